What follows belongs to an exercise in optimizing a design on an open flow for small area, a short achievable clock period and few clock cycles; a production flow would make more cautious choices.
Only simulation tests tie the RTL to the original design; equivalence was not proved.
Runs are listed by start time; runs that overlapped did not see each other's results, and the first one shown may already differ from the original design.
Not every run is shown, and edits may drop behaviour that the tests do not exercise.

--- flow/run.sh ---
#!/bin/bash
# synth_recipe.tcl (not shown) runs the flow's synth.tcl, then flattens the netlist and writes it again
# the make line also repeats each setting of config.mk as NAME=value (left out here)
make -C /OpenROAD-flow-scripts/flow DESIGN_CONFIG=/design/flow/config.mk WORK_HOME=/design/flow/orfs CLKGATE_MAP_FILE= SYNTH_SCRIPT=/design/flow/synth_recipe.tcl finish
--- flow/config.mk ---
export PLATFORM = sky130hd
export DESIGN_NAME = ntt_core
export DESIGN_NICKNAME = ntt_core
export VERILOG_FILES = /design/flow/design.v
export SDC_FILE = /design/flow/constraint.sdc
export NUM_CORES = 4
export LEC_CHECK = 0
export CAP_MARGIN = 20
export CORE_MARGIN = 2
export CORE_UTILIZATION = 40
export SLEW_MARGIN = 20
--- flow/constraint.sdc ---
create_clock -name core_clock -period 12.0 [get_ports {clk}]
set_input_delay 2.4000 -clock core_clock [delete_from_list [all_inputs] [get_ports {clk}]]
set_output_delay 2.4000 -clock core_clock [all_outputs]
set_load 0.01 [all_outputs]
--- flow/design.v ---
`default_nettype none
module coef_ram (
    input  logic        clk,
    input  logic [3:0]  rd_addr_a,
    input  logic [3:0]  rd_addr_b,
    output logic [12:0] rd_data_a,
    output logic [12:0] rd_data_b,
    input  logic        wr_en,       
    input  logic [3:0]  wr_addr_a,
    input  logic [3:0]  wr_addr_b,
    input  logic [12:0] wr_data_a,
    input  logic [12:0] wr_data_b,
    input  logic        ld_en,       
    input  logic [3:0]  ld_addr,
    input  logic [12:0] ld_data
);
    logic [12:0] regs [16];
    always_ff @(posedge clk) begin
        if (ld_en) begin
            regs[ld_addr] <= ld_data;
        end else if (wr_en) begin
            regs[wr_addr_a] <= wr_data_a;   
            regs[wr_addr_b] <= wr_data_b;   
        end
    end
    assign rd_data_a = regs[rd_addr_a];
    assign rd_data_b = regs[rd_addr_b];
endmodule
`default_nettype wire
`default_nettype none
module butterfly_unit (
    input  logic        clk,
    input  logic        reset,
    input  logic        issue,
    input  logic [2:0]  tw_addr,
    input  logic        tw_we,
    input  logic [12:0] tw_wdata,
    output logic        idle,
    input  logic [3:0]  rd_addr_a,
    input  logic [3:0]  rd_addr_b,
    input  logic [12:0] rd_data_a,
    input  logic [12:0] rd_data_b,
    output logic        wr_en,
    output logic [3:0]  wr_addr_a,
    output logic [3:0]  wr_addr_b,
    output logic [12:0] wr_data_a,
    output logic [12:0] wr_data_b
);
    localparam int MODULUS   = 7681;
    localparam int COEF_W    = 13;
    localparam int PROD_W    = 2 * COEF_W;
    localparam int BARRETT_K = PROD_W;
    localparam int BARRETT_M = (1 << BARRETT_K) / MODULUS;   
    localparam int BARRETT_W = $clog2(BARRETT_M + 1);
    localparam int EST_W = PROD_W + BARRETT_W;
    localparam int REM_W = COEF_W + 2;   
    localparam int SUM_W = COEF_W + 1;
    function automatic logic [COEF_W-1:0] mod_add(input logic [COEF_W-1:0] x,
                                                  input logic [COEF_W-1:0] y);
        logic [SUM_W-1:0] s;
        s = {1'b0, x} + {1'b0, y};
        if (s >= SUM_W'(MODULUS)) begin
            s = s - SUM_W'(MODULUS);
        end
        mod_add = s[COEF_W-1:0];
    endfunction
    function automatic logic [COEF_W-1:0] mod_sub(input logic [COEF_W-1:0] x,
                                                  input logic [COEF_W-1:0] y);
        logic [SUM_W-1:0] d;
        d = {1'b0, x} - {1'b0, y};
        if (x < y) begin
            d = d + SUM_W'(MODULUS);   
        end
        mod_sub = d[COEF_W-1:0];
    endfunction
    logic [COEF_W-1:0] tw_mem [8];
    logic              v1, v2, v3;   
    logic [COEF_W-1:0] s1_a, s1_b, s1_tw;
    logic [3:0]        s1_addr_a, s1_addr_b;
    logic [COEF_W-1:0] s2_a;
    logic [PROD_W-1:0] s2_prod;
    logic [3:0]        s2_addr_a, s2_addr_b;
    logic [COEF_W-1:0] s3_sum, s3_diff;
    logic [3:0]        s3_addr_a, s3_addr_b;
    logic [EST_W-1:0]     est;
    logic [BARRETT_W-1:0] quot;
    logic [REM_W-1:0]     rem;
    logic [COEF_W-1:0]    t_red;
    always_ff @(posedge clk) begin
        if (tw_we) begin
            tw_mem[tw_addr] <= tw_wdata;
        end
    end
    always_ff @(posedge clk or posedge reset) begin
        if (reset) begin
            v1 <= 1'b0;
            v2 <= 1'b0;
            v3 <= 1'b0;
        end else begin
            v1 <= issue;
            v2 <= v1;
            v3 <= v2;
        end
    end
    always_comb begin
        est   = EST_W'(s2_prod) * EST_W'(BARRETT_M);
        quot  = est[EST_W-1:BARRETT_K];
        rem   = REM_W'(s2_prod) - REM_W'(quot * MODULUS);   
        if (rem >= REM_W'(MODULUS)) begin
            rem = rem - REM_W'(MODULUS);
        end
        if (rem >= REM_W'(MODULUS)) begin
            rem = rem - REM_W'(MODULUS);
        end
        t_red = rem[COEF_W-1:0];
    end
    always_ff @(posedge clk) begin
        s1_a      <= rd_data_a;
        s1_b      <= rd_data_b;
        s1_addr_a <= rd_addr_a;
        s1_addr_b <= rd_addr_b;
        s1_tw     <= tw_mem[tw_addr];
        s2_prod   <= s1_b * s1_tw;
        s2_a      <= s1_a;
        s2_addr_a <= s1_addr_a;
        s2_addr_b <= s1_addr_b;
        s3_sum    <= mod_add(s2_a, t_red);
        s3_diff   <= mod_sub(s2_a, t_red);
        s3_addr_a <= s2_addr_a;
        s3_addr_b <= s2_addr_b;
    end
    assign wr_en     = v3;
    assign wr_addr_a = s3_addr_a;
    assign wr_addr_b = s3_addr_b;
    assign wr_data_a = s3_sum;
    assign wr_data_b = s3_diff;
    assign idle = !(v1 || v2);
endmodule
`default_nettype wire
`default_nettype none
module ntt_sequencer (
    input  logic        clk,
    input  logic        reset,
    input  logic        cmd_valid,
    output logic        cmd_ready,
    input  logic [1:0]  cmd,
    input  logic        in_valid,
    output logic        in_ready,
    input  logic [12:0] in_data,
    output logic        out_valid,
    input  logic        out_ready,
    output logic [12:0] out_data,
    output logic        busy,
    output logic        issue,
    output logic [2:0]  tw_addr,
    output logic        tw_we,
    output logic [12:0] tw_wdata,
    input  logic        idle,
    output logic [3:0]  rd_addr_a,
    output logic [3:0]  rd_addr_b,
    input  logic [12:0] rd_data_a,
    output logic        ld_en,
    output logic [3:0]  ld_addr,
    output logic [12:0] ld_data
);
    localparam int RING_SIZE      = 16;
    localparam int RING_DEPTH     = 4;   
    localparam int BFLY_PER_STAGE = RING_SIZE / 2;
    localparam int TW_BEATS       = BFLY_PER_STAGE;   
    localparam int DATA_BEATS     = RING_SIZE;
    localparam int LAST_STAGE     = RING_DEPTH - 1;
    localparam logic [1:0] CMD_LOAD_TW   = 2'd0;
    localparam logic [1:0] CMD_LOAD_DATA = 2'd1;
    localparam logic [1:0] CMD_RUN       = 2'd2;
    localparam logic [2:0] IDLE      = 3'd0;
    localparam logic [2:0] LOAD_TW   = 3'd1;
    localparam logic [2:0] LOAD_DATA = 3'd2;
    localparam logic [2:0] RUN       = 3'd3;
    localparam logic [2:0] DRAIN     = 3'd4;   
    localparam logic [2:0] UNLOAD    = 3'd5;
    logic [2:0] state;
    logic [3:0] beat_cnt;   
    logic [1:0] stage;
    logic [2:0] bfly_cnt;
    logic       cmd_fire, in_fire, out_fire;
    logic [3:0] beat_rev;
    logic [3:0] half_span;
    logic [3:0] low_mask;
    logic [3:0] bfly_ext;
    logic [3:0] bfly_addr;
    logic [2:0] bfly_tw;
    assign cmd_ready = (state == IDLE);
    assign in_ready  = (state == LOAD_TW) || (state == LOAD_DATA);
    assign out_valid = (state == UNLOAD);
    assign busy      = (state != IDLE);
    assign cmd_fire = cmd_valid && cmd_ready;
    assign in_fire  = in_valid && in_ready;
    assign out_fire = out_valid && out_ready;
    always_comb begin
        for (int i = 0; i < RING_DEPTH; i++) begin
            beat_rev[i] = beat_cnt[RING_DEPTH-1-i];
        end
    end
    assign half_span = 4'd1 << stage;
    assign low_mask  = half_span - 4'd1;
    assign bfly_ext  = {1'b0, bfly_cnt};
    assign bfly_addr = ((bfly_ext & ~low_mask) << 1) | (bfly_ext & low_mask);
    assign bfly_tw   = 3'((bfly_ext & low_mask) << (LAST_STAGE - int'(stage)));
    assign issue    = (state == RUN);
    assign tw_addr  = (state == LOAD_TW) ? beat_cnt[2:0] : bfly_tw;
    assign tw_we    = (state == LOAD_TW) && in_fire;
    assign tw_wdata = in_data;
    assign ld_en     = (state == LOAD_DATA) && in_fire;
    assign ld_addr   = beat_rev;
    assign ld_data   = in_data;
    assign rd_addr_a = (state == UNLOAD) ? beat_cnt : bfly_addr;
    assign rd_addr_b = bfly_addr | half_span;
    assign out_data = rd_data_a;
    always_ff @(posedge clk or posedge reset) begin
        if (reset) begin
            state    <= IDLE;
            beat_cnt <= '0;
            stage    <= '0;
            bfly_cnt <= '0;
        end else begin
            case (state)
                IDLE: begin
                    beat_cnt <= '0;
                    stage    <= '0;
                    bfly_cnt <= '0;
                    if (cmd_fire) begin
                        case (cmd)
                            CMD_LOAD_TW:   state <= LOAD_TW;
                            CMD_LOAD_DATA: state <= LOAD_DATA;
                            CMD_RUN:       state <= RUN;
                            default:       state <= IDLE;   
                        endcase
                    end
                end
                LOAD_TW: begin
                    if (in_fire) begin
                        beat_cnt <= beat_cnt + 4'd1;
                        if (beat_cnt == 4'(TW_BEATS - 1)) begin
                            state <= IDLE;
                        end
                    end
                end
                LOAD_DATA: begin
                    if (in_fire) begin
                        beat_cnt <= beat_cnt + 4'd1;
                        if (beat_cnt == 4'(DATA_BEATS - 1)) begin
                            state <= IDLE;
                        end
                    end
                end
                RUN: begin
                    bfly_cnt <= bfly_cnt + 3'd1;   
                    if (bfly_cnt == 3'(BFLY_PER_STAGE - 1)) begin
                        state <= DRAIN;
                    end
                end
                DRAIN: begin
                    if (idle) begin
                        if (int'(stage) == LAST_STAGE) begin
                            state <= UNLOAD;
                        end else begin
                            stage <= stage + 2'd1;
                            state <= RUN;
                        end
                    end
                end
                UNLOAD: begin
                    if (out_fire) begin
                        beat_cnt <= beat_cnt + 4'd1;
                        if (beat_cnt == 4'(DATA_BEATS - 1)) begin
                            state <= IDLE;
                        end
                    end
                end
                default: state <= IDLE;
            endcase
        end
    end
endmodule
`default_nettype wire
`default_nettype none
module ntt_core (
    input  logic        clk,
    input  logic        reset,
    input  logic        cmd_valid,
    output logic        cmd_ready,
    input  logic [1:0]  cmd,
    input  logic        in_valid,
    output logic        in_ready,
    input  logic [12:0] in_data,
    output logic        out_valid,
    input  logic        out_ready,
    output logic [12:0] out_data,
    output logic        busy
);
    logic        issue;
    logic [2:0]  tw_addr;
    logic        tw_we;
    logic [12:0] tw_wdata;
    logic        idle;
    logic [3:0]  rd_addr_a, rd_addr_b;
    logic [12:0] rd_data_a, rd_data_b;
    logic        wr_en;
    logic [3:0]  wr_addr_a, wr_addr_b;
    logic [12:0] wr_data_a, wr_data_b;
    logic        ld_en;
    logic [3:0]  ld_addr;
    logic [12:0] ld_data;
    ntt_sequencer seq_i (
        .clk       (clk),
        .reset     (reset),
        .cmd_valid (cmd_valid),
        .cmd_ready (cmd_ready),
        .cmd       (cmd),
        .in_valid  (in_valid),
        .in_ready  (in_ready),
        .in_data   (in_data),
        .out_valid (out_valid),
        .out_ready (out_ready),
        .out_data  (out_data),
        .busy      (busy),
        .issue     (issue),
        .tw_addr   (tw_addr),
        .tw_we     (tw_we),
        .tw_wdata  (tw_wdata),
        .idle      (idle),
        .rd_addr_a (rd_addr_a),
        .rd_addr_b (rd_addr_b),
        .rd_data_a (rd_data_a),
        .ld_en     (ld_en),
        .ld_addr   (ld_addr),
        .ld_data   (ld_data)
    );
    coef_ram ram_i (
        .clk       (clk),
        .rd_addr_a (rd_addr_a),
        .rd_addr_b (rd_addr_b),
        .rd_data_a (rd_data_a),
        .rd_data_b (rd_data_b),
        .wr_en     (wr_en),
        .wr_addr_a (wr_addr_a),
        .wr_addr_b (wr_addr_b),
        .wr_data_a (wr_data_a),
        .wr_data_b (wr_data_b),
        .ld_en     (ld_en),
        .ld_addr   (ld_addr),
        .ld_data   (ld_data)
    );
    butterfly_unit bfly_i (
        .clk       (clk),
        .reset     (reset),
        .issue     (issue),
        .tw_addr   (tw_addr),
        .tw_we     (tw_we),
        .tw_wdata  (tw_wdata),
        .idle      (idle),
        .rd_addr_a (rd_addr_a),
        .rd_addr_b (rd_addr_b),
        .rd_data_a (rd_data_a),
        .rd_data_b (rd_data_b),
        .wr_en     (wr_en),
        .wr_addr_a (wr_addr_a),
        .wr_addr_b (wr_addr_b),
        .wr_data_a (wr_data_a),
        .wr_data_b (wr_data_b)
    );
endmodule
`default_nettype wire
==> results of run 1 <==
==> synth_stat cells, types with 8 or more instances <==
library cell  instances
a21o_1               19
a21oi_1             303
a311oi_1             39
a31oi_1              37
and2_1               69
and3_1               62
buf_1                34
clkbuf_1            158
dfrtp_1              15
dfxtp_1             128
edfxtp_1            312
fa_1                150
ha_1                234
inv_1               275
mux2i_1              44
mux4_2               52
nand2_1             519
nand2b_1             15
nand3_1              91
nand3b_1              8
nand4_1               9
nor2_1              306
nor3_1               33
nor3b_1              11
o21a_1               21
o21ai_0              67
o21bai_1             28
or3_1                11
xnor2_1              82
xor2_1               30
==> worst paths after layout <==
check | to | cells after the start | slack (ns) | start
hold / removal | bfly_i.s2_a[11] | 0 | 0.32 | bfly_i.s1_a[11]
setup reg to reg | bfly_i.s3_sum[11] | 52 | 0.59 | bfly_i.s2_prod[12]
setup / recovery | bfly_i.s3_sum[11] | 52 | 0.59 | bfly_i.s2_prod[12]
hold reg to reg | bfly_i.s2_a[11] | 0 | 0.32 | bfly_i.s1_a[11]
max in group asynchronous | bfly_i.v2 | 2 | 9.16 | reset
min in group asynchronous | seq_i.stage[0] | 2 | 2.40 | reset
==> metrics by stage <==
stage | hold WS, ns | area [µm²] | instances | setup WS, ns | TNS (ns)
2_1_floorplan | 0.310 | 31400 | 3275 | 0.0484 | 0
3_3_place_gp | 0.310 | 33100 | 4248 | 0.107 | 0
3_5_place_dp | 0.312 | 33100 | 4248 | -0.0949 | -0.128
4_1_cts | 0.325 | 34900 | 4344 | 0.0291 | 0
5_1_grt | 0.330 | 35200 | 4350 | -0.0379 | -0.117
6_report | 0.324 | 35200 | 4350 | 0.586 | 0
==> logic make-up after synthesis <==
family	Yosys count
xor gates and xnor gates	114
buffers and inverters	469
muxes	98
and+or+nand+nor	1162
DFF	455
AOI/OAI and AO/OA	593
adders and majority gates	384
==> per-layer routing <==
layer | vias to the layer above | share of wire | wire length [µm] | global-route usage
li1 | 11200 | - | - | -
met1 | 11500 | 0.43 | 36900 | 0.282
met2 | 707 | 0.49 | 41700 | 0.359
met3 | 152 | 0.053 | 4540 | 0.0221
met4 | 0 | 0.031 | 2670 | 0.0717
met5 | - | 0 | 0 | 0
==> sequential cells by signal, indices dropped and copies added, names as in the netlist, 13 cells and up <==
name            cells
ram_i.regs        208
bfly_i.tw_mem     104
bfly_i.s2_prod     26
bfly_i.s1_a        13
bfly_i.s1_b        13
bfly_i.s1_tw       13
bfly_i.s2_a        13
bfly_i.s3_diff     13
bfly_i.s3_sum      13
==> layout make-up <==
cell class	count	area share
Clock inverter	28	0.00900
Tap cell	1040	0.0370
Timing Repair Buffer	132	0.0313
Inverter	276	0.0294
Clock buffer	67	0.0403
Sequential cell	455	0.350
Multi-Input combinational cell	2352	0.503
==> repair_timing <==
action / 4_1_cts / 5_1_grt
pin swaps: 1 / 23
gates cloned: 0 / 1
endpoints found under the setup margin: 10 / 26
setup buffers: 1 / 4
hold endpoints to repair: 0 / 0
gates resized for setup: 2 / 51
==> metrics.cfg, run 1 <==
[die]
die-width_um=284
core_um2=77600
initial_core_util=0.405
rows=102
die_h_um=284
die_area_um2=80800
boundaryPins=37

[cts]
cts.clk_slew.worst_paths_ns=0.06
clock_latency_ns=0.65
cts.path.max_buffers=3
htree_levels=2
cts_sinks=455
hold_buffers=0
numCtsBuffers=51
cts_tree=built
clock_tree.root_cell=clkbuf_16

[global_route]
grt_pass1_vias=23500
grtUsageTotal=0.212
grt_overflow_total=0
antenna_found_initial=0
grt_pass1_wl_um=135000
grt_start_max_net_pins=79

[timing]
period_needed_ns=11.41
period_share=0.951
setup_viol=0
finClkSkew_ns=0.0743
worstMarginPinSlew_ns=1.06
hold_violations=0
slew_headroom=0.293
timing.fmax_ghz=0.0876
drv_slew=0

[synthesis]
synth-compound-area-share=0.116
synth_top_area_frac=0.298
synthAdderAreaFrac=0.189
syn-instance-count=3275
yosys.area_share.simple=0.163
synth_edf_count=312
synth-seq-cells=455
synth-xor-area-share=0.0329
avgSynthCellArea_um2=9.59
yosys-top-cells-area=edfxtp_1 30%, fa_1 9.6%, ha_1 9.3%, dfxtp_1 8.2%, nand2_1 6.2%
synth_area_um2=31400
ys_seq_area_frac=0.392
synth_top_cell_by_area=edfxtp_1
synth_warnings=3
synthFlopType=edfxtp_1
async_reset_ff_frac=0.0330
yosys-mux-area-fraction=0.0521
synth_comb_area_leader=adder cells
ys_types=85
syn_nets=3679

[finish]
area_delta_synth_final_pct=12.0
final_core_util=0.453
multi_input_area_um2=17700
fin_nets=3672
layout_commonest_cell=nand2_1
final_cell_mix=515 x nand2_1, 312 x edfxtp_1, 302 x nor2_1
regArea_um2=12300
drive_above_1_share=0.0970
fillers=7413
n_antenna_cell=0

[critical_path]
crit_top_cell=ha_1
path_buf_inv=6
path_max_fanout=6
crit_arrival_ns=11.92
critPathMaxStageDelay_ns=0.52
required_ns=12.50
critical_path_class=flip-flop to flip-flop
cp-start-kind=flip-flop
end_kind=flip-flop
slowest_stage=fa_1
path_delay_family=adder cells

[routing]
drcViolationCount=0
finalWirelength_um=85900
via_count=23600
dr.pass1.iters=6
drt-initial-drc-count=1866
wl_per_cell_um=19.7
viasPerCell=5.42
ant_nets=0

[job]
maxCapViolCount=0

[placement]
port_buffers=36
place.gp.congestion=0.837
hpwl_um=59300

[status]
status=timing/DRC/antenna clean

[hold_path]
hp-class=flip-flop to flip-flop

Testbench counts, summed over its fixed seeds: cycles 14,976.
Power of run 1 is not shown: default switching activity piles up to over one toggle a cycle in this logic, so the estimate is an artifact.
==> inputs of run 2 (changes only) <==
==> flow/design.v (replaced) <==
`default_nettype none
module ntt_core (
    input  logic        clk,
    input  logic        reset,
    input  logic        cmd_valid,
    output logic        cmd_ready,
    input  logic [1:0]  cmd,
    input  logic        in_valid,
    output logic        in_ready,
    input  logic [12:0] in_data,
    output logic        out_valid,
    input  logic        out_ready,
    output logic [12:0] out_data,
    output logic        busy
);
    localparam logic [13:0] Q = 14'd7681;
    function automatic logic [12:0] mod_add(input logic [12:0] a, input logic [12:0] b);
        logic [13:0] s;
        logic [13:0] t;
        s = {1'b0, a} + {1'b0, b};
        t = s - Q;
        mod_add = t[13] ? s[12:0] : t[12:0];
    endfunction
    function automatic logic [12:0] mod_sub(input logic [12:0] a, input logic [12:0] b);
        logic [13:0] d;
        logic [13:0] t;
        d = {1'b0, a} - {1'b0, b};
        t = d + Q;
        mod_sub = d[13] ? t[12:0] : d[12:0];
    endfunction
    function automatic logic [12:0] k2red(input logic [25:0] c);
        logic [18:0] t1;   
        logic [14:0] t2;   
        logic [14:0] tp, tm;
        t1 = {6'd0, c[8:0], 4'd0} - {10'd0, c[8:0]} - {2'd0, c[25:9]};
        t2 = {2'd0, t1[8:0], 4'd0} - {6'd0, t1[8:0]} - {{5{t1[18]}}, t1[18:9]};
        tp = t2 + 15'd7681;
        tm = t2 - 15'd7681;
        if (t2[14]) k2red = tp[12:0];
        else if (!tm[14]) k2red = tm[12:0];
        else k2red = t2[12:0];
    endfunction
    function automatic logic [12:0] imul(input logic [12:0] x);
        imul = k2red({5'd0, x, 8'd0} - {12'd0, x, 1'b0});
    endfunction
    function automatic logic [12:0] tw_rom(input logic [2:0] r, input logic [2:0] e);
        logic [12:0] v;
        v = 13'd0;
        case ({r, e})
            {3'd0, 3'd0}: v = 13'd7103; {3'd0, 3'd1}: v = 13'd2634; {3'd0, 3'd2}: v = 13'd5538;
            {3'd0, 3'd3}: v = 13'd7427; {3'd0, 3'd4}: v = 13'd6819; {3'd0, 3'd5}: v = 13'd578;
            {3'd1, 3'd0}: v = 13'd1095; {3'd1, 3'd1}: v = 13'd862;  {3'd1, 3'd2}: v = 13'd3281;
            {3'd1, 3'd3}: v = 13'd254;  {3'd1, 3'd4}: v = 13'd5047; {3'd1, 3'd5}: v = 13'd6586;
            {3'd2, 3'd0}: v = 13'd3281; {3'd2, 3'd1}: v = 13'd5047; {3'd2, 3'd2}: v = 13'd6586;
            {3'd2, 3'd3}: v = 13'd7427; {3'd2, 3'd4}: v = 13'd862;  {3'd2, 3'd5}: v = 13'd4400;
            {3'd3, 3'd0}: v = 13'd5538; {3'd3, 3'd1}: v = 13'd6819; {3'd3, 3'd2}: v = 13'd578;
            {3'd3, 3'd3}: v = 13'd254;  {3'd3, 3'd4}: v = 13'd2634; {3'd3, 3'd5}: v = 13'd2143;
            {3'd4, 3'd0}: v = 13'd2143; {3'd4, 3'd1}: v = 13'd6819; {3'd4, 3'd2}: v = 13'd7103;
            {3'd4, 3'd3}: v = 13'd254;  {3'd4, 3'd4}: v = 13'd2634; {3'd4, 3'd5}: v = 13'd5538;
            {3'd5, 3'd0}: v = 13'd4400; {3'd5, 3'd1}: v = 13'd5047; {3'd5, 3'd2}: v = 13'd1095;
            {3'd5, 3'd3}: v = 13'd7427; {3'd5, 3'd4}: v = 13'd862;  {3'd5, 3'd5}: v = 13'd3281;
            {3'd6, 3'd0}: v = 13'd6586; {3'd6, 3'd1}: v = 13'd862;  {3'd6, 3'd2}: v = 13'd4400;
            {3'd6, 3'd3}: v = 13'd254;  {3'd6, 3'd4}: v = 13'd5047; {3'd6, 3'd5}: v = 13'd1095;
            {3'd7, 3'd0}: v = 13'd578;  {3'd7, 3'd1}: v = 13'd2634; {3'd7, 3'd2}: v = 13'd2143;
            {3'd7, 3'd3}: v = 13'd7427; {3'd7, 3'd4}: v = 13'd6819; {3'd7, 3'd5}: v = 13'd7103;
            default: v = 13'd0;
        endcase
        tw_rom = v;
    endfunction
    localparam logic [1:0] S_IDLE = 2'd0;
    localparam logic [1:0] S_LTW  = 2'd1;
    localparam logic [1:0] S_LD   = 2'd2;
    localparam logic [1:0] S_POST = 2'd3;
    localparam logic [5:0] ST_O1   = 6'd24;   
    localparam logic [5:0] ST_WIN  = 6'd27;   
    localparam logic [5:0] ST_LAST = 6'd42;   
    logic [1:0] state;
    logic [5:0] st;
    logic       run_ok;     
    logic       win;        
    logic [2:0] root;       
    logic       sigma;      
    logic cmd_fire, in_fire, out_fire, adv;
    assign cmd_ready = (state == S_IDLE) || (state == S_POST && !run_ok);
    assign busy      = !cmd_ready;
    assign in_ready  = (state == S_LTW) || (state == S_LD);
    assign out_valid = win && run_ok;
    assign cmd_fire  = cmd_valid && cmd_ready;
    assign in_fire   = in_valid && in_ready;
    assign out_fire  = out_valid && out_ready;
    always_comb begin
        case (state)
            S_LD:    adv = in_valid;
            S_POST:  adv = !win || (run_ok && out_ready);
            default: adv = 1'b0;
        endcase
    end
    logic [2:0] root_dec;
    always_comb begin
        case (in_data)
            13'd527:  root_dec = 3'd0;
            13'd583:  root_dec = 3'd1;
            13'd849:  root_dec = 3'd2;
            13'd1728: root_dec = 3'd3;
            13'd5953: root_dec = 3'd4;
            13'd6832: root_dec = 3'd5;
            13'd7098: root_dec = 3'd6;
            default:  root_dec = 3'd7;
        endcase
    end
    always_ff @(posedge clk or posedge reset) begin
        if (reset) begin
            state  <= S_IDLE;
            st     <= '0;
            run_ok <= 1'b0;
            win    <= 1'b0;
            root   <= '0;
            sigma  <= 1'b0;
        end else begin
            case (state)
                S_IDLE: begin
                    st     <= '0;
                    run_ok <= 1'b0;
                    win    <= 1'b0;
                    if (cmd_fire) begin
                        case (cmd)
                            2'd0:    state <= S_LTW;
                            2'd1:    state <= S_LD;
                            default: state <= S_IDLE;   
                        endcase
                    end
                end
                S_LTW: begin
                    if (in_fire) begin
                        st <= st + 6'd1;
                        if (st == 6'd1) begin
                            root  <= root_dec;
                            sigma <= (root_dec == 3'd1) || (root_dec == 3'd3) ||
                                     (root_dec == 3'd4) || (root_dec == 3'd6);
                        end
                        if (st == 6'd7) begin
                            state <= S_IDLE;
                        end
                    end
                end
                S_LD: begin
                    if (in_fire) begin
                        st <= st + 6'd1;
                        if (st == 6'd15) begin
                            state <= S_POST;
                        end
                    end
                end
                S_POST: begin
                    if (cmd_fire && cmd == 2'd2) begin
                        run_ok <= 1'b1;
                    end
                    if (adv) begin
                        st <= st + 6'd1;
                        if (st == ST_WIN - 6'd1) begin
                            win <= 1'b1;
                        end
                        if (st == ST_LAST) begin
                            state <= S_IDLE;
                            win   <= 1'b0;
                        end
                    end
                end
                default: state <= S_IDLE;
            endcase
        end
    end
    logic [12:0] sr [13];
    always_ff @(posedge clk) begin
        if (state == S_LD && in_fire) begin
            sr[0] <= in_data;
            for (int k = 1; k < 13; k++) sr[k] <= sr[k-1];
        end
    end
    logic [12:0] c1_sac, c1_dac, c1_sbd, c1_dbd;
    logic [12:0] c2_t, c2_dac;
    logic [12:0] y [16];   
    logic [12:0] im_in, im_out;
    logic [12:0] o1_a, o1_b, o2_a, o2_t;
    logic        o2_neg;
    always_ff @(posedge clk) begin
        if (adv) begin
            c1_sac <= mod_add(sr[12], sr[4]);
            c1_dac <= mod_sub(sr[12], sr[4]);
            c1_sbd <= mod_add(sr[8], sr[0]);
            c1_dbd <= mod_sub(sr[8], sr[0]);
            c2_t   <= im_out;
            c2_dac <= c1_dac;
        end
    end
    logic [3:0]  m1_idx;    
    logic [2:0]  m1_e;      
    logic        m1_on;
    always_comb begin
        m1_on  = 1'b1;
        m1_idx = 4'd0;
        m1_e   = 3'd0;
        case (st)
            6'd16: begin m1_idx = 4'd6;  m1_e = 3'd1; end   
            6'd17: begin m1_idx = 4'd5;  m1_e = 3'd0; end   
            6'd18: begin m1_idx = 4'd9;  m1_e = 3'd1; end   
            6'd19: begin m1_idx = 4'd13; m1_e = 3'd2; end   
            6'd20: begin m1_idx = 4'd10; m1_e = 3'd3; end   
            6'd21: begin m1_idx = 4'd14; m1_e = 3'd4; end   
            6'd22: begin m1_idx = 4'd7;  m1_e = 3'd2; end   
            6'd23: begin m1_idx = 4'd11; m1_e = 3'd4; end   
            6'd24: begin m1_idx = 4'd15; m1_e = 3'd5; end   
            default: m1_on = 1'b0;
        endcase
    end
    logic [12:0] m_a, m_b;
    logic [25:0] m_p;
    logic [3:0]  m2_idx, m3_idx;
    logic [12:0] m_res;
    always_ff @(posedge clk) begin
        m_a    <= y[m1_idx];
        m_b    <= tw_rom(root, m1_e);
        m2_idx <= m1_idx;
        m_p    <= m_a * m_b;
        m3_idx <= m2_idx;
    end
    assign m_res = k2red(m_p);
    logic m3_on;
    assign m3_on = (state == S_POST) && (st >= 6'd18) && (st <= 6'd26);
    assign im_in  = (st <= 6'd17) ? c1_dbd : o1_b;
    assign im_out = imul(im_in);
    logic       c2_on, c3_on;
    logic [1:0] c2_col, c3_col;
    assign c2_on  = (st >= 6'd14) && (st <= 6'd17) && (state == S_LD || state == S_POST);
    assign c3_on  = (st >= 6'd15) && (st <= 6'd18) && (state == S_LD || state == S_POST);
    assign c2_col = 2'(st - 6'd14);
    assign c3_col = 2'(st - 6'd15);
    logic [12:0] y1_new, y3_new;
    assign y1_new = sigma ? mod_add(c2_dac, c2_t) : mod_sub(c2_dac, c2_t);
    assign y3_new = sigma ? mod_sub(c2_dac, c2_t) : mod_add(c2_dac, c2_t);
    always_ff @(posedge clk) begin
        if (adv) begin
            for (int k = 0; k < 16; k++) begin
                if (c2_on && k == 4 * int'(c2_col)) y[k] <= mod_add(c1_sac, c1_sbd);
                if (c2_on && k == 4 * int'(c2_col) + 2) y[k] <= mod_sub(c1_sac, c1_sbd);
                if (c3_on && k == 4 * int'(c3_col) + 1) y[k] <= y1_new;
                if (c3_on && k == 4 * int'(c3_col) + 3) y[k] <= y3_new;
                if (m3_on && k == int'(m3_idx)) y[k] <= m_res;
            end
        end
    end
    logic [3:0] o1_s;
    logic [1:0] o1_p;
    logic       o1_qodd;
    logic       o2_qodd, o2_negn;
    assign o1_s    = 4'(st - ST_O1);
    assign o1_p    = o1_s[1:0];
    assign o1_qodd = o1_s[2];
    logic [12:0] y0p, y1p, y2p, y3p;
    assign y0p = y[{2'd0, o1_p}];
    assign y1p = y[{2'd1, o1_p}];
    assign y2p = y[{2'd2, o1_p}];
    assign y3p = y[{2'd3, o1_p}];
    logic [12:0] o3_x;
    always_ff @(posedge clk) begin
        if (adv) begin
            o1_a    <= o1_qodd ? mod_sub(y0p, y2p) : mod_add(y0p, y2p);
            o1_b    <= o1_qodd ? mod_sub(y1p, y3p) : mod_add(y1p, y3p);
            o2_qodd <= o1_qodd;
            o2_negn <= (o1_s[3:2] == 2'd2) || (o1_s[3:2] == 2'd1 && !sigma) ||
                       (o1_s[3:2] == 2'd3 && sigma);
            o2_a    <= o1_a;
            o2_t    <= o2_qodd ? im_out : o1_b;
            o2_neg  <= o2_negn;
            o3_x    <= o2_neg ? mod_sub(o2_a, o2_t) : mod_add(o2_a, o2_t);
        end
    end
    assign out_data = o3_x;
endmodule
`default_nettype wire
==> run 2 against run 1 <==
  * Sequential cell count is 142 higher
  * Cell area grew 56%
  * Core utilization shrank 1.4 points
  * Register-to-register slack better by 0.83 ns
  * Hold slack better by 0.0014 ns
  * Non-clock buffer count is 18 lower
  * Maximum frequency is 7.8% higher
  * First-iteration DRC count grew to 2.6 times the previous value
  * Largest cell class unchanged
  * Via count rose by 80%
==> metrics.cfg, run 2 <==
[cts]
cts_tree=built
numCtsBuffers=71  ; +39%
cts_setup_buffers=0  ; -1
cts-resized-gates=0  ; -2
cts_sinks=597  ; +31%
clock_tree.root_cell=clkbuf_16
cts.path.max_buffers=3  ; unchanged
cts.clk_slew.worst_paths_ns=0.07  ; about the same
htree_levels=3  ; +1
clock_latency_ns=0.69  ; +0.04 ns
hold_buffers=0  ; unchanged

[synthesis]
async_reset_ff_frac=0.0235  ; -0.00952
synth-seq-cells=597  ; +31%
ys_types=124  ; +46%
yosys-top-cells-area=edfxtp_1 31%, ha_1 9.3%, fa_1 5.5%, xnor2_1 4.9%, nand2_1 3.5%
synthFlopType=edfxtp_1
avgSynthCellArea_um2=9.23  ; -3.7%
synth_warnings=3  ; unchanged
syn_nets=6003  ; +63%
yosysMostFrequentCell=edfxtp_1
synth_edf_count=523  ; +68%
synth.cells.most_frequent=523 x edfxtp_1, 470 x nand2_1, 454 x inv_1
synth_top_cell_by_area=edfxtp_1
synth_area_um2=50500  ; +61%
synth_top_area_frac=0.311  ; +0.0127
syn-instance-count=5470  ; +67%
ys_seq_area_frac=0.342  ; -0.0501

[global_route]
grt_start_max_net_pins=92  ; +16%
antenna_found_initial=4  ; +4
grtUsageTotal=0.254  ; +0.0419
grt_overflow_total=0  ; unchanged
grt_pass1_wl_um=250000  ; +85%
use_met2=0.402  ; +0.0427
grt_pass1_vias=39700  ; +69%
met1_usage=0.326  ; +0.0440
use_met3=0.0490  ; +0.0269
grt.busiest_layer=met2

[die]
initial_core_util=0.403  ; -0.00212
die_area_um2=129000  ; +60%
die-width_um=359  ; +26%
rows=130  ; +27%
core_um2=125000  ; +62%
boundaryPins=37  ; unchanged
die_h_um=359  ; +26%

[timing]
slew_headroom=0.138  ; -0.155
grt_setup_unrepaired=no
period_needed_ns=10.59  ; -0.829 ns
timing.fmax_ghz=0.0945  ; +7.8%
period_share=0.882  ; -0.0691
finClkSkew_ns=0.0453  ; -0.0290 ns
worstMarginPinSlew_ns=1.29  ; +0.231 ns
drv_slew=0  ; unchanged
hold_violations=0  ; unchanged
setup_viol=0  ; unchanged
setup_tns_ns=0  ; unchanged

[placement]
place.gp.congestion=1.04  ; +24%
hpwl_um=128000  ; +120%
port_buffers=36  ; unchanged

[critical_path]
crit_arrival_ns=10.98  ; -0.94 ns
crit_top_cell=ha_1
worstReg2RegStart=st[1]
path_buf_inv=4  ; -2
required_ns=12.39  ; -0.11 ns
cp-start-kind=flip-flop
critPathMaxStageDelay_ns=0.86  ; +0.34 ns
r2r_slack_ns=1.41  ; +0.83 ns
reg2reg_depth=37  ; -29%
path_delay_family=adder cells
r2r-end=o2_t[2]
slowest_stage=a41oi_1
end_kind=flip-flop
critical_path_class=flip-flop to flip-flop
path_max_fanout=22  ; +16

[hold_path]
hold_start=m2_idx[3]
hold_path_depth=0  ; unchanged
hp-class=flip-flop to flip-flop
hold-path-endpoint=m3_idx[3]

[routing]
dr.pass1.iters=9  ; +3
finalWirelength_um=169000  ; +96%
ant_nets=0  ; unchanged
viasPerCell=5.99  ; +10%
via_count=42600  ; +80%
drt-initial-drc-count=4831  ; +160%
drcViolationCount=0  ; unchanged
wl_per_cell_um=23.7  ; +20%

[status]
status=timing/DRC/antenna clean

[finish]
largestRegisters=y x208, sr x169, m_p x26
final_cell_mix=523 x edfxtp_1, 470 x nand2_1, 453 x inv_1
layout_commonest_cell=edfxtp_1
area_delta_synth_final_pct=9.01
fin_nets=5933  ; +62%
drive_above_1_share=0.0685  ; -0.0284
fillers=12100  ; +64%
largest_reg_flops=208  ; unchanged
regMostFlops=y

[job]
maxCapViolCount=0  ; unchanged

[run 2: changes by cell type after synthesis, moves of 49 or more]
cell / change
edfxtp_1: +211
xnor2_1: +203
o21ai_0: +200
inv_1: +179
a22oi_1: +140
ha_1: +140
nor3_1: +120
nor2_1: +110
xor2_1: +85
dfxtp_1: -68
a31oi_1: +60
mux4_2: -51
a21o_1: +49
nand2_1: -49
[run 2: worst max-delay path by stage]
stage | from | cells after the start | slack, ns | end
2_1_floorplan | in_valid | 4 | 1.25 | c1_dac[0]
3_3_place_gp | st[1] | 37 | 1.65 | o2_t[7]
3_5_place_dp | st[1] | 37 | 1.56 | o2_t[7]
4_1_cts | st[1] | 37 | 1.50 | o2_t[2]
5_1_grt | st[1] | 37 | 0.49 | o2_t[7]
6_report | st[1] | 37 | 1.41 | o2_t[2]
[run 2: logic make-up after synthesis]
family,after synthesis,share of synthesized area
AOI/OAI and AO/OA,1453,0.198
xor gates and xnor gates,406,0.0713
adders and majority gates,518,0.149
buffers and inverters,715,0.0558
DFF,597,0.342
muxes,112,0.0233
and+or+nand+nor,1669,0.161
[run 2: stage by stage]
| stage | hold WS (ns) | setup slack, ns | cell area, µm² | std cells | utilization |
|---|---|---|---|---|---|
| 2_1_floorplan | 0.310 | 1.25 | 50500 | 5470 | - |
| 3_3_place_gp | 0.313 | 1.65 | 52600 | 6977 | 0.419 |
| 3_5_place_dp | 0.313 | 1.56 | 52600 | 6977 | 0.419 |
| 4_1_cts | 0.327 | 1.50 | 55000 | 7107 | 0.439 |
| 5_1_grt | 0.335 | 0.492 | 55100 | 7108 | 0.439 |
| 6_report | 0.326 | 1.41 | 55100 | 7109 | 0.439 |
[run 2: final cells by class]
class | count | area, µm² | area share
Multi-Input combinational cell | 4158 | 30600 | 0.556
Sequential cell | 597 | 17300 | 0.313
Tap cell | 1650 | 2060 | 0.0375
Clock buffer | 84 | 1840 | 0.0333
Inverter | 458 | 1720 | 0.0313
Timing Repair Buffer | 114 | 953 | 0.0173
Clock inverter | 46 | 596 | 0.0108
Antenna cell | 2 | 5.00 | 0.0000909
[run 2: layer usage]
metal | vias up | share of wire
met3 | 442 | 0.084
li1 | 19800 | -
met2 | 1821 | 0.45
met1 | 20500 | 0.41
met4 | 2 | 0.061
met5 | - | 0.00012
Testbench counts for the RTL of run 2, summed over its fixed seeds: cycles 8,448.
Power of run 2 is left out for the same reason.
==> inputs of run 3 (changes only) <==
==> flow/design.v (replaced) <==
`default_nettype none
module ntt_core (
    input  logic        clk,
    input  logic        reset,
    input  logic        cmd_valid,
    output logic        cmd_ready,
    input  logic [1:0]  cmd,
    input  logic        in_valid,
    output logic        in_ready,
    input  logic [12:0] in_data,
    output logic        out_valid,
    input  logic        out_ready,
    output logic [12:0] out_data,
    output logic        busy
);
    localparam logic [13:0] Q = 14'd7681;
    function automatic logic [12:0] mod_add(input logic [12:0] a, input logic [12:0] b);
        logic [13:0] s;
        logic [13:0] t;
        s = {1'b0, a} + {1'b0, b};
        t = s - Q;
        mod_add = t[13] ? s[12:0] : t[12:0];
    endfunction
    function automatic logic [12:0] mod_sub(input logic [12:0] a, input logic [12:0] b);
        logic [13:0] d;
        logic [13:0] t;
        d = {1'b0, a} - {1'b0, b};
        t = d + Q;
        mod_sub = d[13] ? t[12:0] : d[12:0];
    endfunction
    function automatic logic [12:0] tw_rom(input logic [2:0] r, input logic [2:0] e);
        logic [12:0] v;
        v = 13'd0;
        case ({r, e})
            {3'd0, 3'd0}: v = 13'd990; {3'd0, 3'd1}: v = 13'd7103; {3'd0, 3'd2}: v = 13'd2634; {3'd0, 3'd3}: v = 13'd5538;
            {3'd0, 3'd4}: v = 13'd7427; {3'd0, 3'd5}: v = 13'd4400; {3'd0, 3'd6}: v = 13'd6819; {3'd0, 3'd7}: v = 13'd6586;
            {3'd1, 3'd0}: v = 13'd990; {3'd1, 3'd1}: v = 13'd1095; {3'd1, 3'd2}: v = 13'd862; {3'd1, 3'd3}: v = 13'd3281;
            {3'd1, 3'd4}: v = 13'd254; {3'd1, 3'd5}: v = 13'd2143; {3'd1, 3'd6}: v = 13'd5047; {3'd1, 3'd7}: v = 13'd578;
            {3'd2, 3'd0}: v = 13'd990; {3'd2, 3'd1}: v = 13'd3281; {3'd2, 3'd2}: v = 13'd5047; {3'd2, 3'd3}: v = 13'd6586;
            {3'd2, 3'd4}: v = 13'd7427; {3'd2, 3'd5}: v = 13'd7103; {3'd2, 3'd6}: v = 13'd862; {3'd2, 3'd7}: v = 13'd2143;
            {3'd3, 3'd0}: v = 13'd990; {3'd3, 3'd1}: v = 13'd5538; {3'd3, 3'd2}: v = 13'd6819; {3'd3, 3'd3}: v = 13'd578;
            {3'd3, 3'd4}: v = 13'd254; {3'd3, 3'd5}: v = 13'd1095; {3'd3, 3'd6}: v = 13'd2634; {3'd3, 3'd7}: v = 13'd4400;
            {3'd4, 3'd0}: v = 13'd990; {3'd4, 3'd1}: v = 13'd2143; {3'd4, 3'd2}: v = 13'd6819; {3'd4, 3'd3}: v = 13'd7103;
            {3'd4, 3'd4}: v = 13'd254; {3'd4, 3'd5}: v = 13'd6586; {3'd4, 3'd6}: v = 13'd2634; {3'd4, 3'd7}: v = 13'd3281;
            {3'd5, 3'd0}: v = 13'd990; {3'd5, 3'd1}: v = 13'd4400; {3'd5, 3'd2}: v = 13'd5047; {3'd5, 3'd3}: v = 13'd1095;
            {3'd5, 3'd4}: v = 13'd7427; {3'd5, 3'd5}: v = 13'd578; {3'd5, 3'd6}: v = 13'd862; {3'd5, 3'd7}: v = 13'd5538;
            {3'd6, 3'd0}: v = 13'd990; {3'd6, 3'd1}: v = 13'd6586; {3'd6, 3'd2}: v = 13'd862; {3'd6, 3'd3}: v = 13'd4400;
            {3'd6, 3'd4}: v = 13'd254; {3'd6, 3'd5}: v = 13'd5538; {3'd6, 3'd6}: v = 13'd5047; {3'd6, 3'd7}: v = 13'd7103;
            {3'd7, 3'd0}: v = 13'd990; {3'd7, 3'd1}: v = 13'd578; {3'd7, 3'd2}: v = 13'd2634; {3'd7, 3'd3}: v = 13'd2143;
            {3'd7, 3'd4}: v = 13'd7427; {3'd7, 3'd5}: v = 13'd3281; {3'd7, 3'd6}: v = 13'd6819; {3'd7, 3'd7}: v = 13'd1095;
            default: v = 13'd0;
        endcase
        tw_rom = v;
    endfunction
    function automatic logic [3:0] bitrev4(input logic [3:0] x);
        bitrev4 = {x[0], x[1], x[2], x[3]};
    endfunction
    localparam logic [1:0] S_IDLE = 2'd0;
    localparam logic [1:0] S_LTW  = 2'd1;
    localparam logic [1:0] S_LD   = 2'd2;
    localparam logic [1:0] S_POST = 2'd3;
    localparam logic [5:0] ST_OUT = 6'd32;   
    localparam logic [5:0] ST_END = 6'd48;   
    logic [1:0] state;
    logic [5:0] st;
    logic       run_ok;    
    logic [2:0] root;      
    logic       ov;        
    logic       o1v;       
    logic cmd_fire, in_fire, ostall, oissue;
    assign cmd_ready = (state == S_IDLE) || (state == S_POST && !run_ok);
    assign busy      = !cmd_ready;
    assign in_ready  = (state == S_LTW) || (state == S_LD);
    assign out_valid = ov;
    assign cmd_fire  = cmd_valid && cmd_ready;
    assign in_fire   = in_valid && in_ready;
    assign ostall    = ov && !out_ready;
    assign oissue    = (state == S_POST) && run_ok && !ostall &&
                       (st >= ST_OUT) && (st < ST_END);
    logic [2:0] root_dec;
    always_comb begin
        case (in_data)
            13'd527:  root_dec = 3'd0;
            13'd583:  root_dec = 3'd1;
            13'd849:  root_dec = 3'd2;
            13'd1728: root_dec = 3'd3;
            13'd5953: root_dec = 3'd4;
            13'd6832: root_dec = 3'd5;
            13'd7098: root_dec = 3'd6;
            default:  root_dec = 3'd7;
        endcase
    end
    always_ff @(posedge clk or posedge reset) begin
        if (reset) begin
            state  <= S_IDLE;
            st     <= '0;
            run_ok <= 1'b0;
            root   <= '0;
            ov     <= 1'b0;
            o1v    <= 1'b0;
        end else begin
            if (!ostall) begin
                ov  <= o1v;
                o1v <= oissue;
            end
            case (state)
                S_IDLE: begin
                    st     <= '0;
                    run_ok <= 1'b0;
                    if (cmd_fire) begin
                        case (cmd)
                            2'd0:    state <= S_LTW;
                            2'd1:    state <= S_LD;
                            default: state <= S_IDLE;
                        endcase
                    end
                end
                S_LTW: begin
                    if (in_fire) begin
                        st <= st + 6'd1;
                        if (st == 6'd1) root <= root_dec;
                        if (st == 6'd7) state <= S_IDLE;
                    end
                end
                S_LD: begin
                    if (in_fire) begin
                        st <= st + 6'd1;
                        if (st == 6'd15) state <= S_POST;
                    end
                end
                S_POST: begin
                    if (cmd_fire && cmd == 2'd2) run_ok <= 1'b1;
                    if (st < ST_OUT || oissue) st <= st + 6'd1;
                    if (st == ST_END && !o1v && ov && out_ready) state <= S_IDLE;
                end
                default: state <= S_IDLE;
            endcase
        end
    end
    logic       op_v, op_ld, op_in, op_bf;
    logic [3:0] op_a, op_b;
    logic [2:0] op_e;
    always_comb begin
        op_v  = 1'b0;
        op_ld = 1'b0;   
        op_in = 1'b0;   
        op_bf = 1'b0;   
        op_a  = 4'd0;
        op_b  = 4'd0;
        op_e  = 3'd0;
        if (state == S_LD) begin
            op_v  = in_fire;
            op_in = 1'b1;
            if (!st[3]) begin
                op_ld = 1'b1;
                op_a  = st[3:0];
            end else begin
                op_bf = 1'b1;
                op_a  = {1'b0, st[2:0]};
                op_b  = {1'b1, st[2:0]};
                op_e  = st[2:0];
            end
        end else if (state == S_POST && st < ST_OUT) begin
            op_v  = (st >= 6'd16);
            op_bf = 1'b1;
            case (st[3:0])
                4'd0:  begin op_a = 4'd0;  op_b = 4'd4;  op_e = 3'd0; end
                4'd1:  begin op_a = 4'd1;  op_b = 4'd5;  op_e = 3'd2; end
                4'd2:  begin op_a = 4'd2;  op_b = 4'd6;  op_e = 3'd4; end
                4'd3:  begin op_a = 4'd3;  op_b = 4'd7;  op_e = 3'd6; end
                4'd4:  begin op_a = 4'd8;  op_b = 4'd12; op_e = 3'd0; end
                4'd5:  begin op_a = 4'd9;  op_b = 4'd13; op_e = 3'd2; end
                4'd6:  begin op_a = 4'd10; op_b = 4'd14; op_e = 3'd4; end
                4'd7:  begin op_a = 4'd11; op_b = 4'd15; op_e = 3'd6; end
                4'd8:  begin op_a = 4'd0;  op_b = 4'd2;  op_e = 3'd0; end
                4'd9:  begin op_a = 4'd1;  op_b = 4'd3;  op_e = 3'd4; end
                4'd10: begin op_a = 4'd8;  op_b = 4'd10; op_e = 3'd0; end
                4'd11: begin op_a = 4'd9;  op_b = 4'd11; op_e = 3'd4; end
                4'd12: begin op_a = 4'd4;  op_b = 4'd6;  op_e = 3'd0; end
                4'd13: begin op_a = 4'd5;  op_b = 4'd7;  op_e = 3'd4; end
                4'd14: begin op_a = 4'd12; op_b = 4'd14; op_e = 3'd0; end
                default: begin op_a = 4'd13; op_b = 4'd15; op_e = 3'd4; end
            endcase
        end else begin
            op_a = bitrev4(st[3:0]) & 4'b1110;
            op_b = bitrev4(st[3:0]) | 4'b0001;
        end
    end
    logic [12:0] rf [16];
    logic [12:0] e1_u, e1_v;
    logic        e1_ld, e1_bf, e1_neg;
    logic [3:0]  e1_a, e1_b;
    logic [2:0]  e1_e;
    always_ff @(posedge clk) begin
        if (!ostall) begin
            e1_u   <= op_ld ? 13'd0 : rf[op_a];
            e1_v   <= op_in ? in_data : rf[op_b];
            e1_ld  <= op_v && op_ld;
            e1_bf  <= op_v && op_bf;
            e1_a   <= op_a;
            e1_b   <= op_b;
            e1_e   <= op_e;
            e1_neg <= st[3];   
        end
    end
    logic [12:0] e2_s, e2_d;
    assign e2_s = mod_add(e1_u, e1_v);
    assign e2_d = mod_sub(e1_u, e1_v);
    logic [12:0] oreg;
    always_ff @(posedge clk) begin
        if (!ostall) oreg <= e1_neg ? e2_d : e2_s;
    end
    assign out_data = oreg;
    logic [12:0] m_d, m_w;
    logic [25:0] m_p;
    logic [18:0] m_t1;
    logic [14:0] m_t2;
    logic        m_v [4];
    logic [3:0]  m_b [4];
    always_ff @(posedge clk) begin
        m_d  <= e2_d;
        m_w  <= tw_rom(root, e1_e);
        m_p  <= m_d * m_w;
        m_t1 <= {6'd0, m_p[8:0], 4'd0} - {10'd0, m_p[8:0]} - {2'd0, m_p[25:9]};
        m_t2 <= {2'd0, m_t1[8:0], 4'd0} - {6'd0, m_t1[8:0]} - {{5{m_t1[18]}}, m_t1[18:9]};
        m_v[0] <= e1_bf;
        m_b[0] <= e1_b;
        for (int i = 1; i < 4; i++) begin
            m_v[i] <= m_v[i-1];
            m_b[i] <= m_b[i-1];
        end
    end
    logic [14:0] m_tp, m_tm;
    logic [12:0] m_res;
    assign m_tp  = m_t2 + 15'd7681;
    assign m_tm  = m_t2 - 15'd7681;
    assign m_res = m_t2[14] ? m_tp[12:0] : (!m_tm[14] ? m_tm[12:0] : m_t2[12:0]);
    always_ff @(posedge clk) begin
        for (int k = 0; k < 16; k++) begin
            if ((e1_ld || e1_bf) && !ostall && e1_a == 4'(k)) begin
                rf[k] <= e2_s;
            end else if (m_v[3] && m_b[3] == 4'(k)) begin
                rf[k] <= m_res;
            end
        end
    end
endmodule
`default_nettype wire
==> run 3 against run 2 <==
  * Sequential share of layout area grew 0.38 points
  * Worst setup slack gained 4.8 ns
  * Cell area shrank 41%
  * Register-to-register slack gained 4.8 ns
  * Core utilization grew 0.56 points
  * Global-route usage shrank 0.33 points
  * Non-clock buffer count shrank 3
  * Hold slack lost 0.0014 ns
  * Count of clock-buffer cells in the layout shrank 29
  * Synthesized cell count shrank 41%
  * Critical path type unchanged
  * Highest routed layer is now met4
==> metrics.cfg, run 3 <==
[synthesis]
synth.cells.most_frequent=299 x nand2_1, 286 x inv_1, 261 x edfxtp_1
syn_nets=3517  ; -41%
synth-seq-cells=381  ; -36%
async_reset_ff_frac=0.0367  ; +0.0133
avgSynthCellArea_um2=9.22  ; -0.18%
synth_edf_count=261  ; -50%
ys_types=97  ; -22%
synth_top_cell_by_area=edfxtp_1
yosys-top-cells-area=edfxtp_1 26%, fa_1 8.5%, dfxtp_1 7.2%, ha_1 6.9%, nand2_1 3.8%
synth_top_area_frac=0.265  ; -0.0459
syn-instance-count=3209  ; -41%
ys_seq_area_frac=0.349  ; +0.00692
synth_warnings=4  ; +1
yosysMostFrequentCell=nand2_1
synth_area_um2=29600  ; -41%
synthFlopType=edfxtp_1

[finish]
drive_above_1_share=0.0799  ; +0.0114
layout_commonest_cell=nand2_1
area_delta_synth_final_pct=9.87
largestRegisters=rf x208, m_p x26, m_t1 x19
fin_nets=3437  ; -42%
regMostFlops=rf
final_cell_mix=299 x nand2_1, 285 x inv_1, 261 x edfxtp_1
final_core_util=0.445  ; +0.00563
largest_reg_flops=208  ; unchanged

[cts]
cts_sinks=381  ; -36%
clock_latency_ns=0.63  ; -0.06 ns
cts.path.max_buffers=3  ; unchanged
htree_levels=2  ; -1
hold_buffers=0  ; unchanged
cts_setup_buffers=0  ; unchanged
cts-resized-gates=0  ; unchanged
cts.clk_slew.worst_paths_ns=0.06  ; about the same
clock_tree.root_cell=clkbuf_16
cts_tree=built
numCtsBuffers=45  ; -37%

[critical_path]
reg2reg_depth=20  ; -46%
path_max_fanout=13  ; -41%
path_buf_inv=5  ; +1
required_ns=12.54  ; +0.15 ns
slowest_stage=fa_1
critPathMaxStageDelay_ns=0.55  ; -0.31 ns
path_delay_family=adder cells
crit_cells=20  ; -46%
cp-start-kind=flip-flop
r2r_slack_ns=6.23  ; +4.81 ns
worstReg2RegStart=m_d[8]
end_kind=flip-flop
r2r-end=m_p[25]
critical_path_class=flip-flop to flip-flop
crit_chain=and2_1 -> fa_1 -> inv_1 -> fa_1 -> inv_1 -> fa_1 -> fa_1 -> inv_1 -> fa_1 -> inv_1 -> ha_1 -> a21o_1 -> a21oi_1 -> inv_1 -> o311a_1 -> o31a_1 -> a211o_1 -> a31o_2 -> a21oi_1 -> xnor2_1
crit_arrival_ns=6.31  ; -4.67 ns

[hold_path]
hold_path_depth=0  ; unchanged
hold-path-endpoint=m_b[1][2]
hp-class=flip-flop to flip-flop
hold_start=m_b[0][2]

[global_route]
grt_pass1_wl_um=148000  ; -41%
grt_overflow_total=0  ; unchanged
grtUsageTotal=0.250  ; -0.00328
antenna_found_initial=0  ; -4
grt_pass1_vias=24300  ; -39%
grt_start_max_net_pins=72  ; -22%

[placement]
place.gp.congestion=0.949  ; -8.6%
port_buffers=36  ; unchanged
place_ws_ns=6.24  ; +4.68 ns
hpwl_um=70300  ; -45%

[timing]
hold_violations=0  ; unchanged
slew_headroom=0.182  ; +0.0439
timing.fmax_ghz=0.173  ; +83%
worstMarginPinSlew_ns=1.22  ; -0.0681 ns
setup_viol=0  ; unchanged
finClkSkew_ns=0.0573  ; +0.0119 ns
drv_slew=0  ; unchanged
setup_tns_ns=0  ; unchanged
final_critical_path_setup_slack_ns=6.23  ; +4.81 ns
grt_setup_unrepaired=no
period_share=0.481  ; -0.401
period_needed_ns=5.77  ; -4.81 ns

[routing]
ant_nets=0  ; unchanged
finalWirelength_um=96900  ; -43%
viasPerCell=6.21  ; +3.8%
via_count=25600  ; -40%
drcViolationCount=0  ; unchanged
dr.pass1.iters=19  ; +10
drt-initial-drc-count=3562  ; -26%
wl_per_cell_um=23.5  ; -1.0%

[job]
maxCapViolCount=0  ; unchanged

[die]
rows=99  ; -24%
core_um2=73100  ; -42%
boundaryPins=37  ; unchanged
die-width_um=276  ; -23%
initial_core_util=0.405  ; +0.00196
die_h_um=276  ; -23%
die_area_um2=76100  ; -41%

[status]
status=timing/DRC/antenna clean

run 3: cell types whose count changed in the layout (fill, tap and decap cells not counted), moves of 168 or more:
cell	change
a21oi_1	-216
edfxtp_1	-262
ha_1	-208
inv_1	-168
nand2_1	-171
xnor2_1	-203
run 3: worst max-delay path by stage:
stage,end,from,slack [ns]
after global placement,m_p[25],m_d[8],6.26
after detailed placement,m_p[25],m_d[8],6.24
after floorplan,rf[12][0],out_ready,6.43
final,m_p[25],m_d[8],6.23
after global routing,m_p[25],m_d[7],5.90
after CTS,m_p[25],m_d[8],6.23
run 3: through the flow:
stage | std cells | hold slack, ns | cell area, µm²
final | 4126 | 0.324 | 32500
after global routing | 4125 | 0.328 | 32500
after CTS | 4123 | 0.323 | 32500
after detailed placement | 4039 | 0.312 | 31000
after global placement | 4038 | 0.310 | 31000
after floorplan | 3209 | 0.310 | 29600
run 3: worst register-to-register path, stage by stage, from the launching register on:
cell     delay [ns]
dfxtp_1        0.46
and2_1         0.24
fa_1           0.53
inv_1          0.06
fa_1           0.48
inv_1          0.06
fa_1           0.48
fa_1           0.55
inv_1          0.05
fa_1           0.47
inv_1          0.04
ha_1           0.34
a21o_1         0.18
a21oi_1        0.19
inv_1          0.06
o311a_1        0.37
o31a_1         0.31
a211o_1        0.30
a31o_2         0.23
a21oi_1        0.17
xnor2_1        0.13
run 3: kinds of logic after synthesis:
| family | synth area share |
|---|---|
| DFF | 0.349 |
| muxes | 0.0179 |
| adders and majority gates | 0.154 |
| xor gates and xnor gates | 0.0327 |
| AOI/OAI and AO/OA | 0.223 |
| buffers and inverters | 0.0687 |
| and+or+nand+nor | 0.155 |
run 3: cell type report:
cell class / instances / area, µm²
fill: 7068 / 40600
multi-input combinational: 2302 / 17500
sequential: 381 / 10300
clock buffer: 55 / 1200
tap: 959 / 1200
inverter: 288 / 1080
timing repair buffer: 111 / 935
clock inverter: 29 / 254
antenna: 1 / 2.50
run 3: metal layers:
metal,share of wire,global-route usage,vias up,wire length (µm)
met5,0,0,-,0
met4,0.036,0.0910,0,3450
met3,0.092,0.0374,236,8940
met2,0.46,0.405,1331,44500
met1,0.41,0.340,12400,40000
li1,-,-,11700,-
Testbench counts for the RTL of run 3, summed over its fixed seeds: cycles 9,792.
Power of run 3 is left out for the same reason.
==> inputs of run 4 (changes only) <==
--- a/flow/design.v
+++ b/flow/design.v
@@ -14,19 +14,52 @@
     output logic        busy
 );
     localparam logic [13:0] Q = 14'd7681;
+    function automatic logic [27:0] ks27(input logic [26:0] a, input logic [26:0] b,
+                                         input logic cin);
+        logic [26:0] g, p, gg, pp, gn, pn;
+        logic [27:0] r;
+        g = a & b;
+        p = a ^ b;
+        gg = g;
+        pp = p;
+        gg[0] = g[0] | (p[0] & cin);
+        for (int d = 1; d < 27; d = d * 2) begin
+            gn = gg;
+            pn = pp;
+            for (int i = d; i < 27; i++) begin
+                gn[i] = gg[i] | (pp[i] & gg[i-d]);
+                pn[i] = pp[i] & pp[i-d];
+            end
+            gg = gn;
+            pp = pn;
+        end
+        r[0] = p[0] ^ cin;
+        for (int i = 1; i < 27; i++) r[i] = p[i] ^ gg[i-1];
+        r[27] = gg[26];
+        ks27 = r;
+    endfunction
+    function automatic logic [53:0] csa27(input logic [26:0] x, input logic [26:0] y,
+                                          input logic [26:0] z);
+        logic [26:0] sm, cy;
+        sm = x ^ y ^ z;
+        cy = (x & y) | (x & z) | (y & z);
+        csa27 = {sm, cy[25:0], 1'b0};
+    endfunction
     function automatic logic [12:0] mod_add(input logic [12:0] a, input logic [12:0] b);
-        logic [13:0] s;
-        logic [13:0] t;
-        s = {1'b0, a} + {1'b0, b};
-        t = s - Q;
-        mod_add = t[13] ? s[12:0] : t[12:0];
+        logic [27:0] s, t;
+        logic [53:0] c;
+        s = ks27({14'd0, a}, {14'd0, b}, 1'b0);
+        c = csa27({14'd0, a}, {14'd0, b}, 27'd8703);   
+        t = ks27({12'd0, c[41:27]}, {12'd0, c[14:0]}, 1'b0);
+        mod_add = t[14] ? t[12:0] : s[12:0];
     endfunction
     function automatic logic [12:0] mod_sub(input logic [12:0] a, input logic [12:0] b);
-        logic [13:0] d;
-        logic [13:0] t;
-        d = {1'b0, a} - {1'b0, b};
-        t = d + Q;
-        mod_sub = d[13] ? t[12:0] : d[12:0];
+        logic [27:0] d, t;
+        logic [53:0] c;
+        d = ks27({14'd0, a}, {13'd0, ~{1'b0, b}}, 1'b1);         
+        c = csa27({14'd0, a}, {13'd0, ~{1'b0, b}}, 27'd7682);   
+        t = ks27({13'd0, c[40:27]}, {13'd0, c[13:0]}, 1'b0);
+        mod_sub = d[14] ? d[12:0] : t[12:0];
     endfunction
     function automatic logic [12:0] tw_rom(input logic [2:0] r, input logic [2:0] e);
         logic [12:0] v;
@@ -212,17 +245,51 @@
     end
     assign out_data = oreg;
     logic [12:0] m_d, m_w;
-    logic [25:0] m_p;
+    logic [25:0] m_s, m_c;
     logic [18:0] m_t1;
     logic [14:0] m_t2;
     logic        m_v [4];
     logic [3:0]  m_b [4];
+    logic [26:0] pp [13];
+    for (genvar i = 0; i < 13; i++) begin : g_pp
+        assign pp[i] = 27'({14'd0, m_d & {13{m_w[i]}}} << i);
+    end
+    logic [53:0] l1a, l1b, l1c, l1d, l2a, l2b, l2c, l3a, l3b, l4a, l5;
+    assign l1a = csa27(pp[0], pp[1], pp[2]);
+    assign l1b = csa27(pp[3], pp[4], pp[5]);
+    assign l1c = csa27(pp[6], pp[7], pp[8]);
+    assign l1d = csa27(pp[9], pp[10], pp[11]);
+    assign l2a = csa27(l1a[53:27], l1a[26:0], l1b[53:27]);
+    assign l2b = csa27(l1b[26:0], l1c[53:27], l1c[26:0]);
+    assign l2c = csa27(l1d[53:27], l1d[26:0], pp[12]);
+    assign l3a = csa27(l2a[53:27], l2a[26:0], l2b[53:27]);
+    assign l3b = csa27(l2b[26:0], l2c[53:27], l2c[26:0]);
+    assign l4a = csa27(l3a[53:27], l3a[26:0], l3b[53:27]);
+    assign l5  = csa27(l4a[53:27], l4a[26:0], l3b[26:0]);
+    logic [53:0] k1a, k1b, k2a, k2b, k3a, k4a;
+    logic [27:0] k_t1;
+    assign k1a = csa27({14'd0, m_s[8:0], 4'd0}, {14'd0, m_c[8:0], 4'd0},
+                       {8'd0, ~{10'd0, m_s[8:0]}});
+    assign k1b = csa27({8'd0, ~{10'd0, m_c[8:0]}}, {8'd0, ~{2'd0, m_s[25:9]}},
+                       {8'd0, ~{2'd0, m_c[25:9]}});
+    assign k2a = csa27(k1a[53:27], k1a[26:0], k1b[53:27]);
+    assign k2b = csa27(k1b[26:0], 27'd268839, 27'd0);
+    assign k3a = csa27(k2a[53:27], k2a[26:0], k2b[53:27]);
+    assign k4a = csa27(k3a[53:27], k3a[26:0], k2b[26:0]);
+    assign k_t1 = ks27({8'd0, k4a[45:27]}, {8'd0, k4a[18:0]}, 1'b0);
+    logic [53:0] j1a, j2a;
+    logic [27:0] k_t2;
+    assign j1a = csa27({12'd0, m_t1[8:0], 4'd0}, {12'd0, ~{6'd0, m_t1[8:0]}},
+                       {12'd0, ~{5'd0, m_t1[18:9]}});
+    assign j2a = csa27(j1a[53:27], j1a[26:0], 27'd7683);
+    assign k_t2 = ks27({12'd0, j2a[41:27]}, {12'd0, j2a[14:0]}, 1'b0);
     always_ff @(posedge clk) begin
         m_d  <= e2_d;
         m_w  <= tw_rom(root, e1_e);
-        m_p  <= m_d * m_w;
-        m_t1 <= {6'd0, m_p[8:0], 4'd0} - {10'd0, m_p[8:0]} - {2'd0, m_p[25:9]};
-        m_t2 <= {2'd0, m_t1[8:0], 4'd0} - {6'd0, m_t1[8:0]} - {{5{m_t1[18]}}, m_t1[18:9]};
+        m_s  <= l5[52:27];
+        m_c  <= l5[25:0];
+        m_t1 <= k_t1[18:0];
+        m_t2 <= k_t2[14:0];
         m_v[0] <= e1_bf;
         m_b[0] <= e1_b;
         for (int i = 1; i < 4; i++) begin
@@ -230,11 +297,10 @@
             m_b[i] <= m_b[i-1];
         end
     end
-    logic [14:0] m_tp, m_tm;
+    logic [27:0] m_tm;
     logic [12:0] m_res;
-    assign m_tp  = m_t2 + 15'd7681;
-    assign m_tm  = m_t2 - 15'd7681;
-    assign m_res = m_t2[14] ? m_tp[12:0] : (!m_tm[14] ? m_tm[12:0] : m_t2[12:0]);
+    assign m_tm  = ks27({12'd0, m_t2}, 27'd25087, 1'b0);   
+    assign m_res = m_tm[15] ? m_tm[12:0] : m_t2[12:0];
     always_ff @(posedge clk) begin
         for (int k = 0; k < 16; k++) begin
             if ((e1_ld || e1_bf) && !ostall && e1_a == 4'(k)) begin
==> run 4 against run 3 <==
  * Routed wire length down 1.7%
  * Non-clock buffer count down 24
  * First-iteration DRC count down 23%
  * Via count down 11%
  * Cell area down 2.3%
  * Still clean on timing, DRC and antenna
  * Critical path depth down 8
  * Core utilization about the same
  * Highest routed layer unchanged
  * Largest cell class unchanged
  * Worst setup slack better by 1.1 ns
  * Synthesized area down 2.7%
  * Register-to-register slack better by 1.1 ns
==> metrics.cfg, run 4 <==
[synthesis]
synth-xor-area-share=0.0240  ; -0.00870
syn-instance-count=2944  ; -8.3%
yosys.area_share.simple=0.143  ; -0.0119
synth-compound-area-share=0.153  ; -0.0706
ys_seq_area_frac=0.371  ; +0.0228
synth_top_area_frac=0.272  ; +0.00730
synth-seq-cells=400  ; +5.0%
yosys-top-cells-area=edfxtp_1 27%, fa_1 12%, ha_1 8.9%, dfxtp_1 8.7%, a21oi_1 4.4%
synth_area_um2=28800  ; -2.7%
synth_warnings=5  ; +1
synth.cells.most_frequent=320 x inv_1, 289 x nor2_1, 261 x edfxtp_1
synthFlopType=edfxtp_1
yosysMostFrequentCell=inv_1
synth_edf_count=261  ; unchanged
async_reset_ff_frac=0.0350  ; -0.00175
yosys-mux-area-fraction=0.0319  ; +0.0140
ys_types=94  ; -3.1%
synth_top_cell_by_area=edfxtp_1
synthAdderAreaFrac=0.210  ; +0.0568
synth_comb_area_leader=adder cells
syn_nets=3343  ; -4.9%
avgSynthCellArea_um2=9.78  ; +6.1%

[cts]
cts.path.max_buffers=3  ; unchanged
hold_buffers=0  ; unchanged
numCtsBuffers=46  ; +2.2%
cts-resized-gates=0  ; unchanged
cts_sinks=400  ; +5.0%
cts.clk_slew.worst_paths_ns=0.06  ; about the same
clock_latency_ns=0.62  ; about the same
htree_levels=2  ; unchanged
cts_tree=built
clock_tree.root_cell=clkbuf_16
cts_setup_buffers=0  ; unchanged

[timing]
setup_tns_ns=0  ; unchanged
drv_slew=0  ; unchanged
worstMarginPinSlew_ns=1.18  ; -0.0421 ns
slew_headroom=0.198  ; +0.0157
period_share=0.390  ; -0.0912
grt_setup_unrepaired=no
hold_violations=0  ; unchanged
finClkSkew_ns=0.0493  ; -0.00800 ns
final_critical_path_setup_slack_ns=7.32  ; +1.09 ns
whs_ns=0.321  ; -0.00300 ns
timing.fmax_ghz=0.214  ; +23%
period_needed_ns=4.68  ; -1.09 ns
setup_viol=0  ; unchanged

[finish]
largest_reg_flops=208  ; unchanged
final_cell_mix=320 x inv_1, 277 x nor2_1, 261 x edfxtp_1
drive_above_1_share=0.0743  ; -0.00562
area_delta_synth_final_pct=10.3
n_antenna_cell=0  ; -1
final_core_util=0.445  ; about the same
layout_commonest_cell=inv_1
regMostFlops=rf
largestRegisters=rf x208, m_s x26, m_c x20
fin_nets=3310  ; -3.7%

[routing]
finalWirelength_um=95200  ; -1.7%
viasPerCell=5.85  ; -5.8%
dr.pass1.iters=9  ; -10
drcViolationCount=0  ; unchanged
ant_nets=0  ; unchanged
via_count=22800  ; -11%
drt-initial-drc-count=2749  ; -23%
wl_per_cell_um=24.4  ; +4.0%

[global_route]
antenna_found_initial=0  ; unchanged
grt_pass1_vias=22300  ; -8.2%
grt_overflow_total=0  ; unchanged
grt_pass1_wl_um=141000  ; -4.5%
grtUsageTotal=0.255  ; +0.00425
grt_start_max_net_pins=66  ; -8.3%

[critical_path]
path_max_fanout=17  ; +4
required_ns=12.25  ; -0.29 ns
crit_chain=inv_1 -> ha_1 -> inv_1 -> ha_1 -> a21oi_1 -> nand2_1 -> o211ai_2 -> a211oi_2 -> nor3_4 -> buf_4 -> mux2i_4 -> o21ai_0
end_kind=flip-flop
slowest_stage=mux2i_4
r2r_slack_ns=7.32  ; +1.09 ns
critPathMaxStageDelay_ns=0.93  ; +0.38 ns
crit_arrival_ns=4.92  ; -1.39 ns
cp-start-kind=flip-flop
critical_path_class=flip-flop to flip-flop

[die]
die_area_um2=74100  ; -2.6%
die_h_um=272  ; -1.3%
initial_core_util=0.403  ; -0.00137
boundaryPins=37  ; unchanged
core_um2=71400  ; -2.4%
die-width_um=272  ; -1.3%
rows=98  ; -1.0%

[hold_path]
hp-class=flip-flop to flip-flop

[placement]
hpwl_um=69000  ; -1.8%
port_buffers=36  ; unchanged
place_ws_ns=6.84  ; +0.604 ns
place.gp.congestion=0.983  ; +3.7%

[job]
maxCapViolCount=0  ; unchanged

[status]
status=timing/DRC/antenna clean

run 4: changes by cell type in the layout (fill, tap and decap cells not counted), moves of 31 or more:
cell / delta
a21oi_1: +166
a22o_1: +31
a311oi_1: -69
a31oi_1: -49
and2_1: +41
fa_1: +50
ha_1: +42
inv_1: +35
mux2i_1: +36
nand2_1: -131
nor2_1: +38
o21ai_0: -35
o22ai_1: -76
o31ai_1: -79
run 4: area by class of cell:
cell class	instances	area, µm²
Clock buffer	52	1200
Clock inverter	33	313
Fill cell	6771	39600
Inverter	322	1210
Multi-Input combinational cell	2054	16400
Sequential cell	400	10700
Tap cell	950	1190
Timing Repair Buffer	87	763
run 4: worst paths after layout:
path / startpoint / end / depth (start not counted)
max: e1_u[5] / oreg[2] / 12
min: m_b[2][3] / m_b[3][3] / 0
min reg2reg: m_b[2][3] / m_b[3][3] / 0
max in group asynchronous: reset / root[0] / 2
min in group asynchronous: reset / o1v / 2
max reg2reg: e1_u[5] / oreg[2] / 12
run 4: logic make-up (layout without fill, tap and decap cells):
| kind of cell | after synthesis | after routing |
|---|---|---|
| buf+inv | 490 | 494 |
| fa+ha+maj | 379 | 379 |
| simple gates | 849 | 849 |
| xor+xnor | 78 | 78 |
| mux | 79 | 79 |
| flops | 400 | 400 |
| compound gates | 669 | 669 |
run 4: routing by layer:
layer	track usage	up-vias	part of all wire	wire, µm
met5	0	-	0	0
met4	0.140	0	0.065	6160
met3	0.0366	280	0.080	7580
met2	0.411	1143	0.46	43700
met1	0.330	11200	0.40	37700
li1	-	10200	-	-
run 4: critical path, delay by kind of cell (launching register included):
kind | cells | cell delay (ns)
adders and majority gates | 2 | 0.76
DFF | 1 | 0.44
AOI/OAI and AO/OA | 4 | 1.10
and+or+nand+nor | 2 | 0.32
muxes | 1 | 0.93
buffers and inverters | 3 | 0.77
run 4: metrics by stage:
stage / instance area [µm²] / std cells
2_1_floorplan: 28800 / 2944
4_1_cts: 31600 / 3896
6_report: 31800 / 3898
3_3_place_gp: 30100 / 3811
3_5_place_dp: 30100 / 3811
5_1_grt: 31800 / 3898
Testbench counts for the RTL of run 4, summed over its fixed seeds: cycles 9,792.
Power of run 4 is left out for the same reason.
==> inputs of run 5 (changes only) <==
--- a/flow/design.v
+++ b/flow/design.v
@@ -94,19 +94,20 @@
     localparam logic [1:0] S_POST = 2'd3;
     localparam logic [5:0] ST_OUT = 6'd32;   
     localparam logic [5:0] ST_END = 6'd48;   
-    logic [1:0] state;
-    logic [5:0] st;
-    logic       run_ok;    
-    logic [2:0] root;      
-    logic       ov;        
-    logic       o1v;       
+    logic [1:0] state, state_n;
+    logic [5:0] st, st_n;
+    logic       run_ok, run_ok_n;   
+    logic [2:0] root, root_n;       
+    logic       ov;                 
+    logic       o1v, o2v;           
+    logic       rdy, bsy, inr;      
     logic cmd_fire, in_fire, ostall, oissue;
-    assign cmd_ready = (state == S_IDLE) || (state == S_POST && !run_ok);
-    assign busy      = !cmd_ready;
-    assign in_ready  = (state == S_LTW) || (state == S_LD);
+    assign cmd_ready = rdy;
+    assign busy      = bsy;
+    assign in_ready  = inr;
     assign out_valid = ov;
-    assign cmd_fire  = cmd_valid && cmd_ready;
-    assign in_fire   = in_valid && in_ready;
+    assign cmd_fire  = cmd_valid && rdy;
+    assign in_fire   = in_valid && inr;
     assign ostall    = ov && !out_ready;
     assign oissue    = (state == S_POST) && run_ok && !ostall &&
                        (st >= ST_OUT) && (st < ST_END);
@@ -123,6 +124,43 @@
             default:  root_dec = 3'd7;
         endcase
     end
+    always_comb begin
+        state_n  = state;
+        st_n     = st;
+        run_ok_n = run_ok;
+        root_n   = root;
+        case (state)
+            S_IDLE: begin
+                st_n     = '0;
+                run_ok_n = 1'b0;
+                if (cmd_fire) begin
+                    case (cmd)
+                        2'd0:    state_n = S_LTW;
+                        2'd1:    state_n = S_LD;
+                        default: state_n = S_IDLE;
+                    endcase
+                end
+            end
+            S_LTW: begin
+                if (in_fire) begin
+                    st_n = st + 6'd1;
+                    if (st == 6'd1) root_n = root_dec;
+                    if (st == 6'd7) state_n = S_IDLE;
+                end
+            end
+            S_LD: begin
+                if (in_fire) begin
+                    st_n = st + 6'd1;
+                    if (st == 6'd15) state_n = S_POST;
+                end
+            end
+            default: begin   
+                if (cmd_fire && cmd == 2'd2) run_ok_n = 1'b1;
+                if (st < ST_OUT || oissue) st_n = st + 6'd1;
+                if (st == ST_END && !o1v && !o2v && ov && out_ready) state_n = S_IDLE;
+            end
+        endcase
+    end
     always_ff @(posedge clk or posedge reset) begin
         if (reset) begin
             state  <= S_IDLE;
@@ -131,43 +169,23 @@
             root   <= '0;
             ov     <= 1'b0;
             o1v    <= 1'b0;
+            o2v    <= 1'b0;
+            rdy    <= 1'b1;
+            bsy    <= 1'b0;
+            inr    <= 1'b0;
         end else begin
+            state  <= state_n;
+            st     <= st_n;
+            run_ok <= run_ok_n;
+            root   <= root_n;
             if (!ostall) begin
-                ov  <= o1v;
+                ov  <= o2v;
+                o2v <= o1v;
                 o1v <= oissue;
             end
-            case (state)
-                S_IDLE: begin
-                    st     <= '0;
-                    run_ok <= 1'b0;
-                    if (cmd_fire) begin
-                        case (cmd)
-                            2'd0:    state <= S_LTW;
-                            2'd1:    state <= S_LD;
-                            default: state <= S_IDLE;
-                        endcase
-                    end
-                end
-                S_LTW: begin
-                    if (in_fire) begin
-                        st <= st + 6'd1;
-                        if (st == 6'd1) root <= root_dec;
-                        if (st == 6'd7) state <= S_IDLE;
-                    end
-                end
-                S_LD: begin
-                    if (in_fire) begin
-                        st <= st + 6'd1;
-                        if (st == 6'd15) state <= S_POST;
-                    end
-                end
-                S_POST: begin
-                    if (cmd_fire && cmd == 2'd2) run_ok <= 1'b1;
-                    if (st < ST_OUT || oissue) st <= st + 6'd1;
-                    if (st == ST_END && !o1v && ov && out_ready) state <= S_IDLE;
-                end
-                default: state <= S_IDLE;
-            endcase
+            rdy <= (state_n == S_IDLE) || (state_n == S_POST && !run_ok_n);
+            bsy <= !((state_n == S_IDLE) || (state_n == S_POST && !run_ok_n));
+            inr <= (state_n == S_LTW) || (state_n == S_LD);
         end
     end
     logic       op_v, op_ld, op_in, op_bf;
@@ -220,14 +238,42 @@
         end
     end
     logic [12:0] rf [16];
+    logic       pa;
+    logic [2:0] x0, x1;
+    logic [12:0] rd0, rd1;
+    assign pa  = ^op_a;
+    assign x0  = pa ? op_b[3:1] : op_a[3:1];
+    assign x1  = pa ? op_a[3:1] : op_b[3:1];
+    always_comb begin
+        case (x0)
+            3'd0: rd0 = rf[0];
+            3'd1: rd0 = rf[3];
+            3'd2: rd0 = rf[5];
+            3'd3: rd0 = rf[6];
+            3'd4: rd0 = rf[9];
+            3'd5: rd0 = rf[10];
+            3'd6: rd0 = rf[12];
+            default: rd0 = rf[15];
+        endcase
+        case (x1)
+            3'd0: rd1 = rf[1];
+            3'd1: rd1 = rf[2];
+            3'd2: rd1 = rf[4];
+            3'd3: rd1 = rf[7];
+            3'd4: rd1 = rf[8];
+            3'd5: rd1 = rf[11];
+            3'd6: rd1 = rf[13];
+            default: rd1 = rf[14];
+        endcase
+    end
     logic [12:0] e1_u, e1_v;
     logic        e1_ld, e1_bf, e1_neg;
     logic [3:0]  e1_a, e1_b;
     logic [2:0]  e1_e;
     always_ff @(posedge clk) begin
         if (!ostall) begin
-            e1_u   <= op_ld ? 13'd0 : rf[op_a];
-            e1_v   <= op_in ? in_data : rf[op_b];
+            e1_u   <= op_ld ? 13'd0 : (pa ? rd1 : rd0);
+            e1_v   <= op_in ? in_data : (pa ? rd0 : rd1);
             e1_ld  <= op_v && op_ld;
             e1_bf  <= op_v && op_bf;
             e1_a   <= op_a;
@@ -239,12 +285,25 @@
     logic [12:0] e2_s, e2_d;
     assign e2_s = mod_add(e1_u, e1_v);
     assign e2_d = mod_sub(e1_u, e1_v);
+    logic [12:0] s_r, d_r;
+    logic        s_we, s_neg;
+    logic [3:0]  s_a;
+    always_ff @(posedge clk) begin
+        if (!ostall) begin
+            s_r   <= e2_s;
+            d_r   <= e2_d;
+            s_we  <= e1_ld || e1_bf;
+            s_a   <= e1_a;
+            s_neg <= e1_neg;
+        end
+    end
     logic [12:0] oreg;
     always_ff @(posedge clk) begin
-        if (!ostall) oreg <= e1_neg ? e2_d : e2_s;
+        if (!ostall) oreg <= s_neg ? d_r : s_r;
     end
     assign out_data = oreg;
     logic [12:0] m_d, m_w;
+    assign m_d = d_r;
     logic [25:0] m_s, m_c;
     logic [18:0] m_t1;
     logic [14:0] m_t2;
@@ -284,7 +343,6 @@
     assign j2a = csa27(j1a[53:27], j1a[26:0], 27'd7683);
     assign k_t2 = ks27({12'd0, j2a[41:27]}, {12'd0, j2a[14:0]}, 1'b0);
     always_ff @(posedge clk) begin
-        m_d  <= e2_d;
         m_w  <= tw_rom(root, e1_e);
         m_s  <= l5[52:27];
         m_c  <= l5[25:0];
@@ -303,8 +361,8 @@
     assign m_res = m_tm[15] ? m_tm[12:0] : m_t2[12:0];
     always_ff @(posedge clk) begin
         for (int k = 0; k < 16; k++) begin
-            if ((e1_ld || e1_bf) && !ostall && e1_a == 4'(k)) begin
-                rf[k] <= e2_s;
+            if (s_we && s_a == 4'(k)) begin
+                rf[k] <= s_r;
             end else if (m_v[3] && m_b[3] == 4'(k)) begin
                 rf[k] <= m_res;
             end
--- a/flow/config.mk
+++ b/flow/config.mk
@@ -7,5 +7,5 @@
 export LEC_CHECK = 0
 export CAP_MARGIN = 20
 export CORE_MARGIN = 2
-export CORE_UTILIZATION = 40
+export CORE_UTILIZATION = 35
 export SLEW_MARGIN = 20
==> run 5 against run 4 <==
  * Sequential cell count increased by 23
  * Synthesized area increased by 1.6%
  * First-iteration DRC count fell by 32%
  * Final cell count rose by 3.3%
  * Routed wire length is 18% lower
  * Hold slack lost 0.037 ns
  * Core utilization is 5.5 points lower
==> metrics.cfg, run 5 <==
[status]
status=timing/DRC/antenna clean

[synthesis]
synthAdderAreaFrac=0.209  ; -0.00117
syn-instance-count=2980  ; +1.2%
synth_area_um2=29200  ; +1.6%
synth_top_area_frac=0.301  ; +0.0287
async_reset_ff_frac=0.0426  ; +0.00755
yosys.area_share.simple=0.152  ; +0.00919
ys_seq_area_frac=0.393  ; +0.0217
synth_edf_count=293  ; +12%
ys_types=94  ; unchanged
synth.cells.most_frequent=319 x nor2_1, 307 x inv_1, 293 x edfxtp_1
synth-seq-cells=423  ; +5.8%
yosysMostFrequentCell=nor2_1
synth_top_cell_by_area=edfxtp_1
avgSynthCellArea_um2=9.81  ; +0.33%
synth_warnings=5  ; unchanged
syn_nets=3383  ; +1.2%
synth_comb_area_leader=adder cells
yosys-top-cells-area=edfxtp_1 30%, fa_1 12%, ha_1 8.9%, dfxtp_1 7.7%, a21oi_1 4.6%
synth-xor-area-share=0.0241  ; +0.000146
synth-compound-area-share=0.139  ; -0.0136
yosys-mux-area-fraction=0.0167  ; -0.0152
synthFlopType=edfxtp_1

[cts]
cts_tree=built
cts.path.max_buffers=3  ; unchanged
cts.clk_slew.worst_paths_ns=0.06  ; about the same
numCtsBuffers=47  ; +2.2%
cts-resized-gates=0  ; unchanged
cts_setup_buffers=0  ; unchanged
cts_sinks=423  ; +5.8%
clock_latency_ns=0.62  ; about the same
htree_levels=2  ; unchanged
clock_tree.root_cell=clkbuf_16
hold_buffers=0  ; unchanged

[global_route]
grt_overflow_total=0  ; unchanged
grt_pass1_vias=21100  ; -5.2%
grt_start_max_net_pins=73  ; +11%
antenna_found_initial=0  ; unchanged
grt_pass1_wl_um=122000  ; -14%
grtUsageTotal=0.183  ; -0.0717

[critical_path]
critical_path_class=flip-flop to flip-flop
path_delay_family=adder cells
crit_top_cell=fa_1
slowest_stage=fa_1
crit_cells=13  ; +1
path_max_fanout=4  ; -13
critPathMaxStageDelay_ns=0.55  ; -0.38 ns
path_buf_inv=1  ; -2
cp-start-kind=flip-flop
reg2reg_depth=13  ; +1
crit_arrival_ns=4.73  ; -0.19 ns
crit_chain=fa_1 -> fa_1 -> fa_1 -> inv_1 -> fa_1 -> ha_1 -> o21a_1 -> o31a_1 -> o211ai_1 -> nand2_1 -> a211oi_1 -> nor2_1 -> o311ai_0
end_kind=flip-flop
required_ns=12.50  ; +0.25 ns

[die]
core_um2=82400  ; +15%
rows=105  ; +7.1%
boundaryPins=37  ; unchanged
die-width_um=293  ; +7.6%
initial_core_util=0.355  ; -0.0485
die_area_um2=85900  ; +16%
die_h_um=293  ; +7.6%

[placement]
place.gp.congestion=0.899  ; -8.6%
hpwl_um=56700  ; -18%
dp.cells=3939  ; +3.4%
port_buffers=36  ; unchanged

[routing]
top_layer_used=met4
viasPerCell=5.31  ; -9.2%
drt-initial-drc-count=1879  ; -32%
wl_met2_um=38200  ; -13%
via_count=21400  ; -6.2%
drcViolationCount=0  ; unchanged
m1WireLength_um=33600  ; -11%
dr.pass1.iters=6  ; -3
finalWirelength_um=78500  ; -18%
route.met3.wl_um=4230  ; -44%
ant_nets=0  ; unchanged
wl_per_cell_um=19.5  ; -20%

[timing]
drv_slew=0  ; unchanged
worstMarginPinSlew_ns=1.13  ; -0.0496 ns
timing.fmax_ghz=0.236  ; +11%
slew_headroom=0.247  ; +0.0498
setup_tns_ns=0  ; unchanged
period_needed_ns=4.23  ; -0.450 ns
period_share=0.352  ; -0.0375
hold_violations=0  ; unchanged
setup_viol=0  ; unchanged
finClkSkew_ns=0.0503  ; +0.00107 ns
grt_setup_unrepaired=no

[finish]
layout.cells.non_filler=4027  ; +3.3%
largestRegisters=rf x208, m_s x26, m_c x20
largest_reg_flops=208  ; unchanged
layout_commonest_cell=nor2_1
drive_above_1_share=0.0639  ; -0.0103
regMostFlops=rf
fillers=8022  ; +18%
fin_nets=3321  ; +0.33%
final_cell_mix=319 x nor2_1, 307 x inv_1, 293 x edfxtp_1
area_delta_synth_final_pct=9.89

[hold_path]
hold_path_depth=0  ; unchanged
hp-class=flip-flop to flip-flop

[job]
maxCapViolCount=0  ; unchanged

-- run 5: worst reg2reg max path, delay by kind of cell (launching register included) --
family          cells  cell delay [ns]
compound gates      5             1.17
fa+ha+maj           5             2.34
buf+inv             1             0.05
flops               1             0.32
simple gates        2             0.26
-- run 5: area by class of cell --
type | count | area (µm²) | share of cell area
Multi-Input combinational cell | 2068 | 15900 | 0.496
Sequential cell | 423 | 11500 | 0.358
Clock buffer | 68 | 1380 | 0.0430
Tap cell | 1070 | 1340 | 0.0417
Inverter | 309 | 1160 | 0.0361
Timing Repair Buffer | 69 | 608 | 0.0189
Clock inverter | 19 | 218 | 0.00678
Antenna cell | 1 | 2.50 | 0.0000779
-- run 5: final timing paths --
check                           slack, ns  startpoint        end
worst max-delay path                 7.77     m_s[15]   m_t1[16]
worst min-delay path                 0.28   m_b[1][1]  m_b[2][1]
worst max register to register       7.77     m_s[15]   m_t1[16]
worst min register to register       0.28   m_b[1][1]  m_b[2][1]
max in group asynchronous            8.91       reset     run_ok
min in group asynchronous            2.42       reset    root[0]
-- run 5: metal layers --
metal / GRT usage / vias to the layer above
met2: 0.312 / 648
li1: - / 10100
met5: 0 / -
met4: 0.0617 / 0
met1: 0.239 / 10500
met3: 0.0238 / 126
-- run 5: cells by family (layout without fill, tap and decap cells) --
group           count (synthesis)  in the layout
compound gates                653            653
xor+xnor                       75             75
fa+ha+maj                     384            384
other cells                     0              1
simple gates                  916            916
buf+inv                       489            465
flops                         423            423
mux                            40             40
-- run 5: through the flow --
stage	hold WS (ns)	instance area, µm²	util	setup WS, ns
finish	0.285	32100	0.390	7.77
global placement	0.313	30500	0.371	7.29
detailed placement	0.312	30500	0.371	7.25
global route	0.300	32100	0.390	7.43
CTS	0.289	32100	0.390	7.76
floorplan	0.310	29200	-	6.31
Testbench counts for the RTL of run 5, summed over its fixed seeds: cycles 9,984.
Power of run 5 is left out for the same reason.
==> inputs of run 6 (changes only) <==
--- a/flow/config.mk
+++ b/flow/config.mk
@@ -5,6 +5,7 @@
 export SDC_FILE = /design/flow/constraint.sdc
 export NUM_CORES = 4
 export LEC_CHECK = 0
+export ABC_CLOCK_PERIOD_IN_PS = 3500
 export CAP_MARGIN = 20
 export CORE_MARGIN = 2
 export CORE_UTILIZATION = 35
==> run 6 against run 5 <==
  * Highest routed layer unchanged
  * Clock skew did not move
  * Register-to-register slack about the same
  * Count of clock-buffer cells in the layout unchanged
  * Still clean
  * Global-route usage did not move
  * First-iteration DRC count unchanged
  * Via count stayed put
  * Largest cell class unchanged
  * Synthesized area did not move
  * Final cell count is the same
  * Sequential share of layout area is the same
  * Non-clock buffer count unchanged
  * Hold slack unchanged
  * Synthesized cell count is the same
==> metrics.cfg, run 6 <==
[status]
status=timing/DRC/antenna clean

[finish]
regArea_um2=11500  ; unchanged
regMostFlops=rf
largest_reg_flops=208  ; unchanged
multi_input_area_um2=15900  ; unchanged
layout_commonest_cell=nor2_1
fillers=8022  ; unchanged
final_cell_mix=319 x nor2_1, 307 x inv_1, 293 x edfxtp_1
area_delta_synth_final_pct=9.89  ; unchanged
fin_nets=3321  ; unchanged
drive_above_1_share=0.0639  ; unchanged
largestRegisters=rf x208, m_s x26, m_c x20

[critical_path]
cp-start-kind=flip-flop
critPathMaxStageDelay_ns=0.55  ; about the same
crit_chain=fa_1 -> fa_1 -> fa_1 -> inv_1 -> fa_1 -> ha_1 -> o21a_1 -> o31a_1 -> o211ai_1 -> nand2_1 -> a211oi_1 -> nor2_1 -> o311ai_0
slowest_stage=fa_1
end_kind=flip-flop
reg2reg_depth=13  ; unchanged
crit_cells=13  ; unchanged
critical_path_class=flip-flop to flip-flop
path_max_fanout=4  ; unchanged
crit_arrival_ns=4.73  ; about the same
path_buf_inv=1  ; unchanged
path_delay_family=adder cells
required_ns=12.50  ; about the same
crit_top_cell=fa_1

[timing]
timing.fmax_ghz=0.236  ; unchanged
setup_viol=0  ; unchanged
drv_slew=0  ; unchanged
worstMarginPinSlew_ns=1.13  ; unchanged
period_share=0.352  ; unchanged
grt_setup_unrepaired=no
setup_tns_ns=0  ; unchanged
finClkSkew_ns=0.0503  ; unchanged
period_needed_ns=4.23  ; unchanged
hold_violations=0  ; unchanged
slew_headroom=0.247  ; unchanged

[global_route]
antenna_found_initial=0  ; unchanged
grt_start_max_net_pins=73  ; unchanged
grtUsageTotal=0.183  ; unchanged
grt_pass1_wl_um=122000  ; unchanged
grt_pass1_vias=21100  ; unchanged
grt_overflow_total=0  ; unchanged

[synthesis]
synth.cells.most_frequent=319 x nor2_1, 307 x inv_1, 293 x edfxtp_1
async_reset_ff_frac=0.0426  ; unchanged
ys_types=94  ; unchanged
synth_warnings=5  ; unchanged
synth_area_um2=29200  ; unchanged
avgSynthCellArea_um2=9.81  ; unchanged
synth_top_area_frac=0.301  ; unchanged
synth_edf_count=293  ; unchanged
synth-seq-cells=423  ; unchanged
syn_nets=3383  ; unchanged
yosysMostFrequentCell=nor2_1
ys_seq_area_frac=0.393  ; unchanged
yosys-top-cells-area=edfxtp_1 30%, fa_1 12%, ha_1 8.9%, dfxtp_1 7.7%, a21oi_1 4.6%
synth_top_cell_by_area=edfxtp_1
syn-instance-count=2980  ; unchanged
synthFlopType=edfxtp_1

[cts]
cts.clk_slew.worst_paths_ns=0.06  ; about the same
cts-resized-gates=0  ; unchanged
cts_sinks=423  ; unchanged
hold_buffers=0  ; unchanged
clock_tree.root_cell=clkbuf_16
clock_latency_ns=0.62  ; about the same
numCtsBuffers=47  ; unchanged
cts_tree=built
htree_levels=2  ; unchanged
cts_setup_buffers=0  ; unchanged
cts.path.max_buffers=3  ; unchanged

[die]
die_h_um=293  ; unchanged
rows=105  ; unchanged
core_um2=82400  ; unchanged
initial_core_util=0.355  ; unchanged
boundaryPins=37  ; unchanged
die_area_um2=85900  ; unchanged
die-width_um=293  ; unchanged

[routing]
drt-initial-drc-count=1879  ; unchanged
via_count=21400  ; unchanged
drcViolationCount=0  ; unchanged
dr.pass1.iters=6  ; unchanged
viasPerCell=5.31  ; unchanged
ant_nets=0  ; unchanged
finalWirelength_um=78500  ; unchanged
wl_per_cell_um=19.5  ; unchanged

[placement]
place.gp.congestion=0.899  ; unchanged
hpwl_um=56700  ; unchanged
port_buffers=36  ; unchanged

[hold_path]
hold_path_depth=0  ; unchanged
hp-class=flip-flop to flip-flop

[job]
maxCapViolCount=0  ; unchanged

## run 6: area by class of cell
type / count / share of cell area
inverter: 309 / 0.0361
antenna: 1 / 0.0000779
tap: 1070 / 0.0417
sequential: 423 / 0.358
multi-input combinational: 2068 / 0.496
clock inverter: 19 / 0.00678
timing repair buffer: 69 / 0.0189
clock buffer: 68 / 0.0430
## run 6: cells by family (layout without fill, tap and decap cells)
family | Yosys count | in the layout | share of synthesized area
AOI/OAI and AO/OA | 653 | 653 | 0.139
buffers and inverters | 489 | 465 | 0.0653
and+or+nand+nor | 916 | 916 | 0.152
adders and majority gates | 384 | 384 | 0.209
muxes | 40 | 40 | 0.0167
DFF | 423 | 423 | 0.393
xor gates and xnor gates | 75 | 75 | 0.0241
other | 0 | 1 | 0
## run 6: metal layers
metal / up-vias / part of all wire / track usage
met1: 10500 / 0.43 / 0.239
met5: - / 0 / 0
met4: 0 / 0.032 / 0.0617
met3: 126 / 0.054 / 0.0238
met2: 648 / 0.49 / 0.312
li1: 10100 / - / -
## run 6: final timing paths
check | startpoint | endpoint | slack, ns
max | m_s[15] | m_t1[16] | 7.77
min | m_b[1][1] | m_b[2][1] | 0.28
max reg2reg | m_s[15] | m_t1[16] | 7.77
min reg2reg | m_b[1][1] | m_b[2][1] | 0.28
max in group asynchronous | reset | run_ok | 8.91
min in group asynchronous | reset | root[0] | 2.42
## run 6: stage by stage
step / utilization / hold WS, ns / cell area [µm²] / setup slack [ns] / cells
detailed placement: 0.371 / 0.312 / 30500 / 7.25 / 3939
CTS: 0.390 / 0.289 / 32100 / 7.76 / 4026
finish: 0.390 / 0.285 / 32100 / 7.77 / 4027
floorplan: - / 0.310 / 29200 / 6.31 / 2980
global route: 0.390 / 0.300 / 32100 / 7.43 / 4026
global placement: 0.371 / 0.313 / 30500 / 7.29 / 3939
Power of run 6 is left out for the same reason.
==> inputs of run 7 (changes only) <==
--- a/flow/design.v
+++ b/flow/design.v
@@ -100,17 +100,19 @@
     logic [2:0] root, root_n;       
     logic       ov;                 
     logic       o1v, o2v;           
+    logic [3:0] o1t, o2t;           
+    logic [4:0] want;               
     logic       rdy, bsy, inr;      
-    logic cmd_fire, in_fire, ostall, oissue;
+    logic cmd_fire, in_fire, oissue, oload, orewind;
     assign cmd_ready = rdy;
     assign busy      = bsy;
     assign in_ready  = inr;
     assign out_valid = ov;
     assign cmd_fire  = cmd_valid && rdy;
     assign in_fire   = in_valid && inr;
-    assign ostall    = ov && !out_ready;
-    assign oissue    = (state == S_POST) && run_ok && !ostall &&
-                       (st >= ST_OUT) && (st < ST_END);
+    assign oissue    = (state == S_POST) && run_ok && (st >= ST_OUT) && (st < ST_END);
+    assign oload     = o2v && (o2t == want[3:0]) && !want[4] && (!ov || out_ready);
+    assign orewind   = o2v && (o2t == want[3:0]) && !want[4] && !oload;
     logic [2:0] root_dec;
     always_comb begin
         case (in_data)
@@ -156,8 +158,9 @@
             end
             default: begin   
                 if (cmd_fire && cmd == 2'd2) run_ok_n = 1'b1;
-                if (st < ST_OUT || oissue) st_n = st + 6'd1;
-                if (st == ST_END && !o1v && !o2v && ov && out_ready) state_n = S_IDLE;
+                if (orewind) st_n = {2'b10, want[3:0]};
+                else if (st < ST_OUT || oissue) st_n = st + 6'd1;
+                if (want[4] && ov && out_ready) state_n = S_IDLE;
             end
         endcase
     end
@@ -170,6 +173,7 @@
             ov     <= 1'b0;
             o1v    <= 1'b0;
             o2v    <= 1'b0;
+            want   <= '0;
             rdy    <= 1'b1;
             bsy    <= 1'b0;
             inr    <= 1'b0;
@@ -178,11 +182,14 @@
             st     <= st_n;
             run_ok <= run_ok_n;
             root   <= root_n;
-            if (!ostall) begin
-                ov  <= o2v;
-                o2v <= o1v;
-                o1v <= oissue;
-            end
+            o1v <= oissue;
+            o1t <= st[3:0];
+            o2v <= o1v;
+            o2t <= o1t;
+            if (oload) ov <= 1'b1;
+            else if (out_ready) ov <= 1'b0;
+            if (state != S_POST) want <= '0;
+            else if (oload) want <= want + 5'd1;
             rdy <= (state_n == S_IDLE) || (state_n == S_POST && !run_ok_n);
             bsy <= !((state_n == S_IDLE) || (state_n == S_POST && !run_ok_n));
             inr <= (state_n == S_LTW) || (state_n == S_LD);
@@ -271,7 +278,7 @@
     logic [3:0]  e1_a, e1_b;
     logic [2:0]  e1_e;
     always_ff @(posedge clk) begin
-        if (!ostall) begin
+        begin
             e1_u   <= op_ld ? 13'd0 : (pa ? rd1 : rd0);
             e1_v   <= op_in ? in_data : (pa ? rd0 : rd1);
             e1_ld  <= op_v && op_ld;
@@ -289,7 +296,7 @@
     logic        s_we, s_neg;
     logic [3:0]  s_a;
     always_ff @(posedge clk) begin
-        if (!ostall) begin
+        begin
             s_r   <= e2_s;
             d_r   <= e2_d;
             s_we  <= e1_ld || e1_bf;
@@ -299,7 +306,7 @@
     end
     logic [12:0] oreg;
     always_ff @(posedge clk) begin
-        if (!ostall) oreg <= s_neg ? d_r : s_r;
+        if (oload) oreg <= s_neg ? d_r : s_r;
     end
     assign out_data = oreg;
     logic [12:0] m_d, m_w;
--- a/flow/config.mk
+++ b/flow/config.mk
@@ -5,7 +5,6 @@
 export SDC_FILE = /design/flow/constraint.sdc
 export NUM_CORES = 4
 export LEC_CHECK = 0
-export ABC_CLOCK_PERIOD_IN_PS = 3500
 export CAP_MARGIN = 20
 export CORE_MARGIN = 2
 export CORE_UTILIZATION = 35
==> run 7 against run 6 <==
  * Hold slack better by 0.041 ns
  * Maximum frequency down 7.1%
  * Count of clock-buffer cells in the layout shrank 6
  * Highest routed layer is now met5
  * Worst setup slack got worse by 0.32 ns
  * First-iteration DRC count is 15% higher
  * Largest cell class unchanged
==> metrics.cfg, run 7 <==
[status]
status=timing/DRC/antenna clean

[synthesis]
yosysMostFrequentCell=inv_1
async_reset_ff_frac=0.0528  ; +0.0102
synth_area_um2=29500  ; +1.0%
ys_types=105  ; +12%
synth.cells.most_frequent=311 x inv_1, 292 x nor2_1, 264 x a21oi_1
syn_nets=3420  ; +1.1%
ys_seq_area_frac=0.377  ; -0.0160
synth_top_cell_by_area=edfxtp_1
synth_top_area_frac=0.233  ; -0.0681
syn-instance-count=3016  ; +1.2%
synthFlopType=edfxtp_1
yosys-top-cells-area=edfxtp_1 23%, dfxtp_1 12%, fa_1 12%, ha_1 8.9%, a21oi_1 4.5%
synth_edf_count=229  ; -22%
synth_warnings=5  ; unchanged
synth-seq-cells=436  ; +3.1%
avgSynthCellArea_um2=9.79  ; -0.19%

[critical_path]
crit_arrival_ns=5.02  ; +0.29 ns
cp-start-kind=flip-flop
path_buf_inv=1  ; unchanged
slowest_stage=a2111oi_1
critical_path_class=flip-flop to flip-flop
crit_start=m_s[15]
worstReg2RegStart=m_s[15]
crit_top_cell=fa_1
required_ns=12.47  ; -0.03 ns
end_kind=flip-flop
path_delay_family=adder cells
crit_chain=fa_1 -> fa_1 -> fa_1 -> inv_1 -> fa_1 -> ha_1 -> o21ai_0 -> nand2b_1 -> a31o_2 -> a2111oi_1 -> nor2_1 -> o311ai_0
path_max_fanout=4  ; unchanged
critPathMaxStageDelay_ns=0.69  ; +0.14 ns

[routing]
dr.pass1.iters=6  ; unchanged
finalWirelength_um=82400  ; +4.9%
drcViolationCount=0  ; unchanged
drt-initial-drc-count=2162  ; +15%
via_count=21600  ; +1.1%
ant_nets=0  ; unchanged
viasPerCell=5.32  ; about the same
wl_per_cell_um=20.2  ; +3.8%

[finish]
largestRegisters=rf x208, m_s x26, m_c x20
n_antenna_cell=0  ; -1
area_delta_synth_final_pct=9.71
largest_reg_flops=208  ; unchanged
regMostFlops=rf
fin_nets=3357  ; +1.1%
fillers=8221  ; +2.5%
layout_commonest_cell=inv_1
final_cell_mix=311 x inv_1, 292 x nor2_1, 264 x a21oi_1
drive_above_1_share=0.0742  ; +0.0103
stdcell_area_um2=32400  ; +0.85%

[cts]
clock_latency_ns=0.63  ; about the same
hold_buffers=0  ; unchanged
cts_tree=built
cts_setup_buffers=0  ; unchanged
numCtsBuffers=46  ; -2.1%
cts_sinks=436  ; +3.1%
htree_levels=2  ; unchanged
clock_tree.root_cell=clkbuf_16
cts-resized-gates=0  ; unchanged
cts.path.max_buffers=3  ; unchanged
cts.clk_slew.worst_paths_ns=0.06  ; about the same

[global_route]
grt_pass1_wl_um=127000  ; +4.4%
use_met3=0.0292  ; +0.00543
grt_overflow_total=0  ; unchanged
met1_usage=0.265  ; +0.0262
grt_start_max_net_pins=64  ; -12%
antenna_found_initial=2  ; +2
grtUsageTotal=0.190  ; +0.00740
use_met2=0.304  ; -0.00878
grt_pass1_vias=21200  ; +0.36%
grt.busiest_layer=met2

[placement]
place_area_um2=30700  ; +0.62%
port_buffers=36  ; unchanged
hpwl_um=59100  ; +4.2%
place.gp.congestion=0.890  ; -1.0%

[timing]
setup_tns_ns=0  ; unchanged
hold_violations=0  ; unchanged
timing.fmax_ghz=0.220  ; -7.1%
slew_headroom=0.201  ; -0.0463
setup_viol=0  ; unchanged
drv_slew=0  ; unchanged
finClkSkew_ns=0.0554  ; +0.00504 ns
worstMarginPinSlew_ns=1.20  ; +0.0678 ns
period_needed_ns=4.55  ; +0.321 ns
grt_setup_unrepaired=no
period_share=0.379  ; +0.0267

[hold_path]
hp-class=flip-flop to flip-flop
hold_start=m_b[0][2]

[die]
initial_core_util=0.353  ; -0.00147
boundaryPins=37  ; unchanged
die_h_um=294  ; +0.50%
rows=106  ; +0.95%
die_area_um2=86700  ; +1.0%
core_um2=83600  ; +1.4%
die-width_um=294  ; +0.50%

[job]
maxCapViolCount=0  ; unchanged

==> run 7: through the flow <==
stage	setup slack [ns]	hold WS [ns]	instances	utilization
after CTS	7.48	0.326	4070	0.388
after global routing	7.22	0.330	4071	0.388
final	7.45	0.325	4071	0.388
after global placement	7.36	0.311	3984	0.367
after detailed placement	7.32	0.312	3984	0.368
after floorplan	7.92	0.310	3016	-
==> run 7: cell type report <==
type,count,area (µm²),area share
Clock buffer,62,1330,0.0410
Timing Repair Buffer,68,604,0.0187
Multi-Input combinational cell,2090,16500,0.508
Sequential cell,436,11100,0.344
Tap cell,1080,1350,0.0417
Inverter,311,1170,0.0360
Clock inverter,24,338,0.0104
==> run 7: worst register-to-register path, cell delays in order, from the launching register on <==
cell and delay (ns):
dfxtp_1 0.32, fa_1 0.55, fa_1 0.44, fa_1 0.54, inv_1 0.05, fa_1 0.45, ha_1 0.36, o21ai_0 0.10
nand2b_1 0.11, a31o_2 0.28, a2111oi_1 0.70, nor2_1 0.16, o311ai_0 0.36
==> run 7: final timing paths <==
path                              to  slack, ns  depth (start not counted)
max                         m_t1[16]       7.45                         12
min                        m_b[1][2]       0.33                          0
max reg2reg                 m_t1[16]       7.45                         12
min reg2reg                m_b[1][2]       0.33                          0
max in group asynchronous        rdy       9.42                          3
min in group asynchronous    root[1]       2.20                          3
==> run 7: cell families after synthesis <==
family / after synthesis / share of synthesized area
mux: 99 / 0.0391
buf+inv: 490 / 0.0672
simple gates: 870 / 0.143
xor+xnor: 90 / 0.0299
fa+ha+maj: 384 / 0.207
compound gates: 647 / 0.136
flops: 436 / 0.377
==> run 7: layer usage <==
layer / vias to the layer above / part of all wire
li1: 10200 / -
met1: 10600 / 0.45
met2: 760 / 0.45
met3: 136 / 0.069
met4: 2 / 0.030
met5: - / 0.00015
Testbench counts for the RTL of run 7, summed over its fixed seeds: cycles 9,984.
Power of run 7 is left out for the same reason.
==> inputs of run 8 (changes only) <==
--- a/flow/design.v
+++ b/flow/design.v
@@ -311,11 +311,11 @@
     assign out_data = oreg;
     logic [12:0] m_d, m_w;
     assign m_d = d_r;
-    logic [25:0] m_s, m_c;
-    logic [18:0] m_t1;
+    logic [25:0] m_s, m_c, m_p;
+    logic [16:0] m_t1;
     logic [14:0] m_t2;
-    logic        m_v [4];
-    logic [3:0]  m_b [4];
+    logic        m_v [5];
+    logic [3:0]  m_b [5];
     logic [26:0] pp [13];
     for (genvar i = 0; i < 13; i++) begin : g_pp
         assign pp[i] = 27'({14'd0, m_d & {13{m_w[i]}}} << i);
@@ -332,32 +332,30 @@
     assign l3b = csa27(l2b[26:0], l2c[53:27], l2c[26:0]);
     assign l4a = csa27(l3a[53:27], l3a[26:0], l3b[53:27]);
     assign l5  = csa27(l4a[53:27], l4a[26:0], l3b[26:0]);
-    logic [53:0] k1a, k1b, k2a, k2b, k3a, k4a;
+    logic [27:0] k_p;
+    logic [53:0] k1a, k2a;
     logic [27:0] k_t1;
-    assign k1a = csa27({14'd0, m_s[8:0], 4'd0}, {14'd0, m_c[8:0], 4'd0},
-                       {8'd0, ~{10'd0, m_s[8:0]}});
-    assign k1b = csa27({8'd0, ~{10'd0, m_c[8:0]}}, {8'd0, ~{2'd0, m_s[25:9]}},
-                       {8'd0, ~{2'd0, m_c[25:9]}});
-    assign k2a = csa27(k1a[53:27], k1a[26:0], k1b[53:27]);
-    assign k2b = csa27(k1b[26:0], 27'd268839, 27'd0);
-    assign k3a = csa27(k2a[53:27], k2a[26:0], k2b[53:27]);
-    assign k4a = csa27(k3a[53:27], k3a[26:0], k2b[26:0]);
-    assign k_t1 = ks27({8'd0, k4a[45:27]}, {8'd0, k4a[18:0]}, 1'b0);
+    assign k_p = ks27({1'b0, m_s}, {1'b0, m_c}, 1'b0);
+    assign k1a = csa27({14'd0, m_p[8:0], 4'd0}, {10'd0, ~{8'd0, m_p[8:0]}},
+                       {10'd0, ~m_p[25:9]});
+    assign k2a = csa27(k1a[53:27], k1a[26:0], 27'd122898);
+    assign k_t1 = ks27({10'd0, k2a[43:27]}, {10'd0, k2a[16:0]}, 1'b0);
     logic [53:0] j1a, j2a;
     logic [27:0] k_t2;
     assign j1a = csa27({12'd0, m_t1[8:0], 4'd0}, {12'd0, ~{6'd0, m_t1[8:0]}},
-                       {12'd0, ~{5'd0, m_t1[18:9]}});
+                       {12'd0, ~{7'd0, m_t1[16:9]}});
     assign j2a = csa27(j1a[53:27], j1a[26:0], 27'd7683);
     assign k_t2 = ks27({12'd0, j2a[41:27]}, {12'd0, j2a[14:0]}, 1'b0);
     always_ff @(posedge clk) begin
         m_w  <= tw_rom(root, e1_e);
         m_s  <= l5[52:27];
         m_c  <= l5[25:0];
-        m_t1 <= k_t1[18:0];
+        m_p  <= k_p[25:0];
+        m_t1 <= k_t1[16:0];
         m_t2 <= k_t2[14:0];
         m_v[0] <= e1_bf;
         m_b[0] <= e1_b;
-        for (int i = 1; i < 4; i++) begin
+        for (int i = 1; i < 5; i++) begin
             m_v[i] <= m_v[i-1];
             m_b[i] <= m_b[i-1];
         end
@@ -370,7 +368,7 @@
         for (int k = 0; k < 16; k++) begin
             if (s_we && s_a == 4'(k)) begin
                 rf[k] <= s_r;
-            end else if (m_v[3] && m_b[3] == 4'(k)) begin
+            end else if (m_v[4] && m_b[4] == 4'(k)) begin
                 rf[k] <= m_res;
             end
         end
==> run 8 against run 7 <==
  * Routed wire length is 3.5% lower
  * Die area down 0.38%
  * Maximum frequency grew 10%
  * Sequential cell count rose by 29
  * Clock skew shrank 0.023 ns
  * Synthesized area is 0.39% lower
  * Final cell count rose by 0.96%
  * Hold slack worse by 0.0087 ns
  * Worst setup slack improved by 0.43 ns
  * Critical endpoint is now e1_v[12]
==> metrics.cfg, run 8 <==
[status]
status=timing/DRC/antenna clean

[placement]
hpwl_um=57200  ; -3.2%
port_buffers=36  ; unchanged
place_area_um2=30600  ; -0.27%
place.gp.congestion=0.870  ; -2.2%
dp.cells=4012  ; +0.70%

[cts]
htree_levels=2  ; unchanged
cts_setup_buffers=0  ; unchanged
cts_tree=built
cts.path.max_buffers=3  ; unchanged
cts-resized-gates=0  ; unchanged
numCtsBuffers=52  ; +13%
clock_tree.root_cell=clkbuf_16
hold_buffers=0  ; unchanged
cts.clk_slew.worst_paths_ns=0.06  ; about the same
clock_latency_ns=0.62  ; about the same
cts_sinks=465  ; +6.7%

[critical_path]
critPathMaxStageDelay_ns=0.75  ; +0.06 ns
cp-start-kind=flip-flop
worstReg2RegStart=state[0]
crit_top_cell=o32a_1
end_kind=flip-flop
r2r_slack_ns=7.88  ; +0.43 ns
critical_path_class=flip-flop to flip-flop
r2r-end=e1_v[12]
slowest_stage=nor4bb_1
crit_arrival_ns=4.60  ; -0.42 ns
required_ns=12.48  ; about the same
reg2reg_depth=9  ; -3
path_max_fanout=18  ; +14
crit_chain=ha_1 -> nor2b_1 -> o32a_1 -> nor2_1 -> a221o_1 -> a222oi_1 -> nor4bb_1 -> o32a_1 -> o21ai_1

[job]
maxCapViolCount=0  ; unchanged

[timing]
timing.fmax_ghz=0.243  ; +10%
hold_violations=0  ; unchanged
drv_slew=0  ; unchanged
setup_tns_ns=0  ; unchanged
worstMarginPinSlew_ns=1.24  ; +0.0450 ns
period_share=0.343  ; -0.0358
period_needed_ns=4.12  ; -0.430 ns
finClkSkew_ns=0.0322  ; -0.0232 ns
grt_setup_unrepaired=no
setup_viol=0  ; unchanged
slew_headroom=0.168  ; -0.0330

[synthesis]
syn_nets=3430  ; +0.29%
synthFlopType=edfxtp_1
synth_top_area_frac=0.234  ; +0.000911
synth.cells.most_frequent=320 x nor2_1, 298 x inv_1, 266 x a21oi_1
avgSynthCellArea_um2=9.62  ; -1.7%
yosysMostFrequentCell=nor2_1
yosys-top-cells-area=edfxtp_1 23%, dfxtp_1 14%, fa_1 10%, ha_1 8.7%, a21oi_1 4.5%
synth_top_cell_by_area=edfxtp_1
async_reset_ff_frac=0.0495  ; -0.00329
synth_area_um2=29400  ; -0.39%
synth-seq-cells=465  ; +6.7%
synth_edf_count=229  ; unchanged
ys_seq_area_frac=0.398  ; +0.0212
ys_types=89  ; -15%
syn-instance-count=3057  ; +1.4%
synth_warnings=5  ; unchanged

[finish]
n_antenna_cell=0  ; unchanged
fin_nets=3359  ; +0.060%
final_core_util=0.388  ; +0.000481
drive_above_1_share=0.0670  ; -0.00723
layout_commonest_cell=nor2_1
area_delta_synth_final_pct=10.1
largest_reg_flops=208  ; unchanged
layout.cells.non_filler=4110  ; +0.96%
regMostFlops=rf
final_cell_mix=320 x nor2_1, 298 x inv_1, 265 x a21oi_1
largestRegisters=rf x208, m_p x26, m_s x26
stdcell_area_um2=32400  ; about the same

[die]
die_area_um2=86400  ; -0.38%
die-width_um=294  ; -0.19%
rows=106  ; unchanged
core_um2=83400  ; -0.16%
die_h_um=294  ; -0.19%
boundaryPins=37  ; unchanged
initial_core_util=0.353  ; -0.000818

[hold_path]
hold-path-endpoint=m_b[1][0]
hp-class=flip-flop to flip-flop
hold_path_depth=0  ; unchanged
hold_start=m_b[0][0]

[global_route]
antenna_found_initial=0  ; -2
grt_pass1_wl_um=123000  ; -3.1%
grtUsageTotal=0.182  ; -0.00806
grt_start_max_net_pins=83  ; +30%
grt_pass1_vias=20900  ; -1.3%
grt_overflow_total=0  ; unchanged

[routing]
ant_nets=0  ; unchanged
dr.pass1.iters=8  ; +2
viasPerCell=5.37  ; +0.99%
via_count=22100  ; +2.0%
drcViolationCount=0  ; unchanged
wl_per_cell_um=19.3  ; -4.5%
finalWirelength_um=79500  ; -3.5%
drt-initial-drc-count=2243  ; +3.7%

==> run 8: cell count changes after synthesis, sizes merged, moves of 23 or more <==
| cell | previous run | this run |
|---|---|---|
| fa | 175 | 149 |
| mux2i | 59 | 12 |
| nor2 | 297 | 320 |
| nand2 | 194 | 222 |
| a222oi | 0 | 37 |
| dfxtp | 184 | 213 |
==> run 8: cell families after synthesis <==
group                    count (synthesis)  synth area share
flip-flops                             465             0.398
multiplexers                            32            0.0133
XOR/XNOR                                94            0.0307
AND/OR/NAND/NOR                        901             0.148
buffers and inverters                  486            0.0654
adder cells (fa/ha/maj)                355             0.189
AO/OA/AOI/OAI                          724             0.156
==> run 8: worst max-delay path by stage <==
| stage | start | to | slack (ns) | cells after the start |
|---|---|---|---|---|
| finish | state[0] | e1_v[12] | 7.88 | 9 |
| global route | state[0] | e1_v[12] | 7.62 | 11 |
| CTS | rdy | cmd_ready | 7.88 | 1 |
| detailed placement | out_ready | st[0] | 7.46 | 8 |
| global placement | out_ready | st[0] | 7.46 | 8 |
| floorplan | out_ready | st[0] | 8.00 | 8 |
==> run 8: per-layer routing <==
| metal | vias up | part of all wire | track usage |
|---|---|---|---|
| met2 | 819 | 0.47 | 0.298 |
| met1 | 10700 | 0.44 | 0.254 |
| met5 | - | 0 | 0 |
| li1 | 10400 | - | - |
| met3 | 125 | 0.073 | 0.0233 |
| met4 | 0 | 0.025 | 0.0490 |
==> run 8: final cells by class <==
type / count / area (µm²)
fill: 8146 / 51000
multi-input combinational: 2106 / 15900
sequential: 465 / 11700
clock buffer: 78 / 1540
tap: 1080 / 1350
inverter: 299 / 1120
timing repair buffer: 62 / 556
clock inverter: 20 / 196
==> run 8: stage by stage <==
stage               hold WS [ns]  setup WS, ns
floorplan                  0.310          8.00
global placement           0.311          7.46
detailed placement         0.312          7.46
CTS                        0.313          7.88
global route               0.328          7.62
finish                     0.316          7.88
==> run 8: critical path, delay by kind of cell, from the launching register on <==
kind	cells	cell delay, ns
flops	1	0.46
simple gates	3	1.41
fa+ha+maj	1	0.59
compound gates	5	1.50
Testbench counts for the RTL of run 8, summed over its fixed seeds: cycles 9,984.
Power of run 8 is left out for the same reason.
==> inputs of run 9 (changes only) <==
--- a/flow/design.v
+++ b/flow/design.v
@@ -110,7 +110,7 @@
     assign out_valid = ov;
     assign cmd_fire  = cmd_valid && rdy;
     assign in_fire   = in_valid && inr;
-    assign oissue    = (state == S_POST) && run_ok && (st >= ST_OUT) && (st < ST_END);
+    assign oissue    = (state == S_POST) && run_ok && st[5] && !st[4];
     assign oload     = o2v && (o2t == want[3:0]) && !want[4] && (!ov || out_ready);
     assign orewind   = o2v && (o2t == want[3:0]) && !want[4] && !oload;
     logic [2:0] root_dec;
@@ -126,6 +126,10 @@
             default:  root_dec = 3'd7;
         endcase
     end
+    logic last_tw, last_ld, done;
+    assign last_tw = (st[2:0] == 3'd7);
+    assign last_ld = (st[3:0] == 4'd15);
+    assign done    = want[4] && ov && out_ready;
     always_comb begin
         state_n  = state;
         st_n     = st;
@@ -146,21 +150,21 @@
             S_LTW: begin
                 if (in_fire) begin
                     st_n = st + 6'd1;
-                    if (st == 6'd1) root_n = root_dec;
-                    if (st == 6'd7) state_n = S_IDLE;
+                    if (st[2:0] == 3'd1) root_n = root_dec;
+                    if (last_tw) state_n = S_IDLE;
                 end
             end
             S_LD: begin
                 if (in_fire) begin
                     st_n = st + 6'd1;
-                    if (st == 6'd15) state_n = S_POST;
+                    if (last_ld) state_n = S_POST;
                 end
             end
             default: begin   
                 if (cmd_fire && cmd == 2'd2) run_ok_n = 1'b1;
                 if (orewind) st_n = {2'b10, want[3:0]};
-                else if (st < ST_OUT || oissue) st_n = st + 6'd1;
-                if (want[4] && ov && out_ready) state_n = S_IDLE;
+                else if (!st[5] || oissue) st_n = st + 6'd1;
+                if (done) state_n = S_IDLE;
             end
         endcase
     end
@@ -170,87 +174,120 @@
             st     <= '0;
             run_ok <= 1'b0;
             root   <= '0;
-            ov     <= 1'b0;
             o1v    <= 1'b0;
             o2v    <= 1'b0;
             want   <= '0;
-            rdy    <= 1'b1;
-            bsy    <= 1'b0;
-            inr    <= 1'b0;
         end else begin
             state  <= state_n;
             st     <= st_n;
             run_ok <= run_ok_n;
             root   <= root_n;
             o1v <= oissue;
-            o1t <= st[3:0];
             o2v <= o1v;
-            o2t <= o1t;
-            if (oload) ov <= 1'b1;
-            else if (out_ready) ov <= 1'b0;
             if (state != S_POST) want <= '0;
             else if (oload) want <= want + 5'd1;
-            rdy <= (state_n == S_IDLE) || (state_n == S_POST && !run_ok_n);
-            bsy <= !((state_n == S_IDLE) || (state_n == S_POST && !run_ok_n));
-            inr <= (state_n == S_LTW) || (state_n == S_LD);
         end
     end
+    logic rdy_n, inr_n;
+    always_comb begin
+        case (state)
+            S_IDLE:  rdy_n = !(cmd_fire && !cmd[1]);
+            S_LTW:   rdy_n = in_fire && last_tw;
+            S_LD:    rdy_n = in_fire && last_ld;
+            default: rdy_n = (!run_ok && !(cmd_fire && cmd == 2'd2)) || done;
+        endcase
+        case (state)
+            S_IDLE:  inr_n = cmd_fire && !cmd[1];
+            S_LTW:   inr_n = !(in_fire && last_tw);
+            S_LD:    inr_n = !(in_fire && last_ld);
+            default: inr_n = 1'b0;
+        endcase
+    end
+    always_ff @(posedge clk) begin
+        rdy <= rdy_n;
+        bsy <= !rdy_n;
+        inr <= inr_n;
+        ov  <= (state == S_POST) && (oload || (ov && !out_ready));
+        o1t <= st[3:0];
+        o2t <= o1t;
+    end
+    logic [3:0] ta, tb, nx;
+    logic [2:0] te;
+    assign nx = st[3:0] + 4'd1;
+    always_comb begin
+        ta = 4'd0;
+        tb = 4'd0;
+        te = 3'd0;
+        case (nx)
+            4'd0: begin ta = 4'd0; tb = 4'd4; te = 3'd0; end
+            4'd1: begin ta = 4'd1; tb = 4'd5; te = 3'd2; end
+            4'd2: begin ta = 4'd2; tb = 4'd6; te = 3'd4; end
+            4'd3: begin ta = 4'd3; tb = 4'd7; te = 3'd6; end
+            4'd4: begin ta = 4'd8; tb = 4'd12; te = 3'd0; end
+            4'd5: begin ta = 4'd9; tb = 4'd13; te = 3'd2; end
+            4'd6: begin ta = 4'd10; tb = 4'd14; te = 3'd4; end
+            4'd7: begin ta = 4'd11; tb = 4'd15; te = 3'd6; end
+            4'd8: begin ta = 4'd0; tb = 4'd2; te = 3'd0; end
+            4'd9: begin ta = 4'd1; tb = 4'd3; te = 3'd4; end
+            4'd10: begin ta = 4'd8; tb = 4'd10; te = 3'd0; end
+            4'd11: begin ta = 4'd9; tb = 4'd11; te = 3'd4; end
+            4'd12: begin ta = 4'd4; tb = 4'd6; te = 3'd0; end
+            4'd13: begin ta = 4'd5; tb = 4'd7; te = 3'd4; end
+            4'd14: begin ta = 4'd12; tb = 4'd14; te = 3'd0; end
+            4'd15: begin ta = 4'd13; tb = 4'd15; te = 3'd4; end
+            default: ;
+        endcase
+    end
+    logic [3:0] t_a, t_b;
+    logic [2:0] t_e, t_x0, t_x1;
+    logic       t_pa;
+    always_ff @(posedge clk) begin
+        t_a  <= ta;
+        t_b  <= tb;
+        t_e  <= te;
+        t_pa <= ^ta;
+        t_x0 <= (^ta) ? tb[3:1] : ta[3:1];
+        t_x1 <= (^ta) ? ta[3:1] : tb[3:1];
+    end
+    logic       is_ld, is_ops;
     logic       op_v, op_ld, op_in, op_bf;
-    logic [3:0] op_a, op_b;
+    logic [3:0] op_a, op_b, brv;
     logic [2:0] op_e;
+    logic       pa;
+    logic [2:0] x0, x1;
+    assign is_ld  = (state == S_LD);
+    assign is_ops = (state == S_POST) && !st[5];
+    assign brv    = bitrev4(st[3:0]);
     always_comb begin
-        op_v  = 1'b0;
-        op_ld = 1'b0;   
-        op_in = 1'b0;   
-        op_bf = 1'b0;   
-        op_a  = 4'd0;
-        op_b  = 4'd0;
-        op_e  = 3'd0;
-        if (state == S_LD) begin
-            op_v  = in_fire;
-            op_in = 1'b1;
-            if (!st[3]) begin
-                op_ld = 1'b1;
-                op_a  = st[3:0];
-            end else begin
-                op_bf = 1'b1;
-                op_a  = {1'b0, st[2:0]};
-                op_b  = {1'b1, st[2:0]};
-                op_e  = st[2:0];
-            end
-        end else if (state == S_POST && st < ST_OUT) begin
-            op_v  = (st >= 6'd16);
-            op_bf = 1'b1;
-            case (st[3:0])
-                4'd0:  begin op_a = 4'd0;  op_b = 4'd4;  op_e = 3'd0; end
-                4'd1:  begin op_a = 4'd1;  op_b = 4'd5;  op_e = 3'd2; end
-                4'd2:  begin op_a = 4'd2;  op_b = 4'd6;  op_e = 3'd4; end
-                4'd3:  begin op_a = 4'd3;  op_b = 4'd7;  op_e = 3'd6; end
-                4'd4:  begin op_a = 4'd8;  op_b = 4'd12; op_e = 3'd0; end
-                4'd5:  begin op_a = 4'd9;  op_b = 4'd13; op_e = 3'd2; end
-                4'd6:  begin op_a = 4'd10; op_b = 4'd14; op_e = 3'd4; end
-                4'd7:  begin op_a = 4'd11; op_b = 4'd15; op_e = 3'd6; end
-                4'd8:  begin op_a = 4'd0;  op_b = 4'd2;  op_e = 3'd0; end
-                4'd9:  begin op_a = 4'd1;  op_b = 4'd3;  op_e = 3'd4; end
-                4'd10: begin op_a = 4'd8;  op_b = 4'd10; op_e = 3'd0; end
-                4'd11: begin op_a = 4'd9;  op_b = 4'd11; op_e = 3'd4; end
-                4'd12: begin op_a = 4'd4;  op_b = 4'd6;  op_e = 3'd0; end
-                4'd13: begin op_a = 4'd5;  op_b = 4'd7;  op_e = 3'd4; end
-                4'd14: begin op_a = 4'd12; op_b = 4'd14; op_e = 3'd0; end
-                default: begin op_a = 4'd13; op_b = 4'd15; op_e = 3'd4; end
-            endcase
+        op_in = is_ld;
+        op_ld = is_ld && !st[3];
+        op_bf = is_ld ? st[3] : is_ops;
+        op_v  = is_ld ? in_fire : (is_ops && st[4]);
+        if (is_ld) begin
+            op_a = {1'b0, st[2:0]};
+            op_b = {1'b1, st[2:0]};
+            op_e = st[2:0];
+            pa   = ^op_a;
+            x0   = pa ? op_b[3:1] : op_a[3:1];
+            x1   = pa ? op_a[3:1] : op_b[3:1];
+        end else if (is_ops) begin
+            op_a = t_a;
+            op_b = t_b;
+            op_e = t_e;
+            pa   = t_pa;
+            x0   = t_x0;
+            x1   = t_x1;
         end else begin
-            op_a = bitrev4(st[3:0]) & 4'b1110;
-            op_b = bitrev4(st[3:0]) | 4'b0001;
+            op_a = brv & 4'b1110;
+            op_b = brv | 4'b0001;
+            op_e = 3'd0;
+            pa   = ^brv[3:1];
+            x0   = brv[3:1];
+            x1   = brv[3:1];
         end
     end
     logic [12:0] rf [16];
-    logic       pa;
-    logic [2:0] x0, x1;
     logic [12:0] rd0, rd1;
-    assign pa  = ^op_a;
-    assign x0  = pa ? op_b[3:1] : op_a[3:1];
-    assign x1  = pa ? op_a[3:1] : op_b[3:1];
     always_comb begin
         case (x0)
             3'd0: rd0 = rf[0];
==> run 9 against run 8 <==
  * Critical path depth is 2 lower
  * Register-to-register slack better by 0.15 ns
  * Synthesized area is 0.80% lower
  * Routed wire length is 0.24% lower
  * Largest cell class unchanged
  * Highest routed layer is now met5
==> metrics.cfg, run 9 <==
[cts]
cts.clk_slew.worst_paths_ns=0.07  ; about the same
cts_sinks=476  ; +2.4%
hold_buffers=0  ; unchanged
htree_levels=2  ; unchanged
clock_latency_ns=0.66  ; +0.04 ns
cts-resized-gates=0  ; unchanged
cts.path.max_buffers=3  ; unchanged
clock_tree.root_cell=clkbuf_16
cts_tree=built
cts_setup_buffers=0  ; unchanged
numCtsBuffers=52  ; unchanged

[finish]
final_cell_mix=320 x nor2_1, 300 x a21oi_1, 295 x inv_1
largest_reg_flops=208  ; unchanged
layout_commonest_cell=nor2_1
regMostFlops=rf
drive_above_1_share=0.0745  ; +0.00754
largestRegisters=rf x208, m_p x26, m_s x26
fin_nets=3319  ; -1.2%
area_delta_synth_final_pct=10.9

[global_route]
grt_pass1_vias=21200  ; +1.1%
antenna_found_initial=3  ; +3
grt_start_max_net_pins=66  ; -20%
grt_overflow_total=0  ; unchanged
grt_pass1_wl_um=123000  ; -0.65%
grtUsageTotal=0.184  ; +0.00150

[synthesis]
synth_area_um2=29200  ; -0.80%
synth.cells.most_frequent=320 x nor2_1, 301 x a21oi_1, 295 x inv_1
synth_top_cell_by_area=edfxtp_1
synth_top_area_frac=0.227  ; -0.00636
syn-instance-count=2990  ; -2.2%
ys_types=95  ; +6.7%
yosys-top-cells-area=edfxtp_1 23%, dfxtp_1 16%, fa_1 10%, ha_1 8.7%, a21oi_1 5.2%
syn_nets=3361  ; -2.0%
async_reset_ff_frac=0.0399  ; -0.00955
yosysMostFrequentCell=nor2_1
synthFlopType=dfxtp_1
avgSynthCellArea_um2=9.76  ; +1.4%
synth-seq-cells=476  ; +2.4%
synth_warnings=5  ; unchanged
ys_seq_area_frac=0.406  ; +0.00727
synth_edf_count=221  ; -3.5%

[timing]
hold_violations=0  ; unchanged
setup_viol=0  ; unchanged
period_needed_ns=4.11  ; -0.00462 ns
period_share=0.343  ; -0.000385
timing.fmax_ghz=0.243  ; +0.11%
grt_setup_unrepaired=no
setup_tns_ns=0  ; unchanged
finClkSkew_ns=0.0768  ; +0.0446 ns
slew_headroom=0.222  ; +0.0534
worstMarginPinSlew_ns=1.17  ; -0.0750 ns
drv_slew=0  ; unchanged

[die]
core_um2=82400  ; -1.3%
die-width_um=293  ; -0.39%
initial_core_util=0.354  ; +0.00165
die_h_um=293  ; -0.39%
die_area_um2=85700  ; -0.78%
boundaryPins=37  ; unchanged
rows=105  ; -0.94%

[routing]
drcViolationCount=0  ; unchanged
finalWirelength_um=79300  ; -0.24%
via_count=21400  ; -3.2%
wl_per_cell_um=19.5  ; +0.91%
ant_nets=0  ; unchanged
drt-initial-drc-count=1993  ; -11%
viasPerCell=5.26  ; -2.1%
dr.pass1.iters=5  ; -3

[placement]
port_buffers=36  ; unchanged
place.gp.congestion=0.870  ; about the same
hpwl_um=56200  ; -1.8%

[critical_path]
end_kind=flip-flop
path_max_fanout=6  ; -12
crit_arrival_ns=4.66  ; +0.06 ns
cp-start-kind=primary input
required_ns=12.54  ; +0.06 ns
critical_path_class=primary input to flip-flop

[hold_path]
hp-class=flip-flop to flip-flop

[job]
maxCapViolCount=0  ; unchanged

[status]
status=timing/DRC/antenna clean

run 9: changes by cell type after synthesis, moves of 11 or more:
cell,delta
nand2b_1,-11
mux2i_1,+12
a222oi_1,-33
buf_1,-11
a21oi_1,+35
mux4_2,+20
dfxtp_1,+23
a22oi_1,-14
run 9: through the flow:
| step | cell area (µm²) | setup slack [ns] | hold WS, ns | util | std cells |
|---|---|---|---|---|---|
| after floorplan | 29200 | 8.03 | 0.310 | - | 2990 |
| after global routing | 32400 | 7.72 | 0.330 | 0.393 | 4063 |
| final | 32400 | 7.89 | 0.319 | 0.393 | 4063 |
| after detailed placement | 30500 | 7.26 | 0.312 | 0.370 | 3963 |
| after CTS | 32300 | 7.94 | 0.321 | 0.393 | 4061 |
| after global placement | 30500 | 7.28 | 0.310 | 0.370 | 3961 |
run 9: layer usage:
metal / part of all wire / global-route usage / routed length [µm]
met1: 0.43 / 0.243 / 34300
met2: 0.48 / 0.314 / 37800
met3: 0.064 / 0.0241 / 5060
met4: 0.027 / 0.0528 / 2100
met5: 0.00034 / 0 / 27
run 9: cell type report:
| class | count | area [µm²] |
|---|---|---|
| timing repair buffer | 68 | 612 |
| clock inverter | 22 | 229 |
| clock buffer | 76 | 1620 |
| antenna | 1 | 2.50 |
| fill | 7995 | 50000 |
| tap | 1070 | 1340 |
| multi-input combinational | 2052 | 15600 |
| sequential | 476 | 11800 |
| inverter | 298 | 1120 |
run 9: worst max-delay path, cell delays in order:
cell and delay [ns]:
clkdlybuf4s50_1 0.58, or3_1 0.43, nor3_1 0.19, nand3_1 0.17, o32ai_1 0.38, o21bai_1 0.16
o32a_1 0.36
run 9: path summary, 6_finish.rpt:
path,startpoint,cells after the start,slack [ns],endpoint
max,in_data[3],7,7.89,root[0]
min,m_b[3][2],0,0.32,m_b[4][2]
max reg2reg,e1_u[2],11,8.03,s_r[5]
min reg2reg,m_b[3][2],0,0.32,m_b[4][2]
max in group asynchronous,reset,2,9.06,root[0]
min in group asynchronous,reset,2,2.28,root[1]
run 9: cell families (layout without fill, tap and decap cells):
group | Yosys count | in the layout | synth area share
AOI/OAI and AO/OA | 678 | 678 | 0.141
muxes | 72 | 72 | 0.0362
adders and majority gates | 351 | 351 | 0.189
and+or+nand+nor | 850 | 850 | 0.134
buffers and inverters | 462 | 464 | 0.0618
xor gates and xnor gates | 101 | 101 | 0.0330
other | 0 | 1 | 0
DFF | 476 | 476 | 0.406
Testbench counts for the RTL of run 9, summed over its fixed seeds: cycles 9,984.
Power of run 9 is left out for the same reason.
==> inputs of run 10 (changes only) <==
--- a/flow/design.v
+++ b/flow/design.v
@@ -99,8 +99,8 @@
     logic       run_ok, run_ok_n;   
     logic [2:0] root, root_n;       
     logic       ov;                 
-    logic       o1v, o2v;           
-    logic [3:0] o1t, o2t;           
+    logic       o1v;                
+    logic [3:0] o1t;                
     logic [4:0] want;               
     logic       rdy, bsy, inr;      
     logic cmd_fire, in_fire, oissue, oload, orewind;
@@ -111,8 +111,8 @@
     assign cmd_fire  = cmd_valid && rdy;
     assign in_fire   = in_valid && inr;
     assign oissue    = (state == S_POST) && run_ok && st[5] && !st[4];
-    assign oload     = o2v && (o2t == want[3:0]) && !want[4] && (!ov || out_ready);
-    assign orewind   = o2v && (o2t == want[3:0]) && !want[4] && !oload;
+    assign oload     = o1v && (o1t == want[3:0]) && !want[4] && (!ov || out_ready);
+    assign orewind   = o1v && (o1t == want[3:0]) && !want[4] && !oload;
     logic [2:0] root_dec;
     always_comb begin
         case (in_data)
@@ -175,7 +175,6 @@
             run_ok <= 1'b0;
             root   <= '0;
             o1v    <= 1'b0;
-            o2v    <= 1'b0;
             want   <= '0;
         end else begin
             state  <= state_n;
@@ -183,7 +182,6 @@
             run_ok <= run_ok_n;
             root   <= root_n;
             o1v <= oissue;
-            o2v <= o1v;
             if (state != S_POST) want <= '0;
             else if (oload) want <= want + 5'd1;
         end
@@ -209,7 +207,6 @@
         inr <= inr_n;
         ov  <= (state == S_POST) && (oload || (ov && !out_ready));
         o1t <= st[3:0];
-        o2t <= o1t;
     end
     logic [3:0] ta, tb, nx;
     logic [2:0] te;
@@ -311,7 +308,7 @@
         endcase
     end
     logic [12:0] e1_u, e1_v;
-    logic        e1_ld, e1_bf, e1_neg;
+    logic        e1_ld, e1_bf, e1_neg, e1_out;
     logic [3:0]  e1_a, e1_b;
     logic [2:0]  e1_e;
     always_ff @(posedge clk) begin
@@ -323,29 +320,25 @@
             e1_a   <= op_a;
             e1_b   <= op_b;
             e1_e   <= op_e;
-            e1_neg <= st[3];   
+            e1_neg <= st[5] && st[3];   
+            e1_out <= (state == S_POST) && st[5];
         end
     end
     logic [12:0] e2_s, e2_d;
     assign e2_s = mod_add(e1_u, e1_v);
     assign e2_d = mod_sub(e1_u, e1_v);
     logic [12:0] s_r, d_r;
-    logic        s_we, s_neg;
+    logic        s_we;
     logic [3:0]  s_a;
     always_ff @(posedge clk) begin
         begin
-            s_r   <= e2_s;
+            if (!e1_out || oload) s_r <= e1_neg ? e2_d : e2_s;
             d_r   <= e2_d;
             s_we  <= e1_ld || e1_bf;
             s_a   <= e1_a;
-            s_neg <= e1_neg;
         end
     end
-    logic [12:0] oreg;
-    always_ff @(posedge clk) begin
-        if (oload) oreg <= s_neg ? d_r : s_r;
-    end
-    assign out_data = oreg;
+    assign out_data = s_r;
     logic [12:0] m_d, m_w;
     assign m_d = d_r;
     logic [25:0] m_s, m_c, m_p;
==> run 10 against run 9 <==
  * First-iteration DRC count down 4.0%
  * Register-to-register slack got worse by 0.06 ns
  * Synthesized area down 0.67%
  * Count of clock-buffer cells in the layout down 10
  * Synthesized cell count up 2.0%
  * Non-clock buffer count up 8
==> metrics.cfg, run 10 <==
[status]
status=timing/DRC/antenna clean

[cts]
htree_levels=2  ; unchanged
cts_setup_buffers=0  ; unchanged
cts.clk_slew.worst_paths_ns=0.06  ; about the same
numCtsBuffers=49  ; -5.8%
clock_tree.root_cell=clkbuf_16
cts_tree=built
cts-resized-gates=0  ; unchanged
clock_latency_ns=0.62  ; -0.04 ns
hold_buffers=0  ; unchanged
cts_sinks=460  ; -3.4%
cts.path.max_buffers=3  ; unchanged

[synthesis]
syn_nets=3421  ; +1.8%
synthFlopType=edfxtp_1
synth_top_cell_by_area=edfxtp_1
synth_warnings=5  ; unchanged
async_reset_ff_frac=0.0391  ; -0.000786
synth_top_area_frac=0.229  ; +0.00153
yosysMostFrequentCell=nor2_1
syn-instance-count=3050  ; +2.0%
synth_edf_count=221  ; unchanged
avgSynthCellArea_um2=9.50  ; -2.6%
ys_types=82  ; -14%
synth.cells.most_frequent=331 x nor2_1, 303 x a21oi_1, 293 x inv_1
yosys-top-cells-area=edfxtp_1 23%, dfxtp_1 15%, fa_1 10%, ha_1 8.7%, a21oi_1 5.2%
synth-seq-cells=460  ; -3.4%
ys_seq_area_frac=0.397  ; -0.00849
synth_area_um2=29000  ; -0.67%

[finish]
regMostFlops=rf
largest_reg_flops=208  ; unchanged
largestRegisters=rf x208, m_p x26, m_s x26
final_cell_mix=330 x nor2_1, 301 x a21oi_1, 293 x inv_1
drive_above_1_share=0.0670  ; -0.00758
area_delta_synth_final_pct=10.4
fin_nets=3378  ; +1.8%
layout_commonest_cell=nor2_1

[routing]
wl_per_cell_um=20.1  ; +3.0%
drt-initial-drc-count=1913  ; -4.0%
finalWirelength_um=82800  ; +4.4%
via_count=22000  ; +2.8%
dr.pass1.iters=6  ; +1
drcViolationCount=0  ; unchanged
ant_nets=0  ; unchanged
viasPerCell=5.33  ; +1.4%

[timing]
hold_violations=0  ; unchanged
finClkSkew_ns=0.0352  ; -0.0415 ns
grt_setup_unrepaired=no
setup_tns_ns=0  ; unchanged
drv_slew=0  ; unchanged
timing.fmax_ghz=0.210  ; -14%
period_share=0.398  ; +0.0546
period_needed_ns=4.77  ; +0.656 ns
worstMarginPinSlew_ns=1.19  ; +0.0269 ns
slew_headroom=0.202  ; -0.0197
setup_viol=0  ; unchanged

[critical_path]
required_ns=9.60  ; -2.94 ns
end_kind=primary output
path_delay_family=flip-flops
crit_chain=clkdlybuf4s50_1
critPathMaxStageDelay_ns=1.05  ; +0.47 ns
path_buf_inv=1  ; unchanged
critical_path_class=flip-flop to primary output
slowest_stage=edfxtp_1
path_max_fanout=17  ; +11
cp-start-kind=flip-flop
crit_arrival_ns=2.37  ; -2.29 ns

[die]
die-width_um=292  ; -0.33%
initial_core_util=0.354  ; -0.000678
core_um2=82000  ; -0.48%
boundaryPins=37  ; unchanged
die_area_um2=85100  ; -0.66%
die_h_um=292  ; -0.33%
rows=105  ; unchanged

[hold_path]
hp-class=flip-flop to flip-flop

[global_route]
grtUsageTotal=0.195  ; +0.0109
grt_pass1_vias=21700  ; +2.3%
grt_pass1_wl_um=128000  ; +4.8%
grt_start_max_net_pins=66  ; unchanged
antenna_found_initial=4  ; +1
grt_overflow_total=0  ; unchanged

[placement]
place.gp.congestion=0.913  ; +5.0%
hpwl_um=59400  ; +5.8%
port_buffers=36  ; unchanged

[job]
maxCapViolCount=0  ; unchanged

[run 10: cell count changes in the layout (fill, tap and decap cells not counted), sizes merged, moves of 9 or more]
cell / before / now
nand2b: 14 / 30
o21ai: 144 / 154
nor2: 320 / 331
dfxtp: 236 / 221
a22oi: 2 / 18
o211ai: 8 / 17
mux4: 24 / 10
clkbuf: 76 / 66
nand2: 224 / 246
and3: 8 / 18
nand3: 51 / 42
[run 10: final timing paths]
kind	startpoint	endpoint	slack [ns]	cells after the start
setup / recovery	s_r[8]	out_data[8]	7.23	1
hold reg to reg	m_b[0][3]	m_b[1][3]	0.33	0
max in group asynchronous	reset	root[0]	9.16	2
min in group asynchronous	reset	want[1]	2.27	2
hold / removal	m_b[0][3]	m_b[1][3]	0.33	0
setup reg to reg	st[1]	e1_v[7]	7.97	11
[run 10: area by class of cell]
cell class,count,area (µm²)
Multi-Input combinational cell,2127,15700
Tap cell,1070,1340
Timing Repair Buffer,76,661
Clock inverter,25,251
Sequential cell,460,11500
Antenna cell,5,12.5
Inverter,293,1100
Clock buffer,66,1410
Fill cell,8200,50000
[run 10: routing by layer]
| metal | up-vias | wire length [µm] | GRT usage |
|---|---|---|---|
| li1 | 10300 | - | - |
| met1 | 10700 | 35300 | 0.259 |
| met2 | 809 | 38800 | 0.321 |
| met3 | 158 | 6130 | 0.0324 |
| met4 | 4 | 2660 | 0.0645 |
| met5 | - | 21 | 0 |
[run 10: stage by stage]
step	utilization	instances	area (µm²)	hold WS (ns)	setup slack [ns]
final	0.390	4122	32000	0.326	7.23
after global routing	0.390	4118	32000	0.332	7.17
after CTS	0.390	4117	32000	0.327	7.24
after detailed placement	0.370	4026	30300	0.312	7.47
after global placement	0.370	4026	30300	0.310	7.52
after floorplan	-	3050	29000	0.310	8.33
[run 10: cell families after synthesis]
kind of cell / synth area share
buffers and inverters: 0.0627
flip-flops: 0.397
AO/OA/AOI/OAI: 0.150
AND/OR/NAND/NOR: 0.143
XOR/XNOR: 0.0323
adder cells (fa/ha/maj): 0.190
multiplexers: 0.0249
Testbench counts for the RTL of run 10, summed over its fixed seeds: cycles 9,792.
Power of run 10 is left out for the same reason.
==> inputs of run 11 (changes only) <==
--- a/flow/design.v
+++ b/flow/design.v
@@ -38,6 +38,32 @@
         r[27] = gg[26];
         ks27 = r;
     endfunction
+    function automatic logic [27:0] bk27(input logic [26:0] a, input logic [26:0] b,
+                                         input logic cin);
+        logic [26:0] g, p, gg, pp;
+        logic [27:0] r;
+        g = a & b;
+        p = a ^ b;
+        gg = g;
+        pp = p;
+        gg[0] = g[0] | (p[0] & cin);
+        for (int d = 1; d < 27; d = d * 2) begin
+            for (int i = 2 * d - 1; i < 27; i = i + 2 * d) begin
+                gg[i] = gg[i] | (pp[i] & gg[i-d]);
+                pp[i] = pp[i] & pp[i-d];
+            end
+        end
+        for (int d = 8; d >= 1; d = d / 2) begin
+            for (int i = 3 * d - 1; i < 27; i = i + 2 * d) begin
+                gg[i] = gg[i] | (pp[i] & gg[i-d]);
+                pp[i] = pp[i] & pp[i-d];
+            end
+        end
+        r[0] = p[0] ^ cin;
+        for (int i = 1; i < 27; i++) r[i] = p[i] ^ gg[i-1];
+        r[27] = gg[26];
+        bk27 = r;
+    endfunction
     function automatic logic [53:0] csa27(input logic [26:0] x, input logic [26:0] y,
                                           input logic [26:0] z);
         logic [26:0] sm, cy;
@@ -61,26 +87,26 @@
         t = ks27({13'd0, c[40:27]}, {13'd0, c[13:0]}, 1'b0);
         mod_sub = d[14] ? d[12:0] : t[12:0];
     endfunction
-    function automatic logic [12:0] tw_rom(input logic [2:0] r, input logic [2:0] e);
+    function automatic logic [12:0] tw_rom(input logic [3:0] r, input logic [2:0] e);
         logic [12:0] v;
         v = 13'd0;
         case ({r, e})
-            {3'd0, 3'd0}: v = 13'd990; {3'd0, 3'd1}: v = 13'd7103; {3'd0, 3'd2}: v = 13'd2634; {3'd0, 3'd3}: v = 13'd5538;
-            {3'd0, 3'd4}: v = 13'd7427; {3'd0, 3'd5}: v = 13'd4400; {3'd0, 3'd6}: v = 13'd6819; {3'd0, 3'd7}: v = 13'd6586;
-            {3'd1, 3'd0}: v = 13'd990; {3'd1, 3'd1}: v = 13'd1095; {3'd1, 3'd2}: v = 13'd862; {3'd1, 3'd3}: v = 13'd3281;
-            {3'd1, 3'd4}: v = 13'd254; {3'd1, 3'd5}: v = 13'd2143; {3'd1, 3'd6}: v = 13'd5047; {3'd1, 3'd7}: v = 13'd578;
-            {3'd2, 3'd0}: v = 13'd990; {3'd2, 3'd1}: v = 13'd3281; {3'd2, 3'd2}: v = 13'd5047; {3'd2, 3'd3}: v = 13'd6586;
-            {3'd2, 3'd4}: v = 13'd7427; {3'd2, 3'd5}: v = 13'd7103; {3'd2, 3'd6}: v = 13'd862; {3'd2, 3'd7}: v = 13'd2143;
-            {3'd3, 3'd0}: v = 13'd990; {3'd3, 3'd1}: v = 13'd5538; {3'd3, 3'd2}: v = 13'd6819; {3'd3, 3'd3}: v = 13'd578;
-            {3'd3, 3'd4}: v = 13'd254; {3'd3, 3'd5}: v = 13'd1095; {3'd3, 3'd6}: v = 13'd2634; {3'd3, 3'd7}: v = 13'd4400;
-            {3'd4, 3'd0}: v = 13'd990; {3'd4, 3'd1}: v = 13'd2143; {3'd4, 3'd2}: v = 13'd6819; {3'd4, 3'd3}: v = 13'd7103;
-            {3'd4, 3'd4}: v = 13'd254; {3'd4, 3'd5}: v = 13'd6586; {3'd4, 3'd6}: v = 13'd2634; {3'd4, 3'd7}: v = 13'd3281;
-            {3'd5, 3'd0}: v = 13'd990; {3'd5, 3'd1}: v = 13'd4400; {3'd5, 3'd2}: v = 13'd5047; {3'd5, 3'd3}: v = 13'd1095;
-            {3'd5, 3'd4}: v = 13'd7427; {3'd5, 3'd5}: v = 13'd578; {3'd5, 3'd6}: v = 13'd862; {3'd5, 3'd7}: v = 13'd5538;
-            {3'd6, 3'd0}: v = 13'd990; {3'd6, 3'd1}: v = 13'd6586; {3'd6, 3'd2}: v = 13'd862; {3'd6, 3'd3}: v = 13'd4400;
-            {3'd6, 3'd4}: v = 13'd254; {3'd6, 3'd5}: v = 13'd5538; {3'd6, 3'd6}: v = 13'd5047; {3'd6, 3'd7}: v = 13'd7103;
-            {3'd7, 3'd0}: v = 13'd990; {3'd7, 3'd1}: v = 13'd578; {3'd7, 3'd2}: v = 13'd2634; {3'd7, 3'd3}: v = 13'd2143;
-            {3'd7, 3'd4}: v = 13'd7427; {3'd7, 3'd5}: v = 13'd3281; {3'd7, 3'd6}: v = 13'd6819; {3'd7, 3'd7}: v = 13'd1095;
+            {4'd14, 3'd0}: v = 13'd990; {4'd14, 3'd1}: v = 13'd7103; {4'd14, 3'd2}: v = 13'd2634; {4'd14, 3'd3}: v = 13'd5538;
+            {4'd14, 3'd4}: v = 13'd7427; {4'd14, 3'd5}: v = 13'd4400; {4'd14, 3'd6}: v = 13'd6819; {4'd14, 3'd7}: v = 13'd6586;
+            {4'd12, 3'd0}: v = 13'd990; {4'd12, 3'd1}: v = 13'd1095; {4'd12, 3'd2}: v = 13'd862; {4'd12, 3'd3}: v = 13'd3281;
+            {4'd12, 3'd4}: v = 13'd254; {4'd12, 3'd5}: v = 13'd2143; {4'd12, 3'd6}: v = 13'd5047; {4'd12, 3'd7}: v = 13'd578;
+            {4'd9, 3'd0}: v = 13'd990; {4'd9, 3'd1}: v = 13'd3281; {4'd9, 3'd2}: v = 13'd5047; {4'd9, 3'd3}: v = 13'd6586;
+            {4'd9, 3'd4}: v = 13'd7427; {4'd9, 3'd5}: v = 13'd7103; {4'd9, 3'd6}: v = 13'd862; {4'd9, 3'd7}: v = 13'd2143;
+            {4'd0, 3'd0}: v = 13'd990; {4'd0, 3'd1}: v = 13'd5538; {4'd0, 3'd2}: v = 13'd6819; {4'd0, 3'd3}: v = 13'd578;
+            {4'd0, 3'd4}: v = 13'd254; {4'd0, 3'd5}: v = 13'd1095; {4'd0, 3'd6}: v = 13'd2634; {4'd0, 3'd7}: v = 13'd4400;
+            {4'd8, 3'd0}: v = 13'd990; {4'd8, 3'd1}: v = 13'd2143; {4'd8, 3'd2}: v = 13'd6819; {4'd8, 3'd3}: v = 13'd7103;
+            {4'd8, 3'd4}: v = 13'd254; {4'd8, 3'd5}: v = 13'd6586; {4'd8, 3'd6}: v = 13'd2634; {4'd8, 3'd7}: v = 13'd3281;
+            {4'd1, 3'd0}: v = 13'd990; {4'd1, 3'd1}: v = 13'd4400; {4'd1, 3'd2}: v = 13'd5047; {4'd1, 3'd3}: v = 13'd1095;
+            {4'd1, 3'd4}: v = 13'd7427; {4'd1, 3'd5}: v = 13'd578; {4'd1, 3'd6}: v = 13'd862; {4'd1, 3'd7}: v = 13'd5538;
+            {4'd7, 3'd0}: v = 13'd990; {4'd7, 3'd1}: v = 13'd6586; {4'd7, 3'd2}: v = 13'd862; {4'd7, 3'd3}: v = 13'd4400;
+            {4'd7, 3'd4}: v = 13'd254; {4'd7, 3'd5}: v = 13'd5538; {4'd7, 3'd6}: v = 13'd5047; {4'd7, 3'd7}: v = 13'd7103;
+            {4'd5, 3'd0}: v = 13'd990; {4'd5, 3'd1}: v = 13'd578; {4'd5, 3'd2}: v = 13'd2634; {4'd5, 3'd3}: v = 13'd2143;
+            {4'd5, 3'd4}: v = 13'd7427; {4'd5, 3'd5}: v = 13'd3281; {4'd5, 3'd6}: v = 13'd6819; {4'd5, 3'd7}: v = 13'd1095;
             default: v = 13'd0;
         endcase
         tw_rom = v;
@@ -97,7 +123,7 @@
     logic [1:0] state, state_n;
     logic [5:0] st, st_n;
     logic       run_ok, run_ok_n;   
-    logic [2:0] root, root_n;       
+    logic [3:0] root, root_n;       
     logic       ov;                 
     logic       o1v;                
     logic [3:0] o1t;                
@@ -113,19 +139,6 @@
     assign oissue    = (state == S_POST) && run_ok && st[5] && !st[4];
     assign oload     = o1v && (o1t == want[3:0]) && !want[4] && (!ov || out_ready);
     assign orewind   = o1v && (o1t == want[3:0]) && !want[4] && !oload;
-    logic [2:0] root_dec;
-    always_comb begin
-        case (in_data)
-            13'd527:  root_dec = 3'd0;
-            13'd583:  root_dec = 3'd1;
-            13'd849:  root_dec = 3'd2;
-            13'd1728: root_dec = 3'd3;
-            13'd5953: root_dec = 3'd4;
-            13'd6832: root_dec = 3'd5;
-            13'd7098: root_dec = 3'd6;
-            default:  root_dec = 3'd7;
-        endcase
-    end
     logic last_tw, last_ld, done;
     assign last_tw = (st[2:0] == 3'd7);
     assign last_ld = (st[3:0] == 4'd15);
@@ -150,7 +163,7 @@
             S_LTW: begin
                 if (in_fire) begin
                     st_n = st + 6'd1;
-                    if (st[2:0] == 3'd1) root_n = root_dec;
+                    if (st[2:0] == 3'd1) root_n = {in_data[0], in_data[1], in_data[3], in_data[4]};
                     if (last_tw) state_n = S_IDLE;
                 end
             end
@@ -308,7 +321,7 @@
         endcase
     end
     logic [12:0] e1_u, e1_v;
-    logic        e1_ld, e1_bf, e1_neg, e1_out;
+    logic        e1_ld, e1_bf, e1_neg;
     logic [3:0]  e1_a, e1_b;
     logic [2:0]  e1_e;
     always_ff @(posedge clk) begin
@@ -321,24 +334,24 @@
             e1_b   <= op_b;
             e1_e   <= op_e;
             e1_neg <= st[5] && st[3];   
-            e1_out <= (state == S_POST) && st[5];
         end
     end
     logic [12:0] e2_s, e2_d;
     assign e2_s = mod_add(e1_u, e1_v);
     assign e2_d = mod_sub(e1_u, e1_v);
-    logic [12:0] s_r, d_r;
+    logic [12:0] s_r, d_r, oreg;
     logic        s_we;
     logic [3:0]  s_a;
     always_ff @(posedge clk) begin
         begin
-            if (!e1_out || oload) s_r <= e1_neg ? e2_d : e2_s;
+            s_r   <= e2_s;
             d_r   <= e2_d;
+            if (oload) oreg <= e1_neg ? e2_d : e2_s;
             s_we  <= e1_ld || e1_bf;
             s_a   <= e1_a;
         end
     end
-    assign out_data = s_r;
+    assign out_data = oreg;
     logic [12:0] m_d, m_w;
     assign m_d = d_r;
     logic [25:0] m_s, m_c, m_p;
@@ -365,17 +378,17 @@
     logic [27:0] k_p;
     logic [53:0] k1a, k2a;
     logic [27:0] k_t1;
-    assign k_p = ks27({1'b0, m_s}, {1'b0, m_c}, 1'b0);
+    assign k_p = bk27({1'b0, m_s}, {1'b0, m_c}, 1'b0);
     assign k1a = csa27({14'd0, m_p[8:0], 4'd0}, {10'd0, ~{8'd0, m_p[8:0]}},
                        {10'd0, ~m_p[25:9]});
     assign k2a = csa27(k1a[53:27], k1a[26:0], 27'd122898);
-    assign k_t1 = ks27({10'd0, k2a[43:27]}, {10'd0, k2a[16:0]}, 1'b0);
+    assign k_t1 = bk27({10'd0, k2a[43:27]}, {10'd0, k2a[16:0]}, 1'b0);
     logic [53:0] j1a, j2a;
     logic [27:0] k_t2;
     assign j1a = csa27({12'd0, m_t1[8:0], 4'd0}, {12'd0, ~{6'd0, m_t1[8:0]}},
                        {12'd0, ~{7'd0, m_t1[16:9]}});
     assign j2a = csa27(j1a[53:27], j1a[26:0], 27'd7683);
-    assign k_t2 = ks27({12'd0, j2a[41:27]}, {12'd0, j2a[14:0]}, 1'b0);
+    assign k_t2 = bk27({12'd0, j2a[41:27]}, {12'd0, j2a[14:0]}, 1'b0);
     always_ff @(posedge clk) begin
         m_w  <= tw_rom(root, e1_e);
         m_s  <= l5[52:27];
@@ -392,7 +405,7 @@
     end
     logic [27:0] m_tm;
     logic [12:0] m_res;
-    assign m_tm  = ks27({12'd0, m_t2}, 27'd25087, 1'b0);   
+    assign m_tm  = bk27({12'd0, m_t2}, 27'd25087, 1'b0);   
     assign m_res = m_tm[15] ? m_tm[12:0] : m_t2[12:0];
     always_ff @(posedge clk) begin
         for (int k = 0; k < 16; k++) begin
==> run 11 against run 10 <==
  * Critical endpoint is now e1_v[0]
  * Core utilization grew 0.068 points
  * First-iteration DRC count down 4.3%
  * Still clean on timing, DRC and antenna
  * Maximum frequency up 13%
  * Non-clock buffer count decreased by 19
  * Synthesized area up 0.85%
  * Via count shrank 3.7%
  * Clock skew grew 0.011 ns
  * Sequential cell count is 13 higher
  * Sequential share of layout area increased by 0.58 points
  * Final cell count is 2.5% lower
  * Routed wire length down 4.8%
  * Critical path depth grew 11
==> metrics.cfg, run 11 <==
[status]
status=timing/DRC/antenna clean

[synthesis]
yosys-top-cells-area=edfxtp_1 23%, dfxtp_1 16%, fa_1 12%, ha_1 8.8%, inv_1 4.0%
ys_types=93  ; +13%
yosysMostFrequentCell=inv_1
syn-instance-count=2967  ; -2.7%
synth_edf_count=221  ; unchanged
synthFlopType=dfxtp_1
ys_seq_area_frac=0.403  ; +0.00573
synth_top_area_frac=0.227  ; -0.00193
async_reset_ff_frac=0.0402  ; +0.00104
synth.cells.most_frequent=312 x inv_1, 297 x nand2_1, 233 x dfxtp_1
avgSynthCellArea_um2=9.85  ; +3.7%
synth-seq-cells=473  ; +2.8%
synth_warnings=5  ; unchanged
syn_nets=3360  ; -1.8%
synth_top_cell_by_area=edfxtp_1
synth_area_um2=29200  ; +0.85%

[timing]
timing.fmax_ghz=0.236  ; +13%
grt_setup_unrepaired=no
hold_violations=0  ; unchanged
slew_headroom=0.238  ; +0.0359
worstMarginPinSlew_ns=1.14  ; -0.0502 ns
period_needed_ns=4.24  ; -0.535 ns
drv_slew=0  ; unchanged
setup_tns_ns=0  ; unchanged
setup_viol=0  ; unchanged
period_share=0.353  ; -0.0446
finClkSkew_ns=0.0465  ; +0.0113 ns

[critical_path]
path_buf_inv=4  ; +3
setup.worst_path.end=e1_v[0]
crit_cells=12  ; +11
path_delay_family=compound AO/OA/AOI/OAI gates
critical_path_class=flip-flop to flip-flop
end_kind=flip-flop
cp-start-kind=flip-flop
crit_arrival_ns=4.77  ; +2.40 ns
worstReg2RegStart=state[0]
required_ns=12.53  ; +2.93 ns
crit_start=state[0]
critPathMaxStageDelay_ns=0.76  ; -0.29 ns
crit_chain=inv_1 -> ha_2 -> buf_4 -> inv_1 -> nor2_1 -> a21oi_2 -> buf_4 -> nor2_1 -> a211oi_1 -> o32ai_1 -> o22ai_1 -> a21oi_1
reg2reg_depth=12  ; +1
slowest_stage=o32ai_1
path_max_fanout=41  ; +24
r2r_slack_ns=7.76  ; -0.21 ns
r2r-end=e1_v[0]

[routing]
drcViolationCount=0  ; unchanged
wl_met2_um=35300  ; -8.8%
viasPerCell=5.26  ; -1.3%
dr.pass1.iters=5  ; -1
route.met3.wl_um=5850  ; -4.6%
m1WireLength_um=35100  ; -0.55%
ant_nets=0  ; unchanged
wl_per_cell_um=19.6  ; -2.4%
finalWirelength_um=78800  ; -4.8%
top_layer_used=met4
drt-initial-drc-count=1830  ; -4.3%
via_count=21200  ; -3.7%

[cts]
cts-resized-gates=0  ; unchanged
clock_tree.root_cell=clkbuf_16
cts.path.max_buffers=3  ; unchanged
cts_tree=built
cts_setup_buffers=0  ; unchanged
cts.clk_slew.worst_paths_ns=0.06  ; about the same
cts_sinks=473  ; +2.8%
hold_buffers=0  ; unchanged
numCtsBuffers=51  ; +4.1%
htree_levels=2  ; unchanged
clock_latency_ns=0.62  ; about the same

[finish]
regMostFlops=rf
fin_nets=3301  ; -2.3%
largest_reg_flops=208  ; unchanged
layout_commonest_cell=inv_1
drive_above_1_share=0.0756  ; +0.00862
largestRegisters=rf x208, m_p x26, m_s x26
regArea_um2=11800  ; +2.3%
final_cell_mix=312 x inv_1, 296 x nand2_1, 233 x dfxtp_1
final_core_util=0.391  ; +0.000684
multi_input_area_um2=15700  ; -0.44%
area_delta_synth_final_pct=10.2
n_antenna_cell=0  ; -5
fillers=8026  ; -2.1%

[global_route]
grt_start_max_net_pins=51  ; -23%
grtUsageTotal=0.182  ; -0.0126
grt_pass1_vias=20600  ; -4.8%
grt_pass1_wl_um=121000  ; -5.9%
antenna_found_initial=1  ; -3
grt_overflow_total=0  ; unchanged

[die]
die_h_um=293  ; +0.42%
initial_core_util=0.355  ; +0.00130
rows=105  ; unchanged
die_area_um2=85900  ; +0.84%
core_um2=82400  ; +0.48%
boundaryPins=37  ; unchanged
die-width_um=293  ; +0.42%

[placement]
port_buffers=36  ; unchanged
place.gp.congestion=0.872  ; -4.5%
hpwl_um=57900  ; -2.6%

[job]
maxCapViolCount=0  ; unchanged

[hold_path]
hp-class=flip-flop to flip-flop

run 11: changes by cell type in the layout (fill, tap and decap cells not counted), sizes merged, moves of 14 or more:
cell,change
nor2,-102
a221oi,+22
a21oi,-102
mux2,+25
and3,-14
buf,-19
o21ai,+44
inv,+19
a31oi,-17
xnor2,-27
fa,+19
nand2,+55
run 11: how the worst min path moves through the flow:
stage          slack, ns        end       from  cells past startpoint
4_1_cts             0.32     m_p[2]     m_s[2]                      0
3_5_place_dp        0.31  m_b[3][3]  m_b[2][3]                      0
6_report            0.32     m_v[4]     m_v[3]                      0
3_3_place_gp        0.31  m_b[4][3]  m_b[3][3]                      0
5_1_grt             0.33     m_p[2]     m_s[2]                      0
2_1_floorplan       0.31  m_b[0][0]    e1_b[0]                      0
run 11: final cells by class:
type                    count  share of cell area
clock buffers              69              0.0453
clock inverters            27             0.00932
inverters                 313              0.0365
multi-input cells        2012               0.486
flip-flops and latches    473               0.365
well taps                1070              0.0416
repair buffers             57              0.0161
run 11: cell families after synthesis:
kind of cell | synth area share
compound gates | 0.147
fa+ha+maj | 0.203
flops | 0.403
mux | 0.0276
buf+inv | 0.0654
xor+xnor | 0.0259
simple gates | 0.129
run 11: layer usage:
layer	vias up	global-route usage
met2	766	0.285
met3	161	0.0320
li1	10000	-
met4	0	0.0627
met1	10200	0.253
met5	-	0
run 11: stage by stage:
| step | setup WS, ns | std cells | hold slack, ns | instance area (µm²) |
|---|---|---|---|---|
| after floorplan | 8.23 | 2967 | 0.310 | 29200 |
| after global placement | 7.48 | 3925 | 0.311 | 30400 |
| after detailed placement | 7.44 | 3925 | 0.312 | 30400 |
| after CTS | 7.78 | 4021 | 0.323 | 32200 |
| after global routing | 7.54 | 4021 | 0.333 | 32200 |
| final | 7.76 | 4021 | 0.322 | 32200 |
Testbench counts for the RTL of run 11, summed over its fixed seeds: cycles 9,792.
Power of run 11 is left out for the same reason.
==> inputs of run 12 (changes only) <==
--- a/flow/config.mk
+++ b/flow/config.mk
@@ -5,6 +5,7 @@
 export SDC_FILE = /design/flow/constraint.sdc
 export NUM_CORES = 4
 export LEC_CHECK = 0
+export ABC_AREA = 1
 export CAP_MARGIN = 20
 export CORE_MARGIN = 2
 export CORE_UTILIZATION = 35
==> run 12 against run 11 <==
  * Synthesized area increased by 3.8%
  * First-iteration DRC count grew 39%
  * Highest routed layer unchanged
  * Sequential share of layout area decreased by 1.5 points
  * Maximum frequency decreased by 6.6%
  * Register-to-register slack worse by 0.30 ns
  * Routed wire length is 16% higher
  * Critical endpoint is now e1_v[12]
  * Cell area rose by 4.3%
  * Via count increased by 16%
  * Hold slack improved by 0.0033 ns
==> metrics.cfg, run 12 <==
[status]
status=timing/DRC/antenna clean

[timing]
drv_slew=0  ; unchanged
final_critical_path_setup_slack_ns=7.46  ; -0.301 ns
setup_tns_ns=0  ; unchanged
finClkSkew_ns=0.0736  ; +0.0271 ns
hold_violations=0  ; unchanged
period_needed_ns=4.54  ; +0.301 ns
timing.fmax_ghz=0.220  ; -6.6%
whs_ns=0.325  ; +0.00333 ns
grt_setup_unrepaired=no
period_share=0.378  ; +0.0251
slew_headroom=0.233  ; -0.00519
worstMarginPinSlew_ns=1.15  ; +0.00621 ns
setup_viol=0  ; unchanged

[die]
initial_core_util=0.355  ; about the same
die_area_um2=89100  ; +3.8%
core_um2=85500  ; +3.9%
rows=107  ; +1.9%
boundaryPins=37  ; unchanged
die_h_um=298  ; +1.9%
die-width_um=298  ; +1.9%

[finish]
largestRegisters=rf x208, m_p x26, m_s x26
largest_reg_flops=208  ; unchanged
drive_above_1_share=0.0498  ; -0.0258
regMostFlops=rf
fin_nets=3986  ; +21%
multi_input_area_um2=15600  ; -0.63%
layout_commonest_cell=nand2_1
final_cell_mix=833 x nand2_1, 603 x inv_1, 284 x nand3_1
n_antenna_cell=0  ; unchanged
layout.cells.non_filler=4782  ; +19%
fillers=8559  ; +6.6%
area_delta_synth_final_pct=10.8
regArea_um2=11800  ; about the same

[synthesis]
ys_seq_area_frac=0.388  ; -0.0148
syn_nets=4040  ; +20%
yosysMostFrequentCell=nand2_1
async_reset_ff_frac=0.0402  ; unchanged
synth_warnings=5  ; unchanged
yosys-top-cells-area=edfxtp_1 22%, dfxtp_1 15%, fa_1 11%, nand2_1 10%, ha_1 8.5%
avgSynthCellArea_um2=8.32  ; -16%
synth_area_um2=30300  ; +3.8%
synth_edf_count=221  ; unchanged
synth_top_cell_by_area=edfxtp_1
synth.cells.most_frequent=834 x nand2_1, 603 x inv_1, 284 x nand3_1
synthFlopType=dfxtp_1
ys_types=56  ; -40%
syn-instance-count=3647  ; +23%
synth-seq-cells=473  ; unchanged
synth_top_area_frac=0.219  ; -0.00833

[global_route]
grt_overflow_total=0  ; unchanged
grt_pass1_vias=23800  ; +16%
antenna_found_initial=3  ; +2
grt_pass1_wl_um=141000  ; +17%
grtUsageTotal=0.204  ; +0.0218
grt_start_max_net_pins=40  ; -22%

[critical_path]
end_kind=flip-flop
required_ns=12.58  ; +0.05 ns
cp-start-kind=flip-flop
worstReg2RegStart=state[0]
crit_arrival_ns=5.11  ; +0.34 ns
critical_path_class=flip-flop to flip-flop
crit_start=state[0]
path_max_fanout=39  ; -4.9%

[hold_path]
hold_start=e1_b[0]
hp-class=flip-flop to flip-flop

[placement]
place.gp.congestion=0.931  ; +6.8%
hpwl_um=65200  ; +13%
port_buffers=36  ; unchanged
dp.cells=4682  ; +19%
place_ws_ns=7.09  ; -0.346 ns

[cts]
clock_tree.root_cell=clkbuf_16
htree_levels=2  ; unchanged
cts_tree=built
hold_buffers=0  ; unchanged
cts-resized-gates=0  ; unchanged
clock_latency_ns=0.66  ; +0.04 ns
cts.clk_slew.worst_paths_ns=0.06  ; about the same
cts_setup_buffers=0  ; unchanged
numCtsBuffers=53  ; +3.9%
cts_sinks=473  ; unchanged
cts.path.max_buffers=3  ; unchanged

[job]
maxCapViolCount=0  ; unchanged

[routing]
wl_per_cell_um=19.1  ; -2.3%
drt-initial-drc-count=2549  ; +39%
drcViolationCount=0  ; unchanged
finalWirelength_um=91600  ; +16%
via_count=24700  ; +16%
ant_nets=0  ; unchanged
viasPerCell=5.16  ; -2.0%
dr.pass1.iters=6  ; +1

run 12: cell types whose count changed after synthesis, sizes merged, moves of 29 or more:
cell,before,now
nand2,301,858
nand4,3,112
a21oi,203,79
mux2,46,0
xnor2,50,14
inv,312,611
o21ai,198,258
nand3,35,284
and2,122,6
a221oi,32,3
run 12: cell families (layout without fill, tap and decap cells):
group | after synthesis | in the layout | synth area share
and+or+nand+nor | 1515 | 1515 | 0.215
buffers and inverters | 784 | 775 | 0.101
DFF | 473 | 473 | 0.388
AOI/OAI and AO/OA | 435 | 435 | 0.0808
adders and majority gates | 373 | 373 | 0.195
xor gates and xnor gates | 66 | 66 | 0.0190
muxes | 1 | 1 | 0.000330
run 12: per-stage QoR:
stage	utilization	cell area, µm²
after floorplan	-	30300
after global routing	0.393	33600
after global placement	0.370	31600
after CTS	0.393	33600
after detailed placement	0.370	31600
final	0.393	33600
run 12: final cells by class:
| class | instances | share of cell area |
|---|---|---|
| flip-flops and latches | 473 | 0.350 |
| clock inverters | 29 | 0.0157 |
| multi-input cells | 2390 | 0.463 |
| repair buffers | 62 | 0.0165 |
| well taps | 1144 | 0.0426 |
| inverters | 613 | 0.0684 |
| clock buffers | 71 | 0.0438 |
run 12: worst paths after layout:
path                                  end  slack [ns]  cells past startpoint
worst min register to register  m_b[0][0]        0.32                      0
min in group asynchronous         root[2]        2.27                      2
max in group asynchronous           st[1]        9.18                      2
worst min-delay path            m_b[0][0]        0.32                      0
worst max-delay path             e1_v[12]        7.46                     12
worst max register to register   e1_v[12]        7.46                     12
run 12: worst max-delay path: stages (launching register included):
cell and delay (ns):
dfrtp_1 0.39, inv_1 0.09, ha_1 0.50, inv_1 0.69
nand3_1 0.39, nand2_1 0.16, buf_4 0.40, inv_2 0.41
nor2_1 0.83, nand2_1 0.11, nand3_1 0.26, nand2_1 0.08
nand3_1 0.08
run 12: layer usage:
metal	vias to the layer above	wire length, µm	part of all wire	GRT usage
met5	-	0	0	0
met3	194	7390	0.081	0.0270
met2	1032	41500	0.45	0.331
li1	11600	-	-	-
met1	11800	38600	0.42	0.273
met4	0	4120	0.045	0.0885
Power of run 12 is not shown: the default activity estimate is doubtful for this run.
==> inputs of run 13 (changes only) <==
--- a/flow/design.v
+++ b/flow/design.v
@@ -248,54 +248,41 @@
             default: ;
         endcase
     end
-    logic [3:0] t_a, t_b;
-    logic [2:0] t_e, t_x0, t_x1;
-    logic       t_pa;
-    always_ff @(posedge clk) begin
-        t_a  <= ta;
-        t_b  <= tb;
-        t_e  <= te;
-        t_pa <= ^ta;
-        t_x0 <= (^ta) ? tb[3:1] : ta[3:1];
-        t_x1 <= (^ta) ? ta[3:1] : tb[3:1];
-    end
-    logic       is_ld, is_ops;
-    logic       op_v, op_ld, op_in, op_bf;
-    logic [3:0] op_a, op_b, brv;
+    logic [3:0] dn_a, dn_b, brn;
+    logic [2:0] dn_e, dn_x0, dn_x1;
+    logic       dn_pa, dn_ld, dn_in, dn_bf, dn_ops;
+    assign brn   = bitrev4(st_n[3:0]);
+    assign dn_pa = ^dn_a;
+    assign dn_x0 = dn_pa ? dn_b[3:1] : dn_a[3:1];
+    assign dn_x1 = dn_pa ? dn_a[3:1] : dn_b[3:1];
+    logic n_ld, n_ops;
+    assign n_ld   = (state_n == S_LD);
+    assign n_ops  = (state_n == S_POST) && !st_n[5];
+    assign dn_in  = n_ld;
+    assign dn_ld  = n_ld && !st_n[3];
+    assign dn_bf  = n_ld ? st_n[3] : n_ops;
+    assign dn_ops = n_ops;
+    assign dn_a   = n_ld ? {1'b0, st_n[2:0]} : n_ops ? ta : (brn & 4'b1110);
+    assign dn_b   = n_ld ? {1'b1, st_n[2:0]} : n_ops ? tb : (brn | 4'b0001);
+    assign dn_e   = n_ld ? st_n[2:0] : n_ops ? te : 3'd0;
+    logic       op_v, op_ld, op_in, op_bf, op_ops;
+    logic [3:0] op_a, op_b;
     logic [2:0] op_e;
     logic       pa;
     logic [2:0] x0, x1;
-    assign is_ld  = (state == S_LD);
-    assign is_ops = (state == S_POST) && !st[5];
-    assign brv    = bitrev4(st[3:0]);
-    always_comb begin
-        op_in = is_ld;
-        op_ld = is_ld && !st[3];
-        op_bf = is_ld ? st[3] : is_ops;
-        op_v  = is_ld ? in_fire : (is_ops && st[4]);
-        if (is_ld) begin
-            op_a = {1'b0, st[2:0]};
-            op_b = {1'b1, st[2:0]};
-            op_e = st[2:0];
-            pa   = ^op_a;
-            x0   = pa ? op_b[3:1] : op_a[3:1];
-            x1   = pa ? op_a[3:1] : op_b[3:1];
-        end else if (is_ops) begin
-            op_a = t_a;
-            op_b = t_b;
-            op_e = t_e;
-            pa   = t_pa;
-            x0   = t_x0;
-            x1   = t_x1;
-        end else begin
-            op_a = brv & 4'b1110;
-            op_b = brv | 4'b0001;
-            op_e = 3'd0;
-            pa   = ^brv[3:1];
-            x0   = brv[3:1];
-            x1   = brv[3:1];
-        end
+    always_ff @(posedge clk) begin
+        op_a   <= dn_a;
+        op_b   <= dn_b;
+        op_e   <= dn_e;
+        pa     <= dn_pa;
+        x0     <= dn_x0;
+        x1     <= dn_x1;
+        op_ld  <= dn_ld;
+        op_in  <= dn_in;
+        op_bf  <= dn_bf;
+        op_ops <= dn_ops;
     end
+    assign op_v = op_in ? in_fire : op_ops;
     logic [12:0] rf [16];
     logic [12:0] rd0, rd1;
     always_comb begin
--- a/flow/config.mk
+++ b/flow/config.mk
@@ -5,7 +5,6 @@
 export SDC_FILE = /design/flow/constraint.sdc
 export NUM_CORES = 4
 export LEC_CHECK = 0
-export ABC_AREA = 1
 export CAP_MARGIN = 20
 export CORE_MARGIN = 2
 export CORE_UTILIZATION = 35
==> run 13 against run 12 <==
  * Critical path depth down 1
  * Core utilization down 0.34 points
  * Count of clock-buffer cells in the layout down 5
  * Maximum frequency down 12%
  * Critical endpoint is now x0[1]
  * Highest routed layer unchanged
==> metrics.cfg, run 13 <==
[status]
status=timing/DRC/antenna clean

[finish]
area_delta_synth_final_pct=10.5
layout_commonest_cell=inv_1
multi_input_area_um2=15600  ; +0.21%
drive_above_1_share=0.0804  ; +0.0307
n_antenna_cell=0  ; unchanged
largest_reg_flops=208  ; unchanged
largestRegisters=rf x208, m_p x26, m_s x26
fillers=8103  ; -5.3%
regMostFlops=rf
final_cell_mix=324 x inv_1, 282 x nand2_1, 242 x nor2_1
stdcell_area_um2=32400  ; -3.5%
regArea_um2=12000  ; +1.5%
fin_nets=3285  ; -18%
final_core_util=0.390  ; -0.00345

[die]
core_um2=83300  ; -2.6%
rows=106  ; -0.93%
die_area_um2=86200  ; -3.2%
die-width_um=294  ; -1.6%
initial_core_util=0.352  ; -0.00234
boundaryPins=37  ; unchanged
die_h_um=294  ; -1.6%

[synthesis]
synth_edf_count=221  ; unchanged
synth-compound-area-share=0.123  ; +0.0424
synth_area_um2=29400  ; -3.3%
async_reset_ff_frac=0.0394  ; -0.000750
synth_top_area_frac=0.226  ; +0.00742
synth_warnings=5  ; unchanged
yosysMostFrequentCell=inv_1
synth_top_cell_by_area=edfxtp_1
synthFlopType=dfxtp_1
synthAdderAreaFrac=0.202  ; +0.00663
ys_types=90  ; +61%
synth.cells.most_frequent=324 x inv_1, 282 x nand2_1, 243 x nor2_1
yosys-mux-area-fraction=0.0521  ; +0.0518
avgSynthCellArea_um2=9.96  ; +20%
yosys.area_share.simple=0.126  ; -0.0890
syn-instance-count=2948  ; -19%
synth-xor-area-share=0.0248  ; +0.00576
yosys-top-cells-area=edfxtp_1 23%, dfxtp_1 17%, fa_1 11%, ha_1 8.7%, inv_1 4.1%
syn_nets=3341  ; -17%
synth_comb_area_leader=adder cells
synth-seq-cells=482  ; +1.9%
ys_seq_area_frac=0.407  ; +0.0193

[timing]
hold_violations=0  ; unchanged
finClkSkew_ns=0.0332  ; -0.0404 ns
worstMarginPinSlew_ns=1.12  ; -0.0339 ns
drv_slew=0  ; unchanged
grt_setup_unrepaired=no
timing.fmax_ghz=0.193  ; -12%
period_needed_ns=5.18  ; +0.646 ns
whs_ns=0.322  ; -0.00256 ns
setup_viol=0  ; unchanged
setup_tns_ns=0  ; unchanged
slew_headroom=0.256  ; +0.0230
period_share=0.432  ; +0.0539

[cts]
cts.clk_slew.worst_paths_ns=0.06  ; about the same
clock_latency_ns=0.62  ; -0.04 ns
clock_tree.root_cell=clkbuf_16
cts_setup_buffers=0  ; unchanged
htree_levels=2  ; unchanged
numCtsBuffers=52  ; -1.9%
hold_buffers=0  ; unchanged
cts_tree=built
cts-resized-gates=0  ; unchanged
cts.path.max_buffers=3  ; unchanged
cts_sinks=482  ; +1.9%

[hold_path]
hold_path_depth=0  ; unchanged
hp-class=flip-flop to flip-flop

[routing]
via_count=20700  ; -16%
wl_per_cell_um=18.5  ; -3.2%
drcViolationCount=0  ; unchanged
drt-initial-drc-count=1651  ; -35%
viasPerCell=5.15  ; about the same
finalWirelength_um=74400  ; -19%
dr.pass1.iters=5  ; -1
ant_nets=0  ; unchanged

[critical_path]
end_kind=flip-flop
path_max_fanout=11  ; -72%
reg2reg_depth=14  ; +2
critical_path_class=primary input to flip-flop
crit_arrival_ns=5.70  ; +0.59 ns
cp-start-kind=primary input
required_ns=12.52  ; -0.06 ns

[placement]
port_buffers=36  ; unchanged
hpwl_um=53800  ; -17%
place.gp.congestion=0.876  ; -5.9%
place_area_um2=30600  ; -3.1%

[global_route]
grt_pass1_vias=20200  ; -15%
grt_overflow_total=0  ; unchanged
grt_start_max_net_pins=49  ; +23%
grt_pass1_wl_um=117000  ; -17%
antenna_found_initial=0  ; -3
grtUsageTotal=0.174  ; -0.0302

[job]
maxCapViolCount=0  ; unchanged

==> run 13: cell count changes in the layout (fill, tap and decap cells not counted), sizes merged, moves of 111 or more <==
| cell | change |
|---|---|
| nand4 | -111 |
| nand2 | -576 |
| nand3 | -252 |
| a21oi | +143 |
| inv | -285 |
| and2 | +117 |
==> run 13: per-layer routing <==
layer  vias up  global-route usage  share of wire
li1       9835                   -              -
met1     10100               0.250           0.46
met2       680               0.274           0.46
met3        77              0.0254          0.065
met4         0              0.0439          0.021
met5         -                   0              0
==> run 13: worst paths after layout <==
path | endpoint | slack [ns] | start
setup / recovery | x0[1] | 6.82 | in_valid
min in group asynchronous | o1v | 2.27 | reset
hold / removal | m_v[4] | 0.32 | m_v[3]
hold reg to reg | m_v[4] | 0.32 | m_v[3]
setup reg to reg | oreg[11] | 8.08 | e1_v[1]
max in group asynchronous | want[0] | 9.21 | reset
==> run 13: worst max-delay path, cell delays in order <==
cell	delay, ns
clkdlybuf4s50_1	0.49
and2_1	0.32
nand3_1	0.12
a41o_1	0.32
nand3_1	0.43
inv_1	0.21
and2_2	0.26
a221oi_2	0.30
mux2i_1	0.18
xnor2_2	0.41
mux2i_1	0.24
==> run 13: metrics by stage <==
step	instances	setup slack, ns
2_1_floorplan	2948	7.48
3_3_place_gp	3917	6.29
3_5_place_dp	3917	6.25
4_1_cts	4013	6.88
5_1_grt	4014	6.59
6_report	4014	6.82
==> run 13: area by class of cell <==
cell class / instances / share of cell area
Multi-Input combinational cell: 1971 / 0.480
Sequential cell: 482 / 0.369
Clock buffer: 66 / 0.0437
Tap cell: 1080 / 0.0416
Inverter: 328 / 0.0379
Timing Repair Buffer: 57 / 0.0159
Clock inverter: 30 / 0.0119
==> run 13: cell families after synthesis <==
group,Yosys count
simple gates,804
compound gates,603
buf+inv,495
flops,482
fa+ha+maj,373
mux,113
xor+xnor,78
Testbench counts for the RTL of run 13, summed over its fixed seeds: cycles 9,792.
Power of run 13 is not shown: default switching activity piles up to over one toggle a cycle in this logic, so the estimate is an artifact.
==> inputs of run 14 (changes only) <==
--- a/flow/design.v
+++ b/flow/design.v
@@ -248,41 +248,47 @@
             default: ;
         endcase
     end
-    logic [3:0] dn_a, dn_b, brn;
-    logic [2:0] dn_e, dn_x0, dn_x1;
-    logic       dn_pa, dn_ld, dn_in, dn_bf, dn_ops;
-    assign brn   = bitrev4(st_n[3:0]);
-    assign dn_pa = ^dn_a;
-    assign dn_x0 = dn_pa ? dn_b[3:1] : dn_a[3:1];
-    assign dn_x1 = dn_pa ? dn_a[3:1] : dn_b[3:1];
-    logic n_ld, n_ops;
-    assign n_ld   = (state_n == S_LD);
-    assign n_ops  = (state_n == S_POST) && !st_n[5];
-    assign dn_in  = n_ld;
-    assign dn_ld  = n_ld && !st_n[3];
-    assign dn_bf  = n_ld ? st_n[3] : n_ops;
-    assign dn_ops = n_ops;
-    assign dn_a   = n_ld ? {1'b0, st_n[2:0]} : n_ops ? ta : (brn & 4'b1110);
-    assign dn_b   = n_ld ? {1'b1, st_n[2:0]} : n_ops ? tb : (brn | 4'b0001);
-    assign dn_e   = n_ld ? st_n[2:0] : n_ops ? te : 3'd0;
+    function automatic logic [21:0] mkdec(input logic [1:0] kind, input logic [3:0] x,
+                                          input logic [3:0] ta_, input logic [3:0] tb_,
+                                          input logic [2:0] te_);
+        logic       ld, inb, bf, ops, p;
+        logic [3:0] a, b, br;
+        logic [2:0] e;
+        br  = bitrev4(x);
+        ld  = (kind == 2'd0) && !x[3];
+        inb = (kind == 2'd0);
+        bf  = (kind == 2'd0) ? x[3] : (kind == 2'd1);
+        ops = (kind == 2'd1);
+        a   = (kind == 2'd0) ? {1'b0, x[2:0]} : (kind == 2'd1) ? ta_ : (br & 4'b1110);
+        b   = (kind == 2'd0) ? {1'b1, x[2:0]} : (kind == 2'd1) ? tb_ : (br | 4'b0001);
+        e   = (kind == 2'd0) ? x[2:0] : (kind == 2'd1) ? te_ : 3'd0;
+        p   = ^a;
+        mkdec = {ld, inb, bf, ops, a, b, e, p, (p ? b[3:1] : a[3:1]), (p ? a[3:1] : b[3:1])};
+    endfunction
+    logic [3:0]  st1;
+    logic [21:0] c_ld_hold, c_ld_inc, c_ops, c_out0, c_out_hold, c_out_inc, c_out_rew, c_ld0, dn;
+    assign st1        = st[3:0] + 4'd1;
+    assign c_ld_hold  = mkdec(2'd0, st[3:0], ta, tb, te);
+    assign c_ld_inc   = mkdec(2'd0, st1, ta, tb, te);
+    assign c_ops      = mkdec(2'd1, st1, ta, tb, te);    
+    assign c_out0     = mkdec(2'd2, 4'd0, ta, tb, te);
+    assign c_out_hold = mkdec(2'd2, st[3:0], ta, tb, te);
+    assign c_out_inc  = mkdec(2'd2, st1, ta, tb, te);
+    assign c_out_rew  = mkdec(2'd2, want[3:0], ta, tb, te);
+    assign c_ld0      = mkdec(2'd0, 4'd0, ta, tb, te);
+    assign dn = (state == S_LD)   ? (in_fire ? (last_ld ? c_ops : c_ld_inc) : c_ld_hold) :
+                (state == S_POST) ? (!st[5] ? ((st[4:0] == 5'd31) ? c_out0 : c_ops) :
+                                     orewind ? c_out_rew : oissue ? c_out_inc : c_out_hold) :
+                c_ld0;
     logic       op_v, op_ld, op_in, op_bf, op_ops;
     logic [3:0] op_a, op_b;
     logic [2:0] op_e;
     logic       pa;
     logic [2:0] x0, x1;
     always_ff @(posedge clk) begin
-        op_a   <= dn_a;
-        op_b   <= dn_b;
-        op_e   <= dn_e;
-        pa     <= dn_pa;
-        x0     <= dn_x0;
-        x1     <= dn_x1;
-        op_ld  <= dn_ld;
-        op_in  <= dn_in;
-        op_bf  <= dn_bf;
-        op_ops <= dn_ops;
+        {op_ld, op_in, op_bf, op_ops, op_a, op_b, op_e, pa, x0, x1} <= dn;
     end
-    assign op_v = op_in ? in_fire : op_ops;
+    assign op_v = op_in ? (in_fire && state == S_LD) : op_ops;
     logic [12:0] rf [16];
     logic [12:0] rd0, rd1;
     always_comb begin
==> run 14 against run 13 <==
  * Synthesized area is 1.5% higher
  * Register-to-register slack improved by 0.13 ns
  * Core utilization grew 0.12 points
  * Count of clock-buffer cells in the layout up 2
  * Via count grew 3.3%
  * Still clean
==> metrics.cfg, run 14 <==
[global_route]
grt_overflow_total=0  ; unchanged
grtUsageTotal=0.176  ; +0.00251
grt_pass1_wl_um=121000  ; +3.7%
antenna_found_initial=0  ; unchanged
grt_start_max_net_pins=52  ; +6.1%
grt_pass1_vias=21200  ; +5.3%

[cts]
clock_latency_ns=0.62  ; about the same
htree_levels=2  ; unchanged
clock_tree.root_cell=clkbuf_16
cts_sinks=482  ; unchanged
numCtsBuffers=50  ; -3.8%
hold_buffers=0  ; unchanged
cts-resized-gates=0  ; unchanged
cts.clk_slew.worst_paths_ns=0.07  ; about the same
cts.path.max_buffers=3  ; unchanged
cts_setup_buffers=0  ; unchanged
cts_tree=built

[placement]
place.gp.congestion=0.864  ; -1.4%
hpwl_um=54800  ; +1.7%
place_ws_ns=7.06  ; +0.809 ns
dp.cells=4083  ; +4.2%
port_buffers=36  ; unchanged

[synthesis]
synth_top_cell_by_area=edfxtp_1
syn_nets=3461  ; +3.6%
synth_top_area_frac=0.223  ; -0.00328
ys_types=76  ; -16%
avgSynthCellArea_um2=9.70  ; -2.5%
syn-instance-count=3069  ; +4.1%
synth_area_um2=29800  ; +1.5%
synth_warnings=5  ; unchanged
synth.cells.most_frequent=312 x nand2_1, 302 x inv_1, 242 x dfxtp_1
async_reset_ff_frac=0.0394  ; unchanged
yosysMostFrequentCell=nand2_1
ys_seq_area_frac=0.401  ; -0.00590
synthFlopType=dfxtp_1
synth-seq-cells=482  ; unchanged
yosys-top-cells-area=edfxtp_1 22%, dfxtp_1 16%, fa_1 11%, ha_1 8.6%, o21ai_0 4.0%
synth_edf_count=221  ; unchanged

[timing]
hold_violations=0  ; unchanged
period_share=0.369  ; -0.0629
slew_headroom=0.225  ; -0.0311
finClkSkew_ns=0.0405  ; +0.00734 ns
drv_slew=0  ; unchanged
setup_viol=0  ; unchanged
worstMarginPinSlew_ns=1.16  ; +0.0465 ns
whs_ns=0.318  ; -0.00422 ns
setup_tns_ns=0  ; unchanged
final_critical_path_setup_slack_ns=7.57  ; +0.755 ns
timing.fmax_ghz=0.226  ; +17%
period_needed_ns=4.43  ; -0.755 ns
grt_setup_unrepaired=no

[critical_path]
required_ns=12.47  ; -0.05 ns
path_max_fanout=13  ; +2
worstReg2RegStart=e1_u[2]
cp-start-kind=primary input
reg2reg_depth=12  ; -2
critical_path_class=primary input to flip-flop
crit_arrival_ns=4.89  ; -0.81 ns
end_kind=flip-flop
r2r-end=oreg[4]
r2r_slack_ns=8.21  ; +0.13 ns

[finish]
fillers=8178  ; +0.93%
fin_nets=3394  ; +3.3%
largestRegisters=rf x208, m_p x26, m_s x26
final_cell_mix=312 x nand2_1, 302 x inv_1, 240 x dfxtp_1
regMostFlops=rf
layout.cells.non_filler=4178  ; +4.1%
area_delta_synth_final_pct=10.1
largest_reg_flops=208  ; unchanged
n_antenna_cell=0  ; unchanged
layout_commonest_cell=nand2_1
drive_above_1_share=0.0690  ; -0.0114

[die]
initial_core_util=0.355  ; +0.00236
die_h_um=296  ; +0.72%
boundaryPins=37  ; unchanged
die-width_um=296  ; +0.72%
core_um2=84000  ; +0.80%
die_area_um2=87400  ; +1.4%
rows=106  ; unchanged

[routing]
wl_per_cell_um=18.2  ; -2.0%
dr.pass1.iters=5  ; unchanged
finalWirelength_um=75900  ; +2.0%
ant_nets=0  ; unchanged
drcViolationCount=0  ; unchanged
viasPerCell=5.12  ; -0.72%
drt-initial-drc-count=1709  ; +3.5%
via_count=21400  ; +3.3%

[status]
status=timing/DRC/antenna clean

[hold_path]
hold_path_depth=0  ; unchanged
hold_start=m_b[3][2]
hp-class=flip-flop to flip-flop
hold-path-endpoint=m_b[4][2]

[job]
maxCapViolCount=0  ; unchanged

-- run 14: changes by cell type after synthesis, moves of 13 or more --
cell and delta:
a211oi_1 +15, clkbuf_1 +22, inv_1 -22, mux2_2 -13
nand2_1 +30, nor2b_1 +20, o21ai_0 +50
-- run 14: cell families after synthesis --
family          count (synthesis)  share of synthesized area
flops                         482                      0.401
fa+ha+maj                     372                      0.199
compound gates                665                      0.134
mux                            89                     0.0397
buf+inv                       494                     0.0631
simple gates                  886                      0.139
xor+xnor                       81                     0.0246
-- run 14: cell type report --
type / count / area (µm²) / share of cell area
Sequential cell: 482 / 12000 / 0.365
Inverter: 304 / 1140 / 0.0348
Clock inverter: 26 / 245 / 0.00748
Timing Repair Buffer: 71 / 627 / 0.0191
Clock buffer: 68 / 1400 / 0.0427
Tap cell: 1134 / 1420 / 0.0433
Multi-Input combinational cell: 2093 / 16000 / 0.488
-- run 14: critical path: stages --
cell,delay [ns]
clkdlybuf4s50_1,0.43
nor2b_1,0.19
nand4_1,0.52
a32oi_1,1.02
nand3_1,0.13
o21ai_0,0.12
a21oi_1,0.09
-- run 14: metal layers --
layer / up-vias / part of all wire / routed length [µm] / GRT usage
met3: 89 / 0.061 / 4640 / 0.0255
met4: 0 / 0.018 / 1340 / 0.0401
met1: 10400 / 0.46 / 35000 / 0.246
met5: - / 0 / 0 / 0
met2: 662 / 0.46 / 34900 / 0.289
li1: 10300 / - / - / -
-- run 14: how the worst max path moves through the flow --
stage | start | end | slack [ns] | cells past startpoint
after floorplan | out_ready | want[3] | 8.16 | 5
final | out_ready | st[5] | 7.57 | 7
after detailed placement | out_ready | st[5] | 7.06 | 7
after global placement | out_ready | st[5] | 6.97 | 7
after CTS | out_ready | st[5] | 7.68 | 7
after global routing | out_ready | st[4] | 7.38 | 6
-- run 14: per-stage QoR --
stage	instance area, µm²	util
4_1_cts	32800	0.391
5_1_grt	32800	0.391
2_1_floorplan	29800	-
6_report	32800	0.391
3_3_place_gp	31100	0.371
3_5_place_dp	31100	0.371
Testbench counts for the RTL of run 14, summed over its fixed seeds: cycles 9,792.
Power of run 14 is not shown: the default activity estimate is doubtful for this run.
==> inputs of run 15 (changes only) <==
--- a/flow/config.mk
+++ b/flow/config.mk
@@ -8,4 +8,6 @@
 export CAP_MARGIN = 20
 export CORE_MARGIN = 2
 export CORE_UTILIZATION = 35
+export CTS_CLUSTER_DIAMETER = 90
+export CTS_CLUSTER_SIZE = 26
 export SLEW_MARGIN = 20
==> run 15 against run 14 <==
  * Die area stayed put
  * Global-route usage is 0.24 points lower
  * Critical endpoint unchanged
  * First-iteration DRC count is 2.6% higher
  * Routed wire length is 0.83% lower
  * Synthesized area stayed put
==> metrics.cfg, run 15 <==
[finish]
layout_commonest_cell=nand2_1
largestRegisters=rf x208, m_p x26, m_s x26
drive_above_1_share=0.0570  ; -0.0120
regMostFlops=rf
n_antenna_cell=0  ; unchanged
area_delta_synth_final_pct=7.63
largest_reg_flops=208  ; unchanged
fin_nets=3370  ; -0.71%
final_cell_mix=312 x nand2_1, 302 x inv_1, 240 x dfxtp_1

[synthesis]
synth_area_um2=29800  ; unchanged
synth.cells.most_frequent=312 x nand2_1, 302 x inv_1, 242 x dfxtp_1
synth_warnings=5  ; unchanged
synthAdderAreaFrac=0.199  ; unchanged
yosys-top-cells-area=edfxtp_1 22%, dfxtp_1 16%, fa_1 11%, ha_1 8.6%, o21ai_0 4.0%
syn-instance-count=3069  ; unchanged
avgSynthCellArea_um2=9.70  ; unchanged
synth_top_area_frac=0.223  ; unchanged
yosys.area_share.simple=0.139  ; unchanged
async_reset_ff_frac=0.0394  ; unchanged
synth-compound-area-share=0.134  ; unchanged
yosysMostFrequentCell=nand2_1
yosys-mux-area-fraction=0.0397  ; unchanged
synth-xor-area-share=0.0246  ; unchanged
ys_seq_area_frac=0.401  ; unchanged
synth_comb_area_leader=adder cells
synth_edf_count=221  ; unchanged
ys_types=76  ; unchanged
synth-seq-cells=482  ; unchanged
synth_top_cell_by_area=edfxtp_1
synthFlopType=dfxtp_1
syn_nets=3461  ; unchanged

[critical_path]
setup.worst_path.end=st[5]
crit_cells=7  ; unchanged
path_buf_inv=1  ; unchanged
required_ns=12.47  ; about the same
r2r-end=oreg[4]
cp-start-kind=primary input
crit_start=out_ready
reg2reg_depth=12  ; unchanged
critical_path_class=primary input to flip-flop
crit_chain=clkdlybuf4s50_1 -> nor2b_1 -> nand4_1 -> a32oi_1 -> nand3_1 -> o21ai_0 -> a21oi_1
critPathMaxStageDelay_ns=0.99  ; -0.03 ns
path_delay_family=compound AO/OA/AOI/OAI gates
slowest_stage=a32oi_1
path_max_fanout=13  ; unchanged
worstReg2RegStart=e1_u[2]
r2r_slack_ns=8.21  ; about the same
crit_arrival_ns=4.86  ; -0.03 ns
end_kind=flip-flop

[cts]
cts_setup_buffers=0  ; unchanged
cts.clk_slew.worst_paths_ns=0.10  ; +0.03 ns
hold_buffers=0  ; unchanged
clock_latency_ns=0.61  ; about the same
clock_tree.root_cell=clkbuf_16
cts-resized-gates=0  ; unchanged
numCtsBuffers=26  ; -48%
cts.path.max_buffers=3  ; unchanged
cts_sinks=482  ; unchanged
htree_levels=1  ; -1
cts_tree=built

[routing]
ant_nets=0  ; unchanged
viasPerCell=5.13  ; +0.17%
dr.pass1.iters=5  ; unchanged
drcViolationCount=0  ; unchanged
wl_per_cell_um=18.2  ; +0.27%
via_count=21200  ; -0.93%
finalWirelength_um=75300  ; -0.83%
drt-initial-drc-count=1754  ; +2.6%

[die]
boundaryPins=37  ; unchanged
rows=106  ; unchanged
initial_core_util=0.355  ; unchanged
die_h_um=296  ; unchanged
core_um2=84000  ; unchanged
die-width_um=296  ; unchanged
die_area_um2=87400  ; unchanged

[timing]
period_share=0.365  ; -0.00362
finClkSkew_ns=0.0389  ; -0.00161 ns
drv_slew=0  ; unchanged
period_needed_ns=4.38  ; -0.0434 ns
hold_violations=0  ; unchanged
grt_setup_unrepaired=no
slew_headroom=0.251  ; +0.0266
worstMarginPinSlew_ns=1.12  ; -0.0399 ns
setup_tns_ns=0  ; unchanged
timing.fmax_ghz=0.228  ; +0.99%
setup_viol=0  ; unchanged

[global_route]
grt_start_max_net_pins=52  ; unchanged
grt_pass1_vias=21000  ; -1.2%
grt_pass1_wl_um=120000  ; -1.1%
grtUsageTotal=0.174  ; -0.00240
grt_overflow_total=0  ; unchanged
antenna_found_initial=1  ; +1

[hold_path]
hold_path_depth=0  ; unchanged
hp-class=flip-flop to flip-flop

[placement]
place.gp.congestion=0.864  ; unchanged
port_buffers=36  ; unchanged
hpwl_um=54800  ; unchanged

[status]
status=timing/DRC/antenna clean

[job]
maxCapViolCount=0  ; unchanged

[run 15: cell counts after synthesis]
No cell type changed its count.
[run 15: layer usage]
| layer | vias to the layer above | wire [µm] | global-route usage |
|---|---|---|---|
| met2 | 642 | 34200 | 0.282 |
| met3 | 87 | 4940 | 0.0278 |
| met1 | 10300 | 34400 | 0.241 |
| li1 | 10200 | - | - |
| met4 | 2 | 1820 | 0.0453 |
| met5 | - | 9 | 0 |
[run 15: cells by family (layout without fill, tap and decap cells)]
family,Yosys count,count (layout)
mux,89,89
fa+ha+maj,372,372
buf+inv,494,423
simple gates,886,886
flops,482,482
compound gates,665,665
xor+xnor,81,81
[run 15: layout make-up]
cell class	instances	area (µm²)
Tap cell	1134	1420
Timing Repair Buffer	71	627
Clock buffer	35	716
Multi-Input combinational cell	2093	16000
Inverter	304	1140
Fill cell	8226	51900
Sequential cell	482	12000
Clock inverter	13	170
[run 15: metrics by stage]
stage          hold slack (ns)  setup slack (ns)  area [µm²]  std cells  utilization
2_1_floorplan            0.310              8.16       29800       3069            -
3_3_place_gp             0.311              6.97       31100       4083        0.371
3_5_place_dp             0.312              7.06       31100       4083        0.371
4_1_cts                  0.320              7.68       32000       4131        0.382
5_1_grt                  0.319              7.38       32100       4132        0.382
6_report                 0.308              7.62       32100       4132        0.382
[run 15: how the worst min path moves through the flow]
stage	end	from	slack (ns)
5_1_grt	m_b[2][0]	m_b[1][0]	0.32
6_report	m_b[4][2]	m_b[3][2]	0.31
3_5_place_dp	m_b[1][3]	m_b[0][3]	0.31
3_3_place_gp	m_b[4][3]	m_b[3][3]	0.31
2_1_floorplan	e1_a[0]	op_a[0]	0.31
4_1_cts	m_b[4][2]	m_b[3][2]	0.32
[run 15: worst reg2reg max path, delay by kind of cell (launching register included)]
kind            cells  cell delay [ns]
flops               1             0.37
compound gates      5             1.16
fa+ha+maj           2             0.75
mux                 2             0.68
buf+inv             3             0.56
Power of run 15 is not shown: the default activity estimate is doubtful for this run.
==> inputs of run 16 (changes only) <==
--- a/flow/design.v
+++ b/flow/design.v
@@ -129,7 +129,7 @@
     logic [3:0] o1t;                
     logic [4:0] want;               
     logic       rdy, bsy, inr;      
-    logic cmd_fire, in_fire, oissue, oload, orewind;
+    logic cmd_fire, in_fire, oissue, oload, orewind, orew_r;
     assign cmd_ready = rdy;
     assign busy      = bsy;
     assign in_ready  = inr;
@@ -175,7 +175,7 @@
             end
             default: begin   
                 if (cmd_fire && cmd == 2'd2) run_ok_n = 1'b1;
-                if (orewind) st_n = {2'b10, want[3:0]};
+                if (orew_r) st_n = {2'b10, want[3:0]};
                 else if (!st[5] || oissue) st_n = st + 6'd1;
                 if (done) state_n = S_IDLE;
             end
@@ -188,6 +188,7 @@
             run_ok <= 1'b0;
             root   <= '0;
             o1v    <= 1'b0;
+            orew_r <= 1'b0;
             want   <= '0;
         end else begin
             state  <= state_n;
@@ -195,6 +196,7 @@
             run_ok <= run_ok_n;
             root   <= root_n;
             o1v <= oissue;
+            orew_r <= orewind && (state == S_POST);
             if (state != S_POST) want <= '0;
             else if (oload) want <= want + 5'd1;
         end
@@ -278,7 +280,7 @@
     assign c_ld0      = mkdec(2'd0, 4'd0, ta, tb, te);
     assign dn = (state == S_LD)   ? (in_fire ? (last_ld ? c_ops : c_ld_inc) : c_ld_hold) :
                 (state == S_POST) ? (!st[5] ? ((st[4:0] == 5'd31) ? c_out0 : c_ops) :
-                                     orewind ? c_out_rew : oissue ? c_out_inc : c_out_hold) :
+                                     orew_r ? c_out_rew : oissue ? c_out_inc : c_out_hold) :
                 c_ld0;
     logic       op_v, op_ld, op_in, op_bf, op_ops;
     logic [3:0] op_a, op_b;
--- a/flow/config.mk
+++ b/flow/config.mk
@@ -8,6 +8,4 @@
 export CAP_MARGIN = 20
 export CORE_MARGIN = 2
 export CORE_UTILIZATION = 35
-export CTS_CLUSTER_DIAMETER = 90
-export CTS_CLUSTER_SIZE = 26
 export SLEW_MARGIN = 20
==> run 16 against run 15 <==
  * Still clean
  * Die area grew 0.46%
  * Final cell count increased by 2.2%
  * Routed wire length rose by 1.1%
  * Sequential share of layout area down 1.1 points
==> metrics.cfg, run 16 <==
[cts]
numCtsBuffers=50  ; +92%
hold_buffers=0  ; unchanged
cts_tree=built
cts.path.max_buffers=3  ; unchanged
htree_levels=2  ; +1
clock_tree.root_cell=clkbuf_16
cts.clk_slew.worst_paths_ns=0.07  ; -0.03 ns
cts-resized-gates=0  ; unchanged
clock_latency_ns=0.65  ; +0.04 ns
cts_setup_buffers=0  ; unchanged
cts_sinks=483  ; +0.21%

[routing]
wl_per_cell_um=18.0  ; -1.0%
drcViolationCount=0  ; unchanged
ant_nets=0  ; unchanged
viasPerCell=5.09  ; -0.63%
dr.pass1.iters=5  ; unchanged
finalWirelength_um=76100  ; +1.1%
drt-initial-drc-count=1548  ; -12%
via_count=21500  ; +1.6%

[synthesis]
synth_top_cell_by_area=edfxtp_1
synthFlopType=dfxtp_1
yosys-mux-area-fraction=0.0381  ; -0.00156
synth_warnings=5  ; unchanged
synth_edf_count=221  ; unchanged
synth.cells.most_frequent=317 x nand2_1, 306 x inv_1, 253 x o21ai_0
ys_types=76  ; unchanged
synth_comb_area_leader=adder cells
synth-xor-area-share=0.0248  ; +0.000180
syn-instance-count=3113  ; +1.4%
async_reset_ff_frac=0.0414  ; +0.00199
synth-compound-area-share=0.136  ; +0.00193
syn_nets=3505  ; +1.3%
avgSynthCellArea_um2=9.61  ; -0.96%
yosys-top-cells-area=edfxtp_1 22%, dfxtp_1 16%, fa_1 11%, ha_1 8.5%, o21ai_0 4.2%
yosysMostFrequentCell=nand2_1
synth_top_area_frac=0.222  ; -0.00102
synthAdderAreaFrac=0.198  ; -0.000914
synth-seq-cells=483  ; +0.21%
yosys.area_share.simple=0.139  ; +0.000826
ys_seq_area_frac=0.400  ; -0.00101
synth_area_um2=29900  ; +0.46%

[placement]
hpwl_um=55000  ; +0.39%
place.gp.congestion=0.880  ; +1.9%
dp.cells=4129  ; +1.1%
place_area_um2=31300  ; +0.40%
port_buffers=36  ; unchanged

[global_route]
grt_pass1_vias=21000  ; +0.33%
grt_start_max_net_pins=60  ; +15%
grt_overflow_total=0  ; unchanged
grt.busiest_layer=met2
met1_usage=0.247  ; +0.00613
grtUsageTotal=0.176  ; +0.00171
use_met2=0.285  ; +0.00327
use_met3=0.0233  ; -0.00449
antenna_found_initial=0  ; -1
grt_pass1_wl_um=121000  ; +1.2%

[critical_path]
path_delay_family=buffers and inverters
crit_arrival_ns=1.62  ; -3.24 ns
path_max_fanout=1  ; -12
path_buf_inv=1  ; unchanged
critPathMaxStageDelay_ns=0.58  ; -0.41 ns
end_kind=primary output
worstReg2RegStart=e1_u[2]
crit_chain=clkdlybuf4s50_1
cp-start-kind=flip-flop
required_ns=9.60  ; -2.87 ns
crit_start=oreg[6]
slowest_stage=clkdlybuf4s50_1
critical_path_class=flip-flop to primary output

[timing]
timing.fmax_ghz=0.249  ; +9.0%
worstMarginPinSlew_ns=1.08  ; -0.0471 ns
period_needed_ns=4.02  ; -0.362 ns
grt_setup_unrepaired=no
setup_viol=0  ; unchanged
hold_violations=0  ; unchanged
slew_headroom=0.282  ; +0.0310
setup_tns_ns=0  ; unchanged
drv_slew=0  ; unchanged
period_share=0.335  ; -0.0301
finClkSkew_ns=0.0671  ; +0.0282 ns

[finish]
regMostFlops=rf
layout_commonest_cell=nand2_1
fin_nets=3429  ; +1.8%
final_cell_mix=317 x nand2_1, 306 x inv_1, 243 x nor2_1
area_delta_synth_final_pct=10.7
drive_above_1_share=0.0705  ; +0.0134
layout.cells.non_filler=4223  ; +2.2%
n_antenna_cell=0  ; unchanged
stdcell_area_um2=33100  ; +3.3%
largestRegisters=rf x208, m_p x26, m_s x26
largest_reg_flops=208  ; unchanged
fillers=8383  ; +1.9%

[die]
die-width_um=296  ; +0.23%
die_area_um2=87800  ; +0.46%
boundaryPins=37  ; unchanged
die_h_um=296  ; +0.23%
rows=107  ; +0.94%
core_um2=84900  ; +1.1%
initial_core_util=0.353  ; -0.00225

[job]
maxCapViolCount=0  ; unchanged

[hold_path]
hold_start=m_s[5]
hp-class=flip-flop to flip-flop

[status]
status=timing/DRC/antenna clean

[run 16: changes by cell type in the layout (fill, tap and decap cells not counted), moves of 8 or more]
cell,previous run,this run
clkbuf_16,27,51
bufinv_16,0,10
clkinv_2,2,12
a21oi_1,213,197
mux2i_1,36,51
nand3_1,33,41
and2_1,129,121
o22ai_1,16,24
mux4_2,20,9
o21ai_0,218,232
[run 16: cell type report]
type / count / area [µm²] / area share
Clock inverter: 38 / 517 / 0.0156
Tap cell: 1144 / 1430 / 0.0432
Sequential cell: 483 / 12000 / 0.362
Inverter: 307 / 1150 / 0.0348
Timing Repair Buffer: 66 / 586 / 0.0177
Clock buffer: 56 / 1330 / 0.0400
Multi-Input combinational cell: 2129 / 16100 / 0.487
[run 16: metal layers]
metal	vias up	routed length [µm]
met5	-	0
met3	90	4460
met2	640	35200
met1	10400	34900
met4	0	1580
li1	10400	-
[run 16: final timing paths]
| check | to | slack (ns) | cells after the start |
|---|---|---|---|
| worst max-delay path | out_data[6] | 7.98 | 1 |
| max in group asynchronous | orew_r | 9.22 | 2 |
| worst min-delay path | m_p[5] | 0.33 | 0 |
| min in group asynchronous | st[1] | 2.24 | 2 |
| worst max register to register | oreg[2] | 8.16 | 12 |
| worst min register to register | m_p[5] | 0.33 | 0 |
[run 16: cells by family (layout without fill, tap and decap cells)]
family          count (synthesis)  count (layout)
xor+xnor                       82              82
compound gates                678             678
mux                            98              98
flops                         483             483
fa+ha+maj                     372             372
buf+inv                       501             467
simple gates                  899             899
[run 16: through the flow]
| step | setup WS, ns | util | hold WS [ns] |
|---|---|---|---|
| after global placement | 7.50 | 0.368 | 0.312 |
| after global routing | 7.93 | 0.390 | 0.329 |
| final | 7.98 | 0.390 | 0.325 |
| after CTS | 7.92 | 0.390 | 0.326 |
| after detailed placement | 7.49 | 0.368 | 0.312 |
| after floorplan | 8.16 | - | 0.310 |
Testbench counts for the RTL of run 16, summed over its fixed seeds: cycles 9,792.
Power of run 16 is not shown: the default activity estimate is doubtful for this run.
==> inputs of run 17 (changes only) <==
--- a/flow/config.mk
+++ b/flow/config.mk
@@ -8,4 +8,6 @@
 export CAP_MARGIN = 20
 export CORE_MARGIN = 2
 export CORE_UTILIZATION = 35
+export CTS_CLUSTER_DIAMETER = 90
+export CTS_CLUSTER_SIZE = 26
 export SLEW_MARGIN = 20
==> run 17 against run 16 <==
  * Critical path depth unchanged
  * Via count decreased by 1.1%
  * Clock skew decreased by 0.041 ns
  * Still clean
  * Synthesized area unchanged
  * Sequential cell count unchanged
  * First-iteration DRC count increased by 2.6%
  * Critical endpoint unchanged
  * Non-clock buffer count unchanged
  * Die area unchanged
  * Critical path type unchanged
  * Worst setup slack got worse by 0.0011 ns
  * Largest cell class unchanged
==> metrics.cfg, run 17 <==
[hold_path]
hp-class=flip-flop to flip-flop
hold-path-endpoint=s_a[0]
hold_start=e1_a[0]
hold_path_depth=0  ; unchanged

[critical_path]
cp-start-kind=flip-flop
crit_arrival_ns=1.62  ; about the same
r2r-end=oreg[2]
reg2reg_depth=12  ; unchanged
worstReg2RegStart=e1_u[2]
crit_chain=clkdlybuf4s50_1
end_kind=primary output
path_max_fanout=1  ; unchanged
required_ns=9.60  ; about the same
critPathMaxStageDelay_ns=0.58  ; about the same
path_delay_family=buffers and inverters
slowest_stage=clkdlybuf4s50_1
critical_path_class=flip-flop to primary output
path_buf_inv=1  ; unchanged
r2r_slack_ns=8.19  ; +0.03 ns

[synthesis]
yosys-top-cells-area=edfxtp_1 22%, dfxtp_1 16%, fa_1 11%, ha_1 8.5%, o21ai_0 4.2%
yosys-mux-area-fraction=0.0381  ; unchanged
synth-xor-area-share=0.0248  ; unchanged
synth.cells.most_frequent=317 x nand2_1, 306 x inv_1, 253 x o21ai_0
synthFlopType=dfxtp_1
synth_top_cell_by_area=edfxtp_1
yosys.area_share.simple=0.139  ; unchanged
synth_warnings=5  ; unchanged
synth-compound-area-share=0.136  ; unchanged
syn-instance-count=3113  ; unchanged
synth_top_area_frac=0.222  ; unchanged
synth-seq-cells=483  ; unchanged
synth_edf_count=221  ; unchanged
async_reset_ff_frac=0.0414  ; unchanged
synthAdderAreaFrac=0.198  ; unchanged
ys_types=76  ; unchanged
syn_nets=3505  ; unchanged
avgSynthCellArea_um2=9.61  ; unchanged
synth_comb_area_leader=adder cells
yosysMostFrequentCell=nand2_1
synth_area_um2=29900  ; unchanged
ys_seq_area_frac=0.400  ; unchanged

[finish]
n_antenna_cell=0  ; unchanged
fillers=8486  ; +1.2%
largest_reg_flops=208  ; unchanged
final_cell_mix=317 x nand2_1, 306 x inv_1, 243 x nor2_1
layout_commonest_cell=nand2_1
drive_above_1_share=0.0548  ; -0.0157
fin_nets=3404  ; -0.73%
area_delta_synth_final_pct=7.30
largestRegisters=rf x208, m_p x26, m_s x26
regMostFlops=rf

[timing]
hold_violations=0  ; unchanged
timing.fmax_ghz=0.249  ; about the same
finClkSkew_ns=0.0261  ; -0.0410 ns
grt_setup_unrepaired=no
drv_slew=0  ; unchanged
period_needed_ns=4.02  ; +0.00112 ns
slew_headroom=0.262  ; -0.0202
worstMarginPinSlew_ns=1.11  ; +0.0302 ns
setup_tns_ns=0  ; unchanged
period_share=0.335  ; about the same
setup_viol=0  ; unchanged

[placement]
port_buffers=36  ; unchanged
hpwl_um=55000  ; unchanged
place.gp.congestion=0.880  ; unchanged

[routing]
dr.pass1.iters=5  ; unchanged
ant_nets=0  ; unchanged
drcViolationCount=0  ; unchanged
finalWirelength_um=75400  ; -0.99%
viasPerCell=5.09  ; about the same
wl_per_cell_um=18.1  ; +0.18%
drt-initial-drc-count=1589  ; +2.6%
via_count=21300  ; -1.1%

[cts]
cts_tree=built
cts.path.max_buffers=3  ; unchanged
clock_latency_ns=0.61  ; -0.04 ns
numCtsBuffers=25  ; -50%
cts.clk_slew.worst_paths_ns=0.10  ; +0.03 ns
hold_buffers=0  ; unchanged
clock_tree.root_cell=clkbuf_16
cts_setup_buffers=0  ; unchanged
cts_sinks=483  ; unchanged
htree_levels=1  ; -1
cts-resized-gates=0  ; unchanged

[global_route]
antenna_found_initial=2  ; +2
grt_start_max_net_pins=60  ; unchanged
grt_pass1_vias=20600  ; -2.1%
grt_pass1_wl_um=120000  ; -1.3%
grt_overflow_total=0  ; unchanged
grtUsageTotal=0.172  ; -0.00304

[die]
rows=107  ; unchanged
die_h_um=296  ; unchanged
die-width_um=296  ; unchanged
die_area_um2=87800  ; unchanged
boundaryPins=37  ; unchanged
initial_core_util=0.353  ; unchanged
core_um2=84900  ; unchanged

[status]
status=timing/DRC/antenna clean

[job]
maxCapViolCount=0  ; unchanged

run 17: cell counts after synthesis:
Identical to the previous run, type by type.
run 17: layout make-up:
cell class                 count  area (µm²)  area share
clock buffer                  34         702      0.0219
clock inverter                11         130     0.00405
inverter                     307        1150      0.0359
multi-input combinational   2129       16100       0.502
sequential                   483       12000       0.373
tap                         1144        1430      0.0446
timing repair buffer          66         586      0.0182
run 17: worst max-delay path by stage:
| stage | start | end | cells after the start |
|---|---|---|---|
| floorplan | out_ready | want[3] | 5 |
| finish | oreg[6] | out_data[6] | 1 |
| global route | in_valid | st[0] | 5 |
| detailed placement | in_valid | st[0] | 5 |
| global placement | in_valid | st[0] | 5 |
| CTS | oreg[12] | out_data[12] | 1 |
run 17: cell families (layout without fill, tap and decap cells):
group	Yosys count	count (layout)
mux	98	98
compound gates	678	678
flops	483	483
fa+ha+maj	372	372
buf+inv	501	418
simple gates	899	899
xor+xnor	82	82
run 17: stage by stage:
step / cell area, µm² / utilization / setup WS [ns] / hold slack, ns / instances
after floorplan: 29900 / - / 8.16 / 0.310 / 3113
after global placement: 31300 / 0.368 / 7.50 / 0.312 / 4129
after detailed placement: 31300 / 0.368 / 7.49 / 0.312 / 4129
after CTS: 32100 / 0.378 / 7.92 / 0.328 / 4174
after global routing: 32100 / 0.378 / 7.92 / 0.329 / 4174
final: 32100 / 0.378 / 7.98 / 0.325 / 4174
run 17: layer usage:
layer	wire length, µm	GRT usage
met2	34700	0.282
met3	4560	0.0200
met5	8	0
met4	1410	0.0377
met1	34700	0.245
Power of run 17 is not shown: the default activity estimate is doubtful for this run.

what the ideal ports hide:
Ports are ideal in the flow. The routed layouts listed here were re-timed in OpenROAD.
Step 1 assumes that a clkbuf_16 drives the clock port and a buf_2 every other input.
Step 2 also shifts input and output timing later by t, the mid clock arrival at the registers, as if the neighbouring blocks saw the same clock.
a / b / c = ideal ports / drivers / drivers and shift; a / b = the first two.
run	shift t [ns]	setup WS [ns]	latest minus earliest clock arrival (ns)	worst data-port slew with drivers (ns)	cell pins on the clock port's net
run 1	0.673	0.586 / 0.586 / 0.586	0.074 / 0.075	0.07	1
run 2	0.737	1.414 / 1.414 / 1.414	0.046 / 0.046	0.14	1
run 3	0.672	6.227 / 6.227 / 6.227	0.057 / 0.058	0.04	1
run 4	0.666	7.321 / 7.321 / 7.000	0.052 / 0.053	0.05	1
run 5	0.657	7.771 / 7.771 / 7.245	0.051 / 0.051	0.12	1
run 6	0.657	7.771 / 7.771 / 7.245	0.051 / 0.051	0.12	1
run 7	0.661	7.450 / 7.450 / 7.306	0.055 / 0.056	0.13	1
run 8	0.658	7.881 / 7.861 / 7.421	0.036 / 0.036	0.03	1
run 9	0.686	7.885 / 7.876 / 7.190	0.077 / 0.078	0.11	1
run 10	0.663	7.229 / 7.172 / 7.409	0.036 / 0.037	0.09	1
run 11	0.655	7.765 / 7.765 / 7.472	0.052 / 0.052	0.05	1
run 12	0.684	7.464 / 7.464 / 7.464	0.074 / 0.073	0.05	1
run 13	0.669	6.817 / 6.852 / 6.182	0.035 / 0.035	0.06	1
run 14	0.661	7.573 / 7.613 / 6.952	0.042 / 0.041	0.04	1
run 15	0.651	7.616 / 7.653 / 7.002	0.045 / 0.046	0.04	1
run 16	0.666	7.978 / 7.922 / 7.435	0.071 / 0.072	0.05	1
run 17	0.650	7.977 / 7.920 / 7.426	0.026 / 0.026	0.05	1
After both steps every run listed still meets setup and hold. The setup slack of run 9, which loses most, moves by -0.009 ns with the drivers and by -0.695 ns with both steps.
